This is an optimization exercise on Yosys and OpenROAD, whose aim is small area, a short achievable clock period and few clock cycles, not a production implementation. Where RTL was checked, it was by simulation tests only, not by an equivalence proof against the original. The runs stand in the order in which they began. Some may have run side by side, so a run need not build on the results above it, and the first need not be the original design. Some runs may be left out. An edit can pass the tests and still lose a function that they never use. Only the layout flow was run in runs 3, 5, 6, 10 and 17; the RTL was not checked for function there. Power figures rest on the tool's default switching activity, not on a simulated workload.

==> design/flow/design.v <==
module ex_stage #(
  parameter int MULDIV_STEPS = 32
) (
  input  logic        clk,
  input  logic        rst,
  input  logic [31:0] i_inst,
  input  logic [2:0]  i_alusel,
  input  logic [4:0]  i_aluop,
  input  logic [31:0] i_srcLeft,
  input  logic [31:0] i_srcRight,
  input  logic [1:0]  i_memop,
  input  logic [4:0]  i_dest,
  input  logic        i_writeEnable,
  input  logic        i_flush,
  output logic [31:0] o_result,
  output logic [1:0]  o_memop,
  output logic [31:0] o_memAddr,
  output logic [31:0] o_storeData,
  output logic [4:0]  o_dest,
  output logic        o_writeEnable,
  output logic        o_overflow,
  output logic        o_stallReq
);
  localparam logic [2:0] SEL_SPECIAL = 3'd0, SEL_LOGIC = 3'd1, SEL_ARITH = 3'd2,
                         SEL_MULDIV  = 3'd3, SEL_MEMACC = 3'd4;
  typedef enum logic [1:0] {S_IDLE, S_BUSY, S_DONE} md_state_e;
  md_state_e   state_q, state_d;
  logic [31:0] hi_q, hi_d, lo_q, lo_d;
  logic [31:0] acc_hi_q, acc_hi_d, acc_lo_q, acc_lo_d, opb_q, opb_d;
  logic [5:0]  cnt_q, cnt_d;
  logic        is_div_q, is_div_d, neg_res_q, neg_res_d, neg_rem_q, neg_rem_d;
  logic        div_zero_q, div_zero_d;
  logic        md_start, stall, kill;
  logic        a_neg, b_neg;
  logic [32:0] mul_sum;
  logic [33:0] div_diff;
  logic [31:0] step_hi, step_lo;
  logic [63:0] prod_fix;
  logic [31:0] mem_addr, add_sum, sub_neg, sub_diff, res;
  logic        add_ovf, sub_ovf, we, ovf;
  logic        unused_bits;
  assign unused_bits = ^{i_inst[31:16], div_diff[32]};
  assign kill        = rst | i_flush;
  assign md_start    = (state_q == S_IDLE) && (i_alusel == SEL_MULDIV) && (i_aluop < 5'd4) && !i_flush;
  assign stall       = !kill && (md_start || state_q == S_BUSY);
  always_comb begin
    mul_sum  = {1'b0, acc_hi_q} + (acc_lo_q[0] ? {1'b0, opb_q} : 33'd0);
    div_diff = {1'b0, acc_hi_q, acc_lo_q[31]} - {2'b00, opb_q};
    if (is_div_q) begin
      if (!div_diff[33]) begin
        step_hi = div_diff[31:0];
        step_lo = {acc_lo_q[30:0], 1'b1};
      end else begin
        step_hi = {acc_hi_q[30:0], acc_lo_q[31]};
        step_lo = {acc_lo_q[30:0], 1'b0};
      end
    end else begin
      step_hi = mul_sum[32:1];
      step_lo = {mul_sum[0], acc_lo_q[31:1]};
    end
    prod_fix = neg_res_q ? -{step_hi, step_lo} : {step_hi, step_lo};
  end
  assign a_neg = (i_aluop == 5'd0 || i_aluop == 5'd2) && i_srcLeft[31];
  assign b_neg = (i_aluop == 5'd0 || i_aluop == 5'd2) && i_srcRight[31];
  always_comb begin
    state_d    = state_q;
    hi_d       = hi_q;
    lo_d       = lo_q;
    acc_hi_d   = acc_hi_q;
    acc_lo_d   = acc_lo_q;
    opb_d      = opb_q;
    cnt_d      = cnt_q;
    is_div_d   = is_div_q;
    neg_res_d  = neg_res_q;
    neg_rem_d  = neg_rem_q;
    div_zero_d = div_zero_q;
    case (state_q)
      S_IDLE: if (md_start) begin
        acc_hi_d   = '0;
        acc_lo_d   = a_neg ? -i_srcLeft : i_srcLeft;
        opb_d      = b_neg ? -i_srcRight : i_srcRight;
        is_div_d   = i_aluop[1];
        neg_res_d  = a_neg ^ b_neg;
        neg_rem_d  = a_neg;
        div_zero_d = (i_srcRight == '0);
        cnt_d      = '0;
        state_d    = S_BUSY;
      end
      S_BUSY: begin
        acc_hi_d = step_hi;
        acc_lo_d = step_lo;
        cnt_d    = cnt_q + 6'd1;
        if (cnt_q == 6'(MULDIV_STEPS - 1)) begin
          if (is_div_q) begin
            hi_d = neg_rem_q ? -step_hi : step_hi;
            lo_d = div_zero_q ? '1 : (neg_res_q ? -step_lo : step_lo);
          end else begin
            {hi_d, lo_d} = prod_fix;
          end
          state_d = S_DONE;
        end
      end
      default: state_d = S_IDLE;
    endcase
    if (!stall && i_alusel == SEL_SPECIAL && i_aluop == 5'd3) hi_d = i_srcLeft;
    if (!stall && i_alusel == SEL_SPECIAL && i_aluop == 5'd4) lo_d = i_srcLeft;
    if (i_flush) begin
      state_d = S_IDLE;
      hi_d    = hi_q;
      lo_d    = lo_q;
    end
  end
  always_ff @(posedge clk) begin
    if (rst) begin
      state_q    <= S_IDLE;
      hi_q       <= '0;
      lo_q       <= '0;
      acc_hi_q   <= '0;
      acc_lo_q   <= '0;
      opb_q      <= '0;
      cnt_q      <= '0;
      is_div_q   <= 1'b0;
      neg_res_q  <= 1'b0;
      neg_rem_q  <= 1'b0;
      div_zero_q <= 1'b0;
    end else begin
      state_q    <= state_d;
      hi_q       <= hi_d;
      lo_q       <= lo_d;
      acc_hi_q   <= acc_hi_d;
      acc_lo_q   <= acc_lo_d;
      opb_q      <= opb_d;
      cnt_q      <= cnt_d;
      is_div_q   <= is_div_d;
      neg_res_q  <= neg_res_d;
      neg_rem_q  <= neg_rem_d;
      div_zero_q <= div_zero_d;
    end
  end
  assign mem_addr = i_srcLeft + {{16{i_inst[15]}}, i_inst[15:0]};
  assign add_sum  = i_srcLeft + i_srcRight;
  assign add_ovf  = (i_srcLeft[31] == i_srcRight[31]) && (add_sum[31] != i_srcLeft[31]);
  assign sub_neg  = -i_srcRight;
  assign sub_diff = i_srcLeft + sub_neg;
  assign sub_ovf  = (i_srcLeft[31] == sub_neg[31]) && (sub_diff[31] != i_srcLeft[31]);
  always_comb begin
    res = '0;
    we  = i_writeEnable;
    ovf = 1'b0;
    case (i_alusel)
      SEL_SPECIAL: case (i_aluop)
        5'd0:    ;
        5'd1:    begin res = hi_q; we = 1'b1; end
        5'd2:    begin res = lo_q; we = 1'b1; end
        default: we = 1'b0;
      endcase
      SEL_LOGIC: case (i_aluop)
        5'd0:    res = i_srcLeft & i_srcRight;
        5'd1:    res = i_srcLeft | i_srcRight;
        5'd2:    res = i_srcLeft ^ i_srcRight;
        5'd3:    res = ~(i_srcLeft | i_srcRight);
        5'd4:    res = i_srcLeft << i_srcRight[4:0];
        5'd5:    res = i_srcLeft >> i_srcRight[4:0];
        5'd6:    res = $signed(i_srcLeft) >>> i_srcRight[4:0];
        default: we = 1'b0;
      endcase
      SEL_ARITH: case (i_aluop)
        5'd0:    begin res = add_sum;  ovf = add_ovf; end
        5'd1:    begin res = sub_diff; ovf = sub_ovf; end
        5'd2:    res = {31'd0, $signed(i_srcLeft) < $signed(i_srcRight)};
        5'd3:    res = {31'd0, i_srcLeft < i_srcRight};
        default: we = 1'b0;
      endcase
      SEL_MEMACC: res = mem_addr;
      default:    we = 1'b0;
    endcase
    if (ovf || stall) we = 1'b0;
  end
  assign o_result      = kill ? '0 : res;
  assign o_memop       = kill ? 2'd0 : i_memop;
  assign o_memAddr     = kill ? '0 : mem_addr;
  assign o_storeData   = kill ? '0 : i_srcRight;
  assign o_dest        = kill ? '0 : i_dest;
  assign o_writeEnable = !kill && we;
  assign o_overflow    = !kill && ovf;
  assign o_stallReq    = stall;
endmodule
==> design/flow/run.sh <==
#!/bin/bash
# synth_recipe.tcl (not shown) runs the flow's synth.tcl, then flattens the netlist and writes it again
# the make line also repeats each setting of config.mk as NAME=value (left out here)
make -C /OpenROAD-flow-scripts/flow DESIGN_CONFIG=/design/flow/config.mk WORK_HOME=/design/flow/orfs CLKGATE_MAP_FILE= SYNTH_SCRIPT=/design/flow/synth_recipe.tcl finish
==> design/flow/config.mk <==
export PLATFORM = sky130hd
export DESIGN_NAME = ex_stage
export DESIGN_NICKNAME = ex_stage
export VERILOG_FILES = /design/flow/design.v
export SDC_FILE = /design/flow/constraint.sdc
export NUM_CORES = 4
export LEC_CHECK = 0
export ABC_AREA = 0
export CAP_MARGIN = 20
export CORE_MARGIN = 2
export CORE_UTILIZATION = 40
export SETUP_SLACK_MARGIN = 0.3
export SLEW_MARGIN = 20
==> design/flow/constraint.sdc <==
create_clock -name core_clock -period 9.0 [get_ports {clk}]
set_input_delay 1.8000 -clock core_clock [delete_from_list [all_inputs] [get_ports {clk}]]
set_output_delay 1.8000 -clock core_clock [all_outputs]
set_load 0.01 [all_outputs]
==> results.txt, run 1 <==
- Initial DRC Count: approximately 3.8k
- Setup crit end kind: output pin
- Num CTS Buffers: 17
- Post-synth top area cell: dfxtp_1
- Setup_tns: 0 ns
- Final period utilization: 95.6%
- Vias per inst: around 6.4
- Leakage: approximately 0.013 µW
- Final wirelength: ~130000 µm
- Most common cell after layout, fill and taps aside: nor2_1
- DIE AREA: 69900 µm²
- WHS: about 0.45 ns
- Io pins: about 220
- Most frequent cells in the layout: nor2_1, nand2_1, a21oi_1, o21ai_0, ha_1
- Crit-path max FO: 4
- Max-cap viol count: 0
- Number of port buffers: about 200
- Worst Slack Setup Final: 0.396 ns
- Final worst path period need: between 8 and 9 ns
- Final nets: ~4.4k
- # DRC: 0
- PwrDens: 87.0 nW/µm²
- Hold Path Depth: 2
- Top_reg_cell synth: dfxtp_1
- Max incr delay on CP: approximately 0.58 ns
- First-pass GRT wire length: slightly below 200000 µm
- Total track usage: roughly 37%
- RSZ-0062 raised after global routing: yes
- Number of synthesized flops with an enable pin: 0
- Clk root buf: clkbuf_16
- Dpl ws: about 0.080 ns
- Die Width: approximately 260 µm
- Pin count of the biggest net entering global routing: 78
- Post-DP HPWL: approximately 100000 µm
- Skew-Pair Late Insertion Delay: ~0.47 ns
- WL/cell: 27.0 µm
- Synth top area share: about 13%
- R2R depth: 20
- GPL Wtd Cong: 1.03
- CTS tree: built
- Initial antenna violation count: 2
- Diodes inserted: 0
- Status: finished clean
- Most frequent CP cell: buf_4
- Worst path required time: 7.20 ns
- Sequential share of the synthesized area: 12.7%
- Multi-input logic area: roughly 22000 µm²
- Clock skew: 0.0142 ns
- Initial Utilization: 40.4%
- Die Y: roughly 260 µm
- First-pass iteration count of the detailed router: 7
- Warning count from the yosys run: 1
- Worst Max-Slew Pin Slew: 1.01 ns
- Nature of the critical path startpoint: input port
- CTS Sinks: approximately 170
- P&R area growth vs syn: 15.5%
- Crit path cell chain: buf_2, or3_1, or3_4, buf_4, xnor2_1, ha_1, o21a_1, o21ai_0, a21boi_0, a31oi_4, o31ai_2, a41oi_1, buf_4, a31o_2, a21oi_1, a211oi_2, buf_4, nand3_1, nand2_1, o32ai_2, buf_4, nor4bb_1, clkdlybuf4s50_1
- Register bit total from synthesis: about 170
- F_max: between 0.1 and 0.15 GHz
- Syn_area_per_cell: about 6.9 µm²
- Count of cell types in the netlist: around 100
- Critical Path AT: a little under 7 ns
- WS Path Type: in2out
- GRT overflow: 0
- Final hold viol count: 0
- Longest Clk Path Bufs: 2
- Max-slew violation count: 0
- Number of fillers in the final layout: between 7k and 8k
- Rows: 95
- Post-synth ARST share: 0%
- Htree depth: 4
- Critical Path Slowest Stage Cell: clkdlybuf4s50_1
- Max-slew headroom: approximately a third
- Antenna Nets Post-Route: 0
- Mapped cell area: roughly 27000 µm²
- Vias in the first global route: 29.5k
- Core ar.: between 60000 and 70000 µm²
- Fraction of layout cells with a size suffix above 1: ~8.5%
- Min-delay worst type: reg2reg
- Storage cell area: 3450 µm²
- Worst VDD drop: around 0.00013 V
- Via count of the routed design: between 30k and 40k
- Syn Nets: 4294
- Setup-failing EPs final: 0
- Mapped Cells: a little under 4k
- Synth top area cells: dfxtp_1, ha_1, a21oi_1
- Clock-pin slew on the worst setup and hold paths: approximately 0.07 ns
==> cells in the mapped netlist (74+ instances only) <==
cell and instances:
a21o_1 74, a21oi_1 414, a22oi_1 79, clkbuf_1 197, dfxtp_1 172, ha_1 229
inv_1 182, mux2i_1 121, nand2_1 420, nand3_1 81, nor2_1 463, nor3_1 81
o21ai_0 258, xnor2_1 198
==> power breakdown <==
| part | total (µW) | switching [µW] | internal (µW) | leakage (µW) |
|---|---|---|---|---|
| registers | 763 | 1.96 | 761 | 0.00139 |
| logic | 1170 | 750 | 422 | 0.0109 |
| clock network | 789 | 365 | 424 | 0.000291 |
==> area by class of cell <==
| class | count | share of cell area [%] |
|---|---|---|
| clock buffer | 19 | 1.42 |
| clock inverter | 13 | 0.492 |
| tap | 873 | 3.49 |
| inverter | 188 | 2.25 |
| multi-input combinational | 3327 | 70.7 |
| timing repair buffer | 379 | 10.6 |
| sequential | 172 | 11.0 |
==> critical path, delay by kind of cell <==
family | cells | cell delay, ns
simple gates | 5 | 1.11
compound gates | 10 | 2.01
buf+inv | 6 | 1.40
fa+ha+maj | 1 | 0.36
xor+xnor | 1 | 0.12
==> per-stage QoR <==
step | total power (µW) | area [µm²] | cells | utilization, %
final | 2720 | 31300 | 4971 | 46.6
after global routing | 2810 | 31300 | 4971 | 46.6
after CTS | 2680 | 31200 | 4962 | 46.4
after detailed placement | 1900 | 30500 | 4929 | 45.4
after global placement | 1900 | 30500 | 4929 | 45.4
after floorplan | 1430 | 27100 | 3945 | -
==> path summary, 6_finish.rpt <==
kind,startpoint,end,slack [ns]
hold / removal,lo_q[23]$_SDFFE_PP0P_,lo_q[23]$_SDFFE_PP0P_,0.45
setup reg to reg,opb_q[12]$_SDFFE_PP0P_,hi_q[24]$_SDFFE_PP0P_,2.90
setup / recovery,i_srcRight[2],o_writeEnable,0.40
hold reg to reg,lo_q[23]$_SDFFE_PP0P_,lo_q[23]$_SDFFE_PP0P_,0.45
==> kinds of logic (layout without fill, tap and decap cells) <==
group	count (synthesis)	after routing	share of synthesized area [%]
AO/OA/AOI/OAI	1327	1327	31.5
adder cells (fa/ha/maj)	234	234	10.9
flip-flops	172	172	12.7
AND/OR/NAND/NOR	1332	1332	22.5
XOR/XNOR	258	258	8.34
buffers and inverters	446	599	6.32
multiplexers	176	176	7.68
==> layer usage <==
metal | share of wire (%) | up-vias | GRT usage (%)
met5 | 0.0097 | - | 0
met4 | 6.7 | 2 | 21.7
met3 | 8.8 | 394 | 5.93
met2 | 44 | 1665 | 58.7
met1 | 40 | 15000 | 47.4
li1 | - | 14600 | -
==> state kept, by name, indices dropped and copies added, names as in the netlist <==
name / count
neg_res_q: 1
is_div_q: 1
state_q: 2
acc_hi_q: 32
neg_rem_q: 1
opb_q: 32
div_zero_q: 1
acc_lo_q: 32
lo_q: 32
hi_q: 32
cnt_q: 6
==> timing repair <==
action,4_1_cts,5_1_grt
setup buffers,1,8
hold endpoints to repair,0,0
gates cloned,0,0
hold buffers,0,0
gates resized for setup,10,19
setup endpoints to repair,7,9
pin swaps,1,7
Testbench counts, summed over its fixed seeds: cycles 21,547.
==> inputs of run 2 (changes only) <==
==> design/flow/design.v (replaced) <==
module ex_stage (
  input  logic        clk,
  input  logic        rst,
  input  logic [31:0] i_inst,
  input  logic [2:0]  i_alusel,
  input  logic [4:0]  i_aluop,
  input  logic [31:0] i_srcLeft,
  input  logic [31:0] i_srcRight,
  input  logic [1:0]  i_memop,
  input  logic [4:0]  i_dest,
  input  logic        i_writeEnable,
  input  logic        i_flush,
  output logic [31:0] o_result,
  output logic [1:0]  o_memop,
  output logic [31:0] o_memAddr,
  output logic [31:0] o_storeData,
  output logic [4:0]  o_dest,
  output logic        o_writeEnable,
  output logic        o_overflow,
  output logic        o_stallReq
);
  localparam logic [2:0] SEL_SPECIAL = 3'd0, SEL_LOGIC = 3'd1, SEL_ARITH = 3'd2,
                         SEL_MULDIV  = 3'd3, SEL_MEMACC = 3'd4;
  logic [31:0] A, B;
  assign A = i_srcLeft;
  assign B = i_srcRight;
  function automatic logic [5:0] bitlen(input logic [31:0] x);
    logic [5:0] n;
    n = 6'd0;
    for (int i = 0; i < 32; i++) if (x[i]) n = i + 1;
    bitlen = n;
  endfunction
  function automatic logic [31:0] rev32(input logic [31:0] x);
    for (int i = 0; i < 32; i++) rev32[i] = x[31 - i];
  endfunction
  logic [31:0] r0_q, r1_q, m_q, x_q;
  logic [5:0]  cnt_q;
  logic        busy_q, swap_q, div_q, neg_q, negr_q, fix_q;
  logic        kill, is_md, uses_hl, stall, retire, md_start, mthi, mtlo;
  assign kill     = rst | i_flush;
  assign is_md    = (i_alusel == SEL_MULDIV) && (i_aluop[4:2] == 3'd0);
  assign uses_hl  = is_md || ((i_alusel == SEL_SPECIAL) && (i_aluop != 5'd0) && (i_aluop <= 5'd4));
  assign stall    = !kill && busy_q && uses_hl;
  assign retire   = !kill && !stall;
  assign md_start = retire && is_md;
  assign mthi     = retire && (i_alusel == SEL_SPECIAL) && (i_aluop == 5'd3);
  assign mtlo     = retire && (i_alusel == SEL_SPECIAL) && (i_aluop == 5'd4);
  logic        sgn, an, bn, op_div, swp;
  logic [31:0] ma, mb, sh_data, sh_out;
  logic [5:0]  la, lb, nmul, s_div;
  logic [4:0]  sh_amt;
  assign op_div  = i_aluop[1];
  assign sgn     = !i_aluop[0];
  assign an      = sgn && A[31];
  assign bn      = sgn && B[31];
  assign ma      = an ? -A : A;
  assign mb      = bn ? -B : B;
  assign la      = bitlen(ma);
  assign lb      = bitlen(mb);
  assign swp     = la < lb;
  assign nmul    = swp ? la : lb;
  assign s_div   = la - lb;
  assign sh_data = (!op_div && swp) ? ma : mb;
  assign sh_amt  = op_div ? s_div[4:0] : 5'd0 - nmul[4:0];
  assign sh_out  = sh_data << sh_amt;
  logic        last, mbit, accept;
  logic [32:0] add_a, add_b, add_s;
  logic        add_c;
  logic [31:0] r0_base, r0_step;
  logic [1:0]  r0_adj;    
  assign last = (cnt_q == 6'd1);
  assign mbit = m_q[31];
  always_comb begin
    add_a = '0;
    add_b = '0;
    add_c = 1'b0;
    if (fix_q) begin
      add_b = {1'b0, ~r1_q};
      add_c = 1'b1;
    end else if (div_q) begin
      add_a = {1'b0, r1_q};
      add_b = {1'b1, ~m_q};
      add_c = 1'b1;
    end else begin
      add_a = {1'b0, r1_q[30:0], 1'b0};
      add_b = mbit ? {1'b0, x_q ^ {32{neg_q}}} : 33'd0;
      add_c = mbit && neg_q;
    end
  end
  assign add_s  = add_a + add_b + {32'd0, add_c};
  assign accept = !add_s[32];
  always_comb begin
    if (div_q) begin
      r0_base = {r0_q[30:0], accept ^ neg_q};
      r0_adj  = {1'b0, last && neg_q};
    end else begin
      r0_base = {r0_q[30:0], r1_q[31]};
      if (mbit && neg_q) r0_adj = add_s[32] ? 2'b00 : 2'b11;
      else               r0_adj = {1'b0, add_s[32]};
    end
  end
  assign r0_step = r0_base + {{31{r0_adj[1]}}, r0_adj[0]};
  always_ff @(posedge clk) begin
    if (rst) begin
      r0_q   <= '0;
      r1_q   <= '0;
      swap_q <= 1'b0;
      busy_q <= 1'b0;
      fix_q  <= 1'b0;
    end else if (busy_q) begin
      if (fix_q) begin
        r1_q   <= add_s[31:0];
        fix_q  <= 1'b0;
        busy_q <= 1'b0;
      end else begin
        r0_q  <= r0_step;
        cnt_q <= cnt_q - 6'd1;
        if (div_q) begin
          if (accept) r1_q <= add_s[31:0];
          m_q <= {1'b0, m_q[31:1]};
        end else begin
          r1_q <= add_s[31:0];
          m_q  <= {m_q[30:0], 1'b0};
        end
        if (last) begin
          busy_q <= negr_q;
          fix_q  <= negr_q;
        end
      end
    end else if (md_start) begin
      neg_q  <= an ^ bn;
      negr_q <= an && op_div;
      div_q  <= op_div;
      m_q    <= sh_out;
      if (!op_div) begin
        x_q    <= swp ? mb : ma;
        cnt_q  <= nmul;
        swap_q <= 1'b0;
        r0_q   <= '0;
        r1_q   <= '0;
        busy_q <= (nmul != 6'd0);
      end else if (lb == 6'd0) begin
        swap_q <= 1'b0;
        r0_q   <= A;
        r1_q   <= '1;
      end else if (la < lb) begin
        swap_q <= 1'b0;
        r0_q   <= A;
        r1_q   <= '0;
      end else begin
        cnt_q  <= s_div + 6'd1;
        swap_q <= 1'b1;
        r0_q   <= {32{an ^ bn}};
        r1_q   <= ma;
        busy_q <= 1'b1;
      end
    end else begin
      if (mthi) begin
        if (swap_q) r1_q <= A; else r0_q <= A;
      end
      if (mtlo) begin
        if (swap_q) r0_q <= A; else r1_q <= A;
      end
    end
  end
  logic [31:0] hi, lo;
  assign hi = swap_q ? r1_q : r0_q;
  assign lo = swap_q ? r0_q : r1_q;
  logic        is_sub, add_ovf, sub_ovf, n31, slt, sltu, left, fill;
  logic [32:0] as;
  logic [31:0] mem_addr, sh_in, sh_r, sh_res, res;
  logic [63:0] sh_full;
  logic        we, ovf;
  assign mem_addr = A + {{16{i_inst[15]}}, i_inst[15:0]};
  assign is_sub   = |i_aluop[1:0];
  assign as       = {1'b0, A} + {1'b0, B ^ {32{is_sub}}} + {32'd0, is_sub};
  assign add_ovf  = (A[31] == B[31]) && (as[31] != A[31]);
  assign n31      = B[31] ^ (|B[30:0]);
  assign sub_ovf  = (A[31] == n31) && (as[31] != A[31]);
  assign sltu     = !as[32];
  assign slt      = (A[31] != B[31]) ? A[31] : as[31];
  assign left    = (i_aluop[1:0] == 2'd0);
  assign fill    = i_aluop[1] && A[31];
  assign sh_in   = left ? rev32(A) : A;
  assign sh_full = {{32{fill}}, sh_in} >> B[4:0];
  assign sh_r    = sh_full[31:0];
  assign sh_res  = left ? rev32(sh_r) : sh_r;
  always_comb begin
    res = '0;
    we  = i_writeEnable;
    ovf = 1'b0;
    case (i_alusel)
      SEL_SPECIAL: case (i_aluop)
        5'd0:    ;
        5'd1:    begin res = hi; we = 1'b1; end
        5'd2:    begin res = lo; we = 1'b1; end
        default: we = 1'b0;
      endcase
      SEL_LOGIC: case (i_aluop)
        5'd0:    res = A & B;
        5'd1:    res = A | B;
        5'd2:    res = A ^ B;
        5'd3:    res = ~(A | B);
        5'd4, 5'd5, 5'd6: res = sh_res;
        default: we = 1'b0;
      endcase
      SEL_ARITH: case (i_aluop)
        5'd0:    begin res = as[31:0]; ovf = add_ovf; end
        5'd1:    begin res = as[31:0]; ovf = sub_ovf; end
        5'd2:    res = {31'd0, slt};
        5'd3:    res = {31'd0, sltu};
        default: we = 1'b0;
      endcase
      SEL_MEMACC: res = mem_addr;
      default:    we = 1'b0;
    endcase
    if (ovf || stall) we = 1'b0;
  end
  assign o_result      = kill ? '0 : res;
  assign o_memop       = kill ? 2'd0 : i_memop;
  assign o_memAddr     = kill ? '0 : mem_addr;
  assign o_storeData   = kill ? '0 : i_srcRight;
  assign o_dest        = kill ? '0 : i_dest;
  assign o_writeEnable = !kill && we;
  assign o_overflow    = !kill && ovf;
  assign o_stallReq    = stall;
endmodule
==> results.txt, run 2 <==
- Final hold viol count: 0 (unchanged)
- Final cell count without fillers: 5217 (+4.9%)
- Antenna Nets Post-Route: 0 (unchanged)
- Skew-Pair Late Insertion Delay: 0.48 ns (about the same)
- Vias per inst: 6.34 (-0.53%)
- Synth cell count leaders: nor2_1, a21oi_1, o21ai_0
- Max-slew headroom: 28.0% (-4.8 points)
- Number of synthesized flops with an enable pin: 73 (+73)
- Syn Nets: 4160 (-3.1%)
- Leakage: 0.0147 µW (+17%)
- R2R depth: 35 (+75%)
- DIE AREA: 71100 µm² (+1.8%)
- Critical Path Slowest Stage Cell: or4b_1
- Post-synth ARST share: 0% (unchanged)
- Longest Clk Path Bufs: 2 (unchanged)
- Worst path required time: 9.21 ns (+2.01 ns)
- Status: finished clean
- Most common cell after layout, fill and taps aside: buf_4
- Top_reg_cell synth: edfxtp_1
- Worst Max-Slew Pin Slew: 1.08 ns (+0.0688 ns)
- Final nets: 4642 (+4.7%)
- Count of cell types in the netlist: 113 (+9.7%)
- GRT overflow: 0 (unchanged)
- Dpl ws: -0.385 ns (-0.465 ns)
- Clk root buf: clkbuf_16
- Worst VDD drop: 0.000151 V (+12%)
- Worst r2r src: div_q$_DFFE_PP_
- Most frequent cells in the layout: buf_4, nor2_1, a21oi_1, mux2i_1, o21ai_0
- Post-synth top area cell: ha_1
- Most frequent CP cell: buf_4
- Register bit total from synthesis: 140 (-19%)
- First-pass iteration count of the detailed router: 9 (+2)
- Synth top area cells: ha_1, mux2i_1, edfxtp_1
- Io pins: 221 (unchanged)
- Rows: 96 (+1.1%)
- WP buf/inv: 5 (-1)
- Fraction of layout cells with a size suffix above 1: 17.4% (+8.9 points)
- Critical Path AT: 8.82 ns (+2.02 ns)
- Warning count from the yosys run: 1 (unchanged)
- Mapped Cells: 3838 (-2.7%)
- Worst r2r dst: r0_q[30]$_SDFFE_PP0P_
- Top delay family on crit path: compound AO/OA/AOI/OAI gates
- Initial Utilization: 40.3% (-0.044 points)
- F_max: 0.116 GHz (about the same)
- Synth top area share: 9.11% (-3.6 points)
- Critical path launch point: i_srcLeft[3]
- Total track usage: 39.6% (+2.5 points)
- # DRC: 0 (unchanged)
- Pin count of the biggest net entering global routing: 94 (+21%)
- Final wirelength: 145000 µm (+8.0%)
- Core ar.: 68500 µm² (+1.9%)
- Setup_tns: 0 ns (unchanged)
- CP endpoint: m_q[24]$_DFFE_PP_
- Clock-pin slew on the worst setup and hold paths: 0.07 ns (about the same)
- Area post-placement: 34000 µm² (+11%)
- Number of port buffers: 204 (unchanged)
- Via count of the routed design: 33.1k (+4.4%)
- Num CTS Buffers: 17 (unchanged)
- P&R area growth vs syn: 26.3%
- WP depth: 32 (+39%)
- Final period utilization: 95.6% (about the same)
- Clock skew: 0.0129 ns (-0.00130 ns)
- Most common cell in the synthesized netlist: nor2_1
- WL/cell: 27.7 µm (+2.9%)
- Min-delay worst type: reg2reg
- First-pass GRT wire length: 207000 µm (+5.9%)
- Post-DP HPWL: 116000 µm (+11%)
- Htree depth: 4 (unchanged)
- Setup crit end kind: register
- Vias in the first global route: 30.3k (+2.8%)
- Initial antenna violation count: 8 (+6)
- PwrDens: 113 nW/µm² (+30%)
- RSZ-0062 raised after global routing: yes
- Initial DRC Count: 4272 (+14%)
- Syn_area_per_cell: 7.19 µm² (+4.7%)
- Hold Path Depth: 2 (unchanged)
- CTS tree: built
- Die Y: 267 µm (+0.90%)
- Die Width: 267 µm (+0.90%)
- Crit-path max FO: 8 (+4)
- Max-slew violation count: 0 (unchanged)
- Setup-failing EPs final: 0 (unchanged)
- Nature of the critical path startpoint: input port
- WHS: 0.535 ns (+0.0824 ns)
- CTS Sinks: 140 (-19%)
- Placed insts: 5174 (+5.0%)
- Max incr delay on CP: 0.54 ns (-0.04 ns)
- Design Area, Final: 34900 µm² (+11%)
- WS Path Type: in2reg
- Final worst path period need: 8.61 ns (+0.00243 ns)
- Mapped cell area: 27600 µm² (+1.8%)
- Worst Slack Setup Final: 0.393 ns (-0.00243 ns)
- Sequential share of the synthesized area: 12.8% (+0.097 points)
- Max-cap viol count: 0 (unchanged)
- R2R Setup Slk: 0.53 ns (-2.37 ns)
- GPL Wtd Cong: 1.02 (-1.2%)
-- run 2: repair_timing --
item | in CTS | in global routing
gates cloned | 0 | 0
endpoints found under the hold margin | 0 | 0
resized for setup | 8 | 44
hold buffers | 0 | 0
setup buffers | 3 | 6
setup endpoints to repair | 20 | 43
pin swaps | 3 | 17
-- run 2: logic make-up after synthesis --
group           count (synthesis)  share of synthesized area, %
xor+xnor                      287                          9.19
buf+inv                       441                          6.33
flops                         140                          12.8
fa+ha+maj                     207                          9.54
compound gates               1318                          31.5
simple gates                 1180                          20.4
mux                           265                          10.2
-- run 2: worst reg2reg max path, delay by kind of cell (launching register included) --
family          cells  cell delay (ns)
compound gates     19             4.15
fa+ha+maj           4             1.28
simple gates        5             1.26
buf+inv             6             1.02
flops               1             0.55
xor+xnor            1             0.15
-- run 2: area by class of cell --
cell class                 count  area (µm²)
tap                          882        1100
clock buffer                  17         425
multi-input combinational   3257       22700
sequential                   140        3540
inverter                     144         546
antenna                        2        5.00
clock inverter                15         201
timing repair buffer         760        6390
fill                        6832       33600
-- run 2: report_power, final --
part           switching, µW  internal (µW)  total, µW
combinational           1430           1030       2460
clock                    366            402        768
sequential              3.28            703        707
-- run 2: metrics by stage --
| step | util, % | power [µW] |
|---|---|---|
| floorplan | - | 2040 |
| global placement | 49.6 | 3060 |
| detailed placement | 49.6 | 3060 |
| CTS | 50.6 | 3840 |
| global route | 50.9 | 4090 |
| finish | 50.9 | 3930 |
-- run 2: worst min path at each step --
stage / slack [ns] / end / start
2_1_floorplan: 0.50 / r0_q[1]$_SDFFE_PP0P_ / r0_q[1]$_SDFFE_PP0P_
3_3_place_gp: 0.52 / r0_q[11]$_SDFFE_PP0P_ / r0_q[11]$_SDFFE_PP0P_
3_5_place_dp: 0.52 / r0_q[11]$_SDFFE_PP0P_ / r0_q[11]$_SDFFE_PP0P_
4_1_cts: 0.53 / r0_q[11]$_SDFFE_PP0P_ / r0_q[11]$_SDFFE_PP0P_
5_1_grt: 0.57 / r0_q[22]$_SDFFE_PP0P_ / r0_q[22]$_SDFFE_PP0P_
6_report: 0.54 / r0_q[11]$_SDFFE_PP0P_ / r0_q[11]$_SDFFE_PP0P_
-- run 2: per-layer routing --
layer	up-vias	share of wire (%)	track usage, %
met5	-	0.041	0
met2	1813	43	59.8
met4	8	5.5	19.1
li1	15300	-	-
met3	344	10	8.86
met1	15600	42	52.9
Testbench counts for the RTL of run 2, summed over its fixed seeds: cycles 8,755.
==> inputs of run 3 (changes only) <==
==> design/flow/design.v (replaced) <==
module ex_stage (
  input  logic        clk,
  input  logic        rst,
  input  logic [31:0] i_inst,
  input  logic [2:0]  i_alusel,
  input  logic [4:0]  i_aluop,
  input  logic [31:0] i_srcLeft,
  input  logic [31:0] i_srcRight,
  input  logic [1:0]  i_memop,
  input  logic [4:0]  i_dest,
  input  logic        i_writeEnable,
  input  logic        i_flush,
  output logic [31:0] o_result,
  output logic [1:0]  o_memop,
  output logic [31:0] o_memAddr,
  output logic [31:0] o_storeData,
  output logic [4:0]  o_dest,
  output logic        o_writeEnable,
  output logic        o_overflow,
  output logic        o_stallReq
);
  localparam logic [2:0] SEL_SPECIAL = 3'd0, SEL_LOGIC = 3'd1, SEL_ARITH = 3'd2,
                         SEL_MULDIV  = 3'd3, SEL_MEMACC = 3'd4;
  logic [31:0] A, B;
  assign A = i_srcLeft;
  assign B = i_srcRight;
  function automatic logic [5:0] bitlen(input logic [31:0] x);
    logic [5:0] n;
    n = 6'd0;
    for (int i = 0; i < 32; i++) if (x[i]) n = i + 1;
    bitlen = n;
  endfunction
  function automatic logic [31:0] rev32(input logic [31:0] x);
    for (int i = 0; i < 32; i++) rev32[i] = x[31 - i];
  endfunction
  logic [31:0] r0_q, r1_q, x_q;
  logic [32:0] m_q;
  logic [5:0]  cnt_q;
  logic        busy_q, swap_q, div_q, sgn_q, negd_q, xneg_q, negq_q, dom_q, sub_q, mbit_q;
  logic [4:0]  nidx;
  logic        kill, is_md, uses_hl, stall, retire, md_start, mthi, mtlo;
  assign kill     = rst | i_flush;
  assign is_md    = (i_alusel == SEL_MULDIV) && (i_aluop[4:2] == 3'd0);
  assign uses_hl  = is_md || ((i_alusel == SEL_SPECIAL) && (i_aluop != 5'd0) && (i_aluop <= 5'd4));
  assign stall    = !kill && busy_q && uses_hl;
  assign retire   = !kill && !stall;
  assign md_start = retire && is_md;
  assign mthi     = retire && (i_alusel == SEL_SPECIAL) && (i_aluop == 5'd3);
  assign mtlo     = retire && (i_alusel == SEL_SPECIAL) && (i_aluop == 5'd4);
  logic        sgn, an, bn, op_div, swp, dz, qz;
  logic [31:0] ta, tb, sh_out;
  logic [5:0]  lza, lzb, na, nb, nm, lbd, s_div;
  assign op_div  = i_aluop[1];
  assign sgn     = !i_aluop[0];
  assign an      = sgn && A[31];
  assign bn      = sgn && B[31];
  assign ta      = A ^ {32{an}};
  assign tb      = B ^ {32{bn}};
  assign lza     = bitlen(ta);
  assign lzb     = bitlen(tb);
  assign na      = lza + {5'd0, an};         
  assign nb      = lzb + {5'd0, bn};
  assign swp     = na < nb;                  
  assign nm      = swp ? na : nb;
  assign lbd     = (lzb == 6'd0) ? {5'd0, bn} : lzb;   
  assign dz      = (lzb == 6'd0) && !bn;     
  assign qz      = na < lbd;                 
  assign s_div   = na - lbd;
  assign sh_out  = B << s_div[4:0];
  logic        last, mbit, dneg, s_hi, accept, r0_ev, r0_dec, r0_b;
  logic [33:0] add_a, add_b, add_s;
  logic        add_c;
  logic [30:0] r0_id;
  logic [31:0] r0_base, r0_adj;
  assign last  = (cnt_q == 6'd1);
  assign mbit  = mbit_q;
  assign nidx  = cnt_q[4:0] - 5'd2;
  assign dneg  = mbit && negd_q;
  assign s_hi  = mbit && (xneg_q ^ negd_q);
  always_comb begin
    if (div_q) begin
      add_a = {{2{sgn_q && r1_q[31]}}, r1_q};
      add_b = {m_q[32], m_q} ^ {34{sub_q}};
      add_c = sub_q;
    end else begin
      add_a = {2'b00, r1_q[30:0], 1'b0};
      add_b = {2'b00, mbit ? (x_q ^ {32{negd_q}}) : 32'd0};
      add_c = dneg;
    end
  end
  assign add_s  = add_a + add_b + {33'd0, add_c};
  assign accept = dom_q ? (add_s[33] || (add_s == 34'd0)) : !add_s[33];
  assign r0_dec = !div_q && s_hi;
  assign r0_id  = r0_q[30:0] + {{30{r0_dec}}, 1'b1};
  assign r0_b   = div_q ? (accept ^ negq_q) : r1_q[31];
  assign r0_ev  = div_q ? (last && negq_q) : (add_s[32] ^ s_hi);
  assign r0_base = {r0_q[30:0], r0_b};
  always_comb begin
    if (r0_dec) r0_adj = r0_b ? {r0_q[30:0], 1'b0} : {r0_id, 1'b1};
    else        r0_adj = r0_b ? {r0_id, 1'b0} : {r0_q[30:0], 1'b1};
  end
  always_ff @(posedge clk) begin
    if (rst) begin
      r0_q   <= '0;
      r1_q   <= '0;
      swap_q <= 1'b0;
      busy_q <= 1'b0;
    end else if (busy_q) begin
      r0_q   <= r0_ev ? r0_adj : r0_base;
      cnt_q  <= cnt_q - 6'd1;
      negd_q <= 1'b0;
      mbit_q <= m_q[nidx];
      if (div_q) begin
        if (accept) r1_q <= add_s[31:0];
        m_q <= {m_q[32], m_q[32:1]};
      end else begin
        r1_q <= add_s[31:0];
      end
      if (last) busy_q <= 1'b0;
    end else if (md_start) begin
      div_q  <= op_div;
      sgn_q  <= sgn;
      x_q    <= swp ? B : A;
      negd_q <= swp ? an : bn;
      xneg_q <= swp ? bn : an;
      negq_q <= an ^ bn;
      dom_q  <= an;
      sub_q  <= an == bn;
      m_q    <= op_div ? {bn, sh_out} : {1'b0, swp ? A : B};
      mbit_q <= 1'b1;
      swap_q <= op_div;
      r1_q   <= op_div ? A : 32'd0;
      r0_q   <= {32{op_div && (dz || ((an ^ bn) && !qz))}};
      if (op_div) begin
        cnt_q  <= s_div + 6'd1;
        busy_q <= !dz && !qz;
      end else begin
        cnt_q  <= nm;
        busy_q <= nm != 6'd0;
      end
    end else begin
      if (mthi) begin
        if (swap_q) r1_q <= A; else r0_q <= A;
      end
      if (mtlo) begin
        if (swap_q) r0_q <= A; else r1_q <= A;
      end
    end
  end
  logic [31:0] hi, lo;
  assign hi = swap_q ? r1_q : r0_q;
  assign lo = swap_q ? r0_q : r1_q;
  logic        add_ovf, sub_ovf, n31, slt, sltu, left, fill;
  logic [31:0] sum;
  logic [32:0] diff;
  logic [31:0] mem_addr, sh_in, sh_r, sh_res, res;
  logic [63:0] sh_full;
  logic        we, ovf;
  assign mem_addr = A + {{16{i_inst[15]}}, i_inst[15:0]};
  assign sum      = A + B;
  assign diff     = {1'b0, A} - {1'b0, B};
  assign add_ovf  = (A[31] == B[31]) && (sum[31] != A[31]);
  assign n31      = B[31] ^ (|B[30:0]);
  assign sub_ovf  = (A[31] == n31) && (diff[31] != A[31]);
  assign sltu     = diff[32];
  assign slt      = (A[31] != B[31]) ? A[31] : diff[31];
  assign left    = (i_aluop[1:0] == 2'd0);
  assign fill    = i_aluop[1] && A[31];
  assign sh_in   = left ? rev32(A) : A;
  assign sh_full = {{32{fill}}, sh_in} >> B[4:0];
  assign sh_r    = sh_full[31:0];
  assign sh_res  = left ? rev32(sh_r) : sh_r;
  always_comb begin
    res = '0;
    we  = i_writeEnable;
    ovf = 1'b0;
    case (i_alusel)
      SEL_SPECIAL: case (i_aluop)
        5'd0:    ;
        5'd1:    begin res = hi; we = 1'b1; end
        5'd2:    begin res = lo; we = 1'b1; end
        default: we = 1'b0;
      endcase
      SEL_LOGIC: case (i_aluop)
        5'd0:    res = A & B;
        5'd1:    res = A | B;
        5'd2:    res = A ^ B;
        5'd3:    res = ~(A | B);
        5'd4, 5'd5, 5'd6: res = sh_res;
        default: we = 1'b0;
      endcase
      SEL_ARITH: case (i_aluop)
        5'd0:    begin res = sum; ovf = add_ovf; end
        5'd1:    begin res = diff[31:0]; ovf = sub_ovf; end
        5'd2:    res = {31'd0, slt};
        5'd3:    res = {31'd0, sltu};
        default: we = 1'b0;
      endcase
      SEL_MEMACC: res = mem_addr;
      default:    we = 1'b0;
    endcase
    if (ovf || stall) we = 1'b0;
  end
  assign o_result      = kill ? '0 : res;
  assign o_memop       = kill ? 2'd0 : i_memop;
  assign o_memAddr     = kill ? '0 : mem_addr;
  assign o_storeData   = kill ? '0 : i_srcRight;
  assign o_dest        = kill ? '0 : i_dest;
  assign o_writeEnable = !kill && we;
  assign o_overflow    = !kill && ovf;
  assign o_stallReq    = stall;
endmodule
--- a/design/flow/config.mk
+++ b/design/flow/config.mk
@@ -9,5 +9,5 @@
 export CAP_MARGIN = 20
 export CORE_MARGIN = 2
 export CORE_UTILIZATION = 40
-export SETUP_SLACK_MARGIN = 0.3
+export SETUP_SLACK_MARGIN = 2.0
 export SLEW_MARGIN = 20
==> results.txt, run 3 <==
- Status: finished clean
- Nature of the critical path startpoint: input port
- RSZ-0062 raised after global routing: yes
- Biggest register: m_q
- WS Path Type: in2out
- Count of cell types in the netlist: 92 (-19%)
- Final period utilization: 81.4% (-14 points)
- Syn_area_per_cell: 7.44 µm² (+3.4%)
- Mapped Cells: 3584 (-6.6%)
- Compound-Gate Fraction of Synth Area: 31.5% (-0.051 points)
- Clock skew: 0.0140 ns (+0.00110 ns)
- Worst Slack Setup Final: 1.68 ns (+1.28 ns)
- Post-DP HPWL: 106000 µm (-8.2%)
- Clock-pin slew on the worst setup and hold paths: 0.06 ns (about the same)
- Pin count of the biggest net entering global routing: 65 (-31%)
- Max-slew headroom: 18.8% (-9.3 points)
- Most frequent cells in the layout: nand2_1, buf_4, nor2_1, o21ai_0, a21oi_1
- Htree depth: 4 (unchanged)
- Core ar.: 65900 µm² (-3.8%)
- Initial antenna violation count: 5 (-3)
- Dpl ws: 0.208 ns (+0.593 ns)
- F_max: 0.137 GHz (+18%)
- Io pins: 221 (unchanged)
- # DRC: 0 (unchanged)
- Setup_tns: 0 ns (unchanged)
- Mapped cell area: 26700 µm² (-3.4%)
- Rows: 94 (-2.1%)
- Fraction of layout cells with a size suffix above 1: 22.5% (+5.1 points)
- Die Width: 262 µm (-1.7%)
- Register bit total from synthesis: 145 (+3.6%)
- Post-Route Utilization: 51.9% (+0.91 points)
- Final worst path period need: 7.32 ns (-1.28 ns)
- Number of fillers in the final layout: 6297 (-7.8%)
- Number of port buffers: 204 (unchanged)
- Leakage: 0.0137 µW (-6.6%)
- Number of synthesized flops with an enable pin: 79 (+8.2%)
- Via count of the routed design: 32.1k (-2.8%)
- Most common cell in the synthesized netlist: nand2_1
- Skew-Pair Late Insertion Delay: 0.46 ns (-0.02 ns)
- First-pass iteration count of the detailed router: 6 (-3)
- Crit-path max FO: 3 (-5)
- Critical Path Slowest Stage Cell: fa_1
- Max-cap viol count: 0 (unchanged)
- Max incr delay on CP: 0.48 ns (-0.06 ns)
- Worst path required time: 7.20 ns (-2.01 ns)
- First-pass GRT wire length: 204000 µm (-1.5%)
- Mux share of post-synthesis cell area: 13.6% (+3.3 points)
- Max-slew violation count: 0 (unchanged)
- Initial DRC Count: 4533 (+6.1%)
- Final wirelength: 144000 µm (-0.57%)
- GRT overflow: 0 (unchanged)
- Vias in the first global route: 29.5k (-2.9%)
- Die Y: 262 µm (-1.7%)
- Multi-input logic area: 23100 µm² (+2.0%)
- Min-delay worst type: reg2reg
- WHS: 0.514 ns (-0.0213 ns)
- Clk root buf: clkbuf_16
- Largest family of logic cells by synthesized area: compound AO/OA/AOI/OAI gates
- Warning count from the yosys run: 1 (unchanged)
- Xor/xnor share of the synthesized area: 5.88% (-3.3 points)
- Setup-failing EPs final: 0 (unchanged)
- WL/cell: 30.2 µm (+8.9%)
- Simple-gate share of the synthesized area: 18.5% (-1.9 points)
- Crit path cell chain: buf_2, inv_2, ha_4, inv_2, a21oi_4, o21bai_4, o311a_4, o21ai_4, o311a_4, o211ai_1, buf_4, nand2_4, a21oi_2, nor2_1, o21bai_1, fa_1, buf_4, a32oi_2, o22ai_2, a21oi_2, o21ai_1, buf_2
- Longest Clk Path Bufs: 2 (unchanged)
- Initial Utilization: 40.5% (+0.16 points)
- Final hold viol count: 0 (unchanged)
- CTS Sinks: 145 (+3.6%)
- Critical Path AT: 5.52 ns (-3.30 ns)
- GPL Wtd Cong: 1.06 (+4.4%)
- Worst Max-Slew Pin Slew: 1.21 ns (+0.129 ns)
- Most common cell after layout, fill and taps aside: nand2_1
- Max reg flops: 33
- Vias per inst: 6.75 (+6.5%)
- Antenna Nets Post-Route: 0 (unchanged)
- P&R area growth vs syn: 28.1%
- Final nets: 4206 (-9.4%)
- Post-synth top area cell: ha_1
- Total track usage: 40.6% (+1.1 points)
- Synth top area cells: ha_1, edfxtp_1, mux4_2
- Post-synthesis adder-cell area fraction: 10.3% (+0.77 points)
- PwrDens: 107 nW/µm² (-5.0%)
- Sequential share of the synthesized area: 13.9% (+1.1 points)
- Post-synth ARST share: 0% (unchanged)
- DIE AREA: 68700 µm² (-3.4%)
- Synth top area share: 9.71% (+0.60 points)
- Num CTS Buffers: 17 (unchanged)
- Top_reg_cell synth: edfxtp_1
- Syn Nets: 3914 (-5.9%)
- Storage cell area: 3690 µm² (+4.3%)
- Worst VDD drop: 0.000154 V (+2.6%)
- Setup crit end kind: output pin
- CTS tree: built
- Synth cell count leaders: nand2_1, o21ai_0, nor2_1
- Hold buffer count at cts: 0 (unchanged)
-- run 3: metrics by stage --
stage | instance area, µm² | instances | power [µW]
after floorplan | 26800 | 3584 | 1900
after global placement | 30300 | 4566 | 2540
after detailed placement | 30300 | 4566 | 2540
after CTS | 33100 | 4715 | 3480
after global routing | 34100 | 4753 | 3780
final | 34200 | 4761 | 3660
-- run 3: kinds of logic (layout without fill, tap and decap cells) --
family	after synthesis	after routing
adder cells (fa/ha/maj)	215	215
XOR/XNOR	179	181
AND/OR/NAND/NOR	1083	1084
other	0	8
flip-flops	145	145
buffers and inverters	437	738
AO/OA/AOI/OAI	1261	1262
multiplexers	264	264
-- run 3: repair_timing --
action,in CTS,in global routing
gates resized for setup,511,179
hold endpoints to repair,0,0
setup buffers,114,36
gates cloned,3,1
endpoints found under the setup margin,132,143
pin swaps,92,74
-- run 3: where the power goes --
group	switching [µW]	internal, µW	total, µW
sequential	3.95	725	729
combinational	1300	883	2180
clock	320	430	750
-- run 3: worst paths after layout --
check                         end                  from  slack [ns]  cells after the start
max                  o_result[31]          i_srcLeft[2]        1.68                     22
min          r1_q[0]$_SDFFE_PP0P_  r1_q[0]$_SDFFE_PP0P_        0.51                      1
max reg2reg   r0_q[30]$_SDFF_PP0_       div_q$_DFFE_PP_        2.37                     15
min reg2reg  r1_q[0]$_SDFFE_PP0P_  r1_q[0]$_SDFFE_PP0P_        0.51                      1
-- run 3: final cells by class --
| cell class | instances | share of cell area [%] |
|---|---|---|
| sequential | 145 | 10.8 |
| antenna | 8 | 0.0586 |
| timing repair buffer | 564 | 14.7 |
| inverter | 142 | 1.81 |
| clock inverter | 13 | 0.432 |
| tap | 864 | 3.17 |
| clock buffer | 19 | 1.33 |
| multi-input combinational | 3006 | 67.6 |
-- run 3: per-layer routing --
metal | vias to the layer above | GRT usage [%] | share of wire [%]
met3 | 510 | 8.83 | 11
met1 | 15300 | 51.8 | 38
met2 | 2223 | 61.1 | 42
met5 | - | 0 | 0.0070
met4 | 2 | 28.1 | 8.5
li1 | 14000 | - | -
-- run 3: worst max-delay path: cells and delay by family --
kind / cells / cell delay (ns)
buffers and inverters: 6 / 0.72
AOI/OAI and AO/OA: 12 / 2.04
adders and majority gates: 2 / 0.75
and+or+nand+nor: 2 / 0.19
==> inputs of run 4 (changes only) <==
--- a/design/flow/design.v
+++ b/design/flow/design.v
@@ -36,8 +36,8 @@
   logic [31:0] r0_q, r1_q, x_q;
   logic [32:0] m_q;
   logic [5:0]  cnt_q;
-  logic        busy_q, swap_q, div_q, sgn_q, negd_q, xneg_q, negq_q, dom_q, sub_q, mbit_q;
-  logic [4:0]  nidx;
+  logic [2:0]  dg_q;
+  logic        busy_q, swap_q, div_q, sgn_q, xs_q, negq_q, dom_q, sub_q;
   logic        kill, is_md, uses_hl, stall, retire, md_start, mthi, mtlo;
   assign kill     = rst | i_flush;
   assign is_md    = (i_alusel == SEL_MULDIV) && (i_aluop[4:2] == 3'd0);
@@ -47,9 +47,10 @@
   assign md_start = retire && is_md;
   assign mthi     = retire && (i_alusel == SEL_SPECIAL) && (i_aluop == 5'd3);
   assign mtlo     = retire && (i_alusel == SEL_SPECIAL) && (i_aluop == 5'd4);
-  logic        sgn, an, bn, op_div, swp, dz, qz;
-  logic [31:0] ta, tb, sh_out;
-  logic [5:0]  lza, lzb, na, nb, nm, lbd, s_div;
+  logic        sgn, an, bn, op_div, swp, dz, qz, mneg;
+  logic [31:0] ta, tb, msel, sh_out;
+  logic [5:0]  lza, lzb, bl, na, lbd, s_div, bl2;
+  logic        mlow;
   assign op_div  = i_aluop[1];
   assign sgn     = !i_aluop[0];
   assign an      = sgn && A[31];
@@ -58,47 +59,67 @@
   assign tb      = B ^ {32{bn}};
   assign lza     = bitlen(ta);
   assign lzb     = bitlen(tb);
+  assign swp     = lza < lzb;
+  assign bl      = swp ? lza : lzb;
+  assign msel    = swp ? A : B;
+  assign mneg    = swp ? an : bn;
+  assign bl2     = bl - 6'd2;
+  assign mlow    = (bl == 6'd1) ? 1'b0 : msel[bl2[4:0]];
   assign na      = lza + {5'd0, an};         
-  assign nb      = lzb + {5'd0, bn};
-  assign swp     = na < nb;                  
-  assign nm      = swp ? na : nb;
   assign lbd     = (lzb == 6'd0) ? {5'd0, bn} : lzb;   
   assign dz      = (lzb == 6'd0) && !bn;     
   assign qz      = na < lbd;                 
   assign s_div   = na - lbd;
   assign sh_out  = B << s_div[4:0];
-  logic        last, mbit, dneg, s_hi, accept, r0_ev, r0_dec, r0_b;
+  logic        last, neg, two, zero, c, accept;
+  logic [34:0] base, addv;
   logic [33:0] add_a, add_b, add_s;
   logic        add_c;
-  logic [30:0] r0_id;
-  logic [31:0] r0_base, r0_adj;
-  assign last  = (cnt_q == 6'd1);
-  assign mbit  = mbit_q;
-  assign nidx  = cnt_q[4:0] - 5'd2;
-  assign dneg  = mbit && negd_q;
-  assign s_hi  = mbit && (xneg_q ^ negd_q);
+  logic [30:0] r0_inc;
+  logic [29:0] r0_dec;
+  logic [3:0]  tq0, tq1;
+  logic [31:0] r0_mul0, r0_mul1, r0_mul, r0_div;
+  logic [4:0]  nj;
+  logic        qbit;
+  assign last = (cnt_q == 6'd1);
+  assign neg  = dg_q[2] && !(dg_q[1] && dg_q[0]);
+  assign two  = (dg_q == 3'b100) || (dg_q == 3'b011);
+  assign zero = (dg_q == 3'b000) || (dg_q == 3'b111);
+  assign base = zero ? 35'd0 : (two ? {xs_q, xs_q, x_q, 1'b0} : {xs_q, xs_q, xs_q, x_q});
+  assign addv = base ^ {35{neg}};
   always_comb begin
     if (div_q) begin
       add_a = {{2{sgn_q && r1_q[31]}}, r1_q};
       add_b = {m_q[32], m_q} ^ {34{sub_q}};
       add_c = sub_q;
     end else begin
-      add_a = {2'b00, r1_q[30:0], 1'b0};
-      add_b = {2'b00, mbit ? (x_q ^ {32{negd_q}}) : 32'd0};
-      add_c = dneg;
+      add_a = {2'b00, r1_q[29:0], 2'b00};
+      add_b = {2'b00, addv[31:0]};
+      add_c = neg;
     end
   end
   assign add_s  = add_a + add_b + {33'd0, add_c};
+  assign c      = add_s[32];
   assign accept = dom_q ? (add_s[33] || (add_s == 34'd0)) : !add_s[33];
-  assign r0_dec = !div_q && s_hi;
-  assign r0_id  = r0_q[30:0] + {{30{r0_dec}}, 1'b1};
-  assign r0_b   = div_q ? (accept ^ negq_q) : r1_q[31];
-  assign r0_ev  = div_q ? (last && negq_q) : (add_s[32] ^ s_hi);
-  assign r0_base = {r0_q[30:0], r0_b};
-  always_comb begin
-    if (r0_dec) r0_adj = r0_b ? {r0_q[30:0], 1'b0} : {r0_id, 1'b1};
-    else        r0_adj = r0_b ? {r0_id, 1'b0} : {r0_q[30:0], 1'b1};
-  end
+  assign r0_inc = r0_q[30:0] + 31'd1;
+  assign r0_dec = r0_q[29:0] - 30'd1;
+  function automatic logic [31:0] r0_add(input logic [3:0] t, input logic [29:0] r,
+                                         input logic [29:0] ri, input logic [29:0] rd);
+    case (t[3:2])
+      2'b01:   r0_add = {ri, t[1:0]};
+      2'b11:   r0_add = {rd, t[1:0]};
+      default: r0_add = {r, t[1:0]};
+    endcase
+  endfunction
+  assign tq0     = {2'b00, r1_q[31:30]} + {addv[34], addv[34:32]};
+  assign tq1     = tq0 + 4'd1;
+  assign r0_mul0 = r0_add(tq0, r0_q[29:0], r0_inc[29:0], r0_dec);
+  assign r0_mul1 = r0_add(tq1, r0_q[29:0], r0_inc[29:0], r0_dec);
+  assign r0_mul  = c ? r0_mul1 : r0_mul0;
+  assign qbit   = accept ^ negq_q;
+  assign r0_div = (last && negq_q) ? (qbit ? {r0_inc, 1'b0} : {r0_q[30:0], 1'b1})
+                                   : {r0_q[30:0], qbit};
+  assign nj = cnt_q[4:0] - 5'd2;
   always_ff @(posedge clk) begin
     if (rst) begin
       r0_q   <= '0;
@@ -106,14 +127,14 @@
       swap_q <= 1'b0;
       busy_q <= 1'b0;
     end else if (busy_q) begin
-      r0_q   <= r0_ev ? r0_adj : r0_base;
-      cnt_q  <= cnt_q - 6'd1;
-      negd_q <= 1'b0;
-      mbit_q <= m_q[nidx];
+      cnt_q <= cnt_q - 6'd1;
+      dg_q  <= {dg_q[0], m_q[{nj, 1'b1}], m_q[{nj, 1'b0}]};
       if (div_q) begin
+        r0_q <= r0_div;
         if (accept) r1_q <= add_s[31:0];
-        m_q <= {m_q[32], m_q[32:1]};
+        m_q  <= {m_q[32], m_q[32:1]};
       end else begin
+        r0_q <= r0_mul;
         r1_q <= add_s[31:0];
       end
       if (last) busy_q <= 1'b0;
@@ -121,13 +142,12 @@
       div_q  <= op_div;
       sgn_q  <= sgn;
       x_q    <= swp ? B : A;
-      negd_q <= swp ? an : bn;
-      xneg_q <= swp ? bn : an;
+      xs_q   <= swp ? bn : an;
       negq_q <= an ^ bn;
       dom_q  <= an;
       sub_q  <= an == bn;
-      m_q    <= op_div ? {bn, sh_out} : {1'b0, swp ? A : B};
-      mbit_q <= 1'b1;
+      m_q    <= op_div ? {bn, sh_out} : {msel, 1'b0};
+      dg_q   <= bl[0] ? {mneg, !mneg, mlow} : {mneg, mneg, !mneg};
       swap_q <= op_div;
       r1_q   <= op_div ? A : 32'd0;
       r0_q   <= {32{op_div && (dz || ((an ^ bn) && !qz))}};
@@ -135,8 +155,8 @@
         cnt_q  <= s_div + 6'd1;
         busy_q <= !dz && !qz;
       end else begin
-        cnt_q  <= nm;
-        busy_q <= nm != 6'd0;
+        cnt_q  <= (bl + 6'd2) >> 1;
+        busy_q <= !((lza == 6'd0 && !an) || (lzb == 6'd0 && !bn));
       end
     end else begin
       if (mthi) begin
@@ -150,19 +170,21 @@
   logic [31:0] hi, lo;
   assign hi = swap_q ? r1_q : r0_q;
   assign lo = swap_q ? r0_q : r1_q;
-  logic        add_ovf, sub_ovf, n31, slt, sltu, left, fill;
-  logic [31:0] sum;
-  logic [32:0] diff;
-  logic [31:0] mem_addr, sh_in, sh_r, sh_res, res;
+  logic [31:0] mem_addr, sum, diff, sh_in, sh_r, sh_res, res;
+  logic [31:0] sum_lo, diff_lo;
+  logic        cs31, cd31, cd32, add_ovf, sub_ovf, n31, slt, sltu, left, fill;
   logic [63:0] sh_full;
   logic        we, ovf;
   assign mem_addr = A + {{16{i_inst[15]}}, i_inst[15:0]};
-  assign sum      = A + B;
-  assign diff     = {1'b0, A} - {1'b0, B};
-  assign add_ovf  = (A[31] == B[31]) && (sum[31] != A[31]);
+  assign {cs31, sum_lo[30:0]}  = {1'b0, A[30:0]} + {1'b0, B[30:0]};
+  assign {cd31, diff_lo[30:0]} = {1'b0, A[30:0]} + {1'b0, ~B[30:0]} + 32'd1;
+  assign sum      = {A[31] ^ B[31] ^ cs31, sum_lo[30:0]};
+  assign diff     = {A[31] ^ ~B[31] ^ cd31, diff_lo[30:0]};
+  assign cd32     = (A[31] & ~B[31]) | ((A[31] | ~B[31]) & cd31);
+  assign add_ovf  = (A[31] ~^ B[31]) & (A[31] ^ cs31);
   assign n31      = B[31] ^ (|B[30:0]);
-  assign sub_ovf  = (A[31] == n31) && (diff[31] != A[31]);
-  assign sltu     = diff[32];
+  assign sub_ovf  = (A[31] ~^ n31) & (B[31] ~^ cd31);
+  assign sltu     = !cd32;
   assign slt      = (A[31] != B[31]) ? A[31] : diff[31];
   assign left    = (i_aluop[1:0] == 2'd0);
   assign fill    = i_aluop[1] && A[31];
@@ -190,8 +212,8 @@
         default: we = 1'b0;
       endcase
       SEL_ARITH: case (i_aluop)
-        5'd0:    begin res = sum; ovf = add_ovf; end
-        5'd1:    begin res = diff[31:0]; ovf = sub_ovf; end
+        5'd0:    begin res = sum;  ovf = add_ovf; end
+        5'd1:    begin res = diff; ovf = sub_ovf; end
         5'd2:    res = {31'd0, slt};
         5'd3:    res = {31'd0, sltu};
         default: we = 1'b0;
--- a/design/flow/config.mk
+++ b/design/flow/config.mk
@@ -9,5 +9,5 @@
 export CAP_MARGIN = 20
 export CORE_MARGIN = 2
 export CORE_UTILIZATION = 40
-export SETUP_SLACK_MARGIN = 2.0
+export SETUP_SLACK_MARGIN = 2.5
 export SLEW_MARGIN = 20
==> results.txt, run 4 <==
- Clk root buf: clkbuf_16
- Clock-pin slew on the worst setup and hold paths: 0.07 ns (about the same)
- Mapped Cells: 4100 (+14%)
- Crit-path max FO: 14 (+11)
- Final nets: 4626 (+10%)
- Synth cell count leaders: nand2_1, nor2_1, a21oi_1
- Post-synthesis adder-cell area fraction: 8.68% (-1.6 points)
- Die Width: 271 µm (+3.3%)
- Final hold viol count: 0 (unchanged)
- Longest Clk Path Bufs: 2 (unchanged)
- Storage cell area: 3730 µm² (+0.85%)
- Critical Path AT: 5.54 ns (+0.02 ns)
- Met3 Usage GRT: 11.4% (+2.5 points)
- Most common cell after layout, fill and taps aside: nand2_1
- Fraction of layout cells with a size suffix above 1: 22.5% (about the same)
- Core ar.: 70300 µm² (+6.7%)
- WL/cell: 29.1 µm (-3.6%)
- Post-DP HPWL: 115000 µm (+8.1%)
- Initial DRC Count: 5197 (+15%)
- First-pass iteration count of the detailed router: 8 (+2)
- Rows: 97 (+3.2%)
- Vias per inst: 6.64 (-1.6%)
- Via count of the routed design: 35.0k (+9.0%)
- GRT met2 Usage: 57.4% (-3.7 points)
- Setup_tns: 0 ns (unchanged)
- Status: finished clean
- Vias in the first global route: 31.1k (+5.6%)
- Number of port buffers: 204 (unchanged)
- Post-synth top area cell: edfxtp_1
- Clock skew: 0.0281 ns (+0.0140 ns)
- PwrDens: 105 nW/µm² (-1.6%)
- Synth top area cells: edfxtp_1, ha_1, a21oi_1
- Mux share of post-synthesis cell area: 11.1% (-2.4 points)
- GRT overflow: 0 (unchanged)
- Met1 Usage GRT: 52.4% (+0.64 points)
- Warning count from the yosys run: 1 (unchanged)
- WS Path Type: in2out
- Multi-input logic area: 25200 µm² (+9.2%)
- Mapped cell area: 28500 µm² (+6.7%)
- Total track usage: 39.8% (-0.79 points)
- CTS tree: built
- Max-slew headroom: 10.3% (-8.5 points)
- Most frequent cells in the layout: nand2_1, nor2_1, a21oi_1, buf_4, o21ai_0
- Initial Utilization: 40.5% (about the same)
- Worst Max-Slew Pin Slew: 1.34 ns (+0.130 ns)
- Num CTS Buffers: 17 (unchanged)
- Sequential share of the synthesized area: 13.1% (-0.77 points)
- Min-delay worst type: reg2reg
- Worst VDD drop: 0.000158 V (+2.1%)
- # DRC: 0 (unchanged)
- Setup crit end kind: output pin
- Final wirelength: 154000 µm (+6.9%)
- Hold Path Depth: 2 (+1)
- P&R area growth vs syn: 28.0% (about the same)
- Max reg flops: 33 (unchanged)
- Io pins: 221 (unchanged)
- Initial antenna violation count: 12 (+7)
- Final Power: 3840 µW (+5.0%)
- Xor/xnor share of the synthesized area: 7.45% (+1.6 points)
- DIE AREA: 73300 µm² (+6.6%)
- Max-slew violation count: 0 (unchanged)
- Final period utilization: 81.5% (+0.18 points)
- R2R depth: 21 (+6)
- F_max: 0.136 GHz (-0.22%)
- Number of synthesized flops with an enable pin: 80 (+1.3%)
- Skew-Pair Late Insertion Delay: 0.50 ns (+0.04 ns)
- Register bit total from synthesis: 146 (+0.69%)
- First-pass GRT wire length: 218000 µm (+6.8%)
- Die Y: 271 µm (+3.3%)
- Post-synth ARST share: 0% (unchanged)
- GPL Wtd Cong: 1.11 (+4.3%)
- Top_reg_cell synth: edfxtp_1
- Simple-gate share of the synthesized area: 22.1% (+3.7 points)
- Biggest register: m_q
- Antenna Nets Post-Route: 0 (unchanged)
- Htree depth: 4 (unchanged)
- Worst path required time: 7.20 ns (about the same)
- Pin count of the biggest net entering global routing: 86 (+32%)
- RSZ-0062 raised after global routing: yes
- Synth top area share: 8.44% (-1.3 points)
- GRT busiest layer: met2
- Final worst path period need: 7.34 ns (+0.0162 ns)
- Syn_area_per_cell: 6.94 µm² (-6.7%)
- Max-cap viol count: 0 (unchanged)
- Number of fillers in the final layout: 6831 (+8.5%)
- Largest family of logic cells by synthesized area: compound AO/OA/AOI/OAI gates
- Count of cell types in the netlist: 101 (+9.8%)
- Setup-failing EPs final: 0 (unchanged)
- Syn Nets: 4407 (+13%)
- Compound-Gate Fraction of Synth Area: 30.7% (-0.77 points)
- CTS Sinks: 146 (+0.69%)
- Nature of the critical path startpoint: input port
- Most common cell in the synthesized netlist: nand2_1
- Leakage: 0.0137 µW (-0.51%)
[run 4: cell count changes in the layout (fill, tap and decap cells not counted), sizes merged, moves of 34 or more]
cell   before  now
xnor2     100  191
nor3       85  119
nand2     389  473
o21ai     314  350
nor2      305  447
a21oi     281  383
[run 4: timing repair]
item	CTS	global route
gates resized for setup	627	258
setup endpoints to repair	132	153
endpoints found under the hold margin	0	0
hold buffers	0	0
pin swaps	124	70
setup buffers	94	49
cloned	2	3
[run 4: path summary, 6_finish.rpt]
check                      start                    end  slack (ns)
max                 i_srcLeft[3]            o_result[0]        1.66
min          swap_q$_SDFFE_PP0P_    swap_q$_SDFFE_PP0P_        0.47
max reg2reg    dg_q[0]$_DFFE_PP_  r1_q[22]$_SDFFE_PP0P_        2.94
min reg2reg  swap_q$_SDFFE_PP0P_    swap_q$_SDFFE_PP0P_        0.47
[run 4: kinds of logic (layout without fill, tap and decap cells)]
group                    count (synthesis)  after routing
AO/OA/AOI/OAI                         1369           1369
XOR/XNOR                               242            242
other                                    0              6
multiplexers                           259            259
AND/OR/NAND/NOR                       1395           1395
buffers and inverters                  497            729
adder cells (fa/ha/maj)                192            192
flip-flops                             146            146
[run 4: layout make-up]
class | count | area share (%)
diodes | 6 | 0.0412
clock buffers | 17 | 1.17
clock inverters | 15 | 0.518
inverters | 137 | 1.74
multi-input cells | 3457 | 69.2
flip-flops and latches | 146 | 10.2
well taps | 940 | 3.23
repair buffers | 560 | 13.9
[run 4: metrics by stage]
step	setup WS (ns)	hold WS [ns]	area, µm²	utilization [%]	cells
2_1_floorplan	2.17	0.448	28700	-	4100
3_3_place_gp	0.151	0.458	32200	45.8	5092
3_5_place_dp	0.193	0.462	32200	45.8	5092
4_1_cts	1.81	0.474	35100	49.9	5220
5_1_grt	1.59	0.525	36400	51.8	5273
6_report	1.66	0.472	36400	51.9	5278
[run 4: report_power, final]
part / leakage (µW) / switching [µW] / internal, µW / total (µW)
Sequential: 0.00126 / 4.02 / 726 / 730
Clock: 0.000302 / 392 / 383 / 774
Combinational: 0.0121 / 1400 / 936 / 2340
Total: 0.0137 / 1800 / 2040 / 3840
[run 4: critical path, stage by stage]
cell and delay, ns:
clkdlybuf4s15_2 0.23, buf_8 0.24, ha_1 0.28, a21oi_4 0.07, nor3_4 0.24, o21ai_4 0.13, a31oi_4 0.23, a31o_4 0.20
a2bb2oi_4 0.19, a21oi_2 0.08, o21ai_2 0.20, a211oi_4 0.12, fa_2 0.43, mux2i_4 0.22, buf_6 0.14, a21oi_2 0.04
a222oi_1 0.22, o21a_1 0.21, nor2_2 0.07, buf_2 0.17
[run 4: per-layer routing]
metal	routed length, µm	share of wire, %
met5	68	0.044
met4	11600	7.5
met3	19300	13
met2	62800	41
met1	60100	39
Testbench counts for the RTL of run 4, summed over its fixed seeds: cycles 7,336.
==> inputs of run 5 (changes only) <==
--- a/design/flow/design.v
+++ b/design/flow/design.v
@@ -22,6 +22,7 @@
   localparam logic [2:0] SEL_SPECIAL = 3'd0, SEL_LOGIC = 3'd1, SEL_ARITH = 3'd2,
                          SEL_MULDIV  = 3'd3, SEL_MEMACC = 3'd4;
   logic [31:0] A, B;
+  logic [31:0] hi, lo;
   assign A = i_srcLeft;
   assign B = i_srcRight;
   function automatic logic [5:0] bitlen(input logic [31:0] x);
@@ -37,7 +38,7 @@
   logic [32:0] m_q;
   logic [5:0]  cnt_q;
   logic [2:0]  dg_q;
-  logic        busy_q, swap_q, div_q, sgn_q, xs_q, negq_q, dom_q, sub_q;
+  logic        busy_q, swap_q, div_q, sgn_q, xs_q, negq_q, dom_q, sub_q, prep_q;
   logic        kill, is_md, uses_hl, stall, retire, md_start, mthi, mtlo;
   assign kill     = rst | i_flush;
   assign is_md    = (i_alusel == SEL_MULDIV) && (i_aluop[4:2] == 3'd0);
@@ -49,7 +50,8 @@
   assign mtlo     = retire && (i_alusel == SEL_SPECIAL) && (i_aluop == 5'd4);
   logic        sgn, an, bn, op_div, swp, dz, qz, mneg;
   logic [31:0] ta, tb, msel, sh_out;
-  logic [5:0]  lza, lzb, bl, na, lbd, s_div, bl2;
+  logic [5:0]  dsh;
+  logic [5:0]  lza, lzb, bl, na, lbd, s_div;
   logic        mlow;
   assign op_div  = i_aluop[1];
   assign sgn     = !i_aluop[0];
@@ -63,20 +65,29 @@
   assign bl      = swp ? lza : lzb;
   assign msel    = swp ? A : B;
   assign mneg    = swp ? an : bn;
-  assign bl2     = bl - 6'd2;
-  assign mlow    = (bl == 6'd1) ? 1'b0 : msel[bl2[4:0]];
+  function automatic logic below_lead(input logic [31:0] t);
+    logic seen;
+    below_lead = 1'b0;
+    seen = 1'b0;
+    for (int i = 31; i >= 1; i--) begin
+      if (!seen && t[i]) below_lead = t[i-1];
+      seen = seen | t[i];
+    end
+  endfunction
+  assign mlow    = (bl == 6'd1) ? 1'b0 : ((swp ? below_lead(ta) : below_lead(tb)) ^ mneg);
   assign na      = lza + {5'd0, an};         
   assign lbd     = (lzb == 6'd0) ? {5'd0, bn} : lzb;   
   assign dz      = (lzb == 6'd0) && !bn;     
   assign qz      = na < lbd;                 
   assign s_div   = na - lbd;
-  assign sh_out  = B << s_div[4:0];
+  assign dsh     = cnt_q - 6'd1;
+  assign sh_out  = m_q[31:0] << dsh[4:0];
   logic        last, neg, two, zero, c, accept;
   logic [34:0] base, addv;
   logic [33:0] add_a, add_b, add_s;
   logic        add_c;
-  logic [30:0] r0_inc;
-  logic [29:0] r0_dec;
+  logic [30:0] r0_id;
+  logic        r0_down;
   logic [3:0]  tq0, tq1;
   logic [31:0] r0_mul0, r0_mul1, r0_mul, r0_div;
   logic [4:0]  nj;
@@ -101,23 +112,19 @@
   assign add_s  = add_a + add_b + {33'd0, add_c};
   assign c      = add_s[32];
   assign accept = dom_q ? (add_s[33] || (add_s == 34'd0)) : !add_s[33];
-  assign r0_inc = r0_q[30:0] + 31'd1;
-  assign r0_dec = r0_q[29:0] - 30'd1;
+  assign r0_down = !div_q && tq0[3];
+  assign r0_id   = r0_q[30:0] + {{30{r0_down}}, 1'b1};
   function automatic logic [31:0] r0_add(input logic [3:0] t, input logic [29:0] r,
-                                         input logic [29:0] ri, input logic [29:0] rd);
-    case (t[3:2])
-      2'b01:   r0_add = {ri, t[1:0]};
-      2'b11:   r0_add = {rd, t[1:0]};
-      default: r0_add = {r, t[1:0]};
-    endcase
+                                         input logic [29:0] rid);
+    r0_add = (t[3:2] == 2'b00) ? {r, t[1:0]} : {rid, t[1:0]};
   endfunction
   assign tq0     = {2'b00, r1_q[31:30]} + {addv[34], addv[34:32]};
   assign tq1     = tq0 + 4'd1;
-  assign r0_mul0 = r0_add(tq0, r0_q[29:0], r0_inc[29:0], r0_dec);
-  assign r0_mul1 = r0_add(tq1, r0_q[29:0], r0_inc[29:0], r0_dec);
+  assign r0_mul0 = r0_add(tq0, r0_q[29:0], r0_id[29:0]);
+  assign r0_mul1 = r0_add(tq1, r0_q[29:0], r0_id[29:0]);
   assign r0_mul  = c ? r0_mul1 : r0_mul0;
   assign qbit   = accept ^ negq_q;
-  assign r0_div = (last && negq_q) ? (qbit ? {r0_inc, 1'b0} : {r0_q[30:0], 1'b1})
+  assign r0_div = (last && negq_q) ? (qbit ? {r0_id, 1'b0} : {r0_q[30:0], 1'b1})
                                    : {r0_q[30:0], qbit};
   assign nj = cnt_q[4:0] - 5'd2;
   always_ff @(posedge clk) begin
@@ -126,6 +133,10 @@
       r1_q   <= '0;
       swap_q <= 1'b0;
       busy_q <= 1'b0;
+      prep_q <= 1'b0;
+    end else if (prep_q) begin
+      m_q    <= {m_q[32], sh_out};
+      prep_q <= 1'b0;
     end else if (busy_q) begin
       cnt_q <= cnt_q - 6'd1;
       dg_q  <= {dg_q[0], m_q[{nj, 1'b1}], m_q[{nj, 1'b0}]};
@@ -146,7 +157,7 @@
       negq_q <= an ^ bn;
       dom_q  <= an;
       sub_q  <= an == bn;
-      m_q    <= op_div ? {bn, sh_out} : {msel, 1'b0};
+      m_q    <= op_div ? {bn, B} : {msel, 1'b0};
       dg_q   <= bl[0] ? {mneg, !mneg, mlow} : {mneg, mneg, !mneg};
       swap_q <= op_div;
       r1_q   <= op_div ? A : 32'd0;
@@ -154,6 +165,7 @@
       if (op_div) begin
         cnt_q  <= s_div + 6'd1;
         busy_q <= !dz && !qz;
+        prep_q <= !dz && !qz;
       end else begin
         cnt_q  <= (bl + 6'd2) >> 1;
         busy_q <= !((lza == 6'd0 && !an) || (lzb == 6'd0 && !bn));
@@ -167,14 +179,12 @@
       end
     end
   end
-  logic [31:0] hi, lo;
   assign hi = swap_q ? r1_q : r0_q;
   assign lo = swap_q ? r0_q : r1_q;
   logic [31:0] mem_addr, sum, diff, sh_in, sh_r, sh_res, res;
   logic [31:0] sum_lo, diff_lo;
   logic        cs31, cd31, cd32, add_ovf, sub_ovf, n31, slt, sltu, left, fill;
   logic [63:0] sh_full;
-  logic        we, ovf;
   assign mem_addr = A + {{16{i_inst[15]}}, i_inst[15:0]};
   assign {cs31, sum_lo[30:0]}  = {1'b0, A[30:0]} + {1'b0, B[30:0]};
   assign {cd31, diff_lo[30:0]} = {1'b0, A[30:0]} + {1'b0, ~B[30:0]} + 32'd1;
@@ -185,50 +195,54 @@
   assign n31      = B[31] ^ (|B[30:0]);
   assign sub_ovf  = (A[31] ~^ n31) & (B[31] ~^ cd31);
   assign sltu     = !cd32;
-  assign slt      = (A[31] != B[31]) ? A[31] : diff[31];
+  assign slt      = !cd32 ^ A[31] ^ B[31];
   assign left    = (i_aluop[1:0] == 2'd0);
   assign fill    = i_aluop[1] && A[31];
   assign sh_in   = left ? rev32(A) : A;
   assign sh_full = {{32{fill}}, sh_in} >> B[4:0];
   assign sh_r    = sh_full[31:0];
   assign sh_res  = left ? rev32(sh_r) : sh_r;
+  logic live, is_sp, is_lg, is_ar, is_mem;
+  logic s_hi, s_lo, s_and, s_or, s_xor, s_nor, s_sh, s_add, s_sub, s_slt, s_sltu, s_mem;
+  logic we_base, ovf;
+  assign live   = !kill;
+  assign is_sp  = i_alusel == SEL_SPECIAL;
+  assign is_lg  = i_alusel == SEL_LOGIC;
+  assign is_ar  = i_alusel == SEL_ARITH;
+  assign is_mem = i_alusel == SEL_MEMACC;
+  assign s_hi   = live && is_sp && (i_aluop == 5'd1);
+  assign s_lo   = live && is_sp && (i_aluop == 5'd2);
+  assign s_and  = live && is_lg && (i_aluop == 5'd0);
+  assign s_or   = live && is_lg && (i_aluop == 5'd1);
+  assign s_xor  = live && is_lg && (i_aluop == 5'd2);
+  assign s_nor  = live && is_lg && (i_aluop == 5'd3);
+  assign s_sh   = live && is_lg && (i_aluop >= 5'd4) && (i_aluop <= 5'd6);
+  assign s_add  = live && is_ar && (i_aluop == 5'd0);
+  assign s_sub  = live && is_ar && (i_aluop == 5'd1);
+  assign s_slt  = live && is_ar && (i_aluop == 5'd2);
+  assign s_sltu = live && is_ar && (i_aluop == 5'd3);
+  assign s_mem  = live && is_mem;
+  assign res = ({32{s_and}} & (A & B)) | ({32{s_or}} & (A | B)) | ({32{s_xor}} & (A ^ B))
+             | ({32{s_nor}} & ~(A | B)) | ({32{s_hi}} & hi) | ({32{s_lo}} & lo)
+             | ({32{s_sh}} & sh_res) | ({32{s_add}} & sum) | ({32{s_sub}} & diff)
+             | ({32{s_mem}} & mem_addr) | {31'd0, (s_slt & slt) | (s_sltu & sltu)};
   always_comb begin
-    res = '0;
-    we  = i_writeEnable;
-    ovf = 1'b0;
+    we_base = 1'b0;
     case (i_alusel)
-      SEL_SPECIAL: case (i_aluop)
-        5'd0:    ;
-        5'd1:    begin res = hi; we = 1'b1; end
-        5'd2:    begin res = lo; we = 1'b1; end
-        default: we = 1'b0;
-      endcase
-      SEL_LOGIC: case (i_aluop)
-        5'd0:    res = A & B;
-        5'd1:    res = A | B;
-        5'd2:    res = A ^ B;
-        5'd3:    res = ~(A | B);
-        5'd4, 5'd5, 5'd6: res = sh_res;
-        default: we = 1'b0;
-      endcase
-      SEL_ARITH: case (i_aluop)
-        5'd0:    begin res = sum;  ovf = add_ovf; end
-        5'd1:    begin res = diff; ovf = sub_ovf; end
-        5'd2:    res = {31'd0, slt};
-        5'd3:    res = {31'd0, sltu};
-        default: we = 1'b0;
-      endcase
-      SEL_MEMACC: res = mem_addr;
-      default:    we = 1'b0;
+      SEL_SPECIAL: we_base = (i_aluop == 5'd0) ? i_writeEnable : ((i_aluop == 5'd1) || (i_aluop == 5'd2));
+      SEL_LOGIC:   we_base = (i_aluop <= 5'd6) && i_writeEnable;
+      SEL_ARITH:   we_base = (i_aluop <= 5'd3) && i_writeEnable;
+      SEL_MEMACC:  we_base = i_writeEnable;
+      default:     we_base = 1'b0;
     endcase
-    if (ovf || stall) we = 1'b0;
   end
-  assign o_result      = kill ? '0 : res;
-  assign o_memop       = kill ? 2'd0 : i_memop;
-  assign o_memAddr     = kill ? '0 : mem_addr;
-  assign o_storeData   = kill ? '0 : i_srcRight;
-  assign o_dest        = kill ? '0 : i_dest;
-  assign o_writeEnable = !kill && we;
-  assign o_overflow    = !kill && ovf;
+  assign ovf = (s_add & add_ovf) | (s_sub & sub_ovf);
+  assign o_result      = res;
+  assign o_memop       = i_memop & {2{live}};
+  assign o_memAddr     = mem_addr & {32{live}};
+  assign o_storeData   = i_srcRight & {32{live}};
+  assign o_dest        = i_dest & {5{live}};
+  assign o_writeEnable = live && we_base && !stall && !ovf;
+  assign o_overflow    = ovf;
   assign o_stallReq    = stall;
 endmodule
==> results.txt, run 5 <==
- Status: finished clean
- Biggest register: m_q
- R2R Setup Slk: 2.83 ns (-0.11 ns)
- Io pins: 221 (unchanged)
- Skew-Pair Late Insertion Delay: 0.46 ns (-0.04 ns)
- CTS tree: built
- CP endpoint: o_result[0]
- Most frequent CP cell: a21oi_4
- Synth top area share: 9.09% (+0.64 points)
- WS Path Type: in2out
- Leakage: 0.0152 µW (+11%)
- PwrDens: 83.9 nW/µm² (-20%)
- F_max: 0.138 GHz (+1.6%)
- Setup_tns: 0 ns (unchanged)
- Final worst path period need: 7.22 ns (-0.115 ns)
- Initial DRC Count: 5486 (+5.6%)
- Final wirelength: 167000 µm (+8.6%)
- R2R depth: 20 (-4.8%)
- Die Y: 275 µm (+1.7%)
- Via count of the routed design: 36.5k (+4.1%)
- Max incr delay on CP: 0.37 ns (-0.06 ns)
- Num CTS Buffers: 17 (unchanged)
- GRT overflow: 0 (unchanged)
- Worst r2r dst: r0_q[15]$_SDFFE_PP0N_
- WL/cell: 30.8 µm (+5.8%)
- Final cell count without fillers: 5420 (+2.7%)
- Vias in the first global route: 32.5k (+4.4%)
- Synth cell count leaders: nor2_1, a21oi_1, nand2_1
- Max-cap viol count: 0 (unchanged)
- Synth top area cells: ha_1, edfxtp_1, a21oi_1
- Mapped cell area: 29500 µm² (+3.5%)
- Clock skew: 0.0180 ns (-0.0101 ns)
- Mapped Cells: 4131 (+0.76%)
- Top_reg_cell synth: edfxtp_1
- Syn Nets: 4472 (+1.5%)
- P&R area growth vs syn: 28.7%
- Antenna Nets Post-Route: 0 (unchanged)
- Most frequent cells in the layout: nor2_1, a21oi_1, nand2_1, buf_4, o21ai_0
- Hold buffer count at cts: 0 (unchanged)
- Number of fillers in the final layout: 7110 (+4.1%)
- Pin count of the biggest net entering global routing: 141 (+64%)
- Sequential share of the synthesized area: 12.7% (-0.38 points)
- Number of synthesized flops with an enable pin: 80 (unchanged)
- Warning count from the yosys run: 1 (unchanged)
- First-pass GRT wire length: 232000 µm (+6.3%)
- Initial Utilization: 40.4% (-0.11 points)
- Area post-placement: 33300 µm² (+3.5%)
- Setup-failing EPs final: 0 (unchanged)
- Nature of the critical path startpoint: input port
- Total track usage: 41.8% (+2.0 points)
- Storage cell area: 3740 µm² (+0.50%)
- GPL Wtd Cong: 1.10 (-0.68%)
- Initial antenna violation count: 11 (-1)
- Fraction of layout cells with a size suffix above 1: 22.7% (+0.20 points)
- CTS Sinks: 147 (+0.68%)
- Max-slew headroom: 28.9% (+19 points)
- Post-synth top area cell: ha_1
- Placed insts: 5177 (+1.7%)
- Final period utilization: 80.3% (-1.3 points)
- Rows: 99 (+2.1%)
- Max reg flops: 33 (unchanged)
- Worst VDD drop: 0.000136 V (-14%)
- Final nets: 4781 (+3.4%)
- # DRC: 0 (unchanged)
- Critical Path AT: 5.42 ns (-0.12 ns)
- Htree depth: 4 (unchanged)
- Min-delay worst type: reg2reg
- Crit path cell chain: buf_8, buf_12, inv_8, ha_4, o21bai_4, a21oi_4, o21bai_1, a21oi_2, o21ai_4, a21oi_4, nor3_4, o221ai_4, a211oi_2, o22ai_4, fa_2, nand2_2, o21ai_2, buf_4, a31oi_1, nand4_1, buf_2
- Multi-input logic area: 25900 µm² (+2.8%)
- Max-slew violation count: 0 (unchanged)
- WHS: 0.586 ns (+0.114 ns)
- Post-synth ARST share: 0% (unchanged)
- First-pass iteration count of the detailed router: 9 (+1)
- Vias per inst: 6.73 (+1.4%)
- Clock-pin slew on the worst setup and hold paths: 0.08 ns (about the same)
- Design Area, Final: 37900 µm² (+4.1%)
- Count of cell types in the netlist: 108 (+6.9%)
- Worst Max-Slew Pin Slew: 1.07 ns (-0.268 ns)
- Syn_area_per_cell: 7.13 µm² (+2.8%)
- Longest Clk Path Bufs: 2 (unchanged)
- Worst path required time: 7.20 ns (about the same)
- Post-DP HPWL: 123000 µm (+7.0%)
- RSZ-0062 raised after global routing: yes
- Setup crit end kind: output pin
- Critical path launch point: i_srcRight[1]
- Critical Path Slowest Stage Cell: fa_2
- Final hold viol count: 0 (unchanged)
- Worst r2r src: dg_q[0]$_DFFE_PP_
- DIE AREA: 75900 µm² (+3.5%)
- Core ar.: 73000 µm² (+3.8%)
- Number of port buffers: 204 (unchanged)
- Register bit total from synthesis: 147 (+0.68%)
- Die Width: 275 µm (+1.7%)
- Crit-path max FO: 3 (-11)
- Most common cell in the synthesized netlist: nor2_1
- Clk root buf: clkbuf_16
- Most common cell after layout, fill and taps aside: nor2_1
[run 5: cell types whose count changed after synthesis, moves of 29 or more]
cell,change
a21oi_1,+74
nor3_1,-29
xnor2_1,-54
nand2_1,-132
a221o_1,+29
a31oi_1,-30
nor2_1,+55
a211oi_1,+31
ha_1,+31
[run 5: worst max-delay path: cells and delay by family]
kind | cells | cell delay (ns)
AOI/OAI and AO/OA | 11 | 1.72
and+or+nand+nor | 3 | 0.60
buffers and inverters | 5 | 0.73
adders and majority gates | 2 | 0.57
[run 5: how the worst min path moves through the flow]
| stage | startpoint | to | slack, ns | cells past startpoint |
|---|---|---|---|---|
| detailed placement | r1_q[0]$_SDFFE_PP0P_ | r1_q[0]$_SDFFE_PP0P_ | 0.55 | 2 |
| floorplan | r1_q[8]$_SDFFE_PP0P_ | r1_q[8]$_SDFFE_PP0P_ | 0.46 | 2 |
| CTS | r0_q[2]$_SDFFE_PP0N_ | r0_q[2]$_SDFFE_PP0N_ | 0.58 | 2 |
| global route | r1_q[2]$_SDFFE_PP0P_ | r1_q[2]$_SDFFE_PP0P_ | 0.60 | 2 |
| finish | r0_q[2]$_SDFFE_PP0N_ | r0_q[2]$_SDFFE_PP0N_ | 0.59 | 2 |
| global placement | r1_q[0]$_SDFFE_PP0P_ | r1_q[0]$_SDFFE_PP0P_ | 0.56 | 2 |
[run 5: cell type report]
class / instances / share of cell area [%]
clock inverters: 10 / 0.208
inverters: 165 / 1.92
flip-flops and latches: 147 / 9.88
well taps: 959 / 3.16
repair buffers: 615 / 15.0
repair inverters: 1 / 0.0231
multi-input cells: 3493 / 68.4
clock buffers: 22 / 1.39
diodes: 8 / 0.0528
[run 5: power breakdown]
part	internal, µW	switching, µW	total [µW]	leakage (µW)
clock network	422	325	747	0.000302
registers	721	4.59	725	0.00126
logic	668	1040	1710	0.0136
total	1810	1370	3180	0.0152
[run 5: cells by family after synthesis]
kind of cell             Yosys count  synth area share, %
AO/OA/AOI/OAI                   1528                 34.4
XOR/XNOR                         184                 5.52
adder cells (fa/ha/maj)          226                 9.90
buffers and inverters            496                 6.69
flip-flops                       147                 12.7
multiplexers                     287                 11.4
AND/OR/NAND/NOR                 1263                 19.3
[run 5: stage by stage]
step	total power (µW)	setup WS, ns	utilization (%)
global route	3270	1.80	51.9
finish	3180	1.78	52.0
detailed placement	2090	0.421	45.6
CTS	3020	1.84	50.3
floorplan	1540	2.37	-
global placement	2090	0.390	45.6
[run 5: per-layer routing]
metal	share of wire, %	wire (µm)	global-route usage (%)	vias up
met5	0.048	80	0	-
met4	8.3	13900	29.2	12
met3	12	19500	11.6	558
met2	41	68700	60.0	2409
met1	39	65000	53.9	17400
li1	-	-	-	16100
[run 5: what timing repair did]
| action | in CTS | in global routing |
|---|---|---|
| gates cloned | 6 | 4 |
| setup buffers | 141 | 50 |
| pin swaps | 144 | 119 |
| resized for setup | 705 | 212 |
| endpoints found under the hold margin | 0 | 0 |
| endpoints found under the setup margin | 165 | 144 |
==> inputs of run 6 (changes only) <==
--- a/design/flow/design.v
+++ b/design/flow/design.v
@@ -38,7 +38,7 @@
   logic [32:0] m_q;
   logic [5:0]  cnt_q;
   logic [2:0]  dg_q;
-  logic        busy_q, swap_q, div_q, sgn_q, xs_q, negq_q, dom_q, sub_q, prep_q;
+  logic        busy_q, swap_q, div_q, sgn_q, xs_q, negq_q, dom_q, sub_q;
   logic        kill, is_md, uses_hl, stall, retire, md_start, mthi, mtlo;
   assign kill     = rst | i_flush;
   assign is_md    = (i_alusel == SEL_MULDIV) && (i_aluop[4:2] == 3'd0);
@@ -50,8 +50,7 @@
   assign mtlo     = retire && (i_alusel == SEL_SPECIAL) && (i_aluop == 5'd4);
   logic        sgn, an, bn, op_div, swp, dz, qz, mneg;
   logic [31:0] ta, tb, msel, sh_out;
-  logic [5:0]  dsh;
-  logic [5:0]  lza, lzb, bl, na, lbd, s_div;
+  logic [5:0]  lza, lzb, bl, na, lbd, s_div, bl2;
   logic        mlow;
   assign op_div  = i_aluop[1];
   assign sgn     = !i_aluop[0];
@@ -65,23 +64,14 @@
   assign bl      = swp ? lza : lzb;
   assign msel    = swp ? A : B;
   assign mneg    = swp ? an : bn;
-  function automatic logic below_lead(input logic [31:0] t);
-    logic seen;
-    below_lead = 1'b0;
-    seen = 1'b0;
-    for (int i = 31; i >= 1; i--) begin
-      if (!seen && t[i]) below_lead = t[i-1];
-      seen = seen | t[i];
-    end
-  endfunction
-  assign mlow    = (bl == 6'd1) ? 1'b0 : ((swp ? below_lead(ta) : below_lead(tb)) ^ mneg);
+  assign bl2     = bl - 6'd2;
+  assign mlow    = (bl == 6'd1) ? 1'b0 : msel[bl2[4:0]];
   assign na      = lza + {5'd0, an};         
   assign lbd     = (lzb == 6'd0) ? {5'd0, bn} : lzb;   
   assign dz      = (lzb == 6'd0) && !bn;     
   assign qz      = na < lbd;                 
   assign s_div   = na - lbd;
-  assign dsh     = cnt_q - 6'd1;
-  assign sh_out  = m_q[31:0] << dsh[4:0];
+  assign sh_out  = B << s_div[4:0];
   logic        last, neg, two, zero, c, accept;
   logic [34:0] base, addv;
   logic [33:0] add_a, add_b, add_s;
@@ -133,10 +123,6 @@
       r1_q   <= '0;
       swap_q <= 1'b0;
       busy_q <= 1'b0;
-      prep_q <= 1'b0;
-    end else if (prep_q) begin
-      m_q    <= {m_q[32], sh_out};
-      prep_q <= 1'b0;
     end else if (busy_q) begin
       cnt_q <= cnt_q - 6'd1;
       dg_q  <= {dg_q[0], m_q[{nj, 1'b1}], m_q[{nj, 1'b0}]};
@@ -157,7 +143,7 @@
       negq_q <= an ^ bn;
       dom_q  <= an;
       sub_q  <= an == bn;
-      m_q    <= op_div ? {bn, B} : {msel, 1'b0};
+      m_q    <= op_div ? {bn, sh_out} : {msel, 1'b0};
       dg_q   <= bl[0] ? {mneg, !mneg, mlow} : {mneg, mneg, !mneg};
       swap_q <= op_div;
       r1_q   <= op_div ? A : 32'd0;
@@ -165,7 +151,6 @@
       if (op_div) begin
         cnt_q  <= s_div + 6'd1;
         busy_q <= !dz && !qz;
-        prep_q <= !dz && !qz;
       end else begin
         cnt_q  <= (bl + 6'd2) >> 1;
         busy_q <= !((lza == 6'd0 && !an) || (lzb == 6'd0 && !bn));
@@ -181,11 +166,46 @@
   end
   assign hi = swap_q ? r1_q : r0_q;
   assign lo = swap_q ? r0_q : r1_q;
+  ex_alu u_alu (
+    .A(A), .B(B), .imm(i_inst[15:0]), .alusel(i_alusel), .aluop(i_aluop),
+    .memop(i_memop), .dest(i_dest), .wen(i_writeEnable), .kill(kill), .stall(stall),
+    .hi(hi), .lo(lo),
+    .o_result(o_result), .o_memop(o_memop), .o_memAddr(o_memAddr), .o_storeData(o_storeData),
+    .o_dest(o_dest), .o_writeEnable(o_writeEnable), .o_overflow(o_overflow)
+  );
+  assign o_stallReq = stall;
+endmodule
+module ex_alu (
+  input  logic [31:0] A,
+  input  logic [31:0] B,
+  input  logic [15:0] imm,
+  input  logic [2:0]  alusel,
+  input  logic [4:0]  aluop,
+  input  logic [1:0]  memop,
+  input  logic [4:0]  dest,
+  input  logic        wen,
+  input  logic        kill,
+  input  logic        stall,
+  input  logic [31:0] hi,
+  input  logic [31:0] lo,
+  output logic [31:0] o_result,
+  output logic [1:0]  o_memop,
+  output logic [31:0] o_memAddr,
+  output logic [31:0] o_storeData,
+  output logic [4:0]  o_dest,
+  output logic        o_writeEnable,
+  output logic        o_overflow
+);
+  localparam logic [2:0] SEL_SPECIAL = 3'd0, SEL_LOGIC = 3'd1, SEL_ARITH = 3'd2,
+                         SEL_MULDIV  = 3'd3, SEL_MEMACC = 3'd4;
+  function automatic logic [31:0] rev32(input logic [31:0] x);
+    for (int i = 0; i < 32; i++) rev32[i] = x[31 - i];
+  endfunction
   logic [31:0] mem_addr, sum, diff, sh_in, sh_r, sh_res, res;
   logic [31:0] sum_lo, diff_lo;
   logic        cs31, cd31, cd32, add_ovf, sub_ovf, n31, slt, sltu, left, fill;
   logic [63:0] sh_full;
-  assign mem_addr = A + {{16{i_inst[15]}}, i_inst[15:0]};
+  assign mem_addr = A + {{16{imm[15]}}, imm};
   assign {cs31, sum_lo[30:0]}  = {1'b0, A[30:0]} + {1'b0, B[30:0]};
   assign {cd31, diff_lo[30:0]} = {1'b0, A[30:0]} + {1'b0, ~B[30:0]} + 32'd1;
   assign sum      = {A[31] ^ B[31] ^ cs31, sum_lo[30:0]};
@@ -196,8 +216,8 @@
   assign sub_ovf  = (A[31] ~^ n31) & (B[31] ~^ cd31);
   assign sltu     = !cd32;
   assign slt      = !cd32 ^ A[31] ^ B[31];
-  assign left    = (i_aluop[1:0] == 2'd0);
-  assign fill    = i_aluop[1] && A[31];
+  assign left    = (aluop[1:0] == 2'd0);
+  assign fill    = aluop[1] && A[31];
   assign sh_in   = left ? rev32(A) : A;
   assign sh_full = {{32{fill}}, sh_in} >> B[4:0];
   assign sh_r    = sh_full[31:0];
@@ -206,21 +226,21 @@
   logic s_hi, s_lo, s_and, s_or, s_xor, s_nor, s_sh, s_add, s_sub, s_slt, s_sltu, s_mem;
   logic we_base, ovf;
   assign live   = !kill;
-  assign is_sp  = i_alusel == SEL_SPECIAL;
-  assign is_lg  = i_alusel == SEL_LOGIC;
-  assign is_ar  = i_alusel == SEL_ARITH;
-  assign is_mem = i_alusel == SEL_MEMACC;
-  assign s_hi   = live && is_sp && (i_aluop == 5'd1);
-  assign s_lo   = live && is_sp && (i_aluop == 5'd2);
-  assign s_and  = live && is_lg && (i_aluop == 5'd0);
-  assign s_or   = live && is_lg && (i_aluop == 5'd1);
-  assign s_xor  = live && is_lg && (i_aluop == 5'd2);
-  assign s_nor  = live && is_lg && (i_aluop == 5'd3);
-  assign s_sh   = live && is_lg && (i_aluop >= 5'd4) && (i_aluop <= 5'd6);
-  assign s_add  = live && is_ar && (i_aluop == 5'd0);
-  assign s_sub  = live && is_ar && (i_aluop == 5'd1);
-  assign s_slt  = live && is_ar && (i_aluop == 5'd2);
-  assign s_sltu = live && is_ar && (i_aluop == 5'd3);
+  assign is_sp  = alusel == SEL_SPECIAL;
+  assign is_lg  = alusel == SEL_LOGIC;
+  assign is_ar  = alusel == SEL_ARITH;
+  assign is_mem = alusel == SEL_MEMACC;
+  assign s_hi   = live && is_sp && (aluop == 5'd1);
+  assign s_lo   = live && is_sp && (aluop == 5'd2);
+  assign s_and  = live && is_lg && (aluop == 5'd0);
+  assign s_or   = live && is_lg && (aluop == 5'd1);
+  assign s_xor  = live && is_lg && (aluop == 5'd2);
+  assign s_nor  = live && is_lg && (aluop == 5'd3);
+  assign s_sh   = live && is_lg && (aluop >= 5'd4) && (aluop <= 5'd6);
+  assign s_add  = live && is_ar && (aluop == 5'd0);
+  assign s_sub  = live && is_ar && (aluop == 5'd1);
+  assign s_slt  = live && is_ar && (aluop == 5'd2);
+  assign s_sltu = live && is_ar && (aluop == 5'd3);
   assign s_mem  = live && is_mem;
   assign res = ({32{s_and}} & (A & B)) | ({32{s_or}} & (A | B)) | ({32{s_xor}} & (A ^ B))
              | ({32{s_nor}} & ~(A | B)) | ({32{s_hi}} & hi) | ({32{s_lo}} & lo)
@@ -228,21 +248,20 @@
              | ({32{s_mem}} & mem_addr) | {31'd0, (s_slt & slt) | (s_sltu & sltu)};
   always_comb begin
     we_base = 1'b0;
-    case (i_alusel)
-      SEL_SPECIAL: we_base = (i_aluop == 5'd0) ? i_writeEnable : ((i_aluop == 5'd1) || (i_aluop == 5'd2));
-      SEL_LOGIC:   we_base = (i_aluop <= 5'd6) && i_writeEnable;
-      SEL_ARITH:   we_base = (i_aluop <= 5'd3) && i_writeEnable;
-      SEL_MEMACC:  we_base = i_writeEnable;
+    case (alusel)
+      SEL_SPECIAL: we_base = (aluop == 5'd0) ? wen : ((aluop == 5'd1) || (aluop == 5'd2));
+      SEL_LOGIC:   we_base = (aluop <= 5'd6) && wen;
+      SEL_ARITH:   we_base = (aluop <= 5'd3) && wen;
+      SEL_MEMACC:  we_base = wen;
       default:     we_base = 1'b0;
     endcase
   end
   assign ovf = (s_add & add_ovf) | (s_sub & sub_ovf);
   assign o_result      = res;
-  assign o_memop       = i_memop & {2{live}};
+  assign o_memop       = memop & {2{live}};
   assign o_memAddr     = mem_addr & {32{live}};
-  assign o_storeData   = i_srcRight & {32{live}};
-  assign o_dest        = i_dest & {5{live}};
+  assign o_storeData   = B & {32{live}};
+  assign o_dest        = dest & {5{live}};
   assign o_writeEnable = live && we_base && !stall && !ovf;
   assign o_overflow    = ovf;
-  assign o_stallReq    = stall;
 endmodule
--- a/design/flow/config.mk
+++ b/design/flow/config.mk
@@ -11,3 +11,4 @@
 export CORE_UTILIZATION = 40
 export SETUP_SLACK_MARGIN = 2.5
 export SLEW_MARGIN = 20
+export SYNTH_HIERARCHICAL = 1
==> results.txt, run 6 <==
- Core ar.: 74200 µm² (+1.7%)
- Die Width: 277 µm (+0.66%)
- Max reg flops: 33 (unchanged)
- Final hold viol count: 0 (unchanged)
- Pin count of the biggest net entering global routing: 142 (+0.71%)
- Clock skew: 0.0109 ns (-0.00713 ns)
- Initial DRC Count: 5917 (+7.9%)
- First-pass GRT wire length: 233000 µm (+0.71%)
- DIE AREA: 76900 µm² (+1.3%)
- Total track usage: 40.7% (-1.1 points)
- Nature of the critical path startpoint: input port
- Post-DP HPWL: 116000 µm (-5.8%)
- Initial Utilization: 40.3% (-0.14 points)
- Post-synth top area cell: ha_1
- Max-slew violation count: 0 (unchanged)
- F_max: 0.143 GHz (+3.1%)
- Num CTS Buffers: 17 (unchanged)
- Number of fillers in the final layout: 7141 (+0.44%)
- P&R area growth vs syn: 32.2%
- Most frequent CP cell: buf_8
- Skew-Pair Late Insertion Delay: 0.45 ns (about the same)
- Synth top area cells: ha_1, edfxtp_1, mux4_2
- Setup-failing EPs final: 0 (unchanged)
- Clk root buf: clkbuf_16
- Post-synth ARST share: 0% (unchanged)
- Max-cap viol count: 0 (unchanged)
- PwrDens: 102 nW/µm² (+21%)
- Count of cell types in the netlist: 102 (-5.6%)
- CTS tree: built
- Number of port buffers: 204 (unchanged)
- Final Power: 4020 µW (+26%)
- Final period utilization: 77.8% (-2.4 points)
- Final nets: 4773 (-0.17%)
- Worst Max-Slew Pin Slew: 1.10 ns (+0.0292 ns)
- Synth cell count leaders: nand2_1, nor2_1, a21oi_1
- Crit path cell chain: buf_8, buf_8, clkinvlp_4, ha_4, o21bai_4, a21oi_4, o311ai_4, a221oi_4, o21ai_4, a31oi_4, o41ai_4, inv_1, fa_1, o22ai_2, a211oi_2, nand4_1, a221oi_2, nand3_1, buf_2
- WL/cell: 31.0 µm (+0.43%)
- Critical Path AT: 5.20 ns (-0.22 ns)
- Max-slew headroom: 26.7% (-2.1 points)
- Worst VDD drop: 0.000133 V (-2.5%)
- Top_reg_cell synth: edfxtp_1
- # DRC: 0 (unchanged)
- Final wirelength: 168000 µm (+0.56%)
- RSZ-0062 raised after global routing: yes
- GPL Wtd Cong: 1.11 (+0.59%)
- Worst path required time: 7.20 ns (about the same)
- Clock-pin slew on the worst setup and hold paths: 0.07 ns (about the same)
- Final worst path period need: 7.00 ns (-0.219 ns)
- Via count of the routed design: 37.8k (+3.7%)
- Biggest register: m_q
- Top delay family on crit path: compound AO/OA/AOI/OAI gates
- Mapped cell area: 29900 µm² (+1.4%)
- Setup_tns: 0 ns (unchanged)
- Most common cell after layout, fill and taps aside: nand2_1
- Die Y: 277 µm (+0.66%)
- Critical Path Slowest Stage Cell: fa_1
- Mapped Cells: 4112 (-0.46%)
- Min-delay worst type: reg2reg
- WHS: 0.543 ns (-0.0438 ns)
- Register bit total from synthesis: 146 (-0.68%)
- Synth top area share: 8.80% (-0.29 points)
- Setup crit end kind: output pin
- Vias in the first global route: 33.7k (+3.8%)
- WS Path Type: in2out
- WP buf/inv: 5 (unchanged)
- Fraction of layout cells with a size suffix above 1: 26.5% (+3.8 points)
- Crit-path max FO: 3 (unchanged)
- Syn Nets: 4447 (-0.56%)
- Warning count from the yosys run: 8 (+7)
- Initial antenna violation count: 7 (-4)
- Storage cell area: 3730 µm² (-0.37%)
- Status: finished clean
- Most common cell in the synthesized netlist: nand2_1
- Sequential share of the synthesized area: 12.5% (-0.24 points)
- Leakage: 0.0157 µW (+2.9%)
- CTS Sinks: 146 (-0.68%)
- Antenna Nets Post-Route: 0 (unchanged)
- Max incr delay on CP: 0.52 ns (+0.15 ns)
- Most frequent cells in the layout: nand2_1, nor2_1, buf_4, a21oi_1, o21ai_0
- Multi-input logic area: 26900 µm² (+3.7%)
- GRT overflow: 0 (unchanged)
- Htree depth: 4 (unchanged)
- Io pins: 221 (unchanged)
- Rows: 100 (+1.0%)
- Longest Clk Path Bufs: 2 (unchanged)
- Number of synthesized flops with an enable pin: 80 (unchanged)
- Syn_area_per_cell: 7.26 µm² (+1.8%)
- Vias per inst: 6.96 (+3.5%)
- First-pass iteration count of the detailed router: 8 (-1)
- Post-Route Utilization: 53.2% (+1.2 points)
-- run 6: path summary, 6_finish.rpt --
| check | startpoint | endpoint | slack [ns] | depth (start not counted) |
|---|---|---|---|---|
| hold reg to reg | r1_q[18]$_SDFFE_PP0P_ | r1_q[18]$_SDFFE_PP0P_ | 0.54 | 2 |
| setup reg to reg | dg_q[2]$_DFFE_PP_ | r0_q[6]$_SDFF_PP0_ | 2.86 | 22 |
| hold / removal | r1_q[18]$_SDFFE_PP0P_ | r1_q[18]$_SDFFE_PP0P_ | 0.54 | 2 |
| setup / recovery | i_srcLeft[0] | o_result[31] | 2.00 | 19 |
-- run 6: worst min-delay path, stage by stage, from the launching register on --
cell	delay [ns]
dfxtp_1	0.33
inv_1	0.08
o32ai_1	0.09
-- run 6: what timing repair did --
item / 4_1_cts / 5_1_grt
setup buffers: 154 / 100
pin swaps: 100 / 109
cloned: 10 / 12
endpoints found under the hold margin: 0 / 0
resized for setup: 783 / 360
hold buffers: 0 / 0
endpoints found under the setup margin: 169 / 151
-- run 6: cells by family after synthesis --
| kind of cell | after synthesis | synth area share [%] |
|---|---|---|
| adders and majority gates | 220 | 9.47 |
| muxes | 291 | 13.3 |
| AOI/OAI and AO/OA | 1388 | 31.5 |
| xor gates and xnor gates | 179 | 5.25 |
| DFF | 146 | 12.5 |
| and+or+nand+nor | 1339 | 20.9 |
| buffers and inverters | 549 | 7.08 |
-- run 6: power breakdown --
group | switching [µW] | internal, µW | total (µW)
clock network | 344 | 417 | 761
logic | 1490 | 1030 | 2530
registers | 2.71 | 724 | 727
-- run 6: per-layer routing --
layer  up-vias  wire length, µm  GRT usage (%)
met5         -               14              0
met3       674            24000           11.5
met4         2            13900           26.1
li1      16200                -              -
met1     18000            63900           54.3
met2      2944            66200           57.1
-- run 6: area by class of cell --
cell class,instances,area share (%)
Multi-Input combinational cell,3423,68.1
Timing Repair Buffer,623,15.4
Sequential cell,146,9.45
Tap cell,969,3.07
Inverter,225,2.41
Clock buffer,17,1.08
Clock inverter,15,0.450
Antenna cell,7,0.0444
Timing Repair inverter,2,0.0380
-- run 6: modules after synthesis (local to each module, per instance) --
module | cell area [µm²] | cells inside | flops+latches | copies in the design
ex_stage | 19300 | 2589 | 146 | 1
ex_alu | 10600 | 1523 | 0 | 1
-- run 6: metrics by stage --
step           setup WS [ns]  cell area, µm²  instances
2_1_floorplan           2.23           30100       4112
3_3_place_gp           0.654           33200       5112
3_5_place_dp           0.652           33200       5112
4_1_cts                 1.95           37200       5308
5_1_grt                 1.93           39500       5420
6_report                2.00           39500       5427
==> inputs of run 7 (changes only) <==
--- a/design/flow/design.v
+++ b/design/flow/design.v
@@ -166,46 +166,11 @@
   end
   assign hi = swap_q ? r1_q : r0_q;
   assign lo = swap_q ? r0_q : r1_q;
-  ex_alu u_alu (
-    .A(A), .B(B), .imm(i_inst[15:0]), .alusel(i_alusel), .aluop(i_aluop),
-    .memop(i_memop), .dest(i_dest), .wen(i_writeEnable), .kill(kill), .stall(stall),
-    .hi(hi), .lo(lo),
-    .o_result(o_result), .o_memop(o_memop), .o_memAddr(o_memAddr), .o_storeData(o_storeData),
-    .o_dest(o_dest), .o_writeEnable(o_writeEnable), .o_overflow(o_overflow)
-  );
-  assign o_stallReq = stall;
-endmodule
-module ex_alu (
-  input  logic [31:0] A,
-  input  logic [31:0] B,
-  input  logic [15:0] imm,
-  input  logic [2:0]  alusel,
-  input  logic [4:0]  aluop,
-  input  logic [1:0]  memop,
-  input  logic [4:0]  dest,
-  input  logic        wen,
-  input  logic        kill,
-  input  logic        stall,
-  input  logic [31:0] hi,
-  input  logic [31:0] lo,
-  output logic [31:0] o_result,
-  output logic [1:0]  o_memop,
-  output logic [31:0] o_memAddr,
-  output logic [31:0] o_storeData,
-  output logic [4:0]  o_dest,
-  output logic        o_writeEnable,
-  output logic        o_overflow
-);
-  localparam logic [2:0] SEL_SPECIAL = 3'd0, SEL_LOGIC = 3'd1, SEL_ARITH = 3'd2,
-                         SEL_MULDIV  = 3'd3, SEL_MEMACC = 3'd4;
-  function automatic logic [31:0] rev32(input logic [31:0] x);
-    for (int i = 0; i < 32; i++) rev32[i] = x[31 - i];
-  endfunction
   logic [31:0] mem_addr, sum, diff, sh_in, sh_r, sh_res, res;
   logic [31:0] sum_lo, diff_lo;
   logic        cs31, cd31, cd32, add_ovf, sub_ovf, n31, slt, sltu, left, fill;
   logic [63:0] sh_full;
-  assign mem_addr = A + {{16{imm[15]}}, imm};
+  assign mem_addr = A + {{16{i_inst[15]}}, i_inst[15:0]};
   assign {cs31, sum_lo[30:0]}  = {1'b0, A[30:0]} + {1'b0, B[30:0]};
   assign {cd31, diff_lo[30:0]} = {1'b0, A[30:0]} + {1'b0, ~B[30:0]} + 32'd1;
   assign sum      = {A[31] ^ B[31] ^ cs31, sum_lo[30:0]};
@@ -216,8 +181,8 @@
   assign sub_ovf  = (A[31] ~^ n31) & (B[31] ~^ cd31);
   assign sltu     = !cd32;
   assign slt      = !cd32 ^ A[31] ^ B[31];
-  assign left    = (aluop[1:0] == 2'd0);
-  assign fill    = aluop[1] && A[31];
+  assign left    = (i_aluop[1:0] == 2'd0);
+  assign fill    = i_aluop[1] && A[31];
   assign sh_in   = left ? rev32(A) : A;
   assign sh_full = {{32{fill}}, sh_in} >> B[4:0];
   assign sh_r    = sh_full[31:0];
@@ -226,21 +191,21 @@
   logic s_hi, s_lo, s_and, s_or, s_xor, s_nor, s_sh, s_add, s_sub, s_slt, s_sltu, s_mem;
   logic we_base, ovf;
   assign live   = !kill;
-  assign is_sp  = alusel == SEL_SPECIAL;
-  assign is_lg  = alusel == SEL_LOGIC;
-  assign is_ar  = alusel == SEL_ARITH;
-  assign is_mem = alusel == SEL_MEMACC;
-  assign s_hi   = live && is_sp && (aluop == 5'd1);
-  assign s_lo   = live && is_sp && (aluop == 5'd2);
-  assign s_and  = live && is_lg && (aluop == 5'd0);
-  assign s_or   = live && is_lg && (aluop == 5'd1);
-  assign s_xor  = live && is_lg && (aluop == 5'd2);
-  assign s_nor  = live && is_lg && (aluop == 5'd3);
-  assign s_sh   = live && is_lg && (aluop >= 5'd4) && (aluop <= 5'd6);
-  assign s_add  = live && is_ar && (aluop == 5'd0);
-  assign s_sub  = live && is_ar && (aluop == 5'd1);
-  assign s_slt  = live && is_ar && (aluop == 5'd2);
-  assign s_sltu = live && is_ar && (aluop == 5'd3);
+  assign is_sp  = i_alusel == SEL_SPECIAL;
+  assign is_lg  = i_alusel == SEL_LOGIC;
+  assign is_ar  = i_alusel == SEL_ARITH;
+  assign is_mem = i_alusel == SEL_MEMACC;
+  assign s_hi   = live && is_sp && (i_aluop == 5'd1);
+  assign s_lo   = live && is_sp && (i_aluop == 5'd2);
+  assign s_and  = live && is_lg && (i_aluop == 5'd0);
+  assign s_or   = live && is_lg && (i_aluop == 5'd1);
+  assign s_xor  = live && is_lg && (i_aluop == 5'd2);
+  assign s_nor  = live && is_lg && (i_aluop == 5'd3);
+  assign s_sh   = live && is_lg && (i_aluop >= 5'd4) && (i_aluop <= 5'd6);
+  assign s_add  = live && is_ar && (i_aluop == 5'd0);
+  assign s_sub  = live && is_ar && (i_aluop == 5'd1);
+  assign s_slt  = live && is_ar && (i_aluop == 5'd2);
+  assign s_sltu = live && is_ar && (i_aluop == 5'd3);
   assign s_mem  = live && is_mem;
   assign res = ({32{s_and}} & (A & B)) | ({32{s_or}} & (A | B)) | ({32{s_xor}} & (A ^ B))
              | ({32{s_nor}} & ~(A | B)) | ({32{s_hi}} & hi) | ({32{s_lo}} & lo)
@@ -248,20 +213,21 @@
              | ({32{s_mem}} & mem_addr) | {31'd0, (s_slt & slt) | (s_sltu & sltu)};
   always_comb begin
     we_base = 1'b0;
-    case (alusel)
-      SEL_SPECIAL: we_base = (aluop == 5'd0) ? wen : ((aluop == 5'd1) || (aluop == 5'd2));
-      SEL_LOGIC:   we_base = (aluop <= 5'd6) && wen;
-      SEL_ARITH:   we_base = (aluop <= 5'd3) && wen;
-      SEL_MEMACC:  we_base = wen;
+    case (i_alusel)
+      SEL_SPECIAL: we_base = (i_aluop == 5'd0) ? i_writeEnable : ((i_aluop == 5'd1) || (i_aluop == 5'd2));
+      SEL_LOGIC:   we_base = (i_aluop <= 5'd6) && i_writeEnable;
+      SEL_ARITH:   we_base = (i_aluop <= 5'd3) && i_writeEnable;
+      SEL_MEMACC:  we_base = i_writeEnable;
       default:     we_base = 1'b0;
     endcase
   end
   assign ovf = (s_add & add_ovf) | (s_sub & sub_ovf);
   assign o_result      = res;
-  assign o_memop       = memop & {2{live}};
+  assign o_memop       = i_memop & {2{live}};
   assign o_memAddr     = mem_addr & {32{live}};
-  assign o_storeData   = B & {32{live}};
-  assign o_dest        = dest & {5{live}};
+  assign o_storeData   = i_srcRight & {32{live}};
+  assign o_dest        = i_dest & {5{live}};
   assign o_writeEnable = live && we_base && !stall && !ovf;
   assign o_overflow    = ovf;
+  assign o_stallReq    = stall;
 endmodule
--- a/design/flow/config.mk
+++ b/design/flow/config.mk
@@ -11,4 +11,3 @@
 export CORE_UTILIZATION = 40
 export SETUP_SLACK_MARGIN = 2.5
 export SLEW_MARGIN = 20
-export SYNTH_HIERARCHICAL = 1
==> results.txt, run 7 <==
- Status: finished clean
- Die Y: 268 µm (-3.5%)
- Top_reg_cell synth: edfxtp_1
- Initial antenna violation count: 7 (unchanged)
- Initial DRC Count: 5151 (-13%)
- Longest Clk Path Bufs: 2 (unchanged)
- WL/cell: 31.2 µm (+0.76%)
- Nature of the critical path startpoint: input port
- Clock-pin slew on the worst setup and hold paths: 0.07 ns (about the same)
- Synth cell count leaders: nor2_1, a21oi_1, nand2_1
- Core ar.: 68700 µm² (-7.4%)
- Dpl ws: 0.398 ns (-0.254 ns)
- WP depth: 17 (-2)
- RSZ-0062 raised after global routing: yes
- WP buf/inv: 4 (-1)
- Htree depth: 4 (unchanged)
- Register share of total power: 18.8% (+0.7 points)
- Initial Utilization: 40.4% (+0.19 points)
- Final worst path period need: 7.24 ns (+0.241 ns)
- Hold buffer count at cts: 0 (unchanged)
- Most common cell after layout, fill and taps aside: nor2_1
- CTS tree: built
- CTS Sinks: 146 (unchanged)
- Num CTS Buffers: 17 (unchanged)
- R2R depth: 20 (-9.1%)
- Most common cell in the synthesized netlist: nor2_1
- Critical Path AT: 5.44 ns (+0.24 ns)
- Worst r2r dst: r0_q[23]$_SDFF_PP0_
- Min-delay worst type: reg2reg
- Mapped cell area: 27800 µm² (-7.0%)
- Max-slew headroom: 26.7% (about the same)
- Register bit total from synthesis: 146 (unchanged)
- P&R area growth vs syn: 31.5%
- Number of fillers in the final layout: 6639 (-7.0%)
- Io pins: 221 (unchanged)
- Switching part of the total: 47.2% (+1.4 points)
- Hold Path Depth: 1 (-1)
- Clock skew: 0.0175 ns (+0.00664 ns)
- Max reg flops: 33 (unchanged)
- Worst Max-Slew Pin Slew: 1.09 ns (-0.00166 ns)
- Synth top area cells: ha_1, mux2i_1, edfxtp_1
- F_max: 0.138 GHz (-3.3%)
- Max-slew violation count: 0 (unchanged)
- Max incr delay on CP: 0.49 ns (-0.03 ns)
- Clk pwr share: 19.7% (+0.8 points)
- Count of cell types in the netlist: 98 (-3.9%)
- Syn Nets: 4074 (-8.4%)
- WS Path Type: in2out
- Most frequent cells in the layout: nor2_1, buf_4, nand2_1, a21oi_1, mux2i_1
- Worst r2r src: dg_q[2]$_DFFE_PP_
- Final period utilization: 80.5% (+2.7 points)
- Pin count of the biggest net entering global routing: 90 (-37%)
- Skew-Pair Late Insertion Delay: 0.49 ns (+0.04 ns)
- Worst VDD drop: 0.000135 V (+1.4%)
- Via count of the routed design: 34.3k (-9.1%)
- Post-synth top area cell: ha_1
- CP endpoint: o_result[31]
- R2R Setup Slk: 2.82 ns (-0.04 ns)
- First-pass iteration count of the detailed router: 8 (unchanged)
- Die Width: 268 µm (-3.5%)
- Post-synth ARST share: 0% (unchanged)
- Crit path cell chain: clkdlybuf4s15_1, inv_1, ha_4, or3_4, or3_1, o2111a_2, o21ai_2, and2_4, inv_2, fa_1, nor2_1, a221o_1, nor3_2, o21ai_1, a21oi_1, o21ai_2, buf_2
- Setup-failing EPs final: 0 (unchanged)
- Setup_tns: 0 ns (unchanged)
- Worst path required time: 7.20 ns (about the same)
- Top delay family on crit path: compound AO/OA/AOI/OAI gates
- Critical path launch point: i_srcRight[21]
- Comb pwr share: 61.5% (-1.5 points)
- GRT overflow: 0 (unchanged)
- Total track usage: 42.0% (+1.3 points)
- Setup crit end kind: output pin
- Post-Route Utilization: 53.2% (about the same)
- Post-DP HPWL: 112000 µm (-3.4%)
- Sequential share of the synthesized area: 13.4% (+0.93 points)
- Syn_area_per_cell: 7.43 µm² (+2.3%)
- Vias in the first global route: 30.7k (-9.0%)
- GPL Wtd Cong: 1.10 (-0.80%)
- Final wirelength: 157000 µm (-6.9%)
- Antenna Nets Post-Route: 0 (unchanged)
- Final nets: 4396 (-7.9%)
- Warning count from the yosys run: 1 (-7)
- Rows: 96 (-4.0%)
- Crit-path max FO: 6 (+3)
- Synth top area share: 9.46% (+0.66 points)
- Number of synthesized flops with an enable pin: 80 (unchanged)
- Clk root buf: clkbuf_16
- Int Pwr: 2060 µW (-5.5%)
- Switching power: 1840 µW (about the same)
- Vias per inst: 6.85 (-1.7%)
- Critical Path Slowest Stage Cell: fa_1
- PwrDens: 107 nW/µm² (+4.9%)
- Final cell count without fillers: 5017 (-7.6%)
- Max-cap viol count: 0 (unchanged)
- Number of port buffers: 204 (unchanged)
- Leakage: 0.0150 µW (-3.9%)
- Placed insts: 4744 (-7.2%)
- DIE AREA: 71600 µm² (-6.9%)
- Mapped Cells: 3739 (-9.1%)
- Fraction of layout cells with a size suffix above 1: 25.7% (-0.78 points)
- Most frequent CP cell: o21ai_2
- Worst Slack Setup Final: 1.76 ns (-0.241 ns)
- First-pass GRT wire length: 217000 µm (-6.8%)
- Final hold viol count: 0 (unchanged)
- # DRC: 0 (unchanged)
- Biggest register: m_q
==> run 7: cell count changes after synthesis, sizes merged, moves of 33 or more <==
cell,previous run,this run
nand2,429,281
mux2i,131,250
inv,221,141
o21ai,294,221
clkbuf,269,218
a221oi,34,80
nor2,391,437
mux4,75,40
mux2,85,51
o32ai,40,7
==> run 7: power by group through the flow <==
stage / logic, µW / clock network [µW] / registers [µW]
2_1_floorplan: 1210 / 0 / 744
3_3_place_gp: 1880 / 0 / 747
3_5_place_dp: 1890 / 0 / 747
4_1_cts: 2130 / 770 / 732
5_1_grt: 2490 / 794 / 732
6_report: 2400 / 768 / 732
==> run 7: worst min path at each step <==
| stage | from | endpoint | slack [ns] |
|---|---|---|---|
| after floorplan | r1_q[0]$_SDFFE_PP0P_ | r1_q[0]$_SDFFE_PP0P_ | 0.46 |
| after global placement | r1_q[4]$_SDFFE_PP0P_ | r1_q[4]$_SDFFE_PP0P_ | 0.53 |
| final | r1_q[20]$_SDFFE_PP0P_ | r1_q[20]$_SDFFE_PP0P_ | 0.56 |
| after detailed placement | r1_q[4]$_SDFFE_PP0P_ | r1_q[4]$_SDFFE_PP0P_ | 0.54 |
| after global routing | r1_q[22]$_SDFFE_PP0P_ | r1_q[22]$_SDFFE_PP0P_ | 0.57 |
| after CTS | r1_q[20]$_SDFFE_PP0P_ | r1_q[20]$_SDFFE_PP0P_ | 0.55 |
==> run 7: timing repair <==
item	in CTS	in global routing
setup endpoints to repair	168	118
gates resized for setup	707	342
pin swaps	114	88
endpoints found under the hold margin	0	0
cloned	3	2
setup buffers	125	99
==> run 7: cells by family after synthesis <==
kind of cell / count (synthesis) / share of synthesized area, %
adders and majority gates: 220 / 10.2
and+or+nand+nor: 1165 / 19.3
buffers and inverters: 449 / 6.41
AOI/OAI and AO/OA: 1237 / 30.6
DFF: 146 / 13.4
muxes: 341 / 14.4
xor gates and xnor gates: 181 / 5.71
==> run 7: area by class of cell <==
class / instances / area, µm² / share of cell area, %
timing repair buffer: 603 / 5590 / 15.3
sequential: 146 / 3720 / 10.2
antenna: 12 / 30.0 / 0.0822
clock inverter: 15 / 178 / 0.486
clock buffer: 17 / 425 / 1.16
multi-input combinational: 3146 / 24700 / 67.7
inverter: 146 / 673 / 1.84
timing repair inverter: 1 / 8.76 / 0.0240
tap: 931 / 1160 / 3.19
==> run 7: per-layer routing <==
layer  GRT usage [%]  wire [µm]  vias to the layer above
met5               0        134                        -
met1            53.9      57800                    16200
met3            14.3      22800                      695
li1                -          -                    14800
met2            57.6      61200                     2687
met4            31.5      14600                        4
==> run 7: worst reg2reg max path, delay by kind of cell (launching register included) <==
kind / cells / cell delay, ns
AO/OA/AOI/OAI: 10 / 2.70
XOR/XNOR: 2 / 0.54
AND/OR/NAND/NOR: 3 / 0.47
buffers and inverters: 3 / 0.95
multiplexers: 1 / 0.33
flip-flops: 1 / 0.71
adder cells (fa/ha/maj): 1 / 0.38
==> run 7: stage by stage <==
step	power (µW)	hold WS (ns)	area [µm²]
final	3900	0.563	36500
after global routing	4010	0.565	36500
after CTS	3640	0.550	34700
after detailed placement	2630	0.539	31300
after global placement	2630	0.527	31300
after floorplan	1950	0.463	28100
Testbench counts for the RTL of run 7, summed over its fixed seeds: cycles 7,336.
==> inputs of run 8 (changes only) <==
--- a/design/flow/design.v
+++ b/design/flow/design.v
@@ -166,21 +166,37 @@
   end
   assign hi = swap_q ? r1_q : r0_q;
   assign lo = swap_q ? r0_q : r1_q;
-  logic [31:0] mem_addr, sum, diff, sh_in, sh_r, sh_res, res;
-  logic [31:0] sum_lo, diff_lo;
-  logic        cs31, cd31, cd32, add_ovf, sub_ovf, n31, slt, sltu, left, fill;
+  function automatic logic [32:0] ks_carry(input logic [31:0] g, input logic [31:0] p,
+                                           input logic cin);
+    logic [31:0] gg, pp;
+    gg = g;
+    pp = p;
+    gg[0] = g[0] | (p[0] & cin);
+    for (int d = 1; d < 32; d = d * 2)
+      for (int i = 31; i >= d; i--) begin
+        gg[i] = gg[i] | (pp[i] & gg[i - d]);
+        pp[i] = pp[i] & pp[i - d];
+      end
+    ks_carry = {gg, cin};    
+  endfunction
+  logic [31:0] imm, nb, pa, pd, pm, mem_addr, sh_in, sh_r, sh_res, res, ar_p, ar_c;
+  logic [32:0] ca, cd, cm;
+  logic        add_ovf, sub_ovf, n31, slt, sltu, left, fill;
   logic [63:0] sh_full;
-  assign mem_addr = A + {{16{i_inst[15]}}, i_inst[15:0]};
-  assign {cs31, sum_lo[30:0]}  = {1'b0, A[30:0]} + {1'b0, B[30:0]};
-  assign {cd31, diff_lo[30:0]} = {1'b0, A[30:0]} + {1'b0, ~B[30:0]} + 32'd1;
-  assign sum      = {A[31] ^ B[31] ^ cs31, sum_lo[30:0]};
-  assign diff     = {A[31] ^ ~B[31] ^ cd31, diff_lo[30:0]};
-  assign cd32     = (A[31] & ~B[31]) | ((A[31] | ~B[31]) & cd31);
-  assign add_ovf  = (A[31] ~^ B[31]) & (A[31] ^ cs31);
+  assign imm      = {{16{i_inst[15]}}, i_inst[15:0]};
+  assign nb       = ~B;
+  assign pa       = A ^ B;
+  assign pd       = A ^ nb;
+  assign pm       = A ^ imm;
+  assign ca       = ks_carry(A & B, pa, 1'b0);
+  assign cd       = ks_carry(A & nb, pd, 1'b1);
+  assign cm       = ks_carry(A & imm, pm, 1'b0);
+  assign mem_addr = pm ^ cm[31:0];
+  assign add_ovf  = (A[31] ~^ B[31]) & (A[31] ^ ca[31]);
   assign n31      = B[31] ^ (|B[30:0]);
-  assign sub_ovf  = (A[31] ~^ n31) & (B[31] ~^ cd31);
-  assign sltu     = !cd32;
-  assign slt      = !cd32 ^ A[31] ^ B[31];
+  assign sub_ovf  = (A[31] ~^ n31) & (B[31] ~^ cd[31]);
+  assign sltu     = !cd[32];
+  assign slt      = !cd[32] ^ A[31] ^ B[31];
   assign left    = (i_aluop[1:0] == 2'd0);
   assign fill    = i_aluop[1] && A[31];
   assign sh_in   = left ? rev32(A) : A;
@@ -207,10 +223,12 @@
   assign s_slt  = live && is_ar && (i_aluop == 5'd2);
   assign s_sltu = live && is_ar && (i_aluop == 5'd3);
   assign s_mem  = live && is_mem;
-  assign res = ({32{s_and}} & (A & B)) | ({32{s_or}} & (A | B)) | ({32{s_xor}} & (A ^ B))
+  assign ar_p = ({32{s_add}} & pa) | ({32{s_sub}} & pd) | ({32{s_mem}} & pm);
+  assign ar_c = ({32{s_add}} & ca[31:0]) | ({32{s_sub}} & cd[31:0]) | ({32{s_mem}} & cm[31:0]);
+  assign res = ({32{s_and}} & (A & B)) | ({32{s_or}} & (A | B)) | ({32{s_xor}} & pa)
              | ({32{s_nor}} & ~(A | B)) | ({32{s_hi}} & hi) | ({32{s_lo}} & lo)
-             | ({32{s_sh}} & sh_res) | ({32{s_add}} & sum) | ({32{s_sub}} & diff)
-             | ({32{s_mem}} & mem_addr) | {31'd0, (s_slt & slt) | (s_sltu & sltu)};
+             | ({32{s_sh}} & sh_res) | (ar_p ^ ar_c)
+             | {31'd0, (s_slt & slt) | (s_sltu & sltu)};
   always_comb begin
     we_base = 1'b0;
     case (i_alusel)
==> results.txt, run 8 <==
- Status: finished clean
- Clock-pin slew on the worst setup and hold paths: 0.06 ns (about the same)
- Nature of the critical path startpoint: input port
- Initial DRC Count: 5315 (+3.2%)
- F_max: 0.139 GHz (+0.46%)
- Worst Max-Slew Pin Slew: 1.06 ns (-0.0332 ns)
- Register bit total from synthesis: 146 (unchanged)
- Vias per inst: 6.67 (-2.5%)
- Top_reg_cell synth: edfxtp_1
- Sequential share of the synthesized area: 13.2% (-0.23 points)
- Leakage: 0.0145 µW (-3.8%)
- Synth top area cells: ha_1, edfxtp_1, mux2i_1
- Max-cap viol count: 0 (unchanged)
- Final worst path period need: 7.21 ns (-0.0335 ns)
- Biggest register: m_q
- Clk root buf: clkbuf_16
- Min-delay worst type: reg2reg
- Max reg flops: 33 (unchanged)
- Critical Path AT: 5.41 ns (-0.03 ns)
- Synth top area share: 9.34% (-0.12 points)
- Mapped cell area: 28300 µm² (+1.7%)
- Clock skew: 0.0120 ns (-0.00552 ns)
- First-pass iteration count of the detailed router: 7 (-1)
- Final nets: 4546 (+3.4%)
- Most frequent cells in the layout: nand2_1, nor2_1, a21oi_1, buf_4, o21ai_0
- Post-synth ARST share: 0% (unchanged)
- GPL Wtd Cong: 1.05 (-4.4%)
- Worst VDD drop: 0.000134 V (-0.37%)
- Worst path required time: 7.20 ns (about the same)
- Num CTS Buffers: 17 (unchanged)
- Max-slew headroom: 28.3% (+1.6 points)
- Post-DP HPWL: 106000 µm (-5.3%)
- GRT overflow: 0 (unchanged)
- Count of cell types in the netlist: 102 (+4.1%)
- CTS Sinks: 146 (unchanged)
- Antenna Nets Post-Route: 0 (unchanged)
- Most common cell in the synthesized netlist: nand2_1
- Post-Route Utilization: 52.4% (-0.82 points)
- P&R area growth vs syn: 29.7%
- Skew-Pair Late Insertion Delay: 0.45 ns (-0.04 ns)
- First-pass GRT wire length: 208000 µm (-4.4%)
- Mapped Cells: 3916 (+4.7%)
- Via count of the routed design: 34.5k (+0.47%)
- Longest Clk Path Bufs: 2 (unchanged)
- Io pins: 221 (unchanged)
- Post-synth top area cell: ha_1
- WL/cell: 28.5 µm (-8.6%)
- Die Width: 270 µm (+0.84%)
- Number of port buffers: 204 (unchanged)
- Crit-path max FO: 3 (-3)
- Initial Utilization: 40.4% (-0.081 points)
- Vias in the first global route: 30.7k (-0.11%)
- Htree depth: 4 (unchanged)
- # DRC: 0 (unchanged)
- WS Path Type: in2out
- Number of synthesized flops with an enable pin: 80 (unchanged)
- Synth cell count leaders: nand2_1, a21oi_1, nor2_1
- Number of fillers in the final layout: 6784 (+2.2%)
- Syn_area_per_cell: 7.22 µm² (-2.9%)
- Final hold viol count: 0 (unchanged)
- Setup_tns: 0 ns (unchanged)
- Syn Nets: 4248 (+4.3%)
- Core ar.: 70000 µm² (+1.9%)
- Rows: 97 (+1.0%)
- RSZ-0062 raised after global routing: yes
- PwrDens: 101 nW/µm² (-5.2%)
- Max-slew violation count: 0 (unchanged)
- Final wirelength: 147000 µm (-5.8%)
- Setup-failing EPs final: 0 (unchanged)
- Most common cell after layout, fill and taps aside: nand2_1
- Fraction of layout cells with a size suffix above 1: 25.2% (-0.58 points)
- Total track usage: 38.0% (-4.1 points)
- CTS tree: built
- Initial antenna violation count: 11 (+4)
- DIE AREA: 72800 µm² (+1.7%)
- Die Y: 270 µm (+0.84%)
- Pin count of the biggest net entering global routing: 111 (+23%)
- Setup crit end kind: output pin
- Final period utilization: 80.1% (-0.37 points)
- Warning count from the yosys run: 1 (unchanged)
- Hold buffer count at cts: 0 (unchanged)
[run 8: report_power, final]
part / switching, µW / total (µW) / internal [µW]
Sequential: 3.72 / 730 / 727
Clock: 337 / 703 / 366
Combinational: 1330 / 2270 / 941
Total: 1670 / 3710 / 2030
[run 8: timing repair]
item,in CTS,in global routing
resized for setup,648,315
gates cloned,9,1
setup buffers,126,86
endpoints found under the setup margin,147,145
pin swaps,119,109
[run 8: final timing paths]
path	from	cells after the start	slack, ns	to
worst max-delay path	i_srcLeft[1]	18	1.79	o_writeEnable
worst min-delay path	r1_q[9]$_SDFFE_PP0P_	2	0.56	r1_q[9]$_SDFFE_PP0P_
worst max register to register	dg_q[0]$_DFFE_PP_	19	2.74	r0_q[28]$_SDFF_PP0_
worst min register to register	r1_q[9]$_SDFFE_PP0P_	2	0.56	r1_q[9]$_SDFFE_PP0P_
[run 8: cell type report]
type / count / area, µm² / area share (%)
flip-flops and latches: 146 / 3730 / 10.2
diodes: 3 / 7.51 / 0.0205
clock buffers: 17 / 425 / 1.16
multi-input cells: 3306 / 25000 / 68.3
inverters: 143 / 608 / 1.66
well taps: 940 / 1180 / 3.21
clock inverters: 15 / 141 / 0.386
repair buffers: 600 / 5560 / 15.2
[run 8: per-layer routing]
metal	wire (µm)	global-route usage [%]	up-vias	part of all wire, %
li1	-	-	15200	-
met1	58000	50.6	16300	39
met2	58100	53.9	2396	39
met3	19300	10.5	607	13
met4	12000	23.7	12	8.1
met5	76	0	-	0.052
[run 8: worst max-delay path: stages]
cell and delay, ns:
buf_8 0.10, buf_12 0.12, buf_8 0.12, ha_4 0.15, o21bai_4 0.17, a21oi_4 0.16, o21ai_2 0.10, a211o_1 0.35
o211ai_1 0.28, o211ai_1 0.20, a221o_1 0.42, nor2b_4 0.17, a21o_4 0.23, a21oi_4 0.17, nor2_2 0.05, a22o_4 0.26
a211oi_4 0.35, buf_2 0.21
[run 8: logic make-up (layout without fill, tap and decap cells)]
| family | count (synthesis) | after routing | synth area share [%] |
|---|---|---|---|
| AO/OA/AOI/OAI | 1358 | 1359 | 31.6 |
| AND/OR/NAND/NOR | 1225 | 1230 | 19.8 |
| buffers and inverters | 470 | 775 | 6.55 |
| multiplexers | 330 | 330 | 13.9 |
| adder cells (fa/ha/maj) | 217 | 217 | 9.77 |
| XOR/XNOR | 170 | 170 | 5.27 |
| flip-flops | 146 | 146 | 13.2 |
| other | 0 | 3 | 0 |
[run 8: stage by stage]
stage                     instance area, µm²  power [µW]  worst slack, ns  cells  hold WS, ns
after floorplan                        28500        1850             2.32   3916        0.460
after global placement                 31800        2490            0.360   4913        0.524
after detailed placement               31800        2500            0.371   4913        0.537
after CTS                              34900        3380             1.84   5080        0.546
after global routing                   36700        3840             1.75   5167        0.570
final                                  36700        3710             1.79   5170        0.560
Testbench counts for the RTL of run 8, summed over its fixed seeds: cycles 7,336.
==> inputs of run 9 (changes only) <==
--- a/design/flow/config.mk
+++ b/design/flow/config.mk
@@ -9,5 +9,5 @@
 export CAP_MARGIN = 20
 export CORE_MARGIN = 2
 export CORE_UTILIZATION = 40
-export SETUP_SLACK_MARGIN = 2.5
+export SETUP_SLACK_MARGIN = 1.9
 export SLEW_MARGIN = 20
==> results.txt, run 9 <==
- Number of port buffers: 204 (unchanged)
- Register bit total from synthesis: 146 (unchanged)
- Hold Path Depth: 2 (unchanged)
- WS Path Type: in2out
- Post-synth ARST share: 0% (unchanged)
- P&R area growth vs syn: 22.0%
- Max-slew violation count: 0 (unchanged)
- Worst path required time: 7.20 ns (about the same)
- Mapped Cells: 3916 (unchanged)
- Pin count of the biggest net entering global routing: 109 (-1.8%)
- CTS tree: built
- Int Pwr: 1900 µW (-6.4%)
- Antenna Nets Post-Route: 0 (unchanged)
- Switching power: 1580 µW (-5.3%)
- Min-delay worst type: reg2reg
- CTS Sinks: 146 (unchanged)
- Number of fillers in the final layout: 6943 (+2.3%)
- Most common cell in the synthesized netlist: nand2_1
- Max-cap viol count: 0 (unchanged)
- Most common cell after layout, fill and taps aside: nand2_1
- Clock-pin slew on the worst setup and hold paths: 0.07 ns (about the same)
- Biggest register: m_q
- Via count of the routed design: 33.9k (-1.9%)
- Syn_area_per_cell: 7.22 µm² (unchanged)
- Final worst path period need: 7.29 ns (+0.0755 ns)
- PwrDens: 101 nW/µm² (about the same)
- Final hold viol count: 0 (unchanged)
- Htree depth: 4 (unchanged)
- Clock skew: 0.0104 ns (-0.00157 ns)
- Core ar.: 70000 µm² (unchanged)
- Die Y: 270 µm (unchanged)
- Status: finished clean
- Hold buffer count at cts: 0 (unchanged)
- Vias per inst: 6.69 (+0.25%)
- Synth top area cells: ha_1, edfxtp_1, mux2i_1
- Final Power: 3490 µW (-5.9%)
- Worst Max-Slew Pin Slew: 1.15 ns (+0.0897 ns)
- Total track usage: 37.1% (-0.83 points)
- WL/cell: 28.3 µm (-0.84%)
- Rows: 97 (unchanged)
- Sequential share of the synthesized area: 13.2% (unchanged)
- Post-synth top area cell: ha_1
- DIE AREA: 72800 µm² (unchanged)
- Final wirelength: 143000 µm (-2.9%)
- Leakage: 0.0136 µW (-5.8%)
- Die Width: 270 µm (unchanged)
- Max reg flops: 33 (unchanged)
- Number of synthesized flops with an enable pin: 80 (unchanged)
- Most frequent cells in the layout: nand2_1, nor2_1, a21oi_1, o21ai_0, buf_4
- Initial antenna violation count: 11 (unchanged)
- First-pass GRT wire length: 204000 µm (-1.7%)
- Top_reg_cell synth: edfxtp_1
- Post-DP HPWL: 106000 µm (about the same)
- Skew-Pair Late Insertion Delay: 0.46 ns (about the same)
- Comb pwr share: 57.3% (-4.0 points)
- Critical Path AT: 5.49 ns (+0.08 ns)
- Max-slew headroom: 23.0% (-5.4 points)
- GPL Wtd Cong: 1.06 (+0.73%)
- Crit-path max FO: 3 (unchanged)
- RSZ-0062 raised after global routing: yes
- Clk pwr share: 21.7% (+2.7 points)
- Setup crit end kind: output pin
- Initial Utilization: 40.4% (unchanged)
- Setup_tns: 0 ns (unchanged)
- Clk root buf: clkbuf_16
- Nature of the critical path startpoint: input port
- First-pass iteration count of the detailed router: 8 (+1)
- Initial DRC Count: 5096 (-4.1%)
- Vias in the first global route: 30.5k (-0.59%)
- Register share of total power: 20.9% (+1.2 points)
- Longest Clk Path Bufs: 2 (unchanged)
- Final nets: 4434 (-2.5%)
- Io pins: 221 (unchanged)
- Num CTS Buffers: 17 (unchanged)
- Syn Nets: 4248 (unchanged)
- Setup-failing EPs final: 0 (unchanged)
- Warning count from the yosys run: 1 (unchanged)
- Switching part of the total: 45.4% (+0.29 points)
- Fraction of layout cells with a size suffix above 1: 18.2% (-7.0 points)
- # DRC: 0 (unchanged)
- Mapped cell area: 28300 µm² (unchanged)
- F_max: 0.137 GHz (-1.0%)
- Synth cell count leaders: nand2_1, a21oi_1, nor2_1
- R2R depth: 18 (-1)
- Worst VDD drop: 0.000153 V (+14%)
- Final period utilization: 81.0% (+0.84 points)
- GRT overflow: 0 (unchanged)
- Synth top area share: 9.34% (unchanged)
- Count of cell types in the netlist: 102 (unchanged)
[run 9: cell counts after synthesis]
Identical to the previous run, type by type.
[run 9: timing repair]
action                                  4_1_cts  5_1_grt
setup buffers                                67       28
endpoints found under the setup margin       94       71
gates cloned                                  2        2
gates resized for setup                     414      139
pin swaps                                    68       45
[run 9: logic make-up after synthesis]
logic type               after synthesis  share of synthesized area (%)
AO/OA/AOI/OAI                       1358                           31.6
multiplexers                         330                           13.9
buffers and inverters                470                           6.55
flip-flops                           146                           13.2
XOR/XNOR                             170                           5.27
AND/OR/NAND/NOR                     1225                           19.8
adder cells (fa/ha/maj)              217                           9.77
[run 9: through the flow]
stage / hold WS (ns) / util [%] / area (µm²) / instances / setup slack [ns]
4_1_cts: 0.559 / 48.3 / 33800 / 5025 / 1.85
3_3_place_gp: 0.542 / 45.3 / 31700 / 4924 / 0.373
5_1_grt: 0.567 / 49.2 / 34500 / 5056 / 1.69
3_5_place_dp: 0.551 / 45.3 / 31700 / 4924 / 0.371
2_1_floorplan: 0.460 / - / 28300 / 3916 / 1.88
6_report: 0.571 / 49.2 / 34500 / 5061 / 1.71
[run 9: cell type report]
class / instances / area [µm²] / share of cell area (%)
antenna: 6 / 15.0 / 0.0435
tap: 940 / 1180 / 3.41
clock buffer: 17 / 425 / 1.23
multi-input combinational: 3304 / 23900 / 69.4
sequential: 146 / 3730 / 10.8
timing repair buffer: 490 / 4420 / 12.8
clock inverter: 15 / 186 / 0.541
inverter: 143 / 598 / 1.73
[run 9: worst paths after layout]
path	from	end	slack, ns
setup / recovery	i_srcLeft[17]	o_result[31]	1.71
hold / removal	r1_q[27]$_SDFFE_PP0P_	r1_q[27]$_SDFFE_PP0P_	0.57
setup reg to reg	dg_q[2]$_DFFE_PP_	r0_q[10]$_SDFF_PP0_	2.39
hold reg to reg	r1_q[27]$_SDFFE_PP0P_	r1_q[27]$_SDFFE_PP0P_	0.57
[run 9: critical path: stages]
cell and delay [ns]:
clkdlybuf4s50_1 0.57, inv_2 0.14, ha_1 0.33, o21a_1 0.12
nor2_1 0.05, nor2b_1 0.14, and3_1 0.22, a31oi_4 0.11
o21ai_2 0.27, a31o_2 0.26, a221oi_4 0.08, o31ai_2 0.33
nand2_1 0.11, o211ai_1 0.14, xor2_1 0.32, o2111ai_2 0.27
buf_2 0.22
[run 9: power by group through the flow]
stage / registers [µW] / logic [µW] / clock network (µW)
4_1_cts: 730 / 1860 / 761
2_1_floorplan: 743 / 1090 / 0
6_report: 730 / 2000 / 758
3_5_place_dp: 745 / 1770 / 0
3_3_place_gp: 745 / 1760 / 0
5_1_grt: 730 / 2090 / 787
[run 9: routing by layer]
| layer | up-vias | wire, µm | track usage (%) |
|---|---|---|---|
| met4 | 12 | 10200 | 21.2 |
| met3 | 543 | 19400 | 11.7 |
| met2 | 2457 | 57600 | 53.2 |
| li1 | 14900 | - | - |
| met1 | 15900 | 55800 | 48.9 |
| met5 | - | 100 | 0 |
==> inputs of run 10 (changes only) <==
--- a/design/flow/design.v
+++ b/design/flow/design.v
@@ -22,7 +22,6 @@
   localparam logic [2:0] SEL_SPECIAL = 3'd0, SEL_LOGIC = 3'd1, SEL_ARITH = 3'd2,
                          SEL_MULDIV  = 3'd3, SEL_MEMACC = 3'd4;
   logic [31:0] A, B;
-  logic [31:0] hi, lo;
   assign A = i_srcLeft;
   assign B = i_srcRight;
   function automatic logic [5:0] bitlen(input logic [31:0] x);
@@ -164,20 +163,19 @@
       end
     end
   end
-  assign hi = swap_q ? r1_q : r0_q;
-  assign lo = swap_q ? r0_q : r1_q;
-  function automatic logic [32:0] ks_carry(input logic [31:0] g, input logic [31:0] p,
+  function automatic logic [32:0] sk_carry(input logic [31:0] g, input logic [31:0] p,
                                            input logic cin);
     logic [31:0] gg, pp;
     gg = g;
     pp = p;
     gg[0] = g[0] | (p[0] & cin);
     for (int d = 1; d < 32; d = d * 2)
-      for (int i = 31; i >= d; i--) begin
-        gg[i] = gg[i] | (pp[i] & gg[i - d]);
-        pp[i] = pp[i] & pp[i - d];
-      end
-    ks_carry = {gg, cin};    
+      for (int i = 0; i < 32; i++)
+        if ((i / d) % 2 == 1) begin
+          gg[i] = gg[i] | (pp[i] & gg[(i / d) * d - 1]);
+          pp[i] = pp[i] & pp[(i / d) * d - 1];
+        end
+    sk_carry = {gg, cin};    
   endfunction
   logic [31:0] imm, nb, pa, pd, pm, mem_addr, sh_in, sh_r, sh_res, res, ar_p, ar_c;
   logic [32:0] ca, cd, cm;
@@ -188,9 +186,9 @@
   assign pa       = A ^ B;
   assign pd       = A ^ nb;
   assign pm       = A ^ imm;
-  assign ca       = ks_carry(A & B, pa, 1'b0);
-  assign cd       = ks_carry(A & nb, pd, 1'b1);
-  assign cm       = ks_carry(A & imm, pm, 1'b0);
+  assign ca       = sk_carry(A & B, pa, 1'b0);
+  assign cd       = sk_carry(A & nb, pd, 1'b1);
+  assign cm       = sk_carry(A & imm, pm, 1'b0);
   assign mem_addr = pm ^ cm[31:0];
   assign add_ovf  = (A[31] ~^ B[31]) & (A[31] ^ ca[31]);
   assign n31      = B[31] ^ (|B[30:0]);
@@ -204,15 +202,15 @@
   assign sh_r    = sh_full[31:0];
   assign sh_res  = left ? rev32(sh_r) : sh_r;
   logic live, is_sp, is_lg, is_ar, is_mem;
-  logic s_hi, s_lo, s_and, s_or, s_xor, s_nor, s_sh, s_add, s_sub, s_slt, s_sltu, s_mem;
+  logic s_r0, s_r1, s_and, s_or, s_xor, s_nor, s_sh, s_add, s_sub, s_slt, s_sltu, s_mem;
   logic we_base, ovf;
   assign live   = !kill;
   assign is_sp  = i_alusel == SEL_SPECIAL;
   assign is_lg  = i_alusel == SEL_LOGIC;
   assign is_ar  = i_alusel == SEL_ARITH;
   assign is_mem = i_alusel == SEL_MEMACC;
-  assign s_hi   = live && is_sp && (i_aluop == 5'd1);
-  assign s_lo   = live && is_sp && (i_aluop == 5'd2);
+  assign s_r0   = live && is_sp && (swap_q ? (i_aluop == 5'd2) : (i_aluop == 5'd1));
+  assign s_r1   = live && is_sp && (swap_q ? (i_aluop == 5'd1) : (i_aluop == 5'd2));
   assign s_and  = live && is_lg && (i_aluop == 5'd0);
   assign s_or   = live && is_lg && (i_aluop == 5'd1);
   assign s_xor  = live && is_lg && (i_aluop == 5'd2);
@@ -226,7 +224,7 @@
   assign ar_p = ({32{s_add}} & pa) | ({32{s_sub}} & pd) | ({32{s_mem}} & pm);
   assign ar_c = ({32{s_add}} & ca[31:0]) | ({32{s_sub}} & cd[31:0]) | ({32{s_mem}} & cm[31:0]);
   assign res = ({32{s_and}} & (A & B)) | ({32{s_or}} & (A | B)) | ({32{s_xor}} & pa)
-             | ({32{s_nor}} & ~(A | B)) | ({32{s_hi}} & hi) | ({32{s_lo}} & lo)
+             | ({32{s_nor}} & ~(A | B)) | ({32{s_r0}} & r0_q) | ({32{s_r1}} & r1_q)
              | ({32{s_sh}} & sh_res) | (ar_p ^ ar_c)
              | {31'd0, (s_slt & slt) | (s_sltu & sltu)};
   always_comb begin
==> results.txt, run 10 <==
- Worst VDD drop: 0.000139 V (-9.3%)
- WL/cell: 31.4 µm (+11%)
- Number of fillers in the final layout: 6772 (-2.5%)
- Nature of the critical path startpoint: input port
- Post-synth ARST share: 0% (unchanged)
- Post-synth top area cell: ha_1
- Setup crit end kind: output pin
- Die Y: 266 µm (-1.5%)
- Status: finished clean
- R2R Setup Slk: 2.22 ns (-0.17 ns)
- Max reg flops: 33 (unchanged)
- Total track usage: 42.1% (+5.0 points)
- Vias in the first global route: 29.6k (-2.9%)
- Most frequent cells in the layout: nor2_1, nand2_1, a21oi_1, o21ai_0, buf_4
- Io pins: 221 (unchanged)
- Critical path launch point: i_srcRight[27]
- Leakage: 0.0136 µW (-0.41%)
- Hold Path Depth: 1 (-1)
- Count of cell types in the netlist: 93 (-8.8%)
- Final cell count without fillers: 4911 (-3.0%)
- Register bit total from synthesis: 146 (unchanged)
- R2R depth: 22 (+4)
- WS Path Type: in2out
- Mapped cell area: 27400 µm² (-3.1%)
- Most common cell after layout, fill and taps aside: nor2_1
- Final hold viol count: 0 (unchanged)
- Num CTS Buffers: 17 (unchanged)
- Rows: 95 (-2.1%)
- First-pass iteration count of the detailed router: 7 (-1)
- Skew-Pair Late Insertion Delay: 0.45 ns (about the same)
- Max-slew violation count: 0 (unchanged)
- Post-Route Utilization: 49.7% (+0.51 points)
- Clock-pin slew on the worst setup and hold paths: 0.06 ns (about the same)
- Final nets: 4355 (-1.8%)
- Mapped Cells: 3827 (-2.3%)
- DIE AREA: 70600 µm² (-3.1%)
- Initial antenna violation count: 13 (+2)
- Core ar.: 67500 µm² (-3.6%)
- Antenna Nets Post-Route: 0 (unchanged)
- PwrDens: 105 nW/µm² (+3.9%)
- Worst r2r src: dg_q[2]$_DFFE_PP_
- # DRC: 0 (unchanged)
- Dpl ws: 0.227 ns (-0.144 ns)
- Worst Max-Slew Pin Slew: 1.24 ns (+0.0928 ns)
- Setup-failing EPs final: 0 (unchanged)
- Hold Path End: r1_q[3]$_SDFFE_PP0P_
- Syn_area_per_cell: 7.16 µm² (-0.86%)
- Number of synthesized flops with an enable pin: 80 (unchanged)
- Initial DRC Count: 4376 (-14%)
- Final wirelength: 154000 µm (+7.7%)
- CTS tree: built
- F_max: 0.135 GHz (-1.4%)
- Htree depth: 4 (unchanged)
- Most common cell in the synthesized netlist: nor2_1
- Final worst path period need: 7.39 ns (+0.105 ns)
- Max-cap viol count: 0 (unchanged)
- GPL Wtd Cong: 1.07 (+0.74%)
- Vias per inst: 6.70 (+0.20%)
- Placed insts: 4773 (-3.1%)
- Number of port buffers: 204 (unchanged)
- P&R area growth vs syn: 22.7%
- Crit-path max FO: 6 (+3)
- Hold Crit Start: r1_q[3]$_SDFFE_PP0P_
- Syn Nets: 4163 (-2.0%)
- Final period utilization: 82.1% (+1.2 points)
- Synth cell count leaders: nor2_1, nand2_1, a21oi_1
- GRT overflow: 0 (unchanged)
- RSZ-0062 raised after global routing: yes
- Clock skew: 0.0108 ns (+0.000353 ns)
- Worst path required time: 7.20 ns (about the same)
- Post-DP HPWL: 118000 µm (+11%)
- Worst Slack Setup Final: 1.61 ns (-0.105 ns)
- First-pass GRT wire length: 216000 µm (+5.6%)
- Critical Path AT: 5.59 ns (+0.10 ns)
- Max-slew headroom: 16.3% (-6.7 points)
- Longest Clk Path Bufs: 2 (unchanged)
- Top_reg_cell synth: edfxtp_1
- Clk root buf: clkbuf_16
- Fraction of layout cells with a size suffix above 1: 17.4% (-0.72 points)
- CTS Sinks: 146 (unchanged)
- Worst r2r dst: r0_q[26]$_SDFF_PP0_
- Warning count from the yosys run: 1 (unchanged)
- Die Width: 266 µm (-1.5%)
- Setup_tns: 0 ns (unchanged)
- Synth top area share: 9.64% (+0.30 points)
- Biggest register: m_q
- Min-delay worst type: reg2reg
- Via count of the routed design: 32.9k (-2.8%)
- Synth top area cells: ha_1, edfxtp_1, mux2i_1
- Pin count of the biggest net entering global routing: 86 (-21%)
- Sequential share of the synthesized area: 13.6% (+0.42 points)
- Initial Utilization: 40.6% (+0.20 points)
-- run 10: per-layer routing --
metal  routed length, µm  global-route usage, %  vias to the layer above
met1               61300                   55.9                    15600
met3               18600                   10.5                      497
met2               62000                   60.6                     2290
met4               12200                   26.9                        8
li1                    -                      -                    14500
met5                  51                      0                        -
-- run 10: worst max-delay path by stage --
stage                    endpoint  cells past startpoint
global route         o_result[31]                     21
CTS                  o_result[28]                     18
global placement     o_result[28]                     18
finish               o_result[31]                     15
floorplan           o_writeEnable                     20
detailed placement   o_result[28]                     18
-- run 10: where the power goes --
group | switching [µW] | internal, µW | total, µW
clock network | 306 | 434 | 739
registers | 4.36 | 728 | 732
logic | 1290 | 763 | 2060
-- run 10: per-stage QoR --
stage / area [µm²] / total power [µW] / hold WS, ns
3_3_place_gp: 30800 / 2540 / 0.490
6_report: 33600 / 3530 / 0.516
4_1_cts: 32800 / 3370 / 0.516
3_5_place_dp: 30800 / 2540 / 0.505
5_1_grt: 33600 / 3650 / 0.542
2_1_floorplan: 27500 / 1850 / 0.463
-- run 10: cell type report --
cell class                 instances  area, µm²  share of cell area (%)
sequential                       146       3720                    11.1
timing repair inverter             1       5.00                  0.0149
clock inverter                    14        163                   0.484
timing repair buffer             496       4480                    13.3
inverter                         151        637                    1.90
clock buffer                      18        429                    1.28
tap                              873       1090                    3.25
antenna                            6       15.0                  0.0447
multi-input combinational       3206      23000                    68.6
-- run 10: logic make-up after synthesis --
group	share of synthesized area [%]
XOR/XNOR	5.83
flip-flops	13.6
multiplexers	12.7
adder cells (fa/ha/maj)	10.4
AO/OA/AOI/OAI	30.8
AND/OR/NAND/NOR	19.9
buffers and inverters	6.78
-- run 10: worst max-delay path, cell delays in order --
cell and delay (ns):
clkdlybuf4s50_1 0.88, buf_4 0.38, inv_1 0.32, ha_1 0.52, nand2b_1 0.12, a21oi_1 0.07, nor2_1 0.17, a21oi_4 0.09
o21ba_4 0.23, buf_4 0.13, buf_6 0.12, o221ai_1 0.29, nor3_2 0.09, a21oi_2 0.19, buf_2 0.17
-- run 10: what timing repair did --
| action | 4_1_cts | 5_1_grt |
|---|---|---|
| resized for setup | 434 | 163 |
| pin swaps | 72 | 55 |
| cloned | 3 | 0 |
| setup buffers | 61 | 36 |
| setup endpoints to repair | 109 | 129 |
| hold buffers | 0 | 0 |
==> inputs of run 11 (changes only) <==
==> design/flow/design.v: back to that of run 8 <==
--- a/design/flow/config.mk
+++ b/design/flow/config.mk
@@ -11,3 +11,4 @@
 export CORE_UTILIZATION = 40
 export SETUP_SLACK_MARGIN = 1.9
 export SLEW_MARGIN = 20
+export TNS_END_PERCENT = 10
==> results.txt, run 11 <==
- Pin count of the biggest net entering global routing: 109 (+27%)
- Final wirelength: 142000 µm (-7.6%)
- Core ar.: 70000 µm² (+3.7%)
- P&R area growth vs syn: 20.9%
- Hold Crit Start: r1_q[0]$_SDFFE_PP0P_
- Sequential share of the synthesized area: 13.2% (-0.42 points)
- Mapped cell area: 28300 µm² (+3.2%)
- Final hold viol count: 0 (unchanged)
- Biggest register: m_q
- Synth top area cells: ha_1, edfxtp_1, mux2i_1
- Clock skew: 0.0104 ns (-0.000406 ns)
- Num CTS Buffers: 17 (unchanged)
- Synth top area share: 9.34% (-0.30 points)
- Status: finished clean
- Max incr delay on CP: 0.47 ns (-0.41 ns)
- Die Y: 270 µm (+1.6%)
- Final nets: 4422 (+1.5%)
- R2R Setup Slk: 2.30 ns (+0.08 ns)
- RSZ-0062 raised after global routing: yes
- WP buf/inv: 5 (-1)
- Total track usage: 37.1% (-5.0 points)
- Most common cell in the synthesized netlist: nand2_1
- Vias per inst: 6.63 (-1.2%)
- WP depth: 14 (-1)
- Number of fillers in the final layout: 6977 (+3.0%)
- Final worst path period need: 7.30 ns (-0.0932 ns)
- Nature of the critical path startpoint: input port
- GPL Wtd Cong: 1.06 (-0.73%)
- Critical Path Slowest Stage Cell: mux4_2
- Initial antenna violation count: 13 (unchanged)
- Synth cell count leaders: nand2_1, a21oi_1, nor2_1
- Initial DRC Count: 4730 (+8.1%)
- Leakage: 0.0135 µW (-0.50%)
- Max reg flops: 33 (unchanged)
- Htree depth: 4 (unchanged)
- Post-synth top area cell: ha_1
- WL/cell: 28.2 µm (-10%)
- Number of port buffers: 204 (unchanged)
- Die Width: 270 µm (+1.6%)
- Crit-path max FO: 35 (+29)
- Worst Max-Slew Pin Slew: 1.20 ns (-0.0411 ns)
- Count of cell types in the netlist: 102 (+9.7%)
- Critical Path AT: 5.50 ns (-0.09 ns)
- Skew-Pair Late Insertion Delay: 0.46 ns (about the same)
- Fraction of layout cells with a size suffix above 1: 16.9% (-0.55 points)
- Worst path required time: 7.20 ns (about the same)
- Register bit total from synthesis: 146 (unchanged)
- Post-DP HPWL: 106000 µm (-10%)
- Clk root buf: clkbuf_16
- Warning count from the yosys run: 1 (unchanged)
- Clock-pin slew on the worst setup and hold paths: 0.07 ns (about the same)
- Min-delay worst type: reg2reg
- Number of synthesized flops with an enable pin: 80 (unchanged)
- CTS tree: built
- Final period utilization: 81.1% (-1.0 points)
- Rows: 97 (+2.1%)
- Hold buffer count at cts: 0 (unchanged)
- Setup_tns: 0 ns (unchanged)
- WS Path Type: in2out
- PwrDens: 101 nW/µm² (-4.0%)
- Syn Nets: 4248 (+2.0%)
- Vias in the first global route: 30.5k (+2.9%)
- WHS: 0.566 ns (+0.0505 ns)
- Syn_area_per_cell: 7.22 µm² (+0.87%)
- R2R depth: 18 (-18%)
- Post-synth ARST share: 0% (unchanged)
- # DRC: 0 (unchanged)
- Worst r2r dst: r0_q[10]$_SDFF_PP0_
- Most common cell after layout, fill and taps aside: nand2_1
- Setup-failing EPs final: 0 (unchanged)
- Mapped Cells: 3916 (+2.3%)
- Io pins: 221 (unchanged)
- Setup crit end kind: output pin
- DIE AREA: 72800 µm² (+3.2%)
- Worst r2r src: dg_q[2]$_DFFE_PP_
- Top_reg_cell synth: edfxtp_1
- Top delay family on crit path: buffers and inverters
- Most frequent CP cell: a21oi_1
- Initial Utilization: 40.4% (-0.20 points)
- F_max: 0.137 GHz (+1.3%)
- Final Power: 3440 µW (-2.4%)
- GRT overflow: 0 (unchanged)
- Critical path launch point: i_srcRight[0]
- Max-slew headroom: 19.5% (+3.2 points)
- Worst VDD drop: 0.000153 V (+10%)
- Max-cap viol count: 0 (unchanged)
- Crit path cell chain: buf_2, buf_4, clkinv_2, buf_12, mux4_2, mux2i_2, mux2i_1, a211oi_2, a21oi_1, a21oi_1, nor2_1, nor3_1, o21ai_1, dlygate4sd2_1
- First-pass iteration count of the detailed router: 7 (unchanged)
- CTS Sinks: 146 (unchanged)
- CP endpoint: o_result[29]
- Antenna Nets Post-Route: 0 (unchanged)
- Most frequent cells in the layout: nand2_1, nor2_1, a21oi_1, o21ai_0, buf_4
- First-pass GRT wire length: 204000 µm (-5.5%)
- Max-slew violation count: 0 (unchanged)
- Via count of the routed design: 33.5k (+1.6%)
- Longest Clk Path Bufs: 2 (unchanged)
## run 11: cell type report
type,count,area [µm²],area share [%]
diodes,5,12.5,0.0366
multi-input cells,3303,23700,69.4
clock buffers,17,425,1.25
clock inverters,15,186,0.546
repair buffers,479,4320,12.6
inverters,143,598,1.75
flip-flops and latches,146,3730,10.9
well taps,940,1180,3.44
## run 11: logic make-up (layout without fill, tap and decap cells)
| logic type | count (synthesis) | in the layout | share of synthesized area (%) |
|---|---|---|---|
| XOR/XNOR | 170 | 170 | 5.27 |
| multiplexers | 330 | 330 | 13.9 |
| flip-flops | 146 | 146 | 13.2 |
| other | 0 | 5 | 0 |
| AND/OR/NAND/NOR | 1225 | 1228 | 19.8 |
| buffers and inverters | 470 | 654 | 6.55 |
| adder cells (fa/ha/maj) | 217 | 217 | 9.77 |
| AO/OA/AOI/OAI | 1358 | 1358 | 31.6 |
## run 11: worst min path at each step
stage                     slack [ns]               endpoint  cells after the start
after floorplan                 0.46  r1_q[22]$_SDFFE_PP0P_                      2
after global placement          0.54   r1_q[0]$_SDFFE_PP0P_                      2
after detailed placement        0.55   r1_q[0]$_SDFFE_PP0P_                      2
after CTS                       0.56   r1_q[0]$_SDFFE_PP0P_                      2
after global routing            0.57   r1_q[0]$_SDFFE_PP0P_                      2
final                           0.57   r1_q[0]$_SDFFE_PP0P_                      2
## run 11: through the flow
stage          std cells  utilization, %  setup WS [ns]  instance area [µm²]
6_report            5048            48.8           1.70                34200
5_1_grt             5044            48.8           1.60                34100
4_1_cts             5022            48.2           1.74                33800
3_5_place_dp        4924            45.3          0.371                31700
3_3_place_gp        4924            45.3          0.373                31700
2_1_floorplan       3916               -           1.88                28300
## run 11: what timing repair did
item                       4_1_cts  5_1_grt
setup buffers                   64       20
pin swaps                       58       17
resized for setup              397       63
gates cloned                     2        1
setup endpoints to repair       94       82
## run 11: routing by layer
layer  up-vias  global-route usage [%]  share of wire (%)
li1      14900                       -                  -
met1     15700                    48.9                 39
met2      2317                    52.8                 40
met3       543                    11.5                 14
met4        16                    21.9                7.2
met5         -                       0              0.071
## run 11: worst register-to-register path: stages, from the launching register on
cell and delay [ns]:
edfxtp_1 0.62, buf_4 0.52, xnor2_1 0.19, nor2_1 0.06, a2111oi_0 0.48, a21oi_1 0.20
ha_1 0.50, nand3_1 0.32, a2111oi_1 0.66, a221o_1 0.36, nand2b_1 0.38, nor4_2 0.10
a211oi_1 0.53, nor4_2 0.10, nand4_1 0.26, o2bb2ai_4 0.47, buf_4 0.42, mux2i_1 0.23
o221ai_1 0.13
## run 11: power by group
part           switching [µW]  total (µW)  internal, µW
sequential               3.85         730           726
clock                     356         757           400
combinational            1200        1960           754
Testbench counts for the RTL of run 11, summed over its fixed seeds: cycles 7,336.
==> inputs of run 12 (changes only) <==
--- a/design/flow/config.mk
+++ b/design/flow/config.mk
@@ -9,6 +9,6 @@
 export CAP_MARGIN = 20
 export CORE_MARGIN = 2
 export CORE_UTILIZATION = 40
-export SETUP_SLACK_MARGIN = 1.9
+export SETUP_SLACK_MARGIN = 2.5
 export SLEW_MARGIN = 20
 export TNS_END_PERCENT = 10
==> results.txt, run 12 <==
- Hold buffer count at cts: 0 (unchanged)
- Switching power: 1550 µW (-0.62%)
- Count of cell types in the netlist: 102 (unchanged)
- Die Y: 270 µm (unchanged)
- RSZ-0062 raised after global routing: yes
- Leakage: 0.0137 µW (+1.3%)
- Post-synth top area cell: ha_1
- Register share of total power: 21.3% (about the same)
- Number of port buffers: 204 (unchanged)
- R2R depth: 25 (+7)
- Critical path launch point: i_srcLeft[29]
- Mapped cell area: 28300 µm² (unchanged)
- Fraction of layout cells with a size suffix above 1: 18.8% (+2.0 points)
- Crit path cell chain: clkdlybuf4s50_1, mux2i_1, mux2i_1, a21oi_1, mux2i_2, mux2i_1, a21oi_1, mux2i_1, o21ai_0, a31oi_1, o211ai_1, clkdlybuf4s50_1
- PwrDens: 98.5 nW/µm² (-2.3%)
- Register bit total from synthesis: 146 (unchanged)
- Xor/xnor share of the synthesized area: 5.27% (unchanged)
- CTS tree: built
- Antenna Nets Post-Route: 0 (unchanged)
- Nature of the critical path startpoint: input port
- Status: finished clean
- Min-delay worst type: reg2reg
- Clk root buf: clkbuf_16
- Vias in the first global route: 30.6k (+0.45%)
- Clock skew: 0.0142 ns (+0.00383 ns)
- Pin count of the biggest net entering global routing: 112 (+2.8%)
- Via count of the routed design: 33.6k (+0.49%)
- Multi-input logic area: 24100 µm² (+1.6%)
- Mapped Cells: 3916 (unchanged)
- Setup_tns: 0 ns (unchanged)
- WS Path Type: in2out
- Longest Clk Path Bufs: 2 (unchanged)
- Rows: 97 (unchanged)
- Syn_area_per_cell: 7.22 µm² (unchanged)
- WHS: 0.488 ns (-0.0787 ns)
- Largest family of logic cells by synthesized area: compound AO/OA/AOI/OAI gates
- Io pins: 221 (unchanged)
- Final worst path period need: 7.22 ns (-0.0775 ns)
- F_max: 0.138 GHz (+1.1%)
- First-pass iteration count of the detailed router: 7 (unchanged)
- Max incr delay on CP: 0.97 ns (+0.50 ns)
- Warning count from the yosys run: 1 (unchanged)
- Htree depth: 4 (unchanged)
- Switching part of the total: 45.3% (-0.11 points)
- Synth top area cells: ha_1, edfxtp_1, mux2i_1
- CP endpoint: o_result[14]
- Crit-path max FO: 6 (-83%)
- Synth top area share: 9.34% (unchanged)
- Most frequent CP cell: mux2i_1
- Simple-gate share of the synthesized area: 19.8% (unchanged)
- Worst Max-Slew Pin Slew: 1.13 ns (-0.0690 ns)
- Die Width: 270 µm (unchanged)
- Dpl ws: 0.561 ns (+0.190 ns)
- Final nets: 4452 (+0.68%)
- Post-synth ARST share: 0% (unchanged)
- Total track usage: 37.1% (about the same)
- Biggest register: m_q
- Clk pwr share: 22.6% (+0.6 points)
- Setup crit end kind: output pin
- Vias per inst: 6.62 (-0.10%)
- Final hold viol count: 0 (unchanged)
- Compound-Gate Fraction of Synth Area: 31.6% (unchanged)
- Setup-failing EPs final: 0 (unchanged)
- Initial Utilization: 40.4% (unchanged)
- R2R Setup Slk: 2.61 ns (+0.31 ns)
- Final wirelength: 142000 µm (-0.54%)
- Max-slew headroom: 23.8% (+4.3 points)
- Most common cell after layout, fill and taps aside: nand2_1
- Sequential share of the synthesized area: 13.2% (unchanged)
- Storage cell area: 3730 µm² (unchanged)
- CTS Sinks: 146 (unchanged)
- Number of fillers in the final layout: 6946 (-0.44%)
- Initial antenna violation count: 12 (-1)
- # DRC: 0 (unchanged)
- Int Pwr: 1880 µW (-0.19%)
- Worst r2r src: dg_q[2]$_DFFE_PP_
- Post-synthesis adder-cell area fraction: 9.77% (unchanged)
- Comb pwr share: 56.1% (-0.7 points)
- Most common cell in the synthesized netlist: nand2_1
- Worst VDD drop: 0.000144 V (-5.7%)
- Max-cap viol count: 0 (unchanged)
- Max reg flops: 33 (unchanged)
- GPL Wtd Cong: 1.06 (+0.17%)
- Number of synthesized flops with an enable pin: 80 (unchanged)
- Post-Route Utilization: 49.7% (+0.96 points)
- Skew-Pair Late Insertion Delay: 0.46 ns (about the same)
- DIE AREA: 72800 µm² (unchanged)
- WL/cell: 27.9 µm (-1.1%)
- Top_reg_cell synth: edfxtp_1
- Mux share of post-synthesis cell area: 13.9% (unchanged)
- Post-DP HPWL: 103000 µm (-3.0%)
- Final period utilization: 80.2% (-0.86 points)
- Worst Slack Setup Final: 1.78 ns (+0.0775 ns)
- GRT overflow: 0 (unchanged)
- Most frequent cells in the layout: nand2_1, nor2_1, a21oi_1, o21ai_0, buf_4
- Critical Path Slowest Stage Cell: clkdlybuf4s50_1
- P&R area growth vs syn: 23.2%
- Critical Path AT: 5.42 ns (-0.08 ns)
- Max-slew violation count: 0 (unchanged)
- Core ar.: 70000 µm² (unchanged)
- Num CTS Buffers: 17 (unchanged)
- Synth cell count leaders: nand2_1, a21oi_1, nor2_1
- Worst path required time: 7.20 ns (about the same)
- First-pass GRT wire length: 204000 µm (+0.12%)
- Clock-pin slew on the worst setup and hold paths: 0.08 ns (about the same)
- Syn Nets: 4248 (unchanged)
- Initial DRC Count: 5039 (+6.5%)
- Worst r2r dst: r0_q[31]$_SDFF_PP0_
[run 12: cell types whose count changed in the layout (fill, tap and decap cells not counted), sizes merged]
| cell | before | now |
|---|---|---|
| a21oi | 379 | 380 |
| clkbuf | 18 | 22 |
| buf | 299 | 331 |
| dlymetal6s2s | 6 | 5 |
| clkdlybuf4s50 | 136 | 128 |
| inv | 139 | 138 |
| dlygate4sd2 | 29 | 27 |
| clkinv | 7 | 8 |
| clkdlybuf4s15 | 8 | 12 |
[run 12: through the flow]
step | area, µm² | cells | total power [µW]
CTS | 34300 | 5054 | 3320
global route | 34800 | 5073 | 3560
global placement | 31700 | 4900 | 2430
finish | 34800 | 5078 | 3430
detailed placement | 31700 | 4900 | 2430
floorplan | 28500 | 3916 | 1850
[run 12: what timing repair did]
action                                  in CTS  in global routing
resized for setup                          454                 91
cloned                                       4                  0
setup buffers                              118                 18
endpoints found under the setup margin     153                157
pin swaps                                   92                 22
hold endpoints to repair                     0                  0
[run 12: layout make-up]
type | count | area share (%)
clock inverter | 15 | 0.582
clock buffer | 17 | 1.22
multi-input combinational | 3304 | 69.2
timing repair buffer | 508 | 13.2
inverter | 143 | 1.74
antenna | 5 | 0.0359
tap | 940 | 3.38
sequential | 146 | 10.7
[run 12: cells by family (layout without fill, tap and decap cells)]
group,Yosys count,in the layout
AOI/OAI and AO/OA,1358,1359
and+or+nand+nor,1225,1228
buffers and inverters,470,683
muxes,330,330
adders and majority gates,217,217
xor gates and xnor gates,170,170
DFF,146,146
other,0,5
[run 12: how the worst min path moves through the flow]
stage	slack (ns)	start	cells past startpoint	to
global placement	0.47	swap_q$_SDFFE_PP0P_	2	swap_q$_SDFFE_PP0P_
global route	0.53	swap_q$_SDFFE_PP0P_	2	swap_q$_SDFFE_PP0P_
detailed placement	0.48	swap_q$_SDFFE_PP0P_	2	swap_q$_SDFFE_PP0P_
floorplan	0.46	r1_q[7]$_SDFFE_PP0P_	2	r1_q[7]$_SDFFE_PP0P_
CTS	0.49	swap_q$_SDFFE_PP0P_	2	swap_q$_SDFFE_PP0P_
finish	0.49	swap_q$_SDFFE_PP0P_	2	swap_q$_SDFFE_PP0P_
[run 12: critical path: cells and delay by family]
family	cells	cell delay, ns
multiplexers	5	1.12
buffers and inverters	2	1.56
AO/OA/AOI/OAI	5	0.93
[run 12: metal layers]
| layer | share of wire, % | wire [µm] | GRT usage, % |
|---|---|---|---|
| met1 | 39 | 54900 | 48.4 |
| met2 | 40 | 56600 | 53.5 |
| met3 | 14 | 19400 | 11.8 |
| met4 | 7.5 | 10600 | 21.5 |
| met5 | 0.056 | 79 | 0 |
[run 12: power by group through the flow]
stage | clock network, µW | registers (µW) | logic, µW
2_1_floorplan | 0 | 743 | 1110
3_3_place_gp | 0 | 745 | 1680
3_5_place_dp | 0 | 745 | 1690
4_1_cts | 777 | 730 | 1810
5_1_grt | 804 | 730 | 2030
6_report | 777 | 730 | 1920
==> inputs of run 13 (changes only) <==
--- a/design/flow/design.v
+++ b/design/flow/design.v
@@ -166,18 +166,19 @@
   end
   assign hi = swap_q ? r1_q : r0_q;
   assign lo = swap_q ? r0_q : r1_q;
-  function automatic logic [32:0] ks_carry(input logic [31:0] g, input logic [31:0] p,
+  function automatic logic [32:0] sk_carry(input logic [31:0] g, input logic [31:0] p,
                                            input logic cin);
     logic [31:0] gg, pp;
     gg = g;
     pp = p;
     gg[0] = g[0] | (p[0] & cin);
     for (int d = 1; d < 32; d = d * 2)
-      for (int i = 31; i >= d; i--) begin
-        gg[i] = gg[i] | (pp[i] & gg[i - d]);
-        pp[i] = pp[i] & pp[i - d];
-      end
-    ks_carry = {gg, cin};    
+      for (int i = 0; i < 32; i++)
+        if ((i / d) % 2 == 1) begin
+          gg[i] = gg[i] | (pp[i] & gg[(i / d) * d - 1]);
+          pp[i] = pp[i] & pp[(i / d) * d - 1];
+        end
+    sk_carry = {gg, cin};    
   endfunction
   logic [31:0] imm, nb, pa, pd, pm, mem_addr, sh_in, sh_r, sh_res, res, ar_p, ar_c;
   logic [32:0] ca, cd, cm;
@@ -188,9 +189,9 @@
   assign pa       = A ^ B;
   assign pd       = A ^ nb;
   assign pm       = A ^ imm;
-  assign ca       = ks_carry(A & B, pa, 1'b0);
-  assign cd       = ks_carry(A & nb, pd, 1'b1);
-  assign cm       = ks_carry(A & imm, pm, 1'b0);
+  assign ca       = sk_carry(A & B, pa, 1'b0);
+  assign cd       = sk_carry(A & nb, pd, 1'b1);
+  assign cm       = sk_carry(A & imm, pm, 1'b0);
   assign mem_addr = pm ^ cm[31:0];
   assign add_ovf  = (A[31] ~^ B[31]) & (A[31] ^ ca[31]);
   assign n31      = B[31] ^ (|B[30:0]);
--- a/design/flow/config.mk
+++ b/design/flow/config.mk
@@ -9,6 +9,5 @@
 export CAP_MARGIN = 20
 export CORE_MARGIN = 2
 export CORE_UTILIZATION = 40
-export SETUP_SLACK_MARGIN = 2.5
+export SETUP_SLACK_MARGIN = 1.9
 export SLEW_MARGIN = 20
-export TNS_END_PERCENT = 10
==> results.txt, run 13 <==
- Switching power: 1500 µW (-3.6%)
- First-pass iteration count of the detailed router: 7 (unchanged)
- Skew-Pair Late Insertion Delay: 0.48 ns (+0.02 ns)
- Final nets: 4356 (-2.2%)
- Synth top area cells: ha_1, edfxtp_1, a21oi_1
- Post-DP HPWL: 108000 µm (+4.6%)
- WS Path Type: in2out
- Antenna Nets Post-Route: 0 (unchanged)
- Worst VDD drop: 0.000136 V (-5.6%)
- Initial antenna violation count: 5 (-7)
- Synth top area share: 9.49% (+0.15 points)
- RSZ-0062 raised after global routing: yes
- Setup crit end kind: output pin
- Initial DRC Count: 4100 (-19%)
- Vias per inst: 6.61 (-0.16%)
- Critical Path AT: 5.38 ns (-0.04 ns)
- Clock skew: 0.0102 ns (-0.00401 ns)
- Simple-gate share of the synthesized area: 18.9% (-0.83 points)
- Switching part of the total: 44.5% (-0.79 points)
- Compound-Gate Fraction of Synth Area: 33.1% (+1.5 points)
- Max reg flops: 33 (unchanged)
- Count of cell types in the netlist: 95 (-6.9%)
- Total track usage: 38.7% (+1.6 points)
- WL/cell: 28.6 µm (+2.7%)
- P&R area growth vs syn: 21.6%
- Sequential share of the synthesized area: 13.4% (+0.21 points)
- CTS tree: built
- CTS Sinks: 146 (unchanged)
- Most common cell in the synthesized netlist: nor2_1
- Min-delay worst type: reg2reg
- Syn Nets: 4197 (-1.2%)
- Post-synth top area cell: ha_1
- Via count of the routed design: 32.9k (-2.2%)
- Leakage: 0.0134 µW (-2.2%)
- Final period utilization: 79.8% (-0.45 points)
- Comb pwr share: 55.8% (-0.3 points)
- Register share of total power: 21.7% (+0.4 points)
- WP buf/inv: 4 (+2)
- Design Area, Final: 33800 µm² (-2.9%)
- Nature of the critical path startpoint: input port
- Status: finished clean
- Clock-pin slew on the worst setup and hold paths: 0.06 ns (-0.02 ns)
- Clk root buf: clkbuf_16
- Area post-placement: 31200 µm² (-1.6%)
- Int Pwr: 1870 µW (-0.46%)
- GPL Wtd Cong: 1.07 (+0.74%)
- Number of port buffers: 204 (unchanged)
- # DRC: 0 (unchanged)
- Most frequent cells in the layout: nor2_1, a21oi_1, nand2_1, o21ai_0, buf_4
- Max-cap viol count: 0 (unchanged)
- Hold Crit Start: r1_q[26]$_SDFFE_PP0P_
- Final wirelength: 142000 µm (+0.60%)
- Mapped cell area: 27800 µm² (-1.6%)
- WHS: 0.559 ns (+0.0712 ns)
- Top delay family on crit path: compound AO/OA/AOI/OAI gates
- DIE AREA: 71700 µm² (-1.6%)
- Setup-failing EPs final: 0 (unchanged)
- Fraction of layout cells with a size suffix above 1: 16.7% (-2.2 points)
- Top_reg_cell synth: edfxtp_1
- Max-slew violation count: 0 (unchanged)
- Worst Max-Slew Pin Slew: 1.05 ns (-0.0859 ns)
- Syn_area_per_cell: 7.20 µm² (-0.18%)
- Setup_tns: 0 ns (unchanged)
- Mux share of post-synthesis cell area: 12.2% (-1.6 points)
- Worst r2r src: dg_q[2]$_DFFE_PP_
- Vias in the first global route: 29.5k (-3.5%)
- Crit path cell chain: buf_6, ha_4, fa_2, a21o_1, a21oi_2, buf_4, o21a_4, o21ai_2, a21o_1, o21ai_4, a21oi_4, a221o_1, a21oi_2, buf_4, nor2_2, a221oi_2, xnor2_1, o2111ai_2, buf_2
- Max-slew headroom: 29.8% (+6.0 points)
- Critical path launch point: i_srcLeft[0]
- GRT overflow: 0 (unchanged)
- Largest family of logic cells by synthesized area: compound AO/OA/AOI/OAI gates
- Worst path required time: 7.20 ns (about the same)
- Clk pwr share: 22.5% (about the same)
- Max incr delay on CP: 0.40 ns (-0.57 ns)
- F_max: 0.139 GHz (+0.56%)
- Final hold viol count: 0 (unchanged)
- Xor/xnor share of the synthesized area: 5.67% (+0.40 points)
- Mapped Cells: 3861 (-1.4%)
- Number of synthesized flops with an enable pin: 80 (unchanged)
- First-pass GRT wire length: 204000 µm (-0.33%)
- Pin count of the biggest net entering global routing: 86 (-23%)
- Synth cell count leaders: nor2_1, a21oi_1, nand2_1
- Num CTS Buffers: 17 (unchanged)
- Post-synth ARST share: 0% (unchanged)
- Die Y: 268 µm (-0.78%)
- Htree depth: 4 (unchanged)
- Rows: 96 (-1.0%)
- PwrDens: 99.5 nW/µm² (+1.0%)
- Core ar.: 68700 µm² (-1.9%)
- Initial Utilization: 40.5% (+0.12 points)
- Final worst path period need: 7.18 ns (-0.0401 ns)
- Critical Path Slowest Stage Cell: fa_2
- Io pins: 221 (unchanged)
- Die Width: 268 µm (-0.78%)
- Biggest register: m_q
- Register bit total from synthesis: 146 (unchanged)
- Longest Clk Path Bufs: 2 (unchanged)
- Crit-path max FO: 4 (-2)
- Warning count from the yosys run: 1 (unchanged)
- Most common cell after layout, fill and taps aside: nor2_1
- Post-synthesis adder-cell area fraction: 10.2% (+0.45 points)
-- run 13: cell types whose count changed after synthesis, moves of 18 or more --
cell | before | now
a21oi_1 | 376 | 395
a221o_1 | 33 | 12
nor2_1 | 362 | 455
o22a_1 | 4 | 22
o21ai_1 | 43 | 6
a22o_1 | 20 | 2
a221oi_1 | 44 | 69
nor3_1 | 109 | 69
o2bb2ai_1 | 2 | 32
nand2_1 | 428 | 332
-- run 13: logic make-up after synthesis --
family                   Yosys count
AO/OA/AOI/OAI                   1390
XOR/XNOR                         180
adder cells (fa/ha/maj)          221
buffers and inverters            462
flip-flops                       146
multiplexers                     288
AND/OR/NAND/NOR                 1174
-- run 13: what timing repair did --
| action | 4_1_cts | 5_1_grt |
|---|---|---|
| endpoints found under the setup margin | 105 | 83 |
| hold buffers | 0 | 0 |
| pin swaps | 57 | 42 |
| endpoints found under the hold margin | 0 | 0 |
| setup buffers | 48 | 24 |
| gates resized for setup | 359 | 166 |
| cloned | 3 | 1 |
-- run 13: metrics by stage --
stage	instances	util [%]	setup slack, ns	power, µW
after floorplan	3861	-	1.92	1810
after global placement	4854	45.4	0.372	2410
final	4972	49.2	1.82	3370
after CTS	4937	48.2	1.79	3260
after detailed placement	4854	45.4	0.462	2410
after global routing	4964	49.2	1.75	3500
-- run 13: area by class of cell --
type                    count  area (µm²)
fillers                  6982       34900
multi-input cells        3257       23600
repair buffers            461        4200
flip-flops and latches    146        3730
well taps                 931        1160
inverters                 137         558
clock buffers              17         425
clock inverters            15         176
diodes                      8        20.0
-- run 13: worst paths after layout --
| check | to | cells after the start | slack (ns) |
|---|---|---|---|
| max | o_result[30] | 19 | 1.82 |
| min | r1_q[26]$_SDFFE_PP0P_ | 1 | 0.56 |
| max reg2reg | r0_q[31]$_SDFF_PP0_ | 23 | 2.30 |
| min reg2reg | r1_q[26]$_SDFFE_PP0P_ | 1 | 0.56 |
-- run 13: routing by layer --
layer	global-route usage (%)	vias up	share of wire, %
met5	0	-	0.022
met4	25.1	6	7.4
met3	10.9	383	12
met2	54.8	2140	40
met1	51.1	15600	40
li1	-	14800	-
-- run 13: power groups by stage --
| stage | clock, µW | combinational (µW) | sequential [µW] |
|---|---|---|---|
| 2_1_floorplan | 0 | 1070 | 743 |
| 3_3_place_gp | 0 | 1660 | 746 |
| 3_5_place_dp | 0 | 1660 | 746 |
| 4_1_cts | 765 | 1770 | 731 |
| 5_1_grt | 787 | 1980 | 732 |
| 6_report | 758 | 1880 | 732 |
Testbench counts for the RTL of run 13, summed over its fixed seeds: cycles 7,336.
==> inputs of run 14 (changes only) <==
--- a/design/flow/config.mk
+++ b/design/flow/config.mk
@@ -9,5 +9,5 @@
 export CAP_MARGIN = 20
 export CORE_MARGIN = 2
 export CORE_UTILIZATION = 40
-export SETUP_SLACK_MARGIN = 1.9
+export SETUP_SLACK_MARGIN = 1.7
 export SLEW_MARGIN = 20
==> results.txt, run 14 <==
- Final wirelength: 143000 µm (+0.66%)
- Hold buffer count at cts: 0 (unchanged)
- Num CTS Buffers: 17 (unchanged)
- RSZ-0062 raised after global routing: yes
- WL/cell: 29.0 µm (+1.2%)
- Most common cell after layout, fill and taps aside: nor2_1
- Comb pwr share: 56.3% (+0.5 points)
- Fraction of layout cells with a size suffix above 1: 15.6% (-1.1 points)
- R2R depth: 19 (-17%)
- Clock-pin slew on the worst setup and hold paths: 0.07 ns (about the same)
- Synth top area share: 9.49% (unchanged)
- Hold Path End: r1_q[27]$_SDFFE_PP0P_
- Switching power: 1500 µW (about the same)
- GRT overflow: 0 (unchanged)
- CTS Sinks: 146 (unchanged)
- Mapped Cells: 3861 (unchanged)
- Post-synth top area cell: ha_1
- Most frequent CP cell: nor2_1
- WS Path Type: in2reg
- Die Width: 268 µm (unchanged)
- Clk pwr share: 21.5% (-1.0 points)
- Mapped cell area: 27800 µm² (unchanged)
- Synth top area cells: ha_1, edfxtp_1, a21oi_1
- GPL Wtd Cong: 1.02 (-4.5%)
- Max incr delay on CP: 0.87 ns (+0.47 ns)
- Vias per inst: 6.61 (about the same)
- Pin count of the biggest net entering global routing: 109 (+27%)
- Post-DP HPWL: 110000 µm (+2.0%)
- Setup_tns: 0 ns (unchanged)
- Total track usage: 39.1% (+0.40 points)
- Post-synth ARST share: 0% (unchanged)
- Final Power: 3290 µW (-2.3%)
- Top_reg_cell synth: edfxtp_1
- Number of fillers in the final layout: 7015 (+0.47%)
- Hold Path Depth: 1 (unchanged)
- Status: finished clean
- Syn_area_per_cell: 7.20 µm² (unchanged)
- Core ar.: 68700 µm² (unchanged)
- Max reg flops: 33 (unchanged)
- Clk root buf: clkbuf_16
- Initial Utilization: 40.5% (unchanged)
- Skew-Pair Late Insertion Delay: 0.48 ns (about the same)
- Setup crit end kind: register
- Io pins: 221 (unchanged)
- Sequential share of the synthesized area: 13.4% (unchanged)
- Register bit total from synthesis: 146 (unchanged)
- Initial antenna violation count: 5 (unchanged)
- Leakage: 0.0131 µW (-1.9%)
- Vias in the first global route: 29.4k (-0.44%)
- CTS tree: built
- # DRC: 0 (unchanged)
- Rows: 96 (unchanged)
- Critical Path Slowest Stage Cell: buf_4
- Final hold viol count: 0 (unchanged)
- Die Y: 268 µm (unchanged)
- Min-delay worst type: reg2reg
- Setup-failing EPs final: 0 (unchanged)
- Most common cell in the synthesized netlist: nor2_1
- Longest Clk Path Bufs: 2 (unchanged)
- Crit-path max FO: 108 (+104)
- Nature of the critical path startpoint: input port
- PwrDens: 98.1 nW/µm² (-1.5%)
- Switching part of the total: 45.5% (+1.1 points)
- Htree depth: 4 (unchanged)
- Hold Crit Start: r1_q[27]$_SDFFE_PP0P_
- Clock skew: 0.0215 ns (+0.0113 ns)
- Int Pwr: 1790 µW (-4.2%)
- Count of cell types in the netlist: 95 (unchanged)
- Final cell count without fillers: 4946 (-0.52%)
- Worst r2r dst: r0_q[27]$_SDFF_PP0_
- Placed insts: 4849 (-0.10%)
- Max-slew headroom: 29.1% (-0.74 points)
- Worst Max-Slew Pin Slew: 1.06 ns (+0.0160 ns)
- Worst VDD drop: 0.0000946 V (-31%)
- Final nets: 4335 (-0.48%)
- Worst r2r src: dg_q[2]$_DFFE_PP_
- First-pass iteration count of the detailed router: 9 (+2)
- Max-cap viol count: 0 (unchanged)
- Most frequent cells in the layout: nor2_1, a21oi_1, nand2_1, o21ai_0, buf_4
- Register share of total power: 22.2% (+0.5 points)
- P&R area growth vs syn: 20.5%
- Crit path cell chain: dlygate4sd2_1, nor2_1, o21ai_0, a221oi_1, o211ai_1, a211o_1, nor2b_1, a21oi_4, inv_1, ha_1, nor2_1, o21a_1, a31oi_4, buf_4, mux2i_1, nor2_1, nor3_1, nor3_1, o211ai_1
- Post-Route Utilization: 48.8% (-0.43 points)
- Number of synthesized flops with an enable pin: 80 (unchanged)
- Initial DRC Count: 4649 (+13%)
- Final period utilization: 81.8% (+2.0 points)
- F_max: 0.136 GHz (-2.4%)
- Syn Nets: 4197 (unchanged)
- Final worst path period need: 7.36 ns (+0.178 ns)
- R2R Setup Slk: 2.28 ns (-0.02 ns)
- Antenna Nets Post-Route: 0 (unchanged)
- First-pass GRT wire length: 206000 µm (+1.0%)
- Worst path required time: 9.18 ns (+1.98 ns)
- Warning count from the yosys run: 1 (unchanged)
- Critical path launch point: i_srcRight[3]
- Biggest register: m_q
- Synth cell count leaders: nor2_1, a21oi_1, nand2_1
- Critical Path AT: 7.54 ns (+2.16 ns)
- Max-slew violation count: 0 (unchanged)
- DIE AREA: 71700 µm² (unchanged)
- Via count of the routed design: 32.7k (-0.51%)
- Number of port buffers: 204 (unchanged)
run 14: cell counts after synthesis:
Identical to the previous run, type by type.
run 14: critical path: cells and delay by family:
| kind | cells | cell delay [ns] |
|---|---|---|
| mux | 1 | 0.30 |
| simple gates | 6 | 1.67 |
| fa+ha+maj | 1 | 0.29 |
| compound gates | 8 | 2.12 |
| buf+inv | 3 | 1.32 |
run 14: worst max path at each step:
stage / slack, ns / depth (start not counted) / endpoint
floorplan: 1.77 / 17 / o_writeEnable
global placement: 0.46 / 17 / o_result[30]
detailed placement: 0.50 / 17 / o_result[30]
CTS: 1.60 / 18 / o_result[30]
global route: 1.53 / 19 / dg_q[0]$_DFFE_PP_
finish: 1.64 / 19 / dg_q[0]$_DFFE_PP_
run 14: area by class of cell:
| class | count | area (µm²) | share of cell area [%] |
|---|---|---|---|
| multi-input combinational | 3257 | 23500 | 70.0 |
| clock inverter | 13 | 92.6 | 0.276 |
| timing repair buffer | 440 | 4030 | 12.0 |
| sequential | 146 | 3730 | 11.1 |
| tap | 931 | 1160 | 3.47 |
| clock buffer | 19 | 455 | 1.36 |
| inverter | 137 | 583 | 1.74 |
| antenna | 3 | 7.51 | 0.0224 |
run 14: power by group through the flow:
stage,sequential (µW),combinational (µW),clock (µW)
after floorplan,743,1070,0
after global placement,746,1660,0
after detailed placement,746,1660,0
after CTS,731,1730,711
after global routing,731,1960,733
final,732,1850,706
run 14: kinds of logic (layout without fill, tap and decap cells):
family | count (synthesis) | in the layout | share of synthesized area (%)
AO/OA/AOI/OAI | 1390 | 1390 | 33.1
XOR/XNOR | 180 | 180 | 5.67
adder cells (fa/ha/maj) | 221 | 221 | 10.2
buffers and inverters | 462 | 609 | 6.50
flip-flops | 146 | 146 | 13.4
multiplexers | 288 | 288 | 12.2
other | 0 | 3 | 0
AND/OR/NAND/NOR | 1174 | 1178 | 18.9
run 14: layer usage:
layer	vias up	global-route usage, %	share of wire (%)
li1	14700	-	-
met1	15600	54.2	42
met2	2073	55.0	40
met3	356	8.58	11
met4	2	23.1	6.8
met5	-	0	0.033
run 14: what timing repair did:
action	4_1_cts	5_1_grt
gates cloned	6	0
setup buffers	35	21
pin swaps	30	36
resized for setup	307	131
setup endpoints to repair	55	82
run 14: stage by stage:
stage / hold slack (ns) / area [µm²] / worst slack (ns)
floorplan: 0.475 / 27800 / 1.77
global placement: 0.514 / 31200 / 0.464
detailed placement: 0.524 / 31200 / 0.497
CTS: 0.536 / 32900 / 1.60
global route: 0.559 / 33500 / 1.53
finish: 0.541 / 33500 / 1.64
==> inputs of run 15 (changes only) <==
--- a/design/flow/config.mk
+++ b/design/flow/config.mk
@@ -9,5 +9,5 @@
 export CAP_MARGIN = 20
 export CORE_MARGIN = 2
 export CORE_UTILIZATION = 40
-export SETUP_SLACK_MARGIN = 1.7
+export SETUP_SLACK_MARGIN = 2.1
 export SLEW_MARGIN = 20
==> results.txt, run 15 <==
- Setup crit end kind: output pin
- Hold buffer count at cts: 0 (unchanged)
- PwrDens: 99.9 nW/µm² (+1.8%)
- Vias per inst: 6.62 (+0.15%)
- Max-slew violation count: 0 (unchanged)
- Number of port buffers: 204 (unchanged)
- Most common cell in the synthesized netlist: nor2_1
- Antenna Nets Post-Route: 0 (unchanged)
- Switching power: 1570 µW (+4.6%)
- Post-synth top area cell: ha_1
- Placed insts: 4852 (+0.062%)
- P&R area growth vs syn: 25.2%
- Max reg flops: 33 (unchanged)
- Max incr delay on CP: 0.37 ns (-0.50 ns)
- Top_reg_cell synth: edfxtp_1
- Comb pwr share: 57.7% (+1.4 points)
- Switching part of the total: 45.0% (-0.52 points)
- Clock skew: 0.0117 ns (-0.00974 ns)
- Leakage: 0.0136 µW (+3.8%)
- Synth cell count leaders: nor2_1, a21oi_1, nand2_1
- Final Power: 3480 µW (+5.8%)
- Min-delay worst type: reg2reg
- Vias in the first global route: 29.6k (+0.71%)
- Nature of the critical path startpoint: input port
- R2R depth: 24 (+5)
- Longest Clk Path Bufs: 2 (unchanged)
- GRT overflow: 0 (unchanged)
- WS Path Type: in2out
- Rows: 96 (unchanged)
- GPL Wtd Cong: 1.08 (+5.3%)
- Pin count of the biggest net entering global routing: 102 (-6.4%)
- Synth top area cells: ha_1, edfxtp_1, a21oi_1
- Number of synthesized flops with an enable pin: 80 (unchanged)
- Mapped Cells: 3861 (unchanged)
- Initial antenna violation count: 11 (+6)
- Final hold viol count: 0 (unchanged)
- Num CTS Buffers: 17 (unchanged)
- Number of fillers in the final layout: 6854 (-2.3%)
- Setup-failing EPs final: 0 (unchanged)
- Worst VDD drop: 0.000141 V (+49%)
- Post-DP HPWL: 108000 µm (-1.1%)
- Syn_area_per_cell: 7.20 µm² (unchanged)
- Critical Path AT: 5.22 ns (-2.32 ns)
- Synth top area share: 9.49% (unchanged)
- Max-slew headroom: 25.1% (-4.0 points)
- Worst Max-Slew Pin Slew: 1.12 ns (+0.0527 ns)
- RSZ-0062 raised after global routing: yes
- F_max: 0.142 GHz (+4.8%)
- # DRC: 0 (unchanged)
- First-pass iteration count of the detailed router: 7 (-2)
- CTS Sinks: 146 (unchanged)
- Total track usage: 39.2% (+0.14 points)
- Worst path required time: 7.20 ns (-1.98 ns)
- Max-cap viol count: 0 (unchanged)
- Io pins: 221 (unchanged)
- Fraction of layout cells with a size suffix above 1: 20.2% (+4.6 points)
- Biggest register: m_q
- Skew-Pair Late Insertion Delay: 0.48 ns (about the same)
- R2R Setup Slk: 2.64 ns (+0.36 ns)
- Most frequent CP cell: a21o_1
- WL/cell: 29.0 µm (-0.10%)
- Sequential share of the synthesized area: 13.4% (unchanged)
- Initial DRC Count: 4487 (-3.5%)
- Register bit total from synthesis: 146 (unchanged)
- Setup_tns: 0 ns (unchanged)
- Via count of the routed design: 33.3k (+1.9%)
- Most common cell after layout, fill and taps aside: nor2_1
- Clock-pin slew on the worst setup and hold paths: 0.06 ns (about the same)
- Mapped cell area: 27800 µm² (unchanged)
- Final worst path period need: 7.02 ns (-0.339 ns)
- Final period utilization: 78.0% (-3.8 points)
- Final nets: 4418 (+1.9%)
- Critical Path Slowest Stage Cell: mux2_4
- Die Y: 268 µm (unchanged)
- Int Pwr: 1910 µW (+6.8%)
- Hold Path Depth: 1 (unchanged)
- Final wirelength: 146000 µm (+1.6%)
- Clk root buf: clkbuf_16
- Register share of total power: 21.0% (-1.2 points)
- Initial Utilization: 40.5% (unchanged)
- Syn Nets: 4197 (unchanged)
- Status: finished clean
- Warning count from the yosys run: 1 (unchanged)
- Count of cell types in the netlist: 95 (unchanged)
- Most frequent cells in the layout: nor2_1, a21oi_1, nand2_1, buf_4, o21ai_0
- DIE AREA: 71700 µm² (unchanged)
- Clk pwr share: 21.3% (-0.2 points)
- First-pass GRT wire length: 206000 µm (+0.12%)
- Die Width: 268 µm (unchanged)
- Htree depth: 4 (unchanged)
- Crit path cell chain: buf_8, buf_8, ha_4, a21o_1, a21o_1, a2111oi_4, nand4_1, o21ai_4, o311ai_4, a211o_1, a21o_1, a21oi_2, buf_4, o31ai_4, buf_4, nand2_2, o221ai_2, mux2_4, buf_6
- Crit-path max FO: 3 (-97%)
- CTS tree: built
- Post-synth ARST share: 0% (unchanged)
- Core ar.: 68700 µm² (unchanged)
- Final cell count without fillers: 5031 (+1.7%)
-- run 15: path summary, 6_finish.rpt --
path / from / to
min: r1_q[27]$_SDFFE_PP0P_ / r1_q[27]$_SDFFE_PP0P_
max reg2reg: dg_q[0]$_DFFE_PP_ / r0_q[31]$_SDFF_PP0_
min reg2reg: r1_q[27]$_SDFFE_PP0P_ / r1_q[27]$_SDFFE_PP0P_
max: i_srcRight[14] / o_result[31]
-- run 15: kinds of logic (layout without fill, tap and decap cells) --
group	after synthesis	count (layout)	share of synthesized area, %
buf+inv	462	690	6.50
other cells	0	5	0
flops	146	146	13.4
xor+xnor	180	180	5.67
compound gates	1390	1390	33.1
fa+ha+maj	221	221	10.2
simple gates	1174	1180	18.9
mux	288	288	12.2
-- run 15: layout make-up --
class	count	area (µm²)	area share (%)
Clock buffer	17	425	1.22
Multi-Input combinational cell	3259	24100	69.1
Inverter	137	572	1.64
Tap cell	931	1160	3.34
Clock inverter	15	158	0.453
Timing Repair Buffer	521	4690	13.5
Antenna cell	5	12.5	0.0359
Sequential cell	146	3730	10.7
-- run 15: repair_timing --
item	4_1_cts	5_1_grt
setup buffers	73	61
pin swaps	77	69
setup endpoints to repair	99	128
resized for setup	509	217
cloned	7	0
-- run 15: power groups by stage --
stage / clock (µW) / sequential [µW] / combinational [µW]
after detailed placement: 0 / 746 / 1680
after global routing: 768 / 731 / 2110
after global placement: 0 / 746 / 1680
after CTS: 743 / 731 / 1820
after floorplan: 0 / 743 / 1070
final: 741 / 731 / 2010
-- run 15: layer usage --
layer  global-route usage [%]  vias to the layer above  part of all wire (%)
li1                         -                    14900                     -
met1                     52.3                    15800                    40
met2                     55.5                     2185                    40
met3                     9.32                      436                    12
met4                     26.9                        6                   8.3
met5                        0                        -                 0.029
-- run 15: worst max-delay path: cells and delay by family --
kind                     cells  cell delay (ns)
adder cells (fa/ha/maj)      1             0.15
AO/OA/AOI/OAI               10             1.96
buffers and inverters        5             0.68
multiplexers                 1             0.37
AND/OR/NAND/NOR              2             0.25
-- run 15: through the flow --
step / cell area, µm² / hold WS [ns] / setup slack [ns] / utilization, %
after detailed placement: 31200 / 0.544 / 0.332 / 45.5
after CTS: 33800 / 0.553 / 1.95 / 49.2
after floorplan: 27800 / 0.475 / 2.11 / -
after global placement: 31200 / 0.538 / 0.335 / 45.5
final: 34800 / 0.571 / 1.98 / 50.7
after global routing: 34800 / 0.571 / 1.87 / 50.7
==> inputs of run 16 (changes only) <==
--- a/design/flow/config.mk
+++ b/design/flow/config.mk
@@ -9,5 +9,6 @@
 export CAP_MARGIN = 20
 export CORE_MARGIN = 2
 export CORE_UTILIZATION = 40
-export SETUP_SLACK_MARGIN = 2.1
+export PLACE_DENSITY = 0.7
+export SETUP_SLACK_MARGIN = 1.9
 export SLEW_MARGIN = 20
==> results.txt, run 16 <==
- Status: finished clean
- Critical Path AT: 5.40 ns (+0.18 ns)
- Setup-failing EPs final: 0 (unchanged)
- Design Area, Final: 33800 µm² (-3.0%)
- Final worst path period need: 7.20 ns (+0.178 ns)
- Skew-Pair Late Insertion Delay: 0.47 ns (about the same)
- Largest family of logic cells by synthesized area: compound AO/OA/AOI/OAI gates
- Synth cell count leaders: nor2_1, a21oi_1, nand2_1
- Post-Route Utilization: 49.2% (-1.5 points)
- Clock-pin slew on the worst setup and hold paths: 0.07 ns (about the same)
- Io pins: 221 (unchanged)
- Post-synthesis adder-cell area fraction: 10.2% (unchanged)
- CTS tree: built
- Syn_area_per_cell: 7.20 µm² (unchanged)
- Int Pwr: 1810 µW (-5.5%)
- Num CTS Buffers: 17 (unchanged)
- Core ar.: 68700 µm² (unchanged)
- Leakage: 0.0134 µW (-2.1%)
- Pin count of the biggest net entering global routing: 74 (-27%)
- Xor/xnor share of the synthesized area: 5.67% (unchanged)
- Total track usage: 38.9% (-0.34 points)
- Critical Path Slowest Stage Cell: clkdlybuf4s50_1
- Register bit total from synthesis: 146 (unchanged)
- First-pass iteration count of the detailed router: 9 (+2)
- Multi-input logic area: 23500 µm² (-2.4%)
- DIE AREA: 71700 µm² (unchanged)
- Syn Nets: 4197 (unchanged)
- WP buf/inv: 4 (-1)
- Sequential share of the synthesized area: 13.4% (unchanged)
- GPL Wtd Cong: 1.03 (-3.8%)
- Number of port buffers: 204 (unchanged)
- Vias in the first global route: 30.0k (+1.2%)
- Clock skew: 0.0209 ns (+0.00919 ns)
- P&R area growth vs syn: 21.5%
- Final wirelength: 143000 µm (-1.7%)
- Storage cell area: 3730 µm² (unchanged)
- Nature of the critical path startpoint: input port
- Min-delay worst type: reg2reg
- Worst r2r src: div_q$_DFFE_PP_
- Number of fillers in the final layout: 6832 (-0.32%)
- Fraction of layout cells with a size suffix above 1: 16.8% (-3.4 points)
- Worst VDD drop: 0.000132 V (-6.9%)
- R2R Setup Slk: 2.61 ns (-0.03 ns)
- Hold Crit Start: r1_q[22]$_SDFFE_PP0P_
- WS Path Type: in2out
- Synth top area cells: ha_1, edfxtp_1, a21oi_1
- Area post-placement: 31200 µm² (-0.18%)
- Switching part of the total: 46.5% (+1.5 points)
- Synth top area share: 9.49% (unchanged)
- Max-slew violation count: 0 (unchanged)
- Final period utilization: 80.0% (+2.0 points)
- Post-synth top area cell: ha_1
- Worst r2r dst: r0_q[25]$_SDFF_PP0_
- Max-cap viol count: 0 (unchanged)
- # DRC: 0 (unchanged)
- Post-synth ARST share: 0% (unchanged)
- CTS Sinks: 146 (unchanged)
- R2R depth: 19 (-21%)
- Max incr delay on CP: 0.50 ns (+0.13 ns)
- Crit path cell chain: buf_4, buf_4, clkinv_2, nand3_1, nor2_4, a221oi_1, a21oi_2, a221o_1, a2111oi_2, o21ai_0, a21o_1, clkdlybuf4s50_1
- Hold Path End: r1_q[22]$_SDFFE_PP0P_
- Clk pwr share: 22.8% (+1.5 points)
- Worst path required time: 7.20 ns (about the same)
- DRT met1 WL: 55800 µm (-4.0%)
- Switching power: 1570 µW (+0.37%)
- WL/cell: 28.8 µm (-0.46%)
- Met2 routed WL: 56400 µm (-3.0%)
- Mapped cell area: 27800 µm² (unchanged)
- Comb pwr share: 55.6% (-2.1 points)
- Most frequent cells in the layout: nor2_1, a21oi_1, nand2_1, o21ai_0, buf_4
- Via count of the routed design: 33.5k (+0.58%)
- Post-DP HPWL: 106000 µm (-1.8%)
- Biggest register: m_q
- Warning count from the yosys run: 1 (unchanged)
- First-pass GRT wire length: 206000 µm (about the same)
- Top delay family on crit path: compound AO/OA/AOI/OAI gates
- Final hold viol count: 0 (unchanged)
- Mux share of post-synthesis cell area: 12.2% (unchanged)
- Initial Utilization: 40.5% (unchanged)
- F_max: 0.139 GHz (-2.5%)
- Max-slew headroom: 21.3% (-3.8 points)
- Die Y: 268 µm (unchanged)
- Antenna Nets Post-Route: 0 (unchanged)
- Clk root buf: clkbuf_16
- PwrDens: 100 nW/µm² (+0.16%)
- Longest Clk Path Bufs: 2 (unchanged)
- Die Width: 268 µm (unchanged)
- Setup_tns: 0 ns (unchanged)
- GRT overflow: 0 (unchanged)
- Rows: 96 (unchanged)
- Final nets: 4357 (-1.4%)
- Setup crit end kind: output pin
- Simple-gate share of the synthesized area: 18.9% (unchanged)
- Mapped Cells: 3861 (unchanged)
- Worst Max-Slew Pin Slew: 1.18 ns (+0.0592 ns)
- Crit-path max FO: 18 (+15)
- Compound-Gate Fraction of Synth Area: 33.1% (unchanged)
- Top_reg_cell synth: edfxtp_1
- Max Used Layer: met5
- Register share of total power: 21.6% (+0.6 points)
- Count of cell types in the netlist: 95 (unchanged)
- Met3 WL: 19000 µm (+11%)
- RSZ-0062 raised after global routing: yes
- Max reg flops: 33 (unchanged)
- Hold Path Depth: 1 (unchanged)
- Most frequent CP cell: buf_4
- Initial DRC Count: 5145 (+15%)
- Hold buffer count at cts: 0 (unchanged)
- Vias per inst: 6.74 (+1.9%)
- Htree depth: 4 (unchanged)
- Most common cell in the synthesized netlist: nor2_1
- Initial antenna violation count: 9 (-2)
- Number of synthesized flops with an enable pin: 80 (unchanged)
- Most common cell after layout, fill and taps aside: nor2_1
==> run 16: changes by cell type in the layout (fill, tap and decap cells not counted), moves of 10 or more <==
cell / change
dlymetal6s2s_1: +10
clkdlybuf4s50_1: +19
mux2i_1: +11
clkbuf_2: -10
buf_4: -44
ha_4: -12
inv_1: +11
ha_1: +12
==> run 16: logic make-up after synthesis <==
family,count (synthesis)
compound gates,1390
xor+xnor,180
fa+ha+maj,221
buf+inv,462
flops,146
mux,288
simple gates,1174
==> run 16: layout make-up <==
type / count / share of cell area, %
multi-input cells: 3256 / 69.5
inverters: 137 / 1.62
flip-flops and latches: 146 / 11.0
well taps: 931 / 3.45
clock buffers: 17 / 1.26
repair buffers: 463 / 12.5
clock inverters: 15 / 0.581
diodes: 3 / 0.0222
==> run 16: per-stage QoR <==
step                cells  hold slack, ns  setup WS (ns)  power (µW)
floorplan            3861           0.475           1.92        1810
global placement     4847           0.543          0.529        2400
detailed placement   4847           0.559          0.511        2410
CTS                  4938           0.570           1.79        3250
global route         4966           0.583           1.76        3500
finish               4968           0.581           1.80        3380
==> run 16: repair_timing <==
action	CTS	global route
pin swaps	46	36
setup buffers	55	26
cloned	4	1
resized for setup	337	155
endpoints found under the setup margin	118	83
==> run 16: power groups by stage <==
stage                     combinational [µW]  sequential (µW)  clock (µW)
after global placement                  1660              746           0
after floorplan                         1070              743           0
after detailed placement                1660              746           0
final                                   1880              731         769
after CTS                               1750              730         766
after global routing                    1980              731         789
==> run 16: worst register-to-register path, cell delays in order (launching register included) <==
cell and delay [ns]:
edfxtp_1 0.97, buf_4 0.44, nand2_1 0.16, o21ai_0 0.15, fa_1 0.30, inv_1 0.08, fa_1 0.46, and2b_1 0.25
o31a_2 0.19, a21oi_1 0.08, or4b_1 0.45, or3_1 0.32, or4_1 0.43, nor4_1 0.31, nand4_1 0.22, and4b_1 0.39
o21a_1 0.65, nand2_1 0.12, a41o_1 0.25, a21oi_1 0.10
==> run 16: how the worst max path moves through the flow <==
stage / start / end / slack, ns / cells after the start
3_5_place_dp: i_srcLeft[14] / o_result[30] / 0.51 / 18
6_report: i_aluop[0] / o_result[12] / 1.80 / 12
2_1_floorplan: i_srcLeft[14] / o_result[30] / 1.92 / 17
3_3_place_gp: i_srcLeft[14] / o_overflow / 0.53 / 17
5_1_grt: i_aluop[3] / o_result[23] / 1.76 / 10
4_1_cts: i_srcLeft[23] / o_result[27] / 1.79 / 15
==> run 16: routing by layer <==
metal	vias up	global-route usage [%]
li1	14800	-
met1	15700	52.7
met2	2538	54.2
met3	480	8.64
met4	4	27.4
met5	-	0
==> inputs of run 17 (changes only) <==
--- a/design/flow/design.v
+++ b/design/flow/design.v
@@ -33,6 +33,40 @@
   endfunction
   function automatic logic [31:0] rev32(input logic [31:0] x);
     for (int i = 0; i < 32; i++) rev32[i] = x[31 - i];
+  endfunction
+  function automatic logic [33:0] bk_add34(input logic [33:0] a, input logic [33:0] b,
+                                           input logic cin);
+    logic [33:0] g, p, gg, pp;
+    p  = a ^ b;
+    g  = a & b;
+    gg = g;
+    pp = p;
+    gg[0] = g[0] | (p[0] & cin);
+    for (int d = 1; d < 34; d = d * 2)
+      for (int i = 0; i < 34; i++)
+        if (((i + 1) % (2 * d)) == 0) begin
+          gg[i] = gg[i] | (pp[i] & gg[i - d]);
+          pp[i] = pp[i] & pp[i - d];
+        end
+    for (int d = 16; d >= 1; d = d / 2)
+      for (int i = 0; i < 34; i++)
+        if ((((i + 1) % (2 * d)) == d) && (i > d)) begin
+          gg[i] = gg[i] | (pp[i] & gg[i - d]);
+          pp[i] = pp[i] & pp[i - d];
+        end
+    bk_add34 = p ^ {gg[32:0], cin};
+  endfunction
+  function automatic logic [30:0] incdec31(input logic [30:0] r, input logic down);
+    logic [30:0] t, pp;
+    t  = r ^ {31{down}};
+    pp = t;
+    for (int d = 1; d < 31; d = d * 2)
+      for (int i = 0; i < 31; i++)
+        if (((i + 1) % (2 * d)) == 0) pp[i] = pp[i] & pp[i - d];
+    for (int d = 16; d >= 1; d = d / 2)
+      for (int i = 0; i < 31; i++)
+        if ((((i + 1) % (2 * d)) == d) && (i > d)) pp[i] = pp[i] & pp[i - d];
+    incdec31 = r ^ {pp[29:0], 1'b1};
   endfunction
   logic [31:0] r0_q, r1_q, x_q;
   logic [32:0] m_q;
@@ -99,11 +133,11 @@
       add_c = neg;
     end
   end
-  assign add_s  = add_a + add_b + {33'd0, add_c};
+  assign add_s  = bk_add34(add_a, add_b, add_c);
   assign c      = add_s[32];
   assign accept = dom_q ? (add_s[33] || (add_s == 34'd0)) : !add_s[33];
   assign r0_down = !div_q && tq0[3];
-  assign r0_id   = r0_q[30:0] + {{30{r0_down}}, 1'b1};
+  assign r0_id   = incdec31(r0_q[30:0], r0_down);
   function automatic logic [31:0] r0_add(input logic [3:0] t, input logic [29:0] r,
                                          input logic [29:0] rid);
     r0_add = (t[3:2] == 2'b00) ? {r, t[1:0]} : {rid, t[1:0]};
--- a/design/flow/config.mk
+++ b/design/flow/config.mk
@@ -9,6 +9,5 @@
 export CAP_MARGIN = 20
 export CORE_MARGIN = 2
 export CORE_UTILIZATION = 40
-export PLACE_DENSITY = 0.7
 export SETUP_SLACK_MARGIN = 1.9
 export SLEW_MARGIN = 20
==> results.txt, run 17 <==
- Vias in the first global route: 28.6k (-4.4%)
- Worst path required time: 7.20 ns (about the same)
- Register bit total from synthesis: 146 (unchanged)
- Max reg flops: 33 (unchanged)
- Core ar.: 65400 µm² (-4.8%)
- WHS: 0.558 ns (-0.0223 ns)
- CTS tree: built
- First-pass GRT wire length: 201000 µm (-2.4%)
- Final wirelength: 144000 µm (+0.21%)
- Status: finished clean
- Post-Route Utilization: 51.6% (+2.4 points)
- Initial antenna violation count: 10 (+1)
- Largest family of logic cells by synthesized area: compound AO/OA/AOI/OAI gates
- Setup-failing EPs final: 0 (unchanged)
- Leakage: 0.0137 µW (+2.7%)
- # DRC: 0 (unchanged)
- Max-cap viol count: 0 (unchanged)
- Pin count of the biggest net entering global routing: 73 (-1.4%)
- Die Width: 260 µm (-2.7%)
- Setup_tns: 0 ns (unchanged)
- Multi-input logic area: 22800 µm² (-2.9%)
- Final cell count without fillers: 4817 (-3.0%)
- R2R depth: 33 (+14)
- Hold Path Depth: 2 (+1)
- Fraction of layout cells with a size suffix above 1: 23.2% (+6.4 points)
- Simple-gate share of the synthesized area: 21.4% (+2.5 points)
- Post-synth top area cell: edfxtp_1
- Warning count from the yosys run: 1 (unchanged)
- Worst VDD drop: 0.000108 V (-18%)
- Most frequent cells in the layout: nand2_1, nor2_1, buf_4, a21oi_1, o21ai_0
- Number of synthesized flops with an enable pin: 80 (unchanged)
- Final hold viol count: 0 (unchanged)
- Via count of the routed design: 32.1k (-4.3%)
- Skew-Pair Late Insertion Delay: 0.46 ns (about the same)
- Most frequent CP cell: buf_6
- Compound-Gate Fraction of Synth Area: 28.7% (-4.4 points)
- Count of cell types in the netlist: 99 (+4.2%)
- DIE AREA: 67800 µm² (-5.3%)
- Synth top area share: 9.13% (-0.36 points)
- Clock-pin slew on the worst setup and hold paths: 0.07 ns (about the same)
- Final nets: 4254 (-2.4%)
- R2R Setup Slk: 1.65 ns (-0.96 ns)
- GRT overflow: 0 (unchanged)
- Crit-path max FO: 3 (-15)
- Synth cell count leaders: nand2_1, nor2_1, a21oi_1
- Num CTS Buffers: 17 (unchanged)
- Critical Path AT: 5.77 ns (+0.37 ns)
- First-pass iteration count of the detailed router: 8 (-1)
- Synth top area cells: edfxtp_1, ha_1, nand2_1
- Setup crit end kind: output pin
- Final worst path period need: 7.57 ns (+0.376 ns)
- Longest Clk Path Bufs: 2 (unchanged)
- Initial DRC Count: 4659 (-9.4%)
- Top delay family on crit path: compound AO/OA/AOI/OAI gates
- CTS Sinks: 146 (unchanged)
- Mapped cell area: 26300 µm² (-5.4%)
- Total track usage: 40.3% (+1.5 points)
- Clk root buf: clkbuf_16
- P&R area growth vs syn: 28.3%
- WS Path Type: in2out
- Htree depth: 4 (unchanged)
- Syn_area_per_cell: 7.16 µm² (-0.67%)
- Nature of the critical path startpoint: input port
- Placed insts: 4626 (-4.6%)
- GPL Wtd Cong: 1.06 (+2.3%)
- Min-delay worst type: reg2reg
- Mux share of post-synthesis cell area: 11.7% (-0.47 points)
- Top_reg_cell synth: edfxtp_1
- Clock skew: 0.0200 ns (-0.000941 ns)
- Max-slew violation count: 0 (unchanged)
- Most common cell in the synthesized netlist: nand2_1
- WP buf/inv: 5 (+1)
- Die Y: 260 µm (-2.7%)
- Rows: 94 (-2.1%)
- Max-slew headroom: 11.6% (-9.7 points)
- Initial Utilization: 40.2% (-0.26 points)
- Syn Nets: 3997 (-4.8%)
- Mapped Cells: 3676 (-4.8%)
- Number of fillers in the final layout: 6493 (-5.0%)
- Sequential share of the synthesized area: 14.2% (+0.77 points)
- Post-synthesis adder-cell area fraction: 10.5% (+0.33 points)
- Storage cell area: 3730 µm² (about the same)
- WL/cell: 29.8 µm (+3.4%)
- Post-DP HPWL: 106000 µm (-0.12%)
- Number of port buffers: 204 (unchanged)
- Most common cell after layout, fill and taps aside: nand2_1
- Io pins: 221 (unchanged)
- F_max: 0.132 GHz (-5.0%)
- Worst Max-Slew Pin Slew: 1.31 ns (+0.136 ns)
- RSZ-0062 raised after global routing: yes
- Max incr delay on CP: 0.49 ns (about the same)
- Crit path cell chain: buf_8, buf_12, ha_4, a21o_1, a2111o_1, a211oi_4, o41ai_4, o31a_1, a221o_1, a211oi_2, o21bai_2, o31ai_4, buf_6, o21ai_4, xnor2_2, o32ai_2, buf_4, nor2_4, buf_6
- Final period utilization: 84.2% (+4.2 points)
- Antenna Nets Post-Route: 0 (unchanged)
- WP depth: 19 (+7)
- Xor/xnor share of the synthesized area: 6.83% (+1.2 points)
- Biggest register: m_q
- Vias per inst: 6.66 (-1.3%)
- Critical Path Slowest Stage Cell: a2111o_1
- Post-synth ARST share: 0% (unchanged)
- PwrDens: 103 nW/µm² (+2.9%)
[run 17: path summary, 6_finish.rpt]
kind,startpoint,endpoint
worst max-delay path,i_srcLeft[0],o_writeEnable
worst min-delay path,r1_q[27]$_SDFFE_PP0P_,r1_q[27]$_SDFFE_PP0P_
worst max register to register,dg_q[0]$_DFFE_PP_,r0_q[31]$_SDFF_PP0_
worst min register to register,r1_q[27]$_SDFFE_PP0P_,r1_q[27]$_SDFFE_PP0P_
[run 17: cell families after synthesis]
logic type,Yosys count
AOI/OAI and AO/OA,1156
xor gates and xnor gates,205
adders and majority gates,206
buffers and inverters,453
DFF,146
muxes,243
and+or+nand+nor,1267
[run 17: layout make-up]
| type | count | area share, % |
|---|---|---|
| clock buffers | 18 | 1.27 |
| well taps | 864 | 3.20 |
| multi-input cells | 3081 | 67.6 |
| repair buffers | 560 | 14.9 |
| diodes | 7 | 0.0519 |
| clock inverters | 14 | 0.415 |
| inverters | 127 | 1.58 |
| flip-flops and latches | 146 | 11.0 |
[run 17: report_power, final]
group          internal [µW]  switching, µW  total [µW]
registers                726           4.74         731
logic                    763           1260        2020
clock network            370            350         719
[run 17: per-stage QoR]
step	setup WS, ns	cell area, µm²	power, µW
after floorplan	1.78	26600	1830
after global placement	0.365	30000	2490
after detailed placement	0.353	30000	2490
after CTS	1.47	32200	3290
after global routing	1.30	33700	3600
final	1.43	33800	3470
[run 17: worst min-delay path, stage by stage, from the launching register on]
cell	delay (ns)
dfxtp_1	0.35
a21oi_2	0.12
nor2_1	0.04
[run 17: layer usage]
metal / global-route usage, % / wire length (µm) / up-vias
met1: 54.3 / 56600 / 15300
met5: 0 / 43 / -
li1: - / - / 14000
met2: 58.0 / 58100 / 2319
met4: 22.6 / 10100 / 6
met3: 10.9 / 18700 / 520
[run 17: timing repair]
item / in CTS / in global routing
gates resized for setup: 394 / 326
pin swaps: 86 / 143
hold buffers: 0 / 0
gates cloned: 3 / 6
setup buffers: 86 / 57
setup endpoints to repair: 151 / 127
endpoints found under the hold margin: 0 / 0
==> inputs of run 18 (changes only) <==
--- a/design/flow/design.v
+++ b/design/flow/design.v
@@ -33,40 +33,6 @@
   endfunction
   function automatic logic [31:0] rev32(input logic [31:0] x);
     for (int i = 0; i < 32; i++) rev32[i] = x[31 - i];
-  endfunction
-  function automatic logic [33:0] bk_add34(input logic [33:0] a, input logic [33:0] b,
-                                           input logic cin);
-    logic [33:0] g, p, gg, pp;
-    p  = a ^ b;
-    g  = a & b;
-    gg = g;
-    pp = p;
-    gg[0] = g[0] | (p[0] & cin);
-    for (int d = 1; d < 34; d = d * 2)
-      for (int i = 0; i < 34; i++)
-        if (((i + 1) % (2 * d)) == 0) begin
-          gg[i] = gg[i] | (pp[i] & gg[i - d]);
-          pp[i] = pp[i] & pp[i - d];
-        end
-    for (int d = 16; d >= 1; d = d / 2)
-      for (int i = 0; i < 34; i++)
-        if ((((i + 1) % (2 * d)) == d) && (i > d)) begin
-          gg[i] = gg[i] | (pp[i] & gg[i - d]);
-          pp[i] = pp[i] & pp[i - d];
-        end
-    bk_add34 = p ^ {gg[32:0], cin};
-  endfunction
-  function automatic logic [30:0] incdec31(input logic [30:0] r, input logic down);
-    logic [30:0] t, pp;
-    t  = r ^ {31{down}};
-    pp = t;
-    for (int d = 1; d < 31; d = d * 2)
-      for (int i = 0; i < 31; i++)
-        if (((i + 1) % (2 * d)) == 0) pp[i] = pp[i] & pp[i - d];
-    for (int d = 16; d >= 1; d = d / 2)
-      for (int i = 0; i < 31; i++)
-        if ((((i + 1) % (2 * d)) == d) && (i > d)) pp[i] = pp[i] & pp[i - d];
-    incdec31 = r ^ {pp[29:0], 1'b1};
   endfunction
   logic [31:0] r0_q, r1_q, x_q;
   logic [32:0] m_q;
@@ -133,11 +99,11 @@
       add_c = neg;
     end
   end
-  assign add_s  = bk_add34(add_a, add_b, add_c);
+  assign add_s  = add_a + add_b + {33'd0, add_c};
   assign c      = add_s[32];
   assign accept = dom_q ? (add_s[33] || (add_s == 34'd0)) : !add_s[33];
   assign r0_down = !div_q && tq0[3];
-  assign r0_id   = incdec31(r0_q[30:0], r0_down);
+  assign r0_id   = r0_q[30:0] + {{30{r0_down}}, 1'b1};
   function automatic logic [31:0] r0_add(input logic [3:0] t, input logic [29:0] r,
                                          input logic [29:0] rid);
     r0_add = (t[3:2] == 2'b00) ? {r, t[1:0]} : {rid, t[1:0]};
--- a/design/flow/config.mk
+++ b/design/flow/config.mk
@@ -9,5 +9,7 @@
 export CAP_MARGIN = 20
 export CORE_MARGIN = 2
 export CORE_UTILIZATION = 40
+export CTS_BUF_LIST = sky130_fd_sc_hd__clkbuf_8
+export CTS_CLUSTER_SIZE = 30
 export SETUP_SLACK_MARGIN = 1.9
 export SLEW_MARGIN = 20
==> results.txt, run 18 <==
- Number of fillers in the final layout: 6991 (+7.7%)
- Skew-Pair Late Insertion Delay: 0.55 ns (+0.09 ns)
- Final period utilization: 80.0% (-4.1 points)
- Worst VDD drop: 0.000107 V (-1.4%)
- GPL Wtd Cong: 1.07 (+1.0%)
- Register bit total from synthesis: 146 (unchanged)
- Critical Path AT: 5.40 ns (-0.37 ns)
- Synth top area cells: ha_1, edfxtp_1, a21oi_1
- Pin count of the biggest net entering global routing: 86 (+18%)
- Die Y: 268 µm (+2.8%)
- Xor/xnor share of the synthesized area: 5.67% (-1.2 points)
- Final hold viol count: 0 (unchanged)
- Max-slew violation count: 0 (unchanged)
- Most common cell after layout, fill and taps aside: nor2_1
- CTS Sinks: 146 (unchanged)
- Fraction of layout cells with a size suffix above 1: 16.7% (-6.5 points)
- Htree depth: 4 (unchanged)
- Setup_tns: 0 ns (unchanged)
- Status: finished clean
- Post-synth top area cell: ha_1
- Post-synthesis adder-cell area fraction: 10.2% (-0.33 points)
- CTS tree: built
- Sequential share of the synthesized area: 13.4% (-0.77 points)
- WS Path Type: in2out
- Longest Clk Path Bufs: 2 (unchanged)
- Multi-input logic area: 23600 µm² (+3.4%)
- Synth top area share: 9.49% (+0.36 points)
- Post-synth ARST share: 0% (unchanged)
- Rows: 96 (+2.1%)
- Count of cell types in the netlist: 95 (-4.0%)
- Hold Crit Start: r1_q[26]$_SDFFE_PP0P_
- Number of synthesized flops with an enable pin: 80 (unchanged)
- Most frequent cells in the layout: nor2_1, a21oi_1, nand2_1, o21ai_0, buf_4
- Worst r2r dst: r0_q[31]$_SDFF_PP0_
- GRT overflow: 0 (unchanged)
- Mapped Cells: 3861 (+5.0%)
- Max-slew headroom: 29.2% (+18 points)
- Core ar.: 68700 µm² (+5.1%)
- Crit-path max FO: 4 (+1)
- Largest family of logic cells by synthesized area: compound AO/OA/AOI/OAI gates
- Initial DRC Count: 4425 (-5.0%)
- WL/cell: 28.7 µm (-3.6%)
- Clock-pin slew on the worst setup and hold paths: 0.08 ns (about the same)
- R2R Setup Slk: 2.29 ns (+0.64 ns)
- Vias in the first global route: 29.5k (+3.1%)
- R2R depth: 24 (-27%)
- Final wirelength: 143000 µm (-0.63%)
- Worst Slack Setup Final: 1.80 ns (+0.372 ns)
- Worst Max-Slew Pin Slew: 1.06 ns (-0.256 ns)
- Num CTS Buffers: 17 (unchanged)
- Total track usage: 38.6% (-1.7 points)
- Final worst path period need: 7.20 ns (-0.372 ns)
- Clock skew: 0.0161 ns (-0.00388 ns)
- Max reg flops: 33 (unchanged)
- Synth cell count leaders: nor2_1, a21oi_1, nand2_1
- Biggest register: m_q
- Syn_area_per_cell: 7.20 µm² (+0.67%)
- Storage cell area: 3730 µm² (about the same)
- Mux share of post-synthesis cell area: 12.2% (+0.47 points)
- Worst path required time: 7.20 ns (about the same)
- Die Width: 268 µm (+2.8%)
- Clk root buf: clkbuf_8
- DIE AREA: 71700 µm² (+5.6%)
- First-pass iteration count of the detailed router: 8 (unchanged)
- Nature of the critical path startpoint: input port
- Mapped cell area: 27800 µm² (+5.7%)
- Syn Nets: 4197 (+5.0%)
- Initial Utilization: 40.5% (+0.26 points)
- Setup-failing EPs final: 0 (unchanged)
- Dpl ws: 0.462 ns (+0.109 ns)
- F_max: 0.139 GHz (+5.2%)
- Leakage: 0.0133 µW (-3.0%)
- Hold Path Depth: 1 (-1)
- Max-cap viol count: 0 (unchanged)
- PwrDens: 94.8 nW/µm² (-8.0%)
- Initial antenna violation count: 5 (-5)
- Hold buffer count at cts: 0 (unchanged)
- Compound-Gate Fraction of Synth Area: 33.1% (+4.4 points)
- Top_reg_cell synth: edfxtp_1
- Simple-gate share of the synthesized area: 18.9% (-2.5 points)
- RSZ-0062 raised after global routing: yes
- Min-delay worst type: reg2reg
- Setup crit end kind: output pin
- Antenna Nets Post-Route: 0 (unchanged)
- Post-DP HPWL: 108000 µm (+1.1%)
- Via count of the routed design: 32.7k (+1.9%)
- Final nets: 4353 (+2.3%)
- Worst r2r src: dg_q[2]$_DFFE_PP_
- Hold Path End: r1_q[26]$_SDFFE_PP0P_
- Io pins: 221 (unchanged)
- Number of port buffers: 204 (unchanged)
- P&R area growth vs syn: 20.9%
- First-pass GRT wire length: 203000 µm (+1.2%)
- # DRC: 0 (unchanged)
- Final Power: 3190 µW (-8.3%)
- Warning count from the yosys run: 1 (unchanged)
- Vias per inst: 6.58 (-1.2%)
- Most common cell in the synthesized netlist: nor2_1
-- run 18: cell count changes in the layout (fill, tap and decap cells not counted), moves of 28 or more --
cell       before  now
mux2i_1       126  176
o21ai_0       226  259
o2bb2ai_1       3   31
a221oi_1       24   67
xor2_1         60   30
buf_4         299  211
nand2_1       434  331
a21oi_1       246  361
a21oi_2        57   27
ha_1          144  177
nor2_1        399  440
-- run 18: worst max-delay path, cell delays in order --
cell       delay (ns)
buf_6            0.10
ha_4             0.16
fa_2             0.40
a21o_1           0.20
a21oi_2          0.16
buf_4            0.16
o21a_4           0.14
o21ai_2          0.07
a21o_1           0.24
o21ai_4          0.24
a21oi_4          0.10
a221o_1          0.41
a21oi_2          0.21
buf_4            0.14
nor2_2           0.04
a221oi_2         0.22
xnor2_1          0.18
o2111ai_2        0.22
buf_2            0.21
-- run 18: worst max-delay path by stage --
| stage | startpoint | endpoint | slack [ns] |
|---|---|---|---|
| 6_report | i_srcLeft[0] | o_result[30] | 1.80 |
| 5_1_grt | i_srcLeft[9] | dg_q[0]$_DFFE_PP_ | 1.65 |
| 4_1_cts | i_flush | o_result[6] | 1.79 |
| 3_5_place_dp | i_srcLeft[14] | o_overflow | 0.46 |
| 3_3_place_gp | i_srcLeft[14] | o_overflow | 0.37 |
| 2_1_floorplan | i_srcLeft[14] | o_result[30] | 1.92 |
-- run 18: what timing repair did --
action,CTS,global route
setup endpoints to repair,91,95
setup buffers,45,25
cloned,3,1
pin swaps,57,46
gates resized for setup,356,178
hold endpoints to repair,0,0
-- run 18: cells by family after synthesis --
kind of cell	count (synthesis)
compound gates	1390
simple gates	1174
buf+inv	462
mux	288
fa+ha+maj	221
xor+xnor	180
flops	146
-- run 18: final cells by class --
cell class / instances / share of cell area [%]
clock buffer: 17 / 0.696
clock inverter: 15 / 0.525
antenna: 6 / 0.0446
sequential: 146 / 11.1
timing repair buffer: 458 / 12.4
tap: 931 / 3.46
inverter: 137 / 1.66
multi-input combinational: 3257 / 70.1
-- run 18: metal layers --
layer	track usage, %	routed length, µm	up-vias
met4	25.2	11100	2
met3	11.8	17400	435
li1	-	-	14800
met1	50.5	57500	15400
met5	0	16	-
met2	54.6	56700	2112
-- run 18: report_power, final --
| part | internal [µW] | switching, µW |
|---|---|---|
| combinational | 707 | 1180 |
| clock | 276 | 297 |
| sequential | 727 | 4.34 |
-- run 18: per-stage QoR --
step	hold slack, ns	instance area (µm²)	std cells	utilization (%)
2_1_floorplan	0.475	27800	3861	-
4_1_cts	0.552	32900	4934	47.8
6_report	0.558	33600	4967	48.9
3_3_place_gp	0.530	31200	4854	45.4
3_5_place_dp	0.538	31200	4854	45.4
5_1_grt	0.576	33600	4963	48.9
Testbench counts for the RTL of run 18, summed over its fixed seeds: cycles 7,336.
==> inputs of run 19 (changes only) <==
--- a/design/flow/config.mk
+++ b/design/flow/config.mk
@@ -9,7 +9,6 @@
 export CAP_MARGIN = 20
 export CORE_MARGIN = 2
 export CORE_UTILIZATION = 40
-export CTS_BUF_LIST = sky130_fd_sc_hd__clkbuf_8
-export CTS_CLUSTER_SIZE = 30
+export GPL_ROUTABILITY_DRIVEN = 0
 export SETUP_SLACK_MARGIN = 1.9
 export SLEW_MARGIN = 20
==> results.txt, run 19 <==
- PwrDens: 98.5 nW/µm² (+4.0%)
- First-pass iteration count of the detailed router: 7 (-1)
- CTS Sinks: 146 (unchanged)
- Dpl ws: 0.464 ns (+0.00191 ns)
- Max-slew headroom: 23.7% (-5.5 points)
- First-pass GRT wire length: 197000 µm (-2.8%)
- Syn Nets: 4197 (unchanged)
- Multi-input logic area: 23600 µm² (+0.13%)
- Critical Path AT: 5.45 ns (+0.05 ns)
- Sequential share of the synthesized area: 13.4% (unchanged)
- F_max: 0.138 GHz (-0.63%)
- RSZ-0062 raised after global routing: yes
- Final Power: 3340 µW (+4.8%)
- Initial DRC Count: 4935 (+12%)
- Storage cell area: 3730 µm² (unchanged)
- Final worst path period need: 7.25 ns (+0.0455 ns)
- Clock-pin slew on the worst setup and hold paths: 0.06 ns (-0.02 ns)
- Final period utilization: 80.5% (+0.51 points)
- Worst Max-Slew Pin Slew: 1.14 ns (+0.0839 ns)
- Most common cell in the synthesized netlist: nor2_1
- Most frequent CP cell: buf_4
- Warning count from the yosys run: 1 (unchanged)
- Critical Path Slowest Stage Cell: clkdlybuf4s50_1
- Via count of the routed design: 33.1k (+1.3%)
- Num CTS Buffers: 17 (unchanged)
- Max reg flops: 33 (unchanged)
- GRT overflow: 0 (unchanged)
- Crit path cell chain: clkdlybuf4s50_1, inv_1, ha_2, or4_4, nor4_4, a31oi_4, o31a_1, o21bai_1, a21o_1, buf_4, buf_4, a221oi_2, xnor2_1, o2111ai_2, buf_2
- Antenna Nets Post-Route: 0 (unchanged)
- Skew-Pair Late Insertion Delay: 0.45 ns (-0.10 ns)
- Post-synth ARST share: 0% (unchanged)
- Setup_tns: 0 ns (unchanged)
- Worst VDD drop: 0.000136 V (+27%)
- Synth top area share: 9.49% (unchanged)
- Register bit total from synthesis: 146 (unchanged)
- Mapped Cells: 3861 (unchanged)
- Biggest register: m_q
- Status: finished clean
- # DRC: 0 (unchanged)
- Final nets: 4355 (+0.046%)
- P&R area growth vs syn: 21.8%
- Die Y: 268 µm (unchanged)
- Post-synth top area cell: ha_1
- Number of fillers in the final layout: 6928 (-0.90%)
- Final wirelength: 138000 µm (-3.5%)
- Mapped cell area: 27800 µm² (unchanged)
- Post-Route Utilization: 49.3% (+0.38 points)
- Core ar.: 68700 µm² (unchanged)
- Clk root buf: clkbuf_16
- Initial antenna violation count: 7 (+2)
- Max-slew violation count: 0 (unchanged)
- Most common cell after layout, fill and taps aside: nor2_1
- Crit-path max FO: 8 (+4)
- Synth cell count leaders: nor2_1, a21oi_1, nand2_1
- Vias per inst: 6.66 (+1.3%)
- Top_reg_cell synth: edfxtp_1
- DIE AREA: 71700 µm² (unchanged)
- CTS tree: built
- Total track usage: 36.9% (-1.7 points)
- Most frequent cells in the layout: nor2_1, a21oi_1, nand2_1, o21ai_0, buf_4
- Max-cap viol count: 0 (unchanged)
- Worst Slack Setup Final: 1.75 ns (-0.0455 ns)
- Syn_area_per_cell: 7.20 µm² (unchanged)
- Longest Clk Path Bufs: 2 (unchanged)
- Nature of the critical path startpoint: input port
- Leakage: 0.0134 µW (+0.54%)
- Worst path required time: 7.20 ns (about the same)
- Final hold viol count: 0 (unchanged)
- Vias in the first global route: 29.5k (-0.20%)
- Die Width: 268 µm (unchanged)
- Number of synthesized flops with an enable pin: 80 (unchanged)
- Pin count of the biggest net entering global routing: 95 (+10%)
- Htree depth: 4 (unchanged)
- Hold buffer count at cts: 0 (unchanged)
- Synth top area cells: ha_1, edfxtp_1, a21oi_1
- WS Path Type: in2out
- Fraction of layout cells with a size suffix above 1: 16.1% (-0.57 points)
- Setup crit end kind: output pin
- Count of cell types in the netlist: 95 (unchanged)
- Post-DP HPWL: 102000 µm (-4.8%)
- Io pins: 221 (unchanged)
- Number of port buffers: 204 (unchanged)
- WL/cell: 27.7 µm (-3.6%)
- Clock skew: 0.0133 ns (-0.00277 ns)
- Min-delay worst type: reg2reg
- Rows: 96 (unchanged)
- Setup-failing EPs final: 0 (unchanged)
- Max incr delay on CP: 0.54 ns (+0.13 ns)
- Initial Utilization: 40.5% (unchanged)
run 19: cell types whose count changed in the layout (fill, tap and decap cells not counted), moves of 4 or more:
cell	change
a211oi_1	+6
a211oi_2	-5
a21oi_1	+5
a21oi_2	-6
clkbuf_16	+18
clkbuf_8	-17
clkdlybuf4s15_1	-4
clkdlybuf4s50_1	+9
dlygate4sd2_1	+4
inv_2	-4
mux2i_2	-4
o21ai_0	-7
o21ai_1	+6
run 19: worst paths after layout:
path,from,to,slack [ns],cells after the start
worst min register to register,r1_q[29]$_SDFFE_PP0P_,r1_q[29]$_SDFFE_PP0P_,0.56,1
worst min-delay path,r1_q[29]$_SDFFE_PP0P_,r1_q[29]$_SDFFE_PP0P_,0.56,1
worst max-delay path,i_srcRight[23],o_result[30],1.75,15
worst max register to register,dg_q[2]$_DFFE_PP_,r0_q[31]$_SDFF_PP0_,2.45,25
run 19: logic make-up after synthesis:
group	after synthesis	synth area share, %
AO/OA/AOI/OAI	1390	33.1
AND/OR/NAND/NOR	1174	18.9
buffers and inverters	462	6.50
multiplexers	288	12.2
adder cells (fa/ha/maj)	221	10.2
XOR/XNOR	180	5.67
flip-flops	146	13.4
run 19: cell type report:
| class | instances | area share, % |
|---|---|---|
| multi-input cells | 3258 | 69.6 |
| repair buffers | 459 | 12.6 |
| flip-flops and latches | 146 | 11.0 |
| well taps | 931 | 3.44 |
| inverters | 137 | 1.66 |
| clock buffers | 19 | 1.28 |
| clock inverters | 11 | 0.336 |
| diodes | 8 | 0.0591 |
run 19: stage by stage:
step                      instance area (µm²)  instances  hold slack [ns]
after floorplan                         27800       3861            0.475
after global placement                  31100       4837            0.519
after detailed placement                31100       4837            0.530
after CTS                               32900       4920            0.540
after global routing                    33900       4961            0.575
final                                   33900       4969            0.556
run 19: where the power goes:
group / internal, µW / switching (µW)
sequential: 727 / 4.23
clock: 402 / 304
combinational: 722 / 1180
run 19: what timing repair did:
item	4_1_cts	5_1_grt
setup buffers	47	39
resized for setup	309	180
endpoints found under the setup margin	89	100
pin swaps	50	58
endpoints found under the hold margin	0	0
gates cloned	6	1
run 19: routing by layer:
layer / up-vias / share of wire (%) / track usage, %
met4: 4 / 8.5 / 26.1
met5: - / 0.025 / 0
met2: 2292 / 40 / 52.7
met1: 15600 / 38 / 48.5
li1: 14800 / - / -
met3: 459 / 13 / 9.07
run 19: worst max-delay path, delay by kind of cell:
| kind | cells | cell delay [ns] |
|---|---|---|
| buffers and inverters | 5 | 1.06 |
| XOR/XNOR | 1 | 0.23 |
| AND/OR/NAND/NOR | 2 | 0.86 |
| AO/OA/AOI/OAI | 6 | 1.14 |
| adder cells (fa/ha/maj) | 1 | 0.33 |
==> inputs of run 20 (changes only) <==
--- a/design/flow/design.v
+++ b/design/flow/design.v
@@ -33,6 +33,29 @@
   endfunction
   function automatic logic [31:0] rev32(input logic [31:0] x);
     for (int i = 0; i < 32; i++) rev32[i] = x[31 - i];
+  endfunction
+  function automatic logic [33:0] sk_add34(input logic [33:0] a, input logic [33:0] b,
+                                           input logic cin);
+    logic [33:0] p, gg, pp;
+    p  = a ^ b;
+    gg = a & b;
+    pp = p;
+    gg[0] = gg[0] | (p[0] & cin);
+    for (int d = 1; d < 34; d = d * 2)
+      for (int i = 0; i < 34; i++)
+        if ((i / d) % 2 == 1) begin
+          gg[i] = gg[i] | (pp[i] & gg[(i / d) * d - 1]);
+          pp[i] = pp[i] & pp[(i / d) * d - 1];
+        end
+    sk_add34 = p ^ {gg[32:0], cin};
+  endfunction
+  function automatic logic [30:0] incdec31(input logic [30:0] r, input logic down);
+    logic [30:0] pp;
+    pp = r ^ {31{down}};
+    for (int d = 1; d < 31; d = d * 2)
+      for (int i = 0; i < 31; i++)
+        if ((i / d) % 2 == 1) pp[i] = pp[i] & pp[(i / d) * d - 1];
+    incdec31 = r ^ {pp[29:0], 1'b1};
   endfunction
   logic [31:0] r0_q, r1_q, x_q;
   logic [32:0] m_q;
@@ -99,11 +122,11 @@
       add_c = neg;
     end
   end
-  assign add_s  = add_a + add_b + {33'd0, add_c};
+  assign add_s  = sk_add34(add_a, add_b, add_c);
   assign c      = add_s[32];
   assign accept = dom_q ? (add_s[33] || (add_s == 34'd0)) : !add_s[33];
   assign r0_down = !div_q && tq0[3];
-  assign r0_id   = r0_q[30:0] + {{30{r0_down}}, 1'b1};
+  assign r0_id   = incdec31(r0_q[30:0], r0_down);
   function automatic logic [31:0] r0_add(input logic [3:0] t, input logic [29:0] r,
                                          input logic [29:0] rid);
     r0_add = (t[3:2] == 2'b00) ? {r, t[1:0]} : {rid, t[1:0]};
--- a/design/flow/config.mk
+++ b/design/flow/config.mk
@@ -9,6 +9,5 @@
 export CAP_MARGIN = 20
 export CORE_MARGIN = 2
 export CORE_UTILIZATION = 40
-export GPL_ROUTABILITY_DRIVEN = 0
 export SETUP_SLACK_MARGIN = 1.9
 export SLEW_MARGIN = 20
==> results.txt, run 20 <==
- Status: finished clean
- Setup crit end kind: output pin
- Worst VDD drop: 0.000130 V (-4.5%)
- Clock-pin slew on the worst setup and hold paths: 0.07 ns (about the same)
- Most common cell in the synthesized netlist: nand2_1
- Register bit total from synthesis: 146 (unchanged)
- RSZ-0062 raised after global routing: yes
- Final hold viol count: 0 (unchanged)
- CTS tree: built
- Vias per inst: 6.60 (-0.92%)
- WL/cell: 28.8 µm (+4.0%)
- Most frequent cells in the layout: nand2_1, nor2_1, buf_4, o21ai_0, a21oi_1
- Nature of the critical path startpoint: input port
- Sequential share of the synthesized area: 14.1% (+0.70 points)
- Synth top area share: 9.09% (-0.41 points)
- Final worst path period need: 7.77 ns (+0.528 ns)
- Hold buffer count at cts: 0 (unchanged)
- Post-synth top area cell: edfxtp_1
- Skew-Pair Late Insertion Delay: 0.46 ns (about the same)
- Number of port buffers: 204 (unchanged)
- R2R Setup Slk: 2.21 ns (-0.24 ns)
- Htree depth: 4 (unchanged)
- Setup_tns: 0 ns (unchanged)
- First-pass GRT wire length: 199000 µm (+0.74%)
- Leakage: 0.0133 µW (-0.17%)
- Synth top area cells: edfxtp_1, ha_1, o21ai_0
- Post-synthesis adder-cell area fraction: 9.65% (-0.56 points)
- Post-synth ARST share: 0% (unchanged)
- PwrDens: 105 nW/µm² (+6.1%)
- Critical path launch point: i_srcLeft[17]
- Min-delay worst type: reg2reg
- GRT overflow: 0 (unchanged)
- CTS Sinks: 146 (unchanged)
- Syn_area_per_cell: 7.09 µm² (-1.5%)
- Largest family of logic cells by synthesized area: compound AO/OA/AOI/OAI gates
- Setup-failing EPs final: 0 (unchanged)
- Simple-gate share of the synthesized area: 20.4% (+1.5 points)
- Count of cell types in the netlist: 94 (-1.1%)
- Total track usage: 39.5% (+2.5 points)
- Num CTS Buffers: 17 (unchanged)
- Fraction of layout cells with a size suffix above 1: 22.4% (+6.3 points)
- Antenna Nets Post-Route: 0 (unchanged)
- First-pass iteration count of the detailed router: 8 (+1)
- Die Width: 261 µm (-2.5%)
- WS Path Type: in2out
- Worst path required time: 7.20 ns (about the same)
- Hold Path End: r1_q[6]$_SDFFE_PP0P_
- Final nets: 4326 (-0.67%)
- Clock skew: 0.0171 ns (+0.00373 ns)
- DIE AREA: 68200 µm² (-4.9%)
- Io pins: 221 (unchanged)
- Area post-placement: 30100 µm² (-3.3%)
- Max-cap viol count: 0 (unchanged)
- Initial DRC Count: 4694 (-4.9%)
- Top_reg_cell synth: edfxtp_1
- Core ar.: 65600 µm² (-4.5%)
- Mapped cell area: 26400 µm² (-4.9%)
- Hold Crit Start: r1_q[6]$_SDFFE_PP0P_
- Clk root buf: clkbuf_16
- Most common cell after layout, fill and taps aside: nand2_1
- Rows: 94 (-2.1%)
- Via count of the routed design: 32.4k (-2.3%)
- P&R area growth vs syn: 27.8%
- Hold Path Depth: 2 (+1)
- F_max: 0.129 GHz (-6.8%)
- Final period utilization: 86.4% (+5.9 points)
- Compound-Gate Fraction of Synth Area: 30.1% (-3.0 points)
- GPL Wtd Cong: approximately 1.0
- Max-slew violation count: 0 (unchanged)
- Number of synthesized flops with an enable pin: 80 (unchanged)
- Post-DP HPWL: 103000 µm (+0.90%)
- Vias in the first global route: 29.1k (-1.2%)
- Pin count of the biggest net entering global routing: 138 (+45%)
- Synth cell count leaders: nand2_1, nor2_1, o21ai_0
- Number of fillers in the final layout: 6489 (-6.3%)
- # DRC: 0 (unchanged)
- Die Y: 261 µm (-2.5%)
- Mux share of post-synthesis cell area: 12.0% (-0.17 points)
- Worst Max-Slew Pin Slew: 1.23 ns (+0.0919 ns)
- Max reg flops: 33 (unchanged)
- Critical Path AT: 5.97 ns (+0.52 ns)
- R2R depth: 32 (+28%)
- Max-slew headroom: 17.0% (-6.7 points)
- Crit-path max FO: 13 (+5)
- Initial Utilization: 40.3% (-0.20 points)
- Design Area, Final: 33800 µm² (-0.27%)
- Xor/xnor share of the synthesized area: 6.63% (+0.96 points)
- Syn Nets: 4037 (-3.8%)
- Final wirelength: 141000 µm (+2.6%)
- Worst r2r dst: r0_q[30]$_SDFF_PP0_
- Warning count from the yosys run: 1 (unchanged)
- Worst r2r src: dg_q[1]$_DFFE_PP_
- Initial antenna violation count: 15 (+8)
- Longest Clk Path Bufs: 2 (unchanged)
- Biggest register: m_q
- Mapped Cells: 3727 (-3.5%)
## run 20: changes by cell type in the layout (fill, tap and decap cells not counted), moves of 35 or more
cell | before | now
nor2_1 | 441 | 367
buf_4 | 210 | 330
o21ai_0 | 252 | 292
mux2i_1 | 179 | 134
a21oi_1 | 366 | 261
buf_6 | 25 | 60
nand2_1 | 329 | 423
## run 20: metrics by stage
step	total power, µW	cells	utilization, %	setup slack (ns)	hold WS (ns)
after detailed placement	2420	4670	45.8	0.155	0.542
after CTS	3310	4816	49.6	1.19	0.556
after global placement	2420	4670	45.8	0.157	0.531
final	3530	4899	51.5	1.23	0.565
after floorplan	1820	3727	-	1.69	0.471
after global routing	3660	4894	51.5	1.13	0.574
## run 20: routing by layer
| metal | GRT usage [%] | vias up | share of wire, % |
|---|---|---|---|
| met3 | 12.2 | 621 | 13 |
| met5 | 0 | - | 0.052 |
| met2 | 57.9 | 2329 | 41 |
| li1 | - | 14300 | - |
| met4 | 26.2 | 10 | 8.2 |
| met1 | 49.8 | 15100 | 38 |
## run 20: how the worst max path moves through the flow
| stage | endpoint | slack [ns] | depth (start not counted) |
|---|---|---|---|
| 2_1_floorplan | o_result[23] | 1.69 | 19 |
| 3_3_place_gp | o_result[0] | 0.16 | 22 |
| 5_1_grt | o_result[0] | 1.13 | 28 |
| 3_5_place_dp | o_result[31] | 0.15 | 21 |
| 4_1_cts | o_result[31] | 1.19 | 22 |
| 6_report | o_result[31] | 1.23 | 17 |
## run 20: power breakdown
part	leakage (µW)	internal [µW]	switching, µW
logic	0.0118	844	1230
clock network	0.000277	371	361
registers	0.00124	727	3.68
## run 20: repair_timing
item / in CTS / in global routing
setup buffers: 109 / 73
resized for setup: 460 / 209
endpoints found under the hold margin: 0 / 0
gates cloned: 5 / 4
setup endpoints to repair: 158 / 137
pin swaps: 115 / 104
## run 20: layout make-up
class | instances | area (µm²) | area share (%)
multi-input combinational | 3100 | 22500 | 66.5
antenna | 6 | 15.0 | 0.0444
sequential | 146 | 3720 | 11.0
tap | 864 | 1080 | 3.20
clock inverter | 15 | 160 | 0.474
clock buffer | 17 | 425 | 1.26
inverter | 144 | 583 | 1.73
timing repair buffer | 607 | 5330 | 15.8
## run 20: logic make-up (layout without fill, tap and decap cells)
| kind of cell | Yosys count | in the layout |
|---|---|---|
| AO/OA/AOI/OAI | 1226 | 1227 |
| XOR/XNOR | 200 | 200 |
| adder cells (fa/ha/maj) | 195 | 195 |
| buffers and inverters | 487 | 783 |
| flip-flops | 146 | 146 |
| multiplexers | 257 | 257 |
| other | 0 | 6 |
| AND/OR/NAND/NOR | 1216 | 1221 |
## run 20: worst max-delay path: stages
cell             delay [ns]
clkdlybuf4s50_1        0.57
buf_4                  0.36
ha_1                   0.38
a211o_1                0.30
or2_2                  0.30
o211ai_1               0.30
buf_4                  0.17
a211oi_2               0.05
a211oi_2               0.31
o21bai_2               0.15
a21o_1                 0.21
a21o_1                 0.21
a22oi_2                0.21
o21ai_1                0.11
a221oi_2               0.25
o21ai_2                0.12
buf_2                  0.16
Testbench counts for the RTL of run 20, summed over its fixed seeds: cycles 7,336.
==> inputs of run 21 (changes only) <==
--- a/design/flow/design.v
+++ b/design/flow/design.v
@@ -33,29 +33,6 @@
   endfunction
   function automatic logic [31:0] rev32(input logic [31:0] x);
     for (int i = 0; i < 32; i++) rev32[i] = x[31 - i];
-  endfunction
-  function automatic logic [33:0] sk_add34(input logic [33:0] a, input logic [33:0] b,
-                                           input logic cin);
-    logic [33:0] p, gg, pp;
-    p  = a ^ b;
-    gg = a & b;
-    pp = p;
-    gg[0] = gg[0] | (p[0] & cin);
-    for (int d = 1; d < 34; d = d * 2)
-      for (int i = 0; i < 34; i++)
-        if ((i / d) % 2 == 1) begin
-          gg[i] = gg[i] | (pp[i] & gg[(i / d) * d - 1]);
-          pp[i] = pp[i] & pp[(i / d) * d - 1];
-        end
-    sk_add34 = p ^ {gg[32:0], cin};
-  endfunction
-  function automatic logic [30:0] incdec31(input logic [30:0] r, input logic down);
-    logic [30:0] pp;
-    pp = r ^ {31{down}};
-    for (int d = 1; d < 31; d = d * 2)
-      for (int i = 0; i < 31; i++)
-        if ((i / d) % 2 == 1) pp[i] = pp[i] & pp[(i / d) * d - 1];
-    incdec31 = r ^ {pp[29:0], 1'b1};
   endfunction
   logic [31:0] r0_q, r1_q, x_q;
   logic [32:0] m_q;
@@ -122,11 +99,11 @@
       add_c = neg;
     end
   end
-  assign add_s  = sk_add34(add_a, add_b, add_c);
+  assign add_s  = add_a + add_b + {33'd0, add_c};
   assign c      = add_s[32];
   assign accept = dom_q ? (add_s[33] || (add_s == 34'd0)) : !add_s[33];
   assign r0_down = !div_q && tq0[3];
-  assign r0_id   = incdec31(r0_q[30:0], r0_down);
+  assign r0_id   = r0_q[30:0] + {{30{r0_down}}, 1'b1};
   function automatic logic [31:0] r0_add(input logic [3:0] t, input logic [29:0] r,
                                          input logic [29:0] rid);
     r0_add = (t[3:2] == 2'b00) ? {r, t[1:0]} : {rid, t[1:0]};
--- a/design/flow/config.mk
+++ b/design/flow/config.mk
@@ -9,5 +9,5 @@
 export CAP_MARGIN = 20
 export CORE_MARGIN = 2
 export CORE_UTILIZATION = 40
-export SETUP_SLACK_MARGIN = 1.9
+export SETUP_SLACK_MARGIN = 2.0
 export SLEW_MARGIN = 20
==> results.txt, run 21 <==
- WS Path Type: in2out
- Crit-path max FO: 2 (-11)
- RSZ-0062 raised after global routing: yes
- Most frequent cells in the layout: nor2_1, a21oi_1, nand2_1, o21ai_0, buf_4
- Total track usage: 38.6% (-0.82 points)
- Final wirelength: 142000 µm (+0.71%)
- Final period utilization: 79.9% (-6.5 points)
- Most common cell after layout, fill and taps aside: nor2_1
- Number of port buffers: 204 (unchanged)
- Synth top area cells: ha_1, edfxtp_1, a21oi_1
- Longest Clk Path Bufs: 2 (unchanged)
- Pin count of the biggest net entering global routing: 96 (-30%)
- Worst r2r src: dg_q[2]$_DFFE_PP_
- First-pass iteration count of the detailed router: 6 (-2)
- Top_reg_cell synth: edfxtp_1
- Final nets: 4385 (+1.4%)
- First-pass GRT wire length: 204000 µm (+2.7%)
- Num CTS Buffers: 17 (unchanged)
- Antenna Nets Post-Route: 0 (unchanged)
- GPL Wtd Cong: 1.06 (+0.98%)
- Max reg flops: 33 (unchanged)
- CTS Sinks: 146 (unchanged)
- Syn Nets: 4197 (+4.0%)
- Htree depth: 4 (unchanged)
- Dpl ws: 0.484 ns (+0.330 ns)
- Die Width: 268 µm (+2.5%)
- Synth top area share: 9.49% (+0.41 points)
- Rows: 96 (+2.1%)
- Warning count from the yosys run: 1 (unchanged)
- Post-synth ARST share: 0% (unchanged)
- Initial DRC Count: 4161 (-11%)
- Fraction of layout cells with a size suffix above 1: 18.0% (-4.3 points)
- Final hold viol count: 0 (unchanged)
- Critical Path AT: 5.39 ns (-0.58 ns)
- Hold buffer count at cts: 0 (unchanged)
- Max-slew headroom: 22.5% (+5.5 points)
- Clock skew: 0.0173 ns (+0.000209 ns)
- Post-DP HPWL: 108000 µm (+4.3%)
- Max-slew violation count: 0 (unchanged)
- R2R depth: 19 (-41%)
- Min-delay worst type: reg2reg
- Register bit total from synthesis: 146 (unchanged)
- Worst Max-Slew Pin Slew: 1.16 ns (-0.0740 ns)
- CTS tree: built
- Sequential share of the synthesized area: 13.4% (-0.70 points)
- Number of synthesized flops with an enable pin: 80 (unchanged)
- F_max: 0.139 GHz (+8.1%)
- Final cell count without fillers: 4999 (+2.0%)
- CP endpoint: o_result[30]
- Count of cell types in the netlist: 95 (+1.1%)
- Status: finished clean
- Syn_area_per_cell: 7.20 µm² (+1.5%)
- P&R area growth vs syn: 23.4%
- DIE AREA: 71700 µm² (+5.1%)
- Via count of the routed design: 33.0k (+2.2%)
- Vias in the first global route: 30.0k (+3.1%)
- Synth cell count leaders: nor2_1, a21oi_1, nand2_1
- Initial Utilization: 40.5% (+0.20 points)
- Worst path required time: 7.20 ns (about the same)
- Biggest register: m_q
- GRT overflow: 0 (unchanged)
- Clock-pin slew on the worst setup and hold paths: 0.06 ns (about the same)
- Core ar.: 68700 µm² (+4.7%)
- Setup crit end kind: output pin
- Max-cap viol count: 0 (unchanged)
- Io pins: 221 (unchanged)
- Nature of the critical path startpoint: input port
- Vias per inst: 6.61 (+0.11%)
- Placed insts: 4851 (+3.9%)
- Worst VDD drop: 0.000133 V (+2.8%)
- WL/cell: 28.4 µm (-1.3%)
- Skew-Pair Late Insertion Delay: 0.49 ns (+0.03 ns)
- R2R Setup Slk: 2.53 ns (+0.32 ns)
- Worst Slack Setup Final: 1.81 ns (+0.582 ns)
- Most common cell in the synthesized netlist: nor2_1
- Setup_tns: 0 ns (unchanged)
- Final worst path period need: 7.19 ns (-0.582 ns)
- Worst r2r dst: r0_q[25]$_SDFF_PP0_
- Critical path launch point: i_srcRight[14]
- Mapped cell area: 27800 µm² (+5.2%)
- Post-synth top area cell: ha_1
- Setup-failing EPs final: 0 (unchanged)
- # DRC: 0 (unchanged)
- Mapped Cells: 3861 (+3.6%)
- PwrDens: 99.7 nW/µm² (-4.7%)
- Die Y: 268 µm (+2.5%)
- Initial antenna violation count: 6 (-9)
- Clk root buf: clkbuf_16
- Leakage: 0.0135 µW (+1.2%)
==> run 21: layer usage <==
layer  track usage [%]  vias to the layer above  share of wire [%]
li1                  -                    14800                  -
met1              52.2                    15600                 40
met2              54.8                     2164                 40
met3              8.72                      431                 12
met4              25.6                        6                7.9
met5                 0                        -              0.034
==> run 21: kinds of logic after synthesis <==
logic type,count (synthesis),share of synthesized area (%)
AOI/OAI and AO/OA,1390,33.1
and+or+nand+nor,1174,18.9
buffers and inverters,462,6.50
muxes,288,12.2
adders and majority gates,221,10.2
xor gates and xnor gates,180,5.67
DFF,146,13.4
==> run 21: cell type report <==
type / count / area (µm²)
diodes: 6 / 15.0
clock buffers: 17 / 425
clock inverters: 15 / 186
fillers: 6942 / 34400
inverters: 137 / 574
multi-input cells: 3256 / 23700
flip-flops and latches: 146 / 3730
well taps: 931 / 1160
repair buffers: 491 / 4510
==> run 21: stage by stage <==
stage | instance area [µm²] | hold slack (ns) | utilization, % | power, µW
3_5_place_dp | 31200 | 0.542 | 45.5 | 2440
6_report | 34300 | 0.560 | 49.9 | 3420
3_3_place_gp | 31200 | 0.538 | 45.5 | 2430
4_1_cts | 33700 | 0.553 | 49.1 | 3310
2_1_floorplan | 27800 | 0.475 | - | 1810
5_1_grt | 34300 | 0.570 | 49.9 | 3560
==> run 21: how the worst min path moves through the flow <==
| stage | from | to | slack, ns | cells after the start |
|---|---|---|---|---|
| finish | r1_q[26]$_SDFFE_PP0P_ | r1_q[26]$_SDFFE_PP0P_ | 0.56 | 1 |
| global route | r1_q[28]$_SDFFE_PP0P_ | r1_q[28]$_SDFFE_PP0P_ | 0.57 | 1 |
| CTS | r1_q[28]$_SDFFE_PP0P_ | r1_q[28]$_SDFFE_PP0P_ | 0.55 | 1 |
| detailed placement | r1_q[28]$_SDFFE_PP0P_ | r1_q[28]$_SDFFE_PP0P_ | 0.54 | 1 |
| global placement | r1_q[28]$_SDFFE_PP0P_ | r1_q[28]$_SDFFE_PP0P_ | 0.54 | 1 |
| floorplan | r1_q[10]$_SDFFE_PP0P_ | r1_q[10]$_SDFFE_PP0P_ | 0.48 | 1 |
==> run 21: report_power, final <==
group / internal, µW / switching [µW] / leakage, µW / total, µW
registers: 727 / 4.14 / 0.00124 / 731
logic: 738 / 1190 / 0.0120 / 1920
clock network: 399 / 366 / 0.000297 / 765
total: 1860 / 1560 / 0.0135 / 3420
==> run 21: what timing repair did <==
action / in CTS / in global routing
gates cloned: 4 / 0
gates resized for setup: 473 / 131
setup buffers: 77 / 28
setup endpoints to repair: 114 / 59
pin swaps: 72 / 60
hold endpoints to repair: 0 / 0
==> run 21: worst max-delay path, cell delays in order <==
cell	delay, ns
buf_6	0.11
buf_8	0.12
ha_4	0.15
a21o_1	0.17
a21o_1	0.19
a2111oi_4	0.28
buf_4	0.17
nand4_1	0.15
o21ai_4	0.27
o311ai_4	0.12
a211o_1	0.31
a21o_1	0.21
a21oi_2	0.19
buf_4	0.14
o21bai_1	0.08
a221oi_2	0.30
xnor2_1	0.17
o2111ai_2	0.23
buf_2	0.22
Testbench counts for the RTL of run 21, summed over its fixed seeds: cycles 7,336.

## separate check: timing with driven ports
The results above use ideal ports. As a check the final layouts listed here were re-extracted and re-timed, cells and wires unchanged.
Step 1 assumes that a clkbuf_16 drives the clock port and a buf_2 every other input.
Step 2 moves the port delays by t, midway between the first and last clock arrival at a register: inputs arrive t later, outputs are due t later. That takes back most of the time a late clock gives input paths.
Three values: ideal, step 1, step 2; two values: the first two.
| run | shift t [ns] | slack for setup (ns) | worst hold slack (ns) |
|---|---|---|---|
| run 1 | 0.517 | 0.396 / 0.375 / 0.375 | 0.453 / 0.453 / 0.453 |
| run 2 | 0.538 | 0.393 / 0.397 / -0.140 | 0.535 / 0.535 / 0.535 |
| run 3 | 0.502 | 1.678 / 1.605 / 1.605 | 0.514 / 0.514 / 0.514 |
| run 4 | 0.546 | 1.662 / 1.596 / 1.596 | 0.472 / 0.472 / 0.472 |
| run 5 | 0.509 | 1.777 / 1.733 / 1.733 | 0.586 / 0.586 / 0.586 |
| run 6 | 0.504 | 1.997 / 1.948 / 1.948 | 0.543 / 0.543 / 0.543 |
| run 7 | 0.553 | 1.755 / 1.711 / 1.711 | 0.563 / 0.563 / 0.563 |
| run 8 | 0.503 | 1.789 / 1.744 / 1.744 | 0.560 / 0.560 / 0.560 |
| run 9 | 0.507 | 1.713 / 1.685 / 1.585 | 0.571 / 0.571 / 0.571 |
| run 10 | 0.498 | 1.609 / 1.586 / 1.473 | 0.516 / 0.516 / 0.516 |
| run 11 | 0.504 | 1.702 / 1.644 / 1.300 | 0.566 / 0.566 / 0.566 |
| run 12 | 0.508 | 1.779 / 1.748 / 1.575 | 0.488 / 0.488 / 0.488 |
| run 13 | 0.543 | 1.819 / 1.786 / 1.503 | 0.559 / 0.559 / 0.559 |
| run 14 | 0.531 | 1.641 / 1.687 / 1.156 | 0.541 / 0.541 / 0.541 |
| run 15 | 0.540 | 1.980 / 1.936 / 1.688 | 0.571 / 0.571 / 0.571 |
| run 16 | 0.518 | 1.802 / 1.774 / 1.630 | 0.581 / 0.581 / 0.581 |
| run 17 | 0.496 | 1.426 / 1.376 / 1.376 | 0.558 / 0.558 / 0.558 |
| run 18 | 0.605 | 1.799 / 1.765 / 1.300 | 0.558 / 0.558 / 0.558 |
| run 19 | 0.512 | 1.753 / 1.729 / 1.406 | 0.556 / 0.556 / 0.556 |
| run 20 | 0.504 | 1.226 / 1.194 / 1.194 | 0.565 / 0.565 / 0.565 |
| run 21 | 0.544 | 1.808 / 1.758 / 1.508 | 0.560 / 0.560 / 0.560 |
Met with ideal ports but missed after step 2: setup timing in run 2. For run 2, which loses most, drivers alone change the setup slack by +0.004 ns; drivers and shift together by -0.533 ns.
